This is an optimization exercise on Yosys and OpenROAD, whose aim is small area, a short achievable clock period and few clock cycles, not a production implementation.
Where RTL was checked, it was by simulation tests only, not by an equivalence proof against the original.
Runs are listed by start time; runs that overlapped did not see each other's results, and the first one shown may already differ from the original design.
Not every run is shown, and edits may drop behaviour that the tests do not exercise.
Function not checked in runs 2, 3, 7 and 14: the RTL went through the layout flow alone.
Power and IR drop assume default switching activity.

File: config.mk
export PLATFORM = sky130hd
export DESIGN_NAME = icache_nway
export DESIGN_NICKNAME = icache_nway
export VERILOG_FILES = /design/flow/design.v
export SDC_FILE = /design/flow/constraint.sdc
export NUM_CORES = 8
export LEC_CHECK = 0
export CAP_MARGIN = 20
export CORE_MARGIN = 2
export CORE_UTILIZATION = 40
export SLEW_MARGIN = 20
File: constraint.sdc
create_clock -name core_clock -period 9.5 [get_ports {clk}]
set_input_delay 1.9000 -clock core_clock [delete_from_list [all_inputs] [get_ports {clk}]]
set_output_delay 1.9000 -clock core_clock [all_outputs]
set_load 0.01 [all_outputs]
File: design.v
module icache_nway #(
    parameter int WAYS = 4,
    parameter int SETS = 8
) (
    input  logic         clk,
    input  logic         rst,
    input  logic         mem_read,
    input  logic [15:0]  mem_address,
    output logic [15:0]  mem_rdata,
    output logic         mem_resp,
    output logic         l2_read,
    output logic [15:0]  l2_address,
    input  logic [127:0] l2_rdata,
    input  logic         l2_resp
    ,
    input  logic         flush
);
    localparam int IW = $clog2(SETS);
    localparam int TW = 12 - IW;
    localparam int WW = $clog2(WAYS);
    localparam int PW = (WAYS == 4) ? 3 : 1;
    typedef enum logic {IDLE, FILL} state_t;
    state_t state, state_nxt;
    logic [SETS-1:0] valid    [WAYS];
    logic [TW-1:0]   tag_arr  [WAYS][SETS];
    logic [127:0]    data_arr [WAYS][SETS];
    logic [PW-1:0]   plru     [SETS];
    logic [11:0]   line_q;
    logic [WW-1:0] victim_q;
    logic [IW-1:0] idx, fill_idx;
    logic [TW-1:0] tag;
    logic [2:0]    word;
    logic          unused_bit;
    assign tag        = mem_address[15:4+IW];
    assign idx        = mem_address[4+IW-1:4];
    assign word       = mem_address[3:1];
    assign fill_idx   = line_q[IW-1:0];
    assign unused_bit = mem_address[0];
    logic          hit;
    logic [WW-1:0] hit_way;
    logic [127:0]  hit_line;
    always_comb begin
        hit      = 1'b0;
        hit_way  = '0;
        hit_line = '0;
        for (int w = 0; w < WAYS; w++) begin
            if (valid[w][idx] && tag_arr[w][idx] == tag) begin
                hit      = 1'b1;
                hit_way  = WW'(w);
                hit_line = data_arr[w][idx];
            end
        end
    end
    assign mem_rdata  = hit_line[{word, 4'b0000} +: 16];
    assign l2_address = {line_q, 4'b0000};
    logic [WW-1:0] plru_way, victim;
    logic [PW-1:0] plru_hit_nxt, plru_fill_nxt;
    generate
        if (WAYS == 4) begin : g_tree
            logic [2:0] cur, fcur;
            assign cur      = plru[idx];
            assign fcur     = plru[fill_idx];
            assign plru_way = cur[0] ? {1'b1, cur[2]} : {1'b0, cur[1]};
            always_comb begin
                plru_hit_nxt    = cur;
                plru_hit_nxt[0] = ~hit_way[1];
                if (hit_way[1]) plru_hit_nxt[2] = ~hit_way[0];
                else            plru_hit_nxt[1] = ~hit_way[0];
            end
            always_comb begin
                plru_fill_nxt    = fcur;
                plru_fill_nxt[0] = ~victim_q[1];
                if (victim_q[1]) plru_fill_nxt[2] = ~victim_q[0];
                else             plru_fill_nxt[1] = ~victim_q[0];
            end
        end else begin : g_bit
            assign plru_way      = plru[idx];
            assign plru_hit_nxt  = ~hit_way;
            assign plru_fill_nxt = ~victim_q;
        end
    endgenerate
    always_comb begin
        victim = plru_way;
        for (int w = WAYS - 1; w >= 0; w--) begin
            if (!valid[w][idx]) victim = WW'(w);
        end
    end
    logic do_hit, do_miss, do_fill, flush_now;
    always_comb begin
        state_nxt = state;
        do_hit    = 1'b0;
        do_miss   = 1'b0;
        do_fill   = 1'b0;
        mem_resp  = 1'b0;
        l2_read   = 1'b0;
        case (state)
            IDLE: begin
                if (mem_read) begin
                    if (hit) begin
                        mem_resp = 1'b1;
                        do_hit   = 1'b1;
                    end else begin
                        do_miss   = 1'b1;
                        state_nxt = FILL;
                    end
                end
            end
            FILL: begin
                l2_read = 1'b1;
                if (l2_resp) begin
                    do_fill   = 1'b1;
                    state_nxt = IDLE;
                end
            end
            default: state_nxt = IDLE;
        endcase
    end
    logic flush_pend;
    assign flush_now = (state == IDLE) && (flush || flush_pend);
    always_ff @(posedge clk or posedge rst) begin
        if (rst) begin
            flush_pend <= 1'b0;
        end else if (state == FILL && flush) begin
            flush_pend <= 1'b1;
        end else if (flush_now) begin
            flush_pend <= 1'b0;
        end
    end
    always_ff @(posedge clk or posedge rst) begin
        if (rst) begin
            state    <= IDLE;
            line_q   <= '0;
            victim_q <= '0;
            for (int w = 0; w < WAYS; w++) valid[w] <= '0;
            for (int s = 0; s < SETS; s++) plru[s] <= '0;
        end else begin
            state <= state_nxt;
            if (do_miss) begin
                line_q   <= {tag, idx};
                victim_q <= victim;
            end
            if (do_fill) begin
                valid[victim_q][fill_idx] <= 1'b1;
                plru[fill_idx]            <= plru_fill_nxt;
            end
            if (do_hit) plru[idx] <= plru_hit_nxt;
            if (flush_now) begin
                for (int w = 0; w < WAYS; w++) valid[w] <= '0;
                for (int s = 0; s < SETS; s++) plru[s] <= '0;
            end
        end
    end
    always_ff @(posedge clk) begin
        if (do_fill) begin
            tag_arr[victim_q][fill_idx]  <= line_q[11:IW];
            data_arr[victim_q][fill_idx] <= l2_rdata;
        end
    end
endmodule
File: run.sh
#!/bin/bash
# synth_recipe.tcl (not shown) runs the flow's synth.tcl, then flattens the netlist and writes it again
# the make line also repeats each setting of config.mk as NAME=value (left out here)
make -C /OpenROAD-flow-scripts/flow DESIGN_CONFIG=/design/flow/config.mk WORK_HOME=/design/flow/orfs CLKGATE_MAP_FILE= SYNTH_SCRIPT=/design/flow/synth_recipe.tcl finish
==> impl_metrics.env, run 1 <==
export IMPL_total_leakage_power_nw=61.9
export IMPL_syn_area_per_cell_um2=21.9
export IMPL_clk_insertion_delay_late_ps=1010
export IMPL_max_cap_violations=0
export IMPL_remaining_drc_errors=0
export IMPL_setup_viol_count_final=0
export IMPL_portBuffers=177
export IMPL_detail_route_vias_per_cell=6.01
export IMPL_antenna_violations_before_repair=75
export IMPL_first_iter_violations=11900
export IMPL_critical_path_max_stage_delay_ps=770
export IMPL_rsz0062_at_grt="false"
export IMPL_die_x_um=661
export IMPL_synthSimpleGateAreaFrac_pct=1.99
export IMPL_clock_sink_total=4456
export IMPL_flow_area_growth_from_synthesis_pct=13.9
export IMPL_place_worst_setup_slack_ps=192
export IMPL_tritoncts_clock_tree="done"
export IMPL_most_common_layout_cells="sky130_fd_sc_hd__edfxtp_1, sky130_fd_sc_hd__mux4_2, sky130_fd_sc_hd__clkbuf_16"
export IMPL_hold_violations=0
export IMPL_largest_net_degree_at_the_start_of_global_routing=137
export IMPL_cts_made_buffers=440
export IMPL_vias_in_the_first_global_route=86300
export IMPL_status="complete, no violations"
export IMPL_period_share_pct=98.5
export IMPL_synth_lib_cells_used_distinct=89
export IMPL_crit_family="compound AO/OA/AOI/OAI gates"
export IMPL_fmaxAchievable_ghz=0.107
export IMPL_detail_route_antenna_nets=0
export IMPL_wire_length_of_the_first_global_routing_pass_um=679000
export IMPL_post_cts_resized=0
export IMPL_post_layout_nonfiller_instances=14400
export IMPL_dieHeight_um=661
export IMPL_r2r_slack_ps=4940
export IMPL_synth_yosys_warnings=3
export IMPL_min_from="valid[3][6]"
export IMPL_combinational_family_with_the_most_area_after_synthesis="multiplexers"
export IMPL_gr_usage_all_layers_pct=22.0
export IMPL_floorplan_initialDensity_pct=40.1
export IMPL_slowest_stage="sky130_fd_sc_hd__or4_4"
export IMPL_gp_congestion=0.789
export IMPL_placeable_core_area_mm2=0.430
export IMPL_syn_inst=7891
export IMPL_required_time_worst_endpoint_ps=7600
export IMPL_cp_arrival_ps=7460
export IMPL_hold_path_class="flip-flop to flip-flop"
export IMPL_layout_nets=8491
export IMPL_synth_yosys_seq_area_share_pct=77.4
export IMPL_clk_pin_slew_ps=50
export IMPL_cts_hold_buf=0
export IMPL_clockRootBuffer="sky130_fd_sc_hd__clkbuf_16"
export IMPL_synth_cell_area_mm2=0.172
export IMPL_synth_compound_gate_area_share_pct=2.45
export IMPL_cp_end_kind="primary output"
export IMPL_place_area_mm2=0.182
export IMPL_tightest_slew_ps=1320
export IMPL_crit_path_frequent_cell="sky130_fd_sc_hd__buf_4"
export IMPL_min_period_ps=9360
export IMPL_ir_drop_v=0.000182
export IMPL_cp_max_fanout=69
export IMPL_drt_pre_antenna_iters=8
export IMPL_crit_path_cell_trace="buf_8, buf_4, mux2i_1, a2bb2oi_1, o21ai_0, xor2_1, nand2_1, or4_4, nand3_4, buf_12, buf_4, o221ai_1, a22oi_1, o2111ai_1, a31o_2, buf_4"
export IMPL_power_mw=41.0
export IMPL_post_route_cells_drive_above_1_share_pct=24.4
export IMPL_relSlewSlack_pct=11.1
export IMPL_clock_skew_final_ps=53.4
export IMPL_post_cts_setup_buffer_count=0
export IMPL_yosys_mux_area_fraction_pct=16.7
export IMPL_synth_edf_count=4384
export IMPL_powerDensity_mw_per_mm2=209
export IMPL_num_rows=241
export IMPL_setup_worst_path_start_class="primary input"
export IMPL_io_pin_count=183
export IMPL_mostFrequentLayoutCell="sky130_fd_sc_hd__edfxtp_1"
export IMPL_predominant_post_synthesis_flop_cell="sky130_fd_sc_hd__edfxtp_1"
export IMPL_dr_total_vias=86800
export IMPL_r2r_cells=12
export IMPL_yosys_area_share_adder_pct=0.0435
export IMPL_setup_worst_path_class="primary input to primary output"
export IMPL_timing_final_max_slew_violations=0
export IMPL_ys_ff_latch=4456
export IMPL_final_cell_area_mm2=0.196
export IMPL_synth_xor_area_share_pct=0.173
export IMPL_worstPathBufferInverterCount=5
export IMPL_hold_path_end="valid[3][6]"
export IMPL_dp_final_hpwl_um=255000
export IMPL_post_drt_wl_per_cell_um=33.7
export IMPL_r2r_end="line_q[7]"
export IMPL_min_path_cells=2
export IMPL_post_route_worst_setup_slack_ps=144
export IMPL_clock_tree_htree_level_count=5
export IMPL_fp_dieArea_mm2=0.436
export IMPL_beginning_of_the_worst_register_to_register_path="valid[3][7]"
export IMPL_ctsLongestPathBuffers=4
export IMPL_place_detailed_instances=13600
export IMPL_grt_overflow=0
export IMPL_wirelength_um=487000
export IMPL_asyncSetResetFlopFracSynth_pct=1.62
per-stage QoR:
stage | setup TNS, ps | util, % | hold slack (ps)
after floorplan | -718660 | - | 457
after global placement | 0 | 42.4 | 473
after detailed placement | 0 | 42.4 | 484
after CTS | 0 | 45.7 | 498
after global routing | 0 | 45.7 | 505
final | 0 | 45.7 | 496
routing by layer:
layer	global-route usage (%)	vias up	wire length (µm)
met5	0	-	209
met4	6.58	32	15400
met3	3.56	805	44700
met2	35.2	4393	232000
met1	31.3	47300	195000
li1	-	34200	-
flip-flops by register name (all words and copies together) (netlist names):
register,flops
data_arr,4096
flush_pend,1
line_q,12
plru,24
state,1
tag_arr,288
valid,32
victim_q,2
how the worst max path moves through the flow:
stage                   start              end  slack, ps  cells past startpoint
6_report       mem_address[5]    mem_rdata[11]        140                     16
5_1_grt        mem_address[5]    mem_rdata[11]         40                     16
4_1_cts        mem_address[5]    mem_rdata[11]        190                     15
3_5_place_dp   mem_address[5]    mem_rdata[11]        190                     16
3_3_place_gp   mem_address[6]     mem_rdata[0]        120                     13
2_1_floorplan         l2_resp  data_arr[10][0]      -2620                      2
where the power goes:
part           leakage [nW]  switching [mW]  internal (mW)
Sequential             40.4           0.118           21.9
Combinational          14.7            1.29          0.756
Clock                  6.80            7.43           9.51
synth_stat cells, types with 9 or more instances:
library cell / instances / area, µm²
sky130_fd_sc_hd__mux2_2: 64 / 721
sky130_fd_sc_hd__and2_1: 18 / 113
sky130_fd_sc_hd__mux4_2: 1058 / 23800
sky130_fd_sc_hd__buf_1: 60 / 225
sky130_fd_sc_hd__a21oi_1: 120 / 601
sky130_fd_sc_hd__edfxtp_1: 4384 / 132000
sky130_fd_sc_hd__o221ai_1: 114 / 998
sky130_fd_sc_hd__nor2b_1: 11 / 68.8
sky130_fd_sc_hd__nand3_1: 93 / 465
sky130_fd_sc_hd__a221oi_1: 24 / 210
sky130_fd_sc_hd__and3_1: 18 / 113
sky130_fd_sc_hd__clkbuf_1: 191 / 717
sky130_fd_sc_hd__nor2_1: 188 / 706
sky130_fd_sc_hd__a22oi_1: 27 / 203
sky130_fd_sc_hd__buf_2: 163 / 816
sky130_fd_sc_hd__nor3_1: 26 / 130
sky130_fd_sc_hd__mux2i_1: 424 / 4240
sky130_fd_sc_hd__nand2_1: 350 / 1310
sky130_fd_sc_hd__a31oi_1: 59 / 369
sky130_fd_sc_hd__o22ai_1: 40 / 250
sky130_fd_sc_hd__inv_1: 14 / 52.6
sky130_fd_sc_hd__dfrtp_1: 72 / 1800
sky130_fd_sc_hd__xnor2_1: 20 / 175
sky130_fd_sc_hd__buf_6: 12 / 135
sky130_fd_sc_hd__xor2_1: 14 / 123
sky130_fd_sc_hd__o211ai_1: 10 / 75.1
sky130_fd_sc_hd__buf_4: 33 / 248
sky130_fd_sc_hd__nand4_1: 9 / 56.3
sky130_fd_sc_hd__o21ai_0: 94 / 470
sky130_fd_sc_hd__a22o_1: 10 / 87.6
sky130_fd_sc_hd__a211oi_1: 13 / 97.6
final cells by class:
cell class / instances / area (µm²)
diodes: 22 / 55.1
repair buffers: 459 / 4620
clock inverters: 271 / 2480
inverters: 15 / 65.1
flip-flops and latches: 4456 / 133000
clock buffers: 537 / 11400
fillers: 35800 / 234000
multi-input cells: 2964 / 37100
well taps: 5710 / 7140
cells by family after synthesis:
| group | Yosys count |
|---|---|
| AO/OA/AOI/OAI | 607 |
| XOR/XNOR | 34 |
| adder cells (fa/ha/maj) | 6 |
| buffers and inverters | 474 |
| flip-flops | 4456 |
| multiplexers | 1546 |
| other | 1 |
| AND/OR/NAND/NOR | 767 |
worst register-to-register path: stages (launching register included):
cell and delay [ps]:
sky130_fd_sc_hd__dfrtp_1 380, sky130_fd_sc_hd__mux4_2 460, sky130_fd_sc_hd__mux2i_1 560, sky130_fd_sc_hd__nor3_1 260, sky130_fd_sc_hd__nand4_1 150, sky130_fd_sc_hd__and4b_4 300, sky130_fd_sc_hd__nor2_4 510, sky130_fd_sc_hd__buf_12 290
sky130_fd_sc_hd__buf_4 300, sky130_fd_sc_hd__nand3_1 190, sky130_fd_sc_hd__nor2_2 460, sky130_fd_sc_hd__buf_8 230, sky130_fd_sc_hd__mux2_2 340
Testbench counts, summed over its fixed seeds: cycles 29,336.
==> run 2: changes to the inputs <==
==> design.v (replaced) <==
module icache_nway #(
    parameter int WAYS = 4,
    parameter int SETS = 8
) (
    input  logic         clk,
    input  logic         rst,
    input  logic         mem_read,
    input  logic [15:0]  mem_address,
    output logic [15:0]  mem_rdata,
    output logic         mem_resp,
    output logic         l2_read,
    output logic [15:0]  l2_address,
    input  logic [127:0] l2_rdata,
    input  logic         l2_resp
    ,
    input  logic         flush
);
    localparam int IW = $clog2(SETS);
    localparam int TW = 12 - IW;
    localparam int WW = $clog2(WAYS);
    localparam int PW = (WAYS == 4) ? 3 : 1;
    logic [SETS-1:0] valid    [WAYS];
    logic [TW-1:0]   tag_arr  [WAYS][SETS];
    logic [127:0]    data_arr [WAYS][SETS];
    logic [PW-1:0]   plru     [SETS];
    logic          fill_st;      
    logic [11:0]   p_line;
    logic [2:0]    p_word;
    logic          p_hit;
    logic [WW-1:0] p_way;
    logic [15:0]   p_data;
    logic [11:0]   in_line;
    logic [2:0]    in_word;
    logic [IW-1:0] p_set, in_set;
    logic          unused_bit;
    assign in_line    = mem_address[15:4];
    assign in_word    = mem_address[3:1];
    assign in_set     = in_line[IW-1:0];
    assign p_set      = p_line[IW-1:0];
    assign unused_bit = mem_address[0];
    logic          in_hit;
    logic [WW-1:0] in_way;
    always_comb begin
        in_hit = 1'b0;
        in_way = '0;
        for (int w = 0; w < WAYS; w++) begin
            if (valid[w][in_set] && tag_arr[w][in_set] == in_line[11:IW]) begin
                in_hit = 1'b1;
                in_way = in_way | WW'(w);
            end
        end
    end
    logic [11:0]   n_line;
    logic          n_hit;
    logic [WW-1:0] n_way;
    assign n_line = p_line + 12'd1;
    always_comb begin
        n_hit = 1'b0;
        n_way = '0;
        for (int w = 0; w < WAYS; w++) begin
            if (valid[w][n_line[IW-1:0]] && tag_arr[w][n_line[IW-1:0]] == n_line[11:IW]) begin
                n_hit = 1'b1;
                n_way = n_way | WW'(w);
            end
        end
    end
    logic [WW-1:0] victim, plru_way;
    logic [PW-1:0] plru_upd;
    logic [WW-1:0] acc_way;
    logic [2:0]    pc;
    generate
        if (WAYS == 4) begin : g_tree
            assign pc       = plru[p_set];
            assign plru_way = pc[0] ? {1'b1, pc[2]} : {1'b0, pc[1]};
            always_comb begin
                plru_upd    = pc;
                plru_upd[0] = ~acc_way[1];
                if (acc_way[1]) plru_upd[2] = ~acc_way[0];
                else            plru_upd[1] = ~acc_way[0];
            end
        end else begin : g_bit
            assign pc       = '0;
            assign plru_way = plru[p_set];
            assign plru_upd = ~acc_way;
        end
    endgenerate
    always_comb begin
        victim = plru_way;
        for (int w = WAYS - 1; w >= 0; w--) begin
            if (!valid[w][p_set]) victim = WW'(w);
        end
    end
    logic line_eq, word_eq, fast_hit, start_fill, repoint, fill_done, advance, flush_now;
    assign line_eq    = (in_line == p_line);
    assign word_eq    = (in_word == p_word);
    assign fast_hit   = !fill_st && mem_read && line_eq && word_eq && p_hit;
    assign start_fill = !fill_st && mem_read && line_eq && !p_hit;
    assign repoint    = !fill_st && mem_read && !(line_eq && (word_eq || !p_hit));
    assign fill_done  = fill_st && l2_resp;
    assign advance    = fast_hit || fill_done;
    assign acc_way    = fill_st ? victim : p_way;
    assign mem_resp   = fast_hit || (fill_done && mem_read);
    assign l2_read    = fill_st || start_fill;
    assign l2_address = {p_line, 4'b0000};
    assign mem_rdata  = fill_st ? l2_rdata[{p_word, 4'b0000} +: 16] : p_data;
    logic          nx_last;
    logic [WW-1:0] r_way;
    logic [IW-1:0] r_set;
    logic [2:0]    r_word;
    logic [15:0]   way_word [WAYS];
    logic [15:0]   r_data, p_data_nxt;
    assign nx_last = (p_word == 3'd7);
    assign r_way   = repoint ? in_way  : (nx_last ? n_way : p_way);
    assign r_set   = repoint ? in_set  : (nx_last ? n_line[IW-1:0] : p_set);
    assign r_word  = repoint ? in_word : p_word + 3'd1;
    logic [SETS*8-1:0] sw_oh;
    logic [WAYS-1:0]   way_oh;
    always_comb begin
        for (int s = 0; s < SETS; s++)
            for (int k = 0; k < 8; k++)
                sw_oh[s*8+k] = (r_set == IW'(s)) && (r_word == 3'(k));
        for (int w = 0; w < WAYS; w++) way_oh[w] = (r_way == WW'(w));
    end
    always_comb begin
        r_data = '0;
        for (int w = 0; w < WAYS; w++) begin
            way_word[w] = '0;
            for (int s = 0; s < SETS; s++)
                for (int k = 0; k < 8; k++)
                    way_word[w] = way_word[w] | ({16{sw_oh[s*8+k]}} & data_arr[w][s][k*16 +: 16]);
            r_data = r_data | ({16{way_oh[w]}} & way_word[w]);
        end
    end
    assign p_data_nxt = (fill_done && !nx_last) ? l2_rdata[{p_word + 3'd1, 4'b0000} +: 16] : r_data;
    always_ff @(posedge clk) begin
        if (repoint || advance) p_data <= p_data_nxt;
    end
    logic flush_pend;
    assign flush_now = !fill_st && (flush || flush_pend);
    always_ff @(posedge clk or posedge rst) begin
        if (rst) begin
            flush_pend <= 1'b0;
        end else if (fill_st && flush) begin
            flush_pend <= 1'b1;
        end else if (flush_now) begin
            flush_pend <= 1'b0;
        end
    end
    always_ff @(posedge clk or posedge rst) begin
        if (rst) begin
            fill_st <= 1'b0;
            p_line  <= '0;
            p_word  <= '0;
            p_hit   <= 1'b0;
            p_way   <= '0;
            for (int w = 0; w < WAYS; w++) valid[w] <= '0;
            for (int s = 0; s < SETS; s++) plru[s] <= '0;
        end else begin
            if (start_fill) begin
                fill_st <= 1'b1;
                p_word  <= in_word;
            end
            if (fill_done) begin
                fill_st              <= 1'b0;
                valid[victim][p_set] <= 1'b1;
            end
            if (advance) plru[p_set] <= plru_upd;
            if (repoint) begin
                p_line <= in_line;
                p_word <= in_word;
                p_hit  <= in_hit;
                p_way  <= in_way;
            end else if (advance) begin
                p_word <= p_word + 3'd1;
                if (nx_last) begin
                    p_line <= n_line;
                    p_hit  <= n_hit;
                    p_way  <= n_way;
                end else if (fill_done) begin
                    p_hit  <= 1'b1;
                    p_way  <= victim;
                end
            end
            if (flush_now) begin
                for (int w = 0; w < WAYS; w++) valid[w] <= '0;
                for (int s = 0; s < SETS; s++) plru[s] <= '0;
                p_hit <= 1'b0;
            end
        end
    end
    always_ff @(posedge clk) begin
        if (fill_done) begin
            tag_arr[victim][p_set]  <= p_line[11:IW];
            data_arr[victim][p_set] <= l2_rdata;
        end
    end
endmodule
==> run 2 against run 1 <==
Against the previous run: still clean on timing, DRC and antenna; first-iteration DRC count grew 96%; routed wire length grew 45%; maximum frequency grew 21%; critical path depth shrank 2; critical endpoint is now p_data[15].
==> impl_metrics.env, run 2 <==
export IMPL_asyncSetResetFlopFracSynth_pct=1.70
export IMPL_post_synth_top_count_cell="sky130_fd_sc_hd__edfxtp_1"
export IMPL_synth_top_cell_area_share_pct=77.9
export IMPL_post_route_cells_drive_above_1_share_pct=15.8
export IMPL_dp_final_hpwl_um=364000
export IMPL_cp_max_fanout=34
export IMPL_num_fill_cells=35300
export IMPL_detail_route_antenna_nets=0
export IMPL_wirelength_um=704000
export IMPL_syn_inst=9303
export IMPL_post_cts_setup_buffer_count=0
export IMPL_power_frac_seq_pct=51.7
export IMPL_gp_congestion=0.926
export IMPL_drt_pre_antenna_iters=9
export IMPL_clkPwrFrac_pct=41.6
export IMPL_wire_length_of_the_first_global_routing_pass_um=935000
export IMPL_clock_skew_final_ps=133
export IMPL_hold_violations=0
export IMPL_powerDensity_mw_per_mm2=215
export IMPL_clk_pin_slew_ps=70
export IMPL_r2r_slack_ps=2150
export IMPL_layout_top_registers="data_arr: 4096 flops, tag_arr: 288 flops, valid: 32 flops"
export IMPL_timing_hold_ws_ps=498
export IMPL_grt_overflow=0
export IMPL_max_cap_violations=0
export IMPL_clock_tree_htree_level_count=5
export IMPL_grt_util_met1_pct=41.5
export IMPL_critical_path_max_stage_delay_ps=920
export IMPL_crit_path_frequent_cell="sky130_fd_sc_hd__buf_4"
export IMPL_timing_final_max_slew_violations=0
export IMPL_ff_latch_area_mm2=0.134
export IMPL_largest_register_ffs=4096
export IMPL_synth_cell_area_mm2=0.170
export IMPL_total_leakage_power_nw=61.9
export IMPL_dieHeight_um=655
export IMPL_groute_layer_met2_usage_pct=47.1
export IMPL_ctsLongestPathBuffers=4
export IMPL_required_time_worst_endpoint_ps=10280
export IMPL_post_drt_wl_per_cell_um=44.0
export IMPL_num_rows=239
export IMPL_ir_drop_v=0.000179
export IMPL_place_worst_setup_slack_ps=1200
export IMPL_post_synth_most_frequent_cells="sky130_fd_sc_hd__edfxtp_1, sky130_fd_sc_hd__a22oi_1, sky130_fd_sc_hd__nand2_1"
export IMPL_setup_viol_count_final=0
export IMPL_worstPathBufferInverterCount=3
export IMPL_fmaxAchievable_ghz=0.129
export IMPL_r2r_end="p_data[0]"
export IMPL_clk_insertion_delay_late_ps=1060
export IMPL_rsz0062_at_grt="false"
export IMPL_clockRootBuffer="sky130_fd_sc_hd__clkbuf_16"
export IMPL_die_x_um=655
export IMPL_status="complete, no violations"
export IMPL_slowest_stage="sky130_fd_sc_hd__clkdlybuf4s50_1"
export IMPL_first_iter_violations=23200
export IMPL_groute_layer_met3_usage_pct=11.0
export IMPL_layout_nets=10000
export IMPL_syn_area_per_cell_um2=18.2
export IMPL_crit_path_cell_trace="clkdlybuf4s50_1, xor2_1, o31a_1, nor4_4, buf_4, or3_1, nand2_4, buf_4, a22o_1, a2111oi_0, and4_1, nand3_1, a311oi_1, a31oi_1"
export IMPL_hold_path_class="flip-flop to flip-flop"
export IMPL_p_int_mw=32.4
export IMPL_crit_end="p_data[15]"
export IMPL_switching_share_pct=23.2
export IMPL_ys_ff_latch=4476
export IMPL_post_cts_resized=0
export IMPL_worst_setup_path_startpoint="mem_address[1]"
export IMPL_gr_usage_all_layers_pct=32.1
export IMPL_yosysTopAreaCell="sky130_fd_sc_hd__edfxtp_1"
export IMPL_fp_dieArea_mm2=0.429
export IMPL_vias_in_the_first_global_route=105000
export IMPL_crit_family="simple AND/OR/NAND/NOR gates"
export IMPL_cp_arrival_ps=8500
export IMPL_netlist_top_cells_area="sky130_fd_sc_hd__edfxtp_1, sky130_fd_sc_hd__a22oi_1, sky130_fd_sc_hd__mux4_2"
export IMPL_synth_yosys_seq_area_share_pct=79.0
export IMPL_synth_lib_cells_used_distinct=84
export IMPL_min_path_cells=2
export IMPL_antenna_violations_before_repair=59
export IMPL_final_core_utilization_pct=46.5
export IMPL_share_comb_of_total_power_pct=6.7
export IMPL_most_common_layout_cells="sky130_fd_sc_hd__edfxtp_1, sky130_fd_sc_hd__a22oi_1, sky130_fd_sc_hd__buf_4"
export IMPL_setup_worst_path_start_class="primary input"
export IMPL_largest_net_degree_at_the_start_of_global_routing=102
export IMPL_grt_busiest_layer="met2"
export IMPL_remaining_drc_errors=0
export IMPL_synth_edf_count=4400
export IMPL_tightest_slew_ps=1270
export IMPL_relSlewSlack_pct=15.5
export IMPL_period_share_pct=81.3
export IMPL_predominant_post_synthesis_flop_cell="sky130_fd_sc_hd__edfxtp_1"
export IMPL_regMostFlops="data_arr"
export IMPL_floorplan_initialDensity_pct=40.1
export IMPL_portBuffers=177
export IMPL_post_route_worst_setup_slack_ps=1780
export IMPL_flow_area_growth_from_synthesis_pct=15.9
export IMPL_multi_input_comb_area_mm2=0.0338
export IMPL_cts_hold_buf=0
export IMPL_mostFrequentLayoutCell="sky130_fd_sc_hd__edfxtp_1"
export IMPL_clock_sink_total=4476
export IMPL_path_depth=14
export IMPL_r2r_cells=14
export IMPL_setup_worst_path_class="primary input to flip-flop"
export IMPL_cp_end_kind="flip-flop"
export IMPL_detail_route_vias_per_cell=7.04
export IMPL_cts_made_buffers=434
export IMPL_io_pin_count=183
export IMPL_placeable_core_area_mm2=0.423
export IMPL_min_period_ps=7720
export IMPL_beginning_of_the_worst_register_to_register_path="p_line[0]"
export IMPL_power_mw=42.2
export IMPL_p_sw_mw=9.80
export IMPL_tritoncts_clock_tree="done"
export IMPL_synth_yosys_warnings=4
export IMPL_dr_total_vias=113000
==> run 2: area by class of cell <==
| type | instances | share of cell area, % |
|---|---|---|
| Sequential cell | 4476 | 68.2 |
| Tap cell | 5663 | 3.60 |
| Antenna cell | 81 | 0.103 |
| Clock buffer | 515 | 5.72 |
| Multi-Input combinational cell | 4197 | 17.2 |
| Clock inverter | 293 | 1.56 |
| Timing Repair Buffer | 722 | 3.56 |
| Inverter | 41 | 0.0789 |
==> run 2: metrics by stage <==
step | area (µm²) | TNS, ps | cells
after CTS | 196000 | 0 | 15900
after detailed placement | 182000 | 0 | 15100
after global routing | 196000 | 0 | 15900
final | 197000 | 0 | 16000
after global placement | 182000 | 0 | 15100
after floorplan | 170000 | -352720 | 9306
==> run 2: cell families (layout without fill, tap and decap cells) <==
family | Yosys count | count (layout) | share of synthesized area, %
flops | 4476 | 4476 | 79.0
xor+xnor | 112 | 112 | 0.660
simple gates | 1251 | 1251 | 3.71
fa+ha+maj | 11 | 11 | 0.0812
buf+inv | 633 | 1571 | 1.55
mux | 330 | 330 | 3.67
compound gates | 2489 | 2489 | 11.3
other cells | 1 | 85 | 0.00221
==> run 2: power by group through the flow <==
stage               Clock [mW]  Combinational, mW  Sequential [mW]
CTS                       17.5               2.72             21.8
global placement             0               2.69             22.2
finish                    17.5               2.84             21.8
detailed placement           0               2.71             22.2
global route              18.2               2.84             21.8
floorplan                    0               1.15             22.2
==> run 2: worst min-delay path by stage <==
stage / endpoint / slack, ps / from
2_1_floorplan: plru[4][2] / 450 / plru[4][2]
3_3_place_gp: plru[4][2] / 470 / plru[4][2]
3_5_place_dp: plru[0][2] / 480 / plru[0][2]
4_1_cts: plru[0][2] / 490 / plru[0][2]
5_1_grt: plru[0][2] / 520 / plru[0][2]
6_report: plru[0][2] / 500 / plru[0][2]
==> run 2: worst reg2reg max path, cell delays in order, from the launching register on <==
cell and delay [ps]:
sky130_fd_sc_hd__dfrtp_4 1080, sky130_fd_sc_hd__ha_1 620, sky130_fd_sc_hd__ha_1 610, sky130_fd_sc_hd__nor3b_1 140
sky130_fd_sc_hd__a31oi_1 520, sky130_fd_sc_hd__nor2_1 190, sky130_fd_sc_hd__o21ai_1 680, sky130_fd_sc_hd__nand2_2 860
sky130_fd_sc_hd__buf_4 520, sky130_fd_sc_hd__a22oi_1 230, sky130_fd_sc_hd__nor2_1 90, sky130_fd_sc_hd__a2111oi_0 910
sky130_fd_sc_hd__and4_1 310, sky130_fd_sc_hd__o21ai_0 80, sky130_fd_sc_hd__o31a_1 270
==> run 2: per-layer routing <==
| metal | share of wire, % | vias to the layer above | routed length, µm |
|---|---|---|---|
| met4 | 6.6 | 48 | 46100 |
| met5 | 0.068 | - | 479 |
| met2 | 43 | 12100 | 306000 |
| met1 | 34 | 57500 | 237000 |
| li1 | - | 40600 | - |
| met3 | 16 | 2409 | 114000 |
==> run 3: changes to the inputs <==
==> design.v (replaced) <==
module icache_nway #(
    parameter int WAYS = 4,
    parameter int SETS = 8
) (
    input  logic         clk,
    input  logic         rst,
    input  logic         mem_read,
    input  logic [15:0]  mem_address,
    output logic [15:0]  mem_rdata,
    output logic         mem_resp,
    output logic         l2_read,
    output logic [15:0]  l2_address,
    input  logic [127:0] l2_rdata,
    input  logic         l2_resp
    ,
    input  logic         flush
);
    localparam int IW = $clog2(SETS);
    localparam int TW = 12 - IW;
    localparam int WW = $clog2(WAYS);
    localparam int PW = (WAYS == 4) ? 3 : 1;
    logic [SETS-1:0] valid    [WAYS];
    logic [TW-1:0]   tag_arr  [WAYS][SETS];
    logic [127:0]    data_arr [WAYS][SETS];
    logic [PW-1:0]   plru     [SETS];
    logic            fill_st;      
    logic [11:0]     p_line;
    logic [2:0]      p_word;
    logic            p_hit;
    logic [WAYS*SETS-1:0] fill_oh;  
    logic [WW-1:0]   p_way;
    logic [15:0]     p_data;
    logic [WAYS-1:0] p_way_oh;     
    logic [SETS-1:0] a_set_oh;     
    logic [7:0]      a_word_oh;    
    logic [7:0]      f_word_oh;    
    logic            arm_hit;      
    logic            reload;       
    logic [SETS-1:0] p_set_oh;     
    logic [7:0]      p_word_oh;    
    logic            arm_miss;     
    logic [11:0]   in_line;
    logic [2:0]    in_word;
    logic [IW-1:0] p_set, in_set;
    logic          unused_bit;
    assign in_line    = mem_address[15:4];
    assign in_word    = mem_address[3:1];
    assign in_set     = in_line[IW-1:0];
    assign p_set      = p_line[IW-1:0];
    assign unused_bit = mem_address[0];
    logic [WAYS-1:0] in_hit_oh;
    logic            in_hit;
    logic [WW-1:0]   in_way;
    always_comb begin
        in_way = '0;
        for (int w = 0; w < WAYS; w++) begin
            in_hit_oh[w] = valid[w][in_set] && tag_arr[w][in_set] == in_line[11:IW];
            if (in_hit_oh[w]) in_way = in_way | WW'(w);
        end
        in_hit = |in_hit_oh;
    end
    logic [11:0]     n_line;
    logic [11:0]     nn_line;
    logic [WAYS-1:0] nn_hit_oh;
    logic [WAYS-1:0] n_hit_oh;     
    logic            n_hit;
    logic [WW-1:0]   n_way;
    assign n_line = p_line + 12'd1;
    always_comb begin
        for (int w = 0; w < WAYS; w++)
            nn_hit_oh[w] = valid[w][nn_line[IW-1:0]] && tag_arr[w][nn_line[IW-1:0]] == nn_line[11:IW];
        n_way = '0;
        for (int w = 0; w < WAYS; w++)
            if (n_hit_oh[w]) n_way = n_way | WW'(w);
        n_hit = |n_hit_oh;
    end
    logic [WW-1:0] victim, plru_way;
    logic [PW-1:0] plru_upd;
    logic [WW-1:0] acc_way;
    logic [2:0]    pc;
    generate
        if (WAYS == 4) begin : g_tree
            assign pc       = plru[p_set];
            assign plru_way = pc[0] ? {1'b1, pc[2]} : {1'b0, pc[1]};
            always_comb begin
                plru_upd    = pc;
                plru_upd[0] = ~acc_way[1];
                if (acc_way[1]) plru_upd[2] = ~acc_way[0];
                else            plru_upd[1] = ~acc_way[0];
            end
        end else begin : g_bit
            assign pc       = '0;
            assign plru_way = plru[p_set];
            assign plru_upd = ~acc_way;
        end
    endgenerate
    always_comb begin
        victim = plru_way;
        for (int w = WAYS - 1; w >= 0; w--) begin
            if (!valid[w][p_set]) victim = WW'(w);
        end
    end
    logic line_eq, word_eq, fast_hit, start_fill, repoint, fill_done, advance, flush_now;
    logic nx_last;
    assign nx_last    = (p_word == 3'd7);
    assign line_eq    = (in_line == p_line);
    assign word_eq    = (in_word == p_word);
    assign fast_hit   = mem_read && arm_hit && line_eq && word_eq;
    assign start_fill = mem_read && arm_miss && line_eq;
    assign repoint    = mem_read && !fill_st && !reload && !(line_eq && (word_eq || arm_miss));
    assign fill_done  = fill_st && l2_resp;
    assign advance    = fast_hit || fill_done;
    assign acc_way    = fill_st ? victim : p_way;
    assign mem_resp   = fast_hit || (mem_read && fill_done);
    assign l2_read    = fill_st || start_fill;
    assign l2_address = {p_line, 4'b0000};
    always_comb begin
        mem_rdata = fill_st ? 16'h0000 : p_data;
        for (int k = 0; k < 8; k++)
            mem_rdata = mem_rdata | ({16{f_word_oh[k]}} & l2_rdata[k*16 +: 16]);
    end
    logic [11:0]   p_line_nx;
    logic [2:0]    p_word_nx;
    logic          p_hit_nx, fill_nx, reload_nx;
    logic [WW-1:0] p_way_nx;
    logic [11:0]   a_line_nx;
    logic [2:0]    a_word_nx;
    always_comb begin
        p_line_nx = p_line;
        p_word_nx = p_word;
        p_hit_nx  = p_hit;
        p_way_nx  = p_way;
        fill_nx   = fill_st;
        reload_nx = 1'b0;
        if (start_fill) begin
            fill_nx   = 1'b1;
            p_word_nx = in_word;
        end
        if (fill_done) fill_nx = 1'b0;
        if (repoint) begin
            p_line_nx = in_line;
            p_word_nx = in_word;
            p_hit_nx  = in_hit;
            p_way_nx  = in_way;
            reload_nx = in_hit;
        end else if (advance) begin
            p_word_nx = p_word + 3'd1;
            if (nx_last) begin
                p_line_nx = n_line;
                p_hit_nx  = n_hit;
                p_way_nx  = n_way;
            end else if (fill_done) begin
                p_hit_nx  = 1'b1;
                p_way_nx  = victim;
            end
        end
        if (flush_now) begin
            p_hit_nx  = 1'b0;
            reload_nx = 1'b0;
        end
        {a_line_nx, a_word_nx} = {p_line_nx, p_word_nx} + 15'd1;
        nn_line = p_line_nx + 12'd1;
    end
    logic [SETS-1:0] r_set_oh;
    logic [7:0]      r_word_oh;
    logic [WAYS-1:0] r_way_oh;
    logic [15:0]     way_word [WAYS];
    logic [15:0]     r_data, f_data, p_data_nx;
    assign r_set_oh  = reload ? p_set_oh  : a_set_oh;
    assign r_word_oh = reload ? p_word_oh : a_word_oh;
    assign r_way_oh  = (nx_last && !reload) ? n_hit_oh : p_way_oh;
    always_comb begin
        r_data = '0;
        f_data = '0;
        for (int w = 0; w < WAYS; w++) begin
            way_word[w] = '0;
            for (int s = 0; s < SETS; s++)
                for (int k = 0; k < 8; k++)
                    way_word[w] = way_word[w]
                                | ({16{r_set_oh[s] & r_word_oh[k]}} & data_arr[w][s][k*16 +: 16]);
            r_data = r_data | ({16{r_way_oh[w]}} & way_word[w]);
        end
        for (int k = 0; k < 8; k++) f_data = f_data | ({16{a_word_oh[k]}} & l2_rdata[k*16 +: 16]);
    end
    assign p_data_nx = (fill_done && !nx_last) ? f_data : r_data;
    always_ff @(posedge clk) begin
        if (reload || advance) p_data <= p_data_nx;
    end
    logic flush_pend;
    assign flush_now = !fill_st && (flush || flush_pend);
    always_ff @(posedge clk or posedge rst) begin
        if (rst) begin
            flush_pend <= 1'b0;
        end else if (fill_st && flush) begin
            flush_pend <= 1'b1;
        end else if (flush_now) begin
            flush_pend <= 1'b0;
        end
    end
    always_ff @(posedge clk or posedge rst) begin
        if (rst) begin
            fill_st   <= 1'b0;
            p_line    <= '0;
            p_word    <= '0;
            p_hit     <= 1'b0;
            p_way     <= '0;
            p_way_oh  <= WAYS'(1);
            a_set_oh  <= SETS'(1);
            a_word_oh <= 8'b0000_0010;
            f_word_oh <= '0;
            arm_hit   <= 1'b0;
            arm_miss  <= 1'b1;
            reload    <= 1'b0;
            n_hit_oh  <= '0;
            fill_oh   <= '0;
            p_set_oh  <= SETS'(1);
            p_word_oh <= 8'b0000_0001;
            for (int w = 0; w < WAYS; w++) valid[w] <= '0;
            for (int s = 0; s < SETS; s++) plru[s] <= '0;
        end else begin
            fill_st <= fill_nx;
            p_line  <= p_line_nx;
            p_word  <= p_word_nx;
            p_hit   <= p_hit_nx;
            p_way   <= p_way_nx;
            for (int w = 0; w < WAYS; w++) p_way_oh[w] <= (p_way_nx == WW'(w));
            for (int s = 0; s < SETS; s++) a_set_oh[s] <= (a_line_nx[IW-1:0] == IW'(s));
            for (int k = 0; k < 8; k++) begin
                a_word_oh[k] <= (a_word_nx == 3'(k));
                f_word_oh[k] <= fill_nx && (p_word_nx == 3'(k));
            end
            arm_hit  <= !fill_nx && p_hit_nx && !reload_nx;
            reload   <= reload_nx;
            n_hit_oh <= flush_now ? '0 : nn_hit_oh;
            if (start_fill) begin
                for (int w = 0; w < WAYS; w++)
                    for (int s = 0; s < SETS; s++)
                        fill_oh[w*SETS+s] <= (victim == WW'(w)) && (p_set == IW'(s));
            end else if (fill_done) begin
                fill_oh <= '0;
            end
            for (int s = 0; s < SETS; s++) p_set_oh[s] <= (p_line_nx[IW-1:0] == IW'(s));
            for (int k = 0; k < 8; k++) p_word_oh[k] <= (p_word_nx == 3'(k));
            arm_miss <= !fill_nx && !p_hit_nx;
            if (fill_done) valid[victim][p_set] <= 1'b1;
            if (advance) plru[p_set] <= plru_upd;
            if (flush_now) begin
                for (int w = 0; w < WAYS; w++) valid[w] <= '0;
                for (int s = 0; s < SETS; s++) plru[s] <= '0;
            end
        end
    end
    always_ff @(posedge clk) begin
        for (int w = 0; w < WAYS; w++)
            for (int s = 0; s < SETS; s++)
                if (fill_oh[w*SETS+s]) begin
                    tag_arr[w][s]  <= p_line[11:IW];
                    data_arr[w][s] <= l2_rdata;
                end
    end
endmodule
--- a/config.mk
+++ b/config.mk
@@ -9,3 +9,4 @@
 export CORE_MARGIN = 2
-export CORE_UTILIZATION = 40
+export CORE_UTILIZATION = 60
+export SETUP_SLACK_MARGIN = 4.3
 export SLEW_MARGIN = 20
==> run 3 against run 2 <==
Against the previous run: the layout now fails its checks (antenna rules); flip-flop and latch count increased by 81; utilization up 24 points; count of clock-buffer cells in the layout grew 14; first-iteration DRC count is 7.0% higher; sequential share of layout area up 0.55 points; cell area is 0.79% higher; register-to-register slack better by 2200 ps; routed wire length decreased by 2.7%; final cell count is 13% lower; highest routed layer unchanged.
==> impl_metrics.env, run 3 <==
export IMPL_layout_nets=9972
export IMPL_min_period_ps=5260
export IMPL_status="finished with violations"
export IMPL_tightest_slew_ps=1310
export IMPL_crit_family="buffers and inverters"
export IMPL_netlist_top_cells_area="sky130_fd_sc_hd__edfxtp_1, sky130_fd_sc_hd__a221oi_1, sky130_fd_sc_hd__a22o_1"
export IMPL_timing_final_max_slew_violations=0
export IMPL_antenna_violations_before_repair=35
export IMPL_slowest_stage="sky130_fd_sc_hd__clkdlybuf4s50_1"
export IMPL_cp_end_kind="primary output"
export IMPL_syn_area_per_cell_um2=18.6
export IMPL_failed_checks="antenna rules"
export IMPL_clockRootBuffer="sky130_fd_sc_hd__clkbuf_16"
export IMPL_asyncSetResetFlopFracSynth_pct=3.45
export IMPL_tritoncts_clock_tree="done"
export IMPL_min_path_cells=2
export IMPL_hold_violations=0
export IMPL_post_synth_top_count_cell="sky130_fd_sc_hd__edfxtp_1"
export IMPL_worstPathBufferInverterCount=3
export IMPL_synthSimpleGateAreaFrac_pct=3.00
export IMPL_clock_sink_total=4557
export IMPL_required_time_worst_endpoint_ps=7600
export IMPL_powerDensity_mw_per_mm2=225
export IMPL_largest_register_ffs=4096
export IMPL_synth_top_cell_area_share_pct=78.1
export IMPL_rsz0062_at_grt="true"
export IMPL_detail_route_antenna_nets=1
export IMPL_ys_ff_latch=4557
export IMPL_post_synth_most_frequent_cells="sky130_fd_sc_hd__edfxtp_1, sky130_fd_sc_hd__a221oi_1, sky130_fd_sc_hd__a22o_1"
export IMPL_num_rows=194
export IMPL_r2r_cells=13
export IMPL_fmaxAchievable_ghz=0.190
export IMPL_fp_dieArea_mm2=0.286
export IMPL_ir_drop_v=0.000194
export IMPL_clock_tree_htree_level_count=5
export IMPL_gr_usage_all_layers_pct=47.4
export IMPL_crit_path_frequent_cell="sky130_fd_sc_hd__buf_6"
export IMPL_predominant_post_synthesis_flop_cell="sky130_fd_sc_hd__edfxtp_1"
export IMPL_ctsLongestPathBuffers=4
export IMPL_yosys_mux_area_fraction_pct=1.50
export IMPL_io_pin_count=183
export IMPL_mostFrequentLayoutCell="sky130_fd_sc_hd__edfxtp_1"
export IMPL_wirelength_um=685000
export IMPL_dr_total_vias=114000
export IMPL_largest_net_degree_at_the_start_of_global_routing=112
export IMPL_num_fill_cells=17300
export IMPL_min_from="plru[2][2]"
export IMPL_floorplan_initialDensity_pct=60.4
export IMPL_yosys_area_share_adder_pct=0.148
export IMPL_max_cap_violations=0
export IMPL_gp_congestion=0.906
export IMPL_combinational_family_with_the_most_area_after_synthesis="compound AO/OA/AOI/OAI gates"
export IMPL_dp_final_hpwl_um=333000
export IMPL_cts_made_buffers=447
export IMPL_ff_latch_area_mm2=0.136
export IMPL_synth_edf_count=4400
export IMPL_place_worst_setup_slack_ps=1250
export IMPL_synth_yosys_warnings=6
export IMPL_vias_in_the_first_global_route=106000
export IMPL_detail_route_vias_per_cell=8.14
export IMPL_most_common_layout_cells="sky130_fd_sc_hd__edfxtp_1, sky130_fd_sc_hd__a221oi_1, sky130_fd_sc_hd__a22o_1"
export IMPL_first_iter_violations=24900
export IMPL_portBuffers=177
export IMPL_die_x_um=535
export IMPL_power_mw=44.6
export IMPL_dieHeight_um=535
export IMPL_relSlewSlack_pct=12.7
export IMPL_r2r_slack_ps=4360
export IMPL_drt_pre_antenna_iters=10
export IMPL_post_route_cells_drive_above_1_share_pct=17.0
export IMPL_synth_lib_cells_used_distinct=86
export IMPL_setup_tns_ps=0
export IMPL_wire_length_of_the_first_global_routing_pass_um=914000
export IMPL_yosysTopAreaCell="sky130_fd_sc_hd__edfxtp_1"
export IMPL_period_share_pct=55.4
export IMPL_synth_cell_area_mm2=0.169
export IMPL_crit_path_cell_trace="clkdlybuf4s50_1, buf_6, a221oi_2, nand3_2, buf_6"
export IMPL_cp_max_fanout=34
export IMPL_clock_skew_final_ps=39.9
export IMPL_flow_area_growth_from_synthesis_pct=17.1
export IMPL_hold_path_class="flip-flop to flip-flop"
export IMPL_placeable_core_area_mm2=0.280
export IMPL_synth_yosys_seq_area_share_pct=80.4
export IMPL_syn_inst=9082
export IMPL_beginning_of_the_worst_register_to_register_path="a_word_oh[0]"
export IMPL_synth_xor_area_share_pct=0.570
export IMPL_setup_worst_path_start_class="primary input"
export IMPL_total_leakage_power_nw=63.8
export IMPL_clk_insertion_delay_late_ps=1000
export IMPL_hold_path_end="plru[2][2]"
export IMPL_post_drt_wl_per_cell_um=49.1
export IMPL_setup_viol_count_final=0
export IMPL_grt_overflow=0
export IMPL_setup_worst_path_class="primary input to primary output"
export IMPL_post_route_worst_setup_slack_ps=4240
export IMPL_layout_top_registers="data_arr: 4096 flops, tag_arr: 288 flops"
export IMPL_cp_arrival_ps=3360
export IMPL_regMostFlops="data_arr"
export IMPL_r2r_end="p_data[12]"
export IMPL_synth_compound_gate_area_share_pct=13.0
export IMPL_critical_path_max_stage_delay_ps=430
export IMPL_clk_pin_slew_ps=70
export IMPL_remaining_drc_errors=0
export IMPL_multi_input_comb_area_mm2=0.0323
run 3: changes by cell type after synthesis, moves of 46 or more:
cell                       before  now
sky130_fd_sc_hd__a22oi_1     1623  564
sky130_fd_sc_hd__a221oi_1      99  887
sky130_fd_sc_hd__a22o_1       178  856
sky130_fd_sc_hd__nand2_1      414   97
sky130_fd_sc_hd__mux4_2       232   42
sky130_fd_sc_hd__clkbuf_1     294  455
sky130_fd_sc_hd__buf_2        158   21
sky130_fd_sc_hd__dfrtp_1       76  151
sky130_fd_sc_hd__mux2_2        10   83
sky130_fd_sc_hd__o221ai_1      61    1
sky130_fd_sc_hd__nand4_1      236  294
sky130_fd_sc_hd__buf_1        124   70
sky130_fd_sc_hd__o211ai_1      47    0
sky130_fd_sc_hd__nor2_1       151  197
run 3: tightest hold or removal path: cells and delay by family, from the launching register on:
kind / cells / cell delay (ps)
flip-flops: 1 / 340
AO/OA/AOI/OAI: 1 / 70
AND/OR/NAND/NOR: 1 / 60
run 3: timing repair:
action                     4_1_cts  5_1_grt
hold endpoints to repair         0        0
setup endpoints to repair       22       21
resized for setup              603      151
hold buffers                     0        0
pin swaps                       61       57
setup buffers                   50       29
gates cloned                    72        5
run 3: cells by family (layout without fill, tap and decap cells):
| kind of cell | Yosys count | in the layout |
|---|---|---|
| AOI/OAI and AO/OA | 2669 | 2669 |
| xor gates and xnor gates | 102 | 102 |
| adders and majority gates | 20 | 20 |
| buffers and inverters | 590 | 1669 |
| DFF | 4557 | 4557 |
| muxes | 191 | 191 |
| other | 1 | 65 |
| and+or+nand+nor | 952 | 953 |
run 3: final cells by class:
class | count | share of cell area (%)
clock buffers | 529 | 5.88
inverters | 34 | 0.0688
flip-flops and latches | 4557 | 68.7
well taps | 3724 | 2.35
multi-input cells | 3939 | 16.3
clock inverters | 282 | 1.41
diodes | 61 | 0.0770
repair buffers | 824 | 5.15
run 3: per-layer routing:
| metal | global-route usage [%] | vias up | wire length (µm) |
|---|---|---|---|
| met1 | 64.8 | 57700 | 227000 |
| met2 | 68.7 | 12600 | 296000 |
| met3 | 15.8 | 2474 | 117000 |
| met4 | 23.8 | 18 | 44100 |
| met5 | 0.183 | - | 207 |
| li1 | - | 40700 | - |
run 3: how the worst max path moves through the flow:
stage,start,to,slack [ps],cells after the start
3_5_place_dp,mem_address[11],n_hit_oh[1],1250,19
6_report,l2_rdata[59],mem_rdata[11],4240,5
3_3_place_gp,mem_address[11],n_hit_oh[0],1340,18
2_1_floorplan,mem_address[4],n_hit_oh[2],3740,21
4_1_cts,l2_rdata[93],mem_rdata[13],4280,5
5_1_grt,mem_address[11],n_hit_oh[1],4180,21
run 3: where the power goes:
group	leakage, nW	switching, mW	internal (mW)
sequential	41.6	0.0427	22.1
combinational	15.2	3.17	1.52
clock	7.05	7.72	10.1
run 3: through the flow:
step | util [%] | cells | area [µm²] | hold WS (ps)
floorplan | - | 9085 | 169000 | 465
finish | 70.8 | 14000 | 198000 | 509
global placement | 63.7 | 12900 | 178000 | 479
CTS | 70.4 | 13900 | 197000 | 506
detailed placement | 63.8 | 12900 | 179000 | 492
global route | 70.7 | 13900 | 198000 | 528
==> run 4: changes to the inputs <==
--- a/design.v
+++ b/design.v
@@ -38,4 +38,2 @@
     logic            reload;       
-    logic [SETS-1:0] p_set_oh;     
-    logic [7:0]      p_word_oh;    
     logic            arm_miss;     
@@ -50,2 +48,3 @@
     assign unused_bit = mem_address[0];
+    logic [SETS-1:0] in_set_oh;
     logic [WAYS-1:0] in_hit_oh;
@@ -54,5 +53,9 @@
     always_comb begin
+        for (int s = 0; s < SETS; s++) in_set_oh[s] = (in_set == IW'(s));
         in_way = '0;
         for (int w = 0; w < WAYS; w++) begin
-            in_hit_oh[w] = valid[w][in_set] && tag_arr[w][in_set] == in_line[11:IW];
+            in_hit_oh[w] = 1'b0;
+            for (int s = 0; s < SETS; s++)
+                in_hit_oh[w] = in_hit_oh[w]
+                             | (in_set_oh[s] && valid[w][s] && tag_arr[w][s] == in_line[11:IW]);
             if (in_hit_oh[w]) in_way = in_way | WW'(w);
@@ -63,4 +66,6 @@
     logic [11:0]     nn_line;
-    logic [WAYS-1:0] nn_hit_oh;
-    logic [WAYS-1:0] n_hit_oh;     
+    logic [SETS-1:0] n_set_oh;
+    logic [TW-1:0]   n_tag;
+    logic [WAYS-1:0] n_hit_oh;
+    logic [TW-1:0]   tag_arr_n [WAYS];
     logic            n_hit;
@@ -69,8 +74,18 @@
     always_comb begin
-        for (int w = 0; w < WAYS; w++)
-            nn_hit_oh[w] = valid[w][nn_line[IW-1:0]] && tag_arr[w][nn_line[IW-1:0]] == nn_line[11:IW];
         n_way = '0;
-        for (int w = 0; w < WAYS; w++)
+        for (int w = 0; w < WAYS; w++) begin
+            n_hit_oh[w] = 1'b0;
+            for (int s = 0; s < SETS; s++)
+                n_hit_oh[w] = n_hit_oh[w] | (n_set_oh[s] && valid[w][s]);
+            n_hit_oh[w] = n_hit_oh[w] && (n_tag == tag_arr_n[w]);
             if (n_hit_oh[w]) n_way = n_way | WW'(w);
+        end
         n_hit = |n_hit_oh;
+    end
+    always_comb begin
+        for (int w = 0; w < WAYS; w++) begin
+            tag_arr_n[w] = '0;
+            for (int s = 0; s < SETS; s++)
+                tag_arr_n[w] = tag_arr_n[w] | ({TW{n_set_oh[s]}} & tag_arr[w][s]);
+        end
     end
@@ -144,3 +159,3 @@
             p_way_nx  = in_way;
-            reload_nx = in_hit;
+            reload_nx = in_hit && nx_last;
         end else if (advance) begin
@@ -164,9 +179,15 @@
     logic [SETS-1:0] r_set_oh;
-    logic [7:0]      r_word_oh;
+    logic [7:0]      in_word_oh, r_word_oh;
     logic [WAYS-1:0] r_way_oh;
+    logic [15:0]     set_word [WAYS][8];
     logic [15:0]     way_word [WAYS];
     logic [15:0]     r_data, f_data, p_data_nx;
-    assign r_set_oh  = reload ? p_set_oh  : a_set_oh;
-    assign r_word_oh = reload ? p_word_oh : a_word_oh;
-    assign r_way_oh  = (nx_last && !reload) ? n_hit_oh : p_way_oh;
+    logic            to_next;
+    always_comb begin
+        for (int k = 0; k < 8; k++) in_word_oh[k] = (in_word == 3'(k));
+    end
+    assign to_next     = nx_last && !reload;
+    assign r_set_oh  = to_next ? a_set_oh : in_set_oh;
+    assign r_word_oh = (repoint || reload) ? in_word_oh : a_word_oh;
+    assign r_way_oh  = repoint ? in_hit_oh : (to_next ? n_hit_oh : p_way_oh);
     always_comb begin
@@ -176,6 +197,8 @@
             way_word[w] = '0;
-            for (int s = 0; s < SETS; s++)
-                for (int k = 0; k < 8; k++)
-                    way_word[w] = way_word[w]
-                                | ({16{r_set_oh[s] & r_word_oh[k]}} & data_arr[w][s][k*16 +: 16]);
+            for (int k = 0; k < 8; k++) begin
+                set_word[w][k] = '0;
+                for (int s = 0; s < SETS; s++)
+                    set_word[w][k] = set_word[w][k] | ({16{r_set_oh[s]}} & data_arr[w][s][k*16 +: 16]);
+                way_word[w] = way_word[w] | ({16{r_word_oh[k]}} & set_word[w][k]);
+            end
             r_data = r_data | ({16{r_way_oh[w]}} & way_word[w]);
@@ -186,3 +209,3 @@
     always_ff @(posedge clk) begin
-        if (reload || advance) p_data <= p_data_nx;
+        if (repoint || reload || advance) p_data <= p_data_nx;
     end
@@ -213,6 +236,5 @@
             reload    <= 1'b0;
-            n_hit_oh  <= '0;
+            n_set_oh  <= SETS'(2);
+            n_tag     <= '0;
             fill_oh   <= '0;
-            p_set_oh  <= SETS'(1);
-            p_word_oh <= 8'b0000_0001;
             for (int w = 0; w < WAYS; w++) valid[w] <= '0;
@@ -233,3 +255,4 @@
             reload   <= reload_nx;
-            n_hit_oh <= flush_now ? '0 : nn_hit_oh;
+            for (int s = 0; s < SETS; s++) n_set_oh[s] <= (nn_line[IW-1:0] == IW'(s));
+            n_tag    <= nn_line[11:IW];
             if (start_fill) begin
@@ -241,4 +264,2 @@
             end
-            for (int s = 0; s < SETS; s++) p_set_oh[s] <= (p_line_nx[IW-1:0] == IW'(s));
-            for (int k = 0; k < 8; k++) p_word_oh[k] <= (p_word_nx == 3'(k));
             arm_miss <= !fill_nx && !p_hit_nx;
--- a/config.mk
+++ b/config.mk
@@ -10,2 +10,5 @@
 export CORE_UTILIZATION = 60
+export CTS_BUF_LIST = sky130_fd_sc_hd__clkbuf_16
+export CTS_CLUSTER_DIAMETER = 80
+export CTS_CLUSTER_SIZE = 24
 export SETUP_SLACK_MARGIN = 4.3
==> run 4 against run 3 <==
Against the previous run: still fails the layout checks on antenna rules; register-to-register slack improved by 280 ps; critical path type unchanged; die area grew 0.66%; hold slack better by 34 ps; total power is 17% lower; synthesized area up 0.67%; combinational power fell by 5.1%; count of clock-buffer cells in the layout is 308 lower; via count fell by 9.0%; sequential power about the same; clock skew decreased by 6.4 ps; global-route usage fell by 8.3 points; setup slack got worse by 0.85 ps.
==> impl_metrics.env, run 4 <==
export IMPL_ir_drop_v=0.000179
export IMPL_wirelength_um=572000
export IMPL_cts_hold_buf=0
export IMPL_failed_checks="antenna rules"
export IMPL_synth_yosys_warnings=8
export IMPL_detail_route_antenna_nets=1
export IMPL_setup_viol_count_final=0
export IMPL_cp_max_fanout=2
export IMPL_synth_compound_gate_area_share_pct=12.5
export IMPL_layout_nets=9892
export IMPL_clock_skew_final_ps=33.5
export IMPL_post_drt_wl_per_cell_um=42.1
export IMPL_min_period_ps=5260
export IMPL_io_pin_count=183
export IMPL_post_route_cells_drive_above_1_share_pct=10.1
export IMPL_clock_tree_htree_level_count=4
export IMPL_largest_net_degree_at_the_start_of_global_routing=144
export IMPL_cp_arrival_ps=3360
export IMPL_clkPwrFrac_pct=27.8
export IMPL_predominant_post_synthesis_flop_cell="sky130_fd_sc_hd__edfxtp_1"
export IMPL_synth_lib_cells_used_distinct=80
export IMPL_syn_inst=9528
export IMPL_timing_final_max_slew_violations=0
export IMPL_combinational_family_with_the_most_area_after_synthesis="compound AO/OA/AOI/OAI gates"
export IMPL_place_detailed_instances=13100
export IMPL_regMostFlops="data_arr"
export IMPL_rsz0062_at_grt="true"
export IMPL_flow_area_growth_from_synthesis_pct=10.5
export IMPL_wire_length_of_the_first_global_routing_pass_um=779000
export IMPL_period_share_pct=55.4
export IMPL_timing_hold_ws_ps=543
export IMPL_p_int_mw=27.7
export IMPL_switching_share_pct=24.9
export IMPL_mostFrequentLayoutCell="sky130_fd_sc_hd__edfxtp_1"
export IMPL_post_route_worst_setup_slack_ps=4240
export IMPL_fmaxAchievable_ghz=0.190
export IMPL_post_layout_nonfiller_instances=13600
export IMPL_synth_edf_count=4400
export IMPL_grt_overflow=0
export IMPL_yosys_mux_area_fraction_pct=0.236
export IMPL_synthSimpleGateAreaFrac_pct=3.69
export IMPL_die_x_um=537
export IMPL_portBuffers=177
export IMPL_setup_worst_path_class="primary input to primary output"
export IMPL_remaining_drc_errors=0
export IMPL_synth_xor_area_share_pct=1.85
export IMPL_vias_in_the_first_global_route=96600
export IMPL_power_frac_seq_pct=60.1
export IMPL_relSlewSlack_pct=14.3
export IMPL_synth_top_cell_area_share_pct=77.6
export IMPL_post_synth_most_frequent_cells="sky130_fd_sc_hd__edfxtp_1, sky130_fd_sc_hd__a22oi_1, sky130_fd_sc_hd__nand4_1"
export IMPL_gr_usage_all_layers_pct=39.1
export IMPL_syn_area_per_cell_um2=17.9
export IMPL_ctsLongestPathBuffers=4
export IMPL_layout_top_registers="data_arr: 4096 flops, tag_arr: 288 flops"
export IMPL_cp_end_kind="primary output"
export IMPL_max_cap_violations=0
export IMPL_yosysTopAreaCell="sky130_fd_sc_hd__edfxtp_1"
export IMPL_tightest_slew_ps=1290
export IMPL_hold_violations=0
export IMPL_netlist_top_cells_area="sky130_fd_sc_hd__edfxtp_1, sky130_fd_sc_hd__a22oi_1, sky130_fd_sc_hd__nand4_1"
export IMPL_clockRootBuffer="sky130_fd_sc_hd__clkbuf_16"
export IMPL_clock_sink_total=4556
export IMPL_fp_dieArea_mm2=0.288
export IMPL_clk_insertion_delay_late_ps=960
export IMPL_placeable_core_area_mm2=0.282
export IMPL_dieHeight_um=537
export IMPL_largest_register_ffs=4096
export IMPL_setup_tns_ps=0
export IMPL_floorplan_initialDensity_pct=60.3
export IMPL_place_worst_setup_slack_ps=2660
export IMPL_total_leakage_power_nw=57.2
export IMPL_share_comb_of_total_power_pct=12.1
export IMPL_clk_pin_slew_ps=100
export IMPL_dp_final_hpwl_um=276000
export IMPL_asyncSetResetFlopFracSynth_pct=3.42
export IMPL_dr_total_vias=103000
export IMPL_num_fill_cells=18800
export IMPL_status="finished with violations"
export IMPL_gp_congestion=0.868
export IMPL_ys_ff_latch=4556
export IMPL_most_common_layout_cells="sky130_fd_sc_hd__edfxtp_1, sky130_fd_sc_hd__a22oi_1, sky130_fd_sc_hd__nand4_1"
export IMPL_detail_route_vias_per_cell=7.61
export IMPL_powerDensity_mw_per_mm2=196
export IMPL_synth_cell_area_mm2=0.170
export IMPL_p_sw_mw=9.19
export IMPL_yosys_area_share_adder_pct=0.125
export IMPL_synth_yosys_seq_area_share_pct=79.9
export IMPL_num_rows=195
export IMPL_setup_worst_path_start_class="primary input"
export IMPL_tritoncts_clock_tree="done"
export IMPL_antenna_violations_before_repair=47
export IMPL_drt_pre_antenna_iters=9
export IMPL_hold_path_class="flip-flop to flip-flop"
export IMPL_required_time_worst_endpoint_ps=7600
export IMPL_cts_made_buffers=215
export IMPL_post_synth_top_count_cell="sky130_fd_sc_hd__edfxtp_1"
export IMPL_first_iter_violations=18800
## run 4: cell types whose count changed after synthesis, sizes merged, moves of 54 or more
cell    delta
nor4      -61
xnor2    +271
mux2i     -54
buf      +114
nand3     -82
nand4    +382
a22o     -812
a22oi   +1954
nor2     -116
mux2      -74
a221oi   -856
## run 4: timing repair
action	CTS	global route
gates resized for setup	693	125
setup buffers	15	10
pin swaps	52	36
gates cloned	76	11
endpoints found under the setup margin	45	48
## run 4: path summary, 6_finish.rpt
check | startpoint | end | slack [ps] | cells past startpoint
worst max-delay path | l2_rdata[31] | mem_rdata[15] | 4240 | 4
worst min-delay path | plru[0][0] | plru[0][0] | 540 | 2
worst max register to register | p_line[0] | p_data[14] | 4640 | 13
worst min register to register | plru[0][0] | plru[0][0] | 540 | 2
max in group asynchronous | rst | p_line[2] | 6470 | 4
min in group asynchronous | rst | plru[4][1] | 1510 | 3
## run 4: power groups by stage
stage          clock, mW  sequential [mW]  combinational, mW
6_report            10.2             22.2               4.45
5_1_grt             10.9             22.2               4.57
4_1_cts             10.3             22.2               4.28
3_5_place_dp           0             22.6               3.99
3_3_place_gp           0             22.6               3.94
2_1_floorplan          0             22.6               1.98
## run 4: worst max-delay path, stage by stage
cell                       delay, ps
sky130_fd_sc_hd__buf_2           250
sky130_fd_sc_hd__a222oi_1        690
sky130_fd_sc_hd__nand3_4         270
sky130_fd_sc_hd__buf_6           210
## run 4: final cells by class
cell class	instances	area (µm²)	area share (%)
tap	3743	4680	2.49
antenna	46	115	0.0612
sequential	4556	136000	72.4
multi-input combinational	4294	32400	17.2
clock inverter	49	293	0.156
timing repair buffer	640	8860	4.71
inverter	19	75.1	0.0399
clock buffer	221	5530	2.94
## run 4: metal layers
layer | part of all wire [%] | global-route usage (%) | up-vias | routed length [µm]
met5 | 0.010 | 0 | - | 60
met4 | 4.3 | 14.9 | 10 | 24700
met3 | 14 | 9.52 | 1213 | 79800
met2 | 45 | 58.6 | 8386 | 258000
met1 | 37 | 56.2 | 53300 | 209000
li1 | - | - | 40400 | -
## run 4: logic make-up (layout without fill, tap and decap cells)
family                     Yosys count  count (layout)
DFF                               4556            4556
adders and majority gates           17              17
AOI/OAI and AO/OA                 2832            2834
muxes                               29              29
and+or+nand+nor                   1051            1052
buffers and inverters              684             929
other                                1              50
xor gates and xnor gates           358             358
## run 4: through the flow
stage	util, %	cell area [µm²]	power [mW]
floorplan	-	170000	24.6
global placement	62.9	178000	26.6
detailed placement	62.9	178000	26.6
CTS	66.4	187000	36.7
global route	66.6	188000	37.7
finish	66.6	188000	36.9
Testbench counts for the RTL of run 4, summed over its fixed seeds: cycles 28,672.
==> run 5: changes to the inputs <==
--- a/config.mk
+++ b/config.mk
@@ -9,3 +9,3 @@
 export CORE_MARGIN = 2
-export CORE_UTILIZATION = 60
+export CORE_UTILIZATION = 55
 export CTS_BUF_LIST = sky130_fd_sc_hd__clkbuf_16
==> run 5 against run 4 <==
Against the previous run: now clean on timing, DRC and antenna; first-iteration DRC count fell by 2.1%; highest routed layer unchanged; final cell count rose by 3.0%; combinational power barely moved; global-route usage fell by 3.1 points; largest power group unchanged; flip-flop and latch count did not move; critical path depth rose by 1.
==> impl_metrics.env, run 5 <==
export IMPL_hold_path_class="flip-flop to flip-flop"
export IMPL_crit_end="mem_rdata[9]"
export IMPL_num_rows=204
export IMPL_ctsLongestPathBuffers=4
export IMPL_asyncSetResetFlopFracSynth_pct=3.42
export IMPL_wirelength_um=579000
export IMPL_clock_tree_htree_level_count=4
export IMPL_tightest_slew_ps=1230
export IMPL_flow_area_growth_from_synthesis_pct=10.8
export IMPL_crit_path_frequent_cell="sky130_fd_sc_hd__buf_6"
export IMPL_r2r_slack_ps=4570
export IMPL_clock_skew_final_ps=68.3
export IMPL_syn_area_per_cell_um2=17.9
export IMPL_post_synth_most_frequent_cells="sky130_fd_sc_hd__edfxtp_1, sky130_fd_sc_hd__a22oi_1, sky130_fd_sc_hd__nand4_1"
export IMPL_placeable_core_area_mm2=0.308
export IMPL_dr_total_vias=103000
export IMPL_post_drt_wl_per_cell_um=41.4
export IMPL_rsz0062_at_grt="true"
export IMPL_mostFrequentLayoutCell="sky130_fd_sc_hd__edfxtp_1"
export IMPL_worst_setup_path_startpoint="l2_rdata[89]"
export IMPL_vias_in_the_first_global_route=98200
export IMPL_crit_family="buffers and inverters"
export IMPL_cp_max_fanout=34
export IMPL_relSlewSlack_pct=17.8
export IMPL_ys_ff_latch=4556
export IMPL_detail_route_antenna_nets=0
export IMPL_yosys_mux_area_fraction_pct=0.236
export IMPL_most_common_layout_cells="sky130_fd_sc_hd__edfxtp_1, sky130_fd_sc_hd__a22oi_1, sky130_fd_sc_hd__nand4_1"
export IMPL_gp_congestion=0.878
export IMPL_drt_pre_antenna_iters=9
export IMPL_setup_worst_path_start_class="primary input"
export IMPL_clock_sink_total=4556
export IMPL_min_period_ps=5250
export IMPL_path_depth=5
export IMPL_io_pin_count=183
export IMPL_wire_length_of_the_first_global_routing_pass_um=791000
export IMPL_predominant_post_synthesis_flop_cell="sky130_fd_sc_hd__edfxtp_1"
export IMPL_first_iter_violations=18400
export IMPL_tritoncts_clock_tree="done"
export IMPL_antenna_violations_before_repair=41
export IMPL_required_time_worst_endpoint_ps=7600
export IMPL_place_detailed_instances=13500
export IMPL_post_layout_nonfiller_instances=14000
export IMPL_timing_final_max_slew_violations=0
export IMPL_synth_cell_area_mm2=0.170
export IMPL_synthSimpleGateAreaFrac_pct=3.69
export IMPL_worstPathBufferInverterCount=3
export IMPL_hold_violations=0
export IMPL_largest_register_ffs=4096
export IMPL_powerDensity_mw_per_mm2=197
export IMPL_floorplan_initialDensity_pct=55.2
export IMPL_largest_net_degree_at_the_start_of_global_routing=135
export IMPL_status="complete, no violations"
export IMPL_remaining_drc_errors=0
export IMPL_period_share_pct=55.3
export IMPL_yosysTopAreaCell="sky130_fd_sc_hd__edfxtp_1"
export IMPL_synth_yosys_warnings=8
export IMPL_clk_pin_slew_ps=90
export IMPL_clockRootBuffer="sky130_fd_sc_hd__clkbuf_16"
export IMPL_post_route_cells_drive_above_1_share_pct=10.2
export IMPL_gr_usage_all_layers_pct=36.0
export IMPL_synth_lib_cells_used_distinct=80
export IMPL_setup_tns_ps=0
export IMPL_layout_nets=9899
export IMPL_num_fill_cells=22200
export IMPL_grt_overflow=0
export IMPL_regMostFlops="data_arr"
export IMPL_synth_compound_gate_area_share_pct=12.5
export IMPL_ir_drop_v=0.000163
export IMPL_setup_worst_path_class="primary input to primary output"
export IMPL_synth_yosys_seq_area_share_pct=79.9
export IMPL_yosys_area_share_adder_pct=0.125
export IMPL_fp_dieArea_mm2=0.314
export IMPL_layout_top_registers="data_arr: 4096 flops, tag_arr: 288 flops"
export IMPL_cts_hold_buf=0
export IMPL_netlist_top_cells_area="sky130_fd_sc_hd__edfxtp_1, sky130_fd_sc_hd__a22oi_1, sky130_fd_sc_hd__nand4_1"
export IMPL_combinational_family_with_the_most_area_after_synthesis="compound AO/OA/AOI/OAI gates"
export IMPL_detail_route_vias_per_cell=7.40
export IMPL_r2r_cells=13
export IMPL_dp_final_hpwl_um=276000
export IMPL_min_from="plru[7][0]"
export IMPL_synth_xor_area_share_pct=1.85
export IMPL_r2r_end="plru[7][1]"
export IMPL_slowest_stage="sky130_fd_sc_hd__clkdlybuf4s50_1"
export IMPL_critical_path_max_stage_delay_ps=430
export IMPL_die_x_um=560
export IMPL_dieHeight_um=560
export IMPL_cp_end_kind="primary output"
export IMPL_setup_viol_count_final=0
export IMPL_total_leakage_power_nw=57.3
export IMPL_cts_made_buffers=219
export IMPL_syn_inst=9528
export IMPL_max_cap_violations=0
export IMPL_portBuffers=177
export IMPL_post_synth_top_count_cell="sky130_fd_sc_hd__edfxtp_1"
export IMPL_synth_edf_count=4400
export IMPL_beginning_of_the_worst_register_to_register_path="p_line[1]"
export IMPL_fmaxAchievable_ghz=0.190
export IMPL_synth_top_cell_area_share_pct=77.6
export IMPL_clk_insertion_delay_late_ps=970
export IMPL_cp_arrival_ps=3350
export IMPL_crit_path_cell_trace="clkdlybuf4s50_1, buf_6, a221oi_4, nand3_4, buf_6"
## run 5: final cells by class
class	instances	area (µm²)	area share, %
Antenna cell	61	153	0.0809
Clock buffer	225	5630	2.98
Clock inverter	57	438	0.232
Inverter	19	77.6	0.0411
Multi-Input combinational cell	4293	32300	17.1
Sequential cell	4556	136000	72.2
Tap cell	4120	5150	2.73
Timing Repair Buffer	644	8790	4.66
## run 5: power breakdown
part	switching, mW	total [mW]	internal (mW)
logic	3.07	4.44	1.37
clock network	6.15	10.5	4.34
registers	0.0902	22.2	22.1
## run 5: worst reg2reg max path, delay by kind of cell, from the launching register on
| kind | cells | cell delay (ps) |
|---|---|---|
| buffers and inverters | 2 | 410 |
| multiplexers | 1 | 360 |
| flip-flops | 1 | 730 |
| adder cells (fa/ha/maj) | 2 | 620 |
| AO/OA/AOI/OAI | 8 | 2650 |
## run 5: metrics by stage
stage / worst slack (ps) / hold slack (ps) / area (µm²) / total power [mW] / util [%]
floorplan: 4310 / 469 / 170000 / 24.6 / -
global placement: 2780 / 508 / 178000 / 26.6 / 57.7
detailed placement: 2740 / 519 / 178000 / 26.6 / 57.7
CTS: 4170 / 536 / 188000 / 37.0 / 61.0
global route: 4260 / 563 / 189000 / 37.9 / 61.2
finish: 4250 / 536 / 189000 / 37.1 / 61.2
## run 5: cell families after synthesis
group                    count (synthesis)
AO/OA/AOI/OAI                         2832
XOR/XNOR                               358
adder cells (fa/ha/maj)                 17
buffers and inverters                  684
flip-flops                            4556
multiplexers                            29
other                                    1
AND/OR/NAND/NOR                       1051
## run 5: routing by layer
layer	up-vias	wire length, µm	GRT usage [%]
met5	-	321	0.467
met4	17	22900	12.4
met3	1112	75300	8.93
met2	7649	261000	54.9
met1	54300	219000	51.1
li1	40400	-	-
## run 5: timing repair
action / 4_1_cts / 5_1_grt
pin swaps: 52 / 23
setup endpoints to repair: 42 / 47
gates resized for setup: 743 / 79
setup buffers: 15 / 19
gates cloned: 77 / 7
## run 5: worst min-delay path by stage
| stage | endpoint | slack (ps) | depth (start not counted) |
|---|---|---|---|
| finish | plru[7][0] | 540 | 2 |
| global route | plru[1][0] | 560 | 2 |
| CTS | plru[4][0] | 540 | 2 |
| floorplan | flush_pend | 470 | 2 |
| detailed placement | plru[2][0] | 520 | 2 |
| global placement | plru[1][0] | 510 | 2 |
==> run 6: changes to the inputs <==
--- a/config.mk
+++ b/config.mk
@@ -9,3 +9,3 @@
 export CORE_MARGIN = 2
-export CORE_UTILIZATION = 55
+export CORE_UTILIZATION = 50
 export CTS_BUF_LIST = sky130_fd_sc_hd__clkbuf_16
==> run 6 against run 5 <==
Against the previous run: still clean on timing, DRC and antenna; setup slack better by 22 ps; clock skew is 7.8 ps higher; final cell count is 2.7% higher; routed wire length is 0.70% higher; first-iteration DRC count is 5.9% lower; cell area hardly changed; clock power hardly changed; hold slack hardly changed; sequential share of layout area hardly changed; critical endpoint is now mem_rdata[11].
==> impl_metrics.env, run 6 <==
export IMPL_status="complete, no violations"
export IMPL_tightest_slew_ps=1200
export IMPL_ir_drop_v=0.000159
export IMPL_r2r_cells=13
export IMPL_r2r_slack_ps=4570
export IMPL_grt_overflow=0
export IMPL_synth_yosys_warnings=8
export IMPL_setup_worst_path_start_class="primary input"
export IMPL_detail_route_vias_per_cell=7.19
export IMPL_period_share_pct=55.1
export IMPL_placeable_core_area_mm2=0.339
export IMPL_min_period_ps=5230
export IMPL_synth_lib_cells_used_distinct=80
export IMPL_synth_edf_count=4400
export IMPL_syn_area_per_cell_um2=17.9
export IMPL_clk_insertion_delay_late_ps=990
export IMPL_setup_viol_count_final=0
export IMPL_clk_pin_slew_ps=90
export IMPL_fmaxAchievable_ghz=0.191
export IMPL_synth_cell_area_mm2=0.170
export IMPL_die_x_um=588
export IMPL_layout_top_registers="data_arr: 4096 flops, tag_arr: 288 flops"
export IMPL_dr_total_vias=103000
export IMPL_clock_sink_total=4556
export IMPL_asyncSetResetFlopFracSynth_pct=3.42
export IMPL_drt_pre_antenna_iters=9
export IMPL_beginning_of_the_worst_register_to_register_path="p_line[1]"
export IMPL_min_from="plru[1][0]"
export IMPL_synth_yosys_seq_area_share_pct=79.9
export IMPL_fp_dieArea_mm2=0.345
export IMPL_largest_register_ffs=4096
export IMPL_netlist_top_cells_area="sky130_fd_sc_hd__edfxtp_1, sky130_fd_sc_hd__a22oi_1, sky130_fd_sc_hd__nand4_1"
export IMPL_post_layout_nonfiller_instances=14400
export IMPL_most_common_layout_cells="sky130_fd_sc_hd__edfxtp_1, sky130_fd_sc_hd__a22oi_1, sky130_fd_sc_hd__nand4_1"
export IMPL_total_leakage_power_nw=57.0
export IMPL_yosysTopAreaCell="sky130_fd_sc_hd__edfxtp_1"
export IMPL_first_iter_violations=17300
export IMPL_hold_path_end="plru[1][0]"
export IMPL_setup_worst_path_class="primary input to primary output"
export IMPL_floorplan_initialDensity_pct=50.2
export IMPL_rsz0062_at_grt="true"
export IMPL_required_time_worst_endpoint_ps=7600
export IMPL_place_detailed_instances=13900
export IMPL_detail_route_antenna_nets=0
export IMPL_gr_usage_all_layers_pct=33.0
export IMPL_ctsLongestPathBuffers=4
export IMPL_clockRootBuffer="sky130_fd_sc_hd__clkbuf_16"
export IMPL_post_synth_top_count_cell="sky130_fd_sc_hd__edfxtp_1"
export IMPL_flow_area_growth_from_synthesis_pct=10.9
export IMPL_num_fill_cells=25900
export IMPL_wirelength_um=583000
export IMPL_cp_arrival_ps=3330
export IMPL_r2r_end="plru[3][1]"
export IMPL_syn_inst=9528
export IMPL_gp_congestion=0.845
export IMPL_setup_tns_ps=0
export IMPL_relSlewSlack_pct=20.1
export IMPL_ys_ff_latch=4556
export IMPL_cp_max_fanout=17
export IMPL_post_route_cells_drive_above_1_share_pct=9.83
export IMPL_predominant_post_synthesis_flop_cell="sky130_fd_sc_hd__edfxtp_1"
export IMPL_mostFrequentLayoutCell="sky130_fd_sc_hd__edfxtp_1"
export IMPL_cts_hold_buf=0
export IMPL_vias_in_the_first_global_route=97900
export IMPL_wire_length_of_the_first_global_routing_pass_um=799000
export IMPL_post_drt_wl_per_cell_um=40.6
export IMPL_regMostFlops="data_arr"
export IMPL_clock_skew_final_ps=76.1
export IMPL_max_cap_violations=0
export IMPL_cp_end_kind="primary output"
export IMPL_remaining_drc_errors=0
export IMPL_antenna_violations_before_repair=47
export IMPL_powerDensity_mw_per_mm2=196
export IMPL_cts_made_buffers=218
export IMPL_timing_final_max_slew_violations=0
export IMPL_io_pin_count=183
export IMPL_post_synth_most_frequent_cells="sky130_fd_sc_hd__edfxtp_1, sky130_fd_sc_hd__a22oi_1, sky130_fd_sc_hd__nand4_1"
export IMPL_dp_final_hpwl_um=280000
export IMPL_clock_tree_htree_level_count=4
export IMPL_layout_nets=9871
export IMPL_hold_violations=0
export IMPL_min_path_cells=2
export IMPL_synth_top_cell_area_share_pct=77.6
export IMPL_dieHeight_um=588
export IMPL_hold_path_class="flip-flop to flip-flop"
export IMPL_portBuffers=177
export IMPL_largest_net_degree_at_the_start_of_global_routing=157
export IMPL_tritoncts_clock_tree="done"
export IMPL_num_rows=214
==> run 6: power by group <==
group	internal, mW	switching (mW)	total [mW]
combinational	1.36	3.07	4.43
sequential	22.1	0.0857	22.2
clock	4.25	6.17	10.4
==> run 6: worst max-delay path, cell delays in order <==
cell	delay [ps]
sky130_fd_sc_hd__buf_2	250
sky130_fd_sc_hd__buf_12	230
sky130_fd_sc_hd__a221oi_4	370
sky130_fd_sc_hd__nand3_4	280
sky130_fd_sc_hd__buf_6	220
==> run 6: area by class of cell <==
cell class | count | area, µm² | share of cell area (%)
sequential | 4556 | 136000 | 72.1
multi-input combinational | 4292 | 32300 | 17.1
timing repair buffer | 618 | 8540 | 4.52
tap | 4536 | 5680 | 3.01
clock buffer | 220 | 5510 | 2.92
clock inverter | 64 | 430 | 0.228
antenna | 53 | 133 | 0.0703
inverter | 19 | 75.1 | 0.0398
==> run 6: cells by family (layout without fill, tap and decap cells) <==
logic type | Yosys count | count (layout) | synth area share (%)
adders and majority gates | 17 | 17 | 0.125
and+or+nand+nor | 1051 | 1051 | 3.69
AOI/OAI and AO/OA | 2832 | 2833 | 12.5
muxes | 29 | 29 | 0.236
xor gates and xnor gates | 358 | 358 | 1.85
buffers and inverters | 684 | 921 | 1.67
other | 1 | 57 | 0.00220
DFF | 4556 | 4556 | 79.9
==> run 6: through the flow <==
stage	hold slack (ps)	utilization (%)	total power, mW	setup slack, ps	instance area, µm²
floorplan	469	-	24.6	4310	170000
global placement	506	52.6	26.6	2850	179000
detailed placement	514	52.6	26.6	2790	179000
CTS	538	55.5	36.9	4200	188000
global route	560	55.6	37.8	4260	189000
finish	536	55.6	37.0	4270	189000
==> run 6: what timing repair did <==
| action | CTS | global route |
|---|---|---|
| pin swaps | 47 | 28 |
| gates resized for setup | 734 | 79 |
| setup endpoints to repair | 57 | 40 |
| setup buffers | 13 | 6 |
| gates cloned | 75 | 3 |
==> run 6: how the worst max path moves through the flow <==
stage,from,to
final,l2_rdata[59],mem_rdata[11]
after global placement,l2_rdata[105],mem_rdata[9]
after floorplan,mem_address[14],mem_resp
after CTS,l2_rdata[73],mem_rdata[9]
after global routing,l2_rdata[85],mem_rdata[5]
after detailed placement,l2_rdata[105],mem_rdata[9]
==> run 6: layer usage <==
layer	vias up	share of wire, %	track usage [%]
met3	1151	13	7.13
met4	19	4.2	12.9
li1	40400	-	-
met5	-	0.047	0.233
met1	53800	38	47.0
met2	7796	45	50.0
==> run 7: changes to the inputs <==
--- a/design.v
+++ b/design.v
@@ -52,2 +52,4 @@
     logic [WW-1:0]   in_way;
+    logic [TW-1:0]   in_tag_w [WAYS];
+    logic [WAYS-1:0] in_val_w;
     always_comb begin
@@ -56,6 +58,9 @@
         for (int w = 0; w < WAYS; w++) begin
-            in_hit_oh[w] = 1'b0;
-            for (int s = 0; s < SETS; s++)
-                in_hit_oh[w] = in_hit_oh[w]
-                             | (in_set_oh[s] && valid[w][s] && tag_arr[w][s] == in_line[11:IW]);
+            in_tag_w[w] = '0;
+            in_val_w[w] = 1'b0;
+            for (int s = 0; s < SETS; s++) begin
+                in_tag_w[w] = in_tag_w[w] | ({TW{in_set_oh[s]}} & tag_arr[w][s]);
+                in_val_w[w] = in_val_w[w] | (in_set_oh[s] & valid[w][s]);
+            end
+            in_hit_oh[w] = in_val_w[w] && (in_tag_w[w] == in_line[11:IW]);
             if (in_hit_oh[w]) in_way = in_way | WW'(w);
==> flow/run.sh (new file) <==
#!/bin/bash
# The standard layout (standard.sh, standard synthesis unchanged), with the ports
# buffered by buf_4 cells instead of the delay cells buffer_ports picks by default.
set -euo pipefail
bash standard.sh BUFFER_PORTS_ARGS="-buffer_cell sky130_fd_sc_hd__buf_4" finish > flow_make.log 2>&1
==> standard.sh (new file) <==
#!/bin/bash
# synth_recipe.tcl (not shown) runs the flow's synth.tcl, then flattens the netlist and writes it again
# the make line also repeats each setting of config.mk as NAME=value (left out here)
make -C /OpenROAD-flow-scripts/flow DESIGN_CONFIG=/design/flow/config.mk WORK_HOME=/design/flow/orfs CLKGATE_MAP_FILE= SYNTH_SCRIPT=/design/flow/synth_recipe.tcl "${@:-finish}"
--- a/config.mk
+++ b/config.mk
@@ -9,3 +9,3 @@
 export CORE_MARGIN = 2
-export CORE_UTILIZATION = 50
+export CORE_UTILIZATION = 55
 export CTS_BUF_LIST = sky130_fd_sc_hd__clkbuf_16
removed: run.sh
==> run 7 against run 6 <==
Against the previous run: total power is 1.0% lower; hold slack worse by 24 ps; largest power group unchanged; still clean on timing, DRC and antenna; maximum frequency is 2.0% lower; synthesized area decreased by 0.30%; die area fell by 9.3%; highest routed layer unchanged.
==> impl_metrics.env, run 7 <==
export IMPL_status="complete, no violations"
export IMPL_layout_nets=9576
export IMPL_ctsLongestPathBuffers=4
export IMPL_layout_top_registers="data_arr: 4096 flops, tag_arr: 288 flops"
export IMPL_portBuffers=177
export IMPL_worstPathBufferInverterCount=4
export IMPL_dr_total_vias=101000
export IMPL_drt_pre_antenna_iters=9
export IMPL_post_layout_nonfiller_instances=13600
export IMPL_tightest_slew_ps=1300
export IMPL_asyncSetResetFlopFracSynth_pct=3.42
export IMPL_synth_cell_area_mm2=0.170
export IMPL_die_x_um=560
export IMPL_clk_pin_slew_ps=100
export IMPL_dieHeight_um=560
export IMPL_gr_usage_all_layers_pct=35.0
export IMPL_vias_in_the_first_global_route=95100
export IMPL_cp_end_kind="flip-flop"
export IMPL_total_leakage_power_nw=55.0
export IMPL_setup_tns_ps=0
export IMPL_post_synth_most_frequent_cells="sky130_fd_sc_hd__edfxtp_1, sky130_fd_sc_hd__a22oi_1, sky130_fd_sc_hd__nand4_1"
export IMPL_syn_area_per_cell_um2=18.1
export IMPL_ir_drop_v=0.000157
export IMPL_flow_area_growth_from_synthesis_pct=7.99
export IMPL_synth_edf_count=4400
export IMPL_fmaxAchievable_ghz=0.187
export IMPL_io_pin_count=183
export IMPL_place_area_mm2=0.177
export IMPL_clockRootBuffer="sky130_fd_sc_hd__clkbuf_16"
export IMPL_post_drt_wl_per_cell_um=41.0
export IMPL_dp_final_hpwl_um=284000
export IMPL_critical_path_max_stage_delay_ps=760
export IMPL_cts_made_buffers=218
export IMPL_post_route_cells_drive_above_1_share_pct=9.40
export IMPL_cp_arrival_ps=6010
export IMPL_gp_congestion=0.861
export IMPL_place_detailed_instances=13300
export IMPL_final_cell_area_mm2=0.183
export IMPL_setup_worst_path_class="primary input to flip-flop"
export IMPL_cts_hold_buf=0
export IMPL_fp_dieArea_mm2=0.313
export IMPL_syn_inst=9403
export IMPL_largest_register_ffs=4096
export IMPL_wirelength_um=558000
export IMPL_synth_yosys_seq_area_share_pct=80.1
export IMPL_powerDensity_mw_per_mm2=200
export IMPL_timing_final_max_slew_violations=0
export IMPL_period_share_pct=56.2
export IMPL_grt_overflow=0
export IMPL_hold_path_class="flip-flop to flip-flop"
export IMPL_first_iter_violations=16500
export IMPL_mostFrequentLayoutCell="sky130_fd_sc_hd__edfxtp_1"
export IMPL_detail_route_vias_per_cell=7.41
export IMPL_placeable_core_area_mm2=0.307
export IMPL_ys_ff_latch=4556
export IMPL_yosysTopAreaCell="sky130_fd_sc_hd__edfxtp_1"
export IMPL_tritoncts_clock_tree="done"
export IMPL_largest_net_degree_at_the_start_of_global_routing=121
export IMPL_most_common_layout_cells="sky130_fd_sc_hd__edfxtp_1, sky130_fd_sc_hd__a22oi_1, sky130_fd_sc_hd__nand4_1"
export IMPL_synth_top_cell_area_share_pct=77.8
export IMPL_num_rows=203
export IMPL_netlist_top_cells_area="sky130_fd_sc_hd__edfxtp_1, sky130_fd_sc_hd__a22oi_1, sky130_fd_sc_hd__dfrtp_1"
export IMPL_crit_family="compound AO/OA/AOI/OAI gates"
export IMPL_hold_violations=0
export IMPL_post_synth_top_count_cell="sky130_fd_sc_hd__edfxtp_1"
export IMPL_detail_route_antenna_nets=0
export IMPL_remaining_drc_errors=0
export IMPL_clock_sink_total=4556
export IMPL_antenna_violations_before_repair=81
export IMPL_crit_path_frequent_cell="sky130_fd_sc_hd__buf_4"
export IMPL_r2r_slack_ps=4250
export IMPL_max_cap_violations=0
export IMPL_synth_yosys_warnings=9
export IMPL_setup_worst_path_start_class="primary input"
export IMPL_min_period_ps=5340
export IMPL_regMostFlops="data_arr"
export IMPL_synth_lib_cells_used_distinct=85
export IMPL_relSlewSlack_pct=13.0
export IMPL_wire_length_of_the_first_global_routing_pass_um=768000
export IMPL_clk_insertion_delay_late_ps=980
export IMPL_cp_max_fanout=45
export IMPL_predominant_post_synthesis_flop_cell="sky130_fd_sc_hd__edfxtp_1"
export IMPL_final_core_utilization_pct=59.8
export IMPL_slowest_stage="sky130_fd_sc_hd__a21oi_4"
export IMPL_crit_path_cell_trace="buf_16, buf_4, nor2b_2, buf_4, a221o_1, a222oi_1, xnor2_1, nor4_4, a21oi_4, buf_4, o22a_1, a31oi_1"
export IMPL_required_time_worst_endpoint_ps=10170
export IMPL_clock_tree_htree_level_count=4
export IMPL_floorplan_initialDensity_pct=55.4
export IMPL_rsz0062_at_grt="true"
export IMPL_clock_skew_final_ps=52.4
export IMPL_setup_viol_count_final=0
## run 7: cell types whose count changed in the layout (fill, tap and decap cells not counted), moves of 31 or more
cell                              delta
sky130_fd_sc_hd__buf_2              -49
sky130_fd_sc_hd__a22oi_1            +41
sky130_fd_sc_hd__bufbuf_16          -70
sky130_fd_sc_hd__o22a_1             +31
sky130_fd_sc_hd__xnor2_1           -267
sky130_fd_sc_hd__and4_1             +34
sky130_fd_sc_hd__nand4_1            -99
sky130_fd_sc_hd__mux2i_1            +41
sky130_fd_sc_hd__buf_12             -72
sky130_fd_sc_hd__buf_4             +142
sky130_fd_sc_hd__a221oi_1           +40
sky130_fd_sc_hd__clkdlybuf4s50_1    -55
## run 7: path summary, 6_finish.rpt
path / start / end / cells past startpoint
max in group asynchronous: rst / a_word_oh[2] / 3
setup / recovery: mem_address[5] / p_data[8] / 12
setup reg to reg: fill_st / p_data[8] / 10
hold / removal: plru[1][1] / plru[1][1] / 2
hold reg to reg: plru[1][1] / plru[1][1] / 2
min in group asynchronous: rst / plru[6][2] / 2
## run 7: routing by layer
layer | vias to the layer above | track usage [%] | part of all wire, %
li1 | 39800 | - | -
met1 | 52900 | 49.2 | 38
met2 | 7046 | 53.0 | 46
met3 | 1100 | 8.33 | 12
met4 | 39 | 14.1 | 4.4
met5 | - | 0 | 0.080
## run 7: what timing repair did
action / CTS / global route
resized for setup: 48 / 28
endpoints found under the setup margin: 26 / 28
pin swaps: 10 / 17
cloned: 4 / 0
setup buffers: 7 / 4
## run 7: cells by family (layout without fill, tap and decap cells)
kind of cell,Yosys count,after routing,synth area share (%)
flops,4556,4556,80.1
compound gates,2933,2933,13.1
simple gates,985,985,3.52
buf+inv,695,749,1.70
mux,115,115,0.932
xor+xnor,101,101,0.521
fa+ha+maj,17,17,0.125
other cells,1,61,0.00221
## run 7: area by class of cell
type	count	area (µm²)
Sequential cell	4556	136000
Fill cell	22300	123000
Multi-Input combinational cell	4155	31400
Clock buffer	222	5560
Tap cell	4100	5130
Timing Repair Buffer	447	4420
Clock inverter	48	384
Antenna cell	57	143
Inverter	32	124
## run 7: worst register-to-register path: cells and delay by family (launching register included)
| kind | cells | cell delay [ps] |
|---|---|---|
| AO/OA/AOI/OAI | 5 | 1790 |
| buffers and inverters | 3 | 1700 |
| AND/OR/NAND/NOR | 2 | 1050 |
| flip-flops | 1 | 450 |
## run 7: power breakdown
group          total (mW)  switching, mW  leakage (nW)  internal (mW)
clock                10.4           6.12          2.98           4.26
combinational        4.04           2.87          10.4           1.17
sequential           22.2          0.129          41.6           22.1
total                36.6           9.12          55.0           27.5
## run 7: metrics by stage
stage                     hold slack [ps]  setup WS, ps  total power, mW
final                                 512          4160             36.6
after global routing                  554          4130             37.5
after CTS                             515          4170             36.6
after detailed placement              496          2970             26.6
after global placement                476          2860             26.5
after floorplan                       460          4060             24.6
==> run 8: changes to the inputs <==
--- a/design.v
+++ b/design.v
@@ -39,2 +39,3 @@
     logic            arm_miss;     
+    logic            arm_l2;       
     logic [11:0]   in_line;
@@ -133,4 +134,4 @@
     assign acc_way    = fill_st ? victim : p_way;
-    assign mem_resp   = fast_hit || (mem_read && fill_done);
-    assign l2_read    = fill_st || start_fill;
+    assign mem_resp   = mem_read && line_eq && word_eq && (arm_hit || fill_done);
+    assign l2_read    = mem_read && line_eq && arm_l2;
     assign l2_address = {p_line, 4'b0000};
@@ -240,2 +241,3 @@
             arm_miss  <= 1'b1;
+            arm_l2    <= 1'b1;
             reload    <= 1'b0;
@@ -270,2 +272,3 @@
             arm_miss <= !fill_nx && !p_hit_nx;
+            arm_l2   <= fill_nx || !p_hit_nx;
             if (fill_done) valid[victim][p_set] <= 1'b1;
==> run.sh (new file) <==
#!/bin/bash
# synth_recipe.tcl (not shown) runs the flow's synth.tcl, then flattens the netlist and writes it again
# the make line also repeats each setting of config.mk as NAME=value (left out here)
make -C /OpenROAD-flow-scripts/flow DESIGN_CONFIG=/design/flow/config.mk WORK_HOME=/design/flow/orfs CLKGATE_MAP_FILE= SYNTH_SCRIPT=/design/flow/synth_recipe.tcl finish
--- a/config.mk
+++ b/config.mk
@@ -13,3 +13,3 @@
 export CTS_CLUSTER_SIZE = 24
-export SETUP_SLACK_MARGIN = 4.3
+export SETUP_SLACK_MARGIN = 4.6
 export SLEW_MARGIN = 20
removed: flow/run.sh
removed: standard.sh
==> run 8 against run 7 <==
Against the previous run: maximum frequency grew 0.66%; clock skew rose by 5.3 ps; die area increased by 0.20%; global-route usage increased by 2.6 points; setup slack improved by 35 ps; final cell count rose by 3.0%; non-clock buffer count increased by 365; largest cell class unchanged; hold slack improved by 4.8 ps.
==> impl_metrics.env, run 8 <==
export IMPL_relSlewSlack_pct=17.8
export IMPL_most_common_layout_cells="sky130_fd_sc_hd__edfxtp_1, sky130_fd_sc_hd__a22oi_1, sky130_fd_sc_hd__nand4_1"
export IMPL_min_period_ps=5300
export IMPL_mostFrequentLayoutCell="sky130_fd_sc_hd__edfxtp_1"
export IMPL_gr_usage_all_layers_pct=37.6
export IMPL_required_time_worst_endpoint_ps=7600
export IMPL_setup_worst_path_start_class="primary input"
export IMPL_drt_pre_antenna_iters=6
export IMPL_post_synth_most_frequent_cells="sky130_fd_sc_hd__edfxtp_1, sky130_fd_sc_hd__a22oi_1, sky130_fd_sc_hd__nand4_1"
export IMPL_dp_final_hpwl_um=283000
export IMPL_largest_register_ffs=4096
export IMPL_regMostFlops="data_arr"
export IMPL_cp_arrival_ps=3400
export IMPL_setup_viol_count_final=0
export IMPL_floorplan_initialDensity_pct=55.2
export IMPL_clock_sink_total=4557
export IMPL_powerDensity_mw_per_mm2=187
export IMPL_r2r_slack_ps=4520
export IMPL_ctsLongestPathBuffers=4
export IMPL_period_share_pct=55.8
export IMPL_r2r_end="p_data[11]"
export IMPL_ys_ff_latch=4557
export IMPL_ir_drop_v=0.000160
export IMPL_wire_length_of_the_first_global_routing_pass_um=814000
export IMPL_clk_pin_slew_ps=90
export IMPL_clockRootBuffer="sky130_fd_sc_hd__clkbuf_16"
export IMPL_tightest_slew_ps=1230
export IMPL_num_rows=204
export IMPL_total_leakage_power_nw=59.2
export IMPL_cp_end_kind="primary output"
export IMPL_synth_lib_cells_used_distinct=93
export IMPL_fmaxAchievable_ghz=0.189
export IMPL_cp_max_fanout=2
export IMPL_power_mw=35.8
export IMPL_clock_skew_final_ps=57.7
export IMPL_layout_top_registers="data_arr: 4096 flops, tag_arr: 288 flops"
export IMPL_final_core_utilization_pct=62.0
export IMPL_synth_yosys_warnings=9
export IMPL_io_pin_count=183
export IMPL_placeable_core_area_mm2=0.308
export IMPL_detail_route_vias_per_cell=7.48
export IMPL_tritoncts_clock_tree="done"
export IMPL_gp_congestion=0.841
export IMPL_largest_net_degree_at_the_start_of_global_routing=125
export IMPL_hold_violations=0
export IMPL_flow_area_growth_from_synthesis_pct=12.4
export IMPL_first_iter_violations=18900
export IMPL_hold_path_class="flip-flop to flip-flop"
export IMPL_dieHeight_um=560
export IMPL_yosysTopAreaCell="sky130_fd_sc_hd__edfxtp_1"
export IMPL_beginning_of_the_worst_register_to_register_path="n_set_oh[2]"
export IMPL_asyncSetResetFlopFracSynth_pct=3.45
export IMPL_cts_made_buffers=215
export IMPL_remaining_drc_errors=0
export IMPL_hold_path_end="plru[0][2]"
export IMPL_timing_final_max_slew_violations=0
export IMPL_fp_dieArea_mm2=0.314
export IMPL_die_x_um=560
export IMPL_clock_tree_htree_level_count=4
export IMPL_place_detailed_instances=13500
export IMPL_post_drt_wl_per_cell_um=42.7
export IMPL_detail_route_antenna_nets=0
export IMPL_vias_in_the_first_global_route=98500
export IMPL_portBuffers=177
export IMPL_synth_top_cell_area_share_pct=77.7
export IMPL_synth_yosys_seq_area_share_pct=80.0
export IMPL_min_from="plru[0][2]"
export IMPL_synth_edf_count=4400
export IMPL_final_cell_area_mm2=0.191
export IMPL_num_fill_cells=21900
export IMPL_syn_inst=9435
export IMPL_status="complete, no violations"
export IMPL_rsz0062_at_grt="true"
export IMPL_place_area_mm2=0.178
export IMPL_synth_cell_area_mm2=0.170
export IMPL_netlist_top_cells_area="sky130_fd_sc_hd__edfxtp_1, sky130_fd_sc_hd__a22oi_1, sky130_fd_sc_hd__dfrtp_1"
export IMPL_post_synth_top_count_cell="sky130_fd_sc_hd__edfxtp_1"
export IMPL_r2r_cells=11
export IMPL_predominant_post_synthesis_flop_cell="sky130_fd_sc_hd__edfxtp_1"
export IMPL_clk_insertion_delay_late_ps=990
export IMPL_max_cap_violations=0
export IMPL_post_route_cells_drive_above_1_share_pct=13.3
export IMPL_post_layout_nonfiller_instances=14000
export IMPL_antenna_violations_before_repair=46
export IMPL_layout_nets=9978
export IMPL_setup_worst_path_class="primary input to primary output"
export IMPL_min_path_cells=2
export IMPL_syn_area_per_cell_um2=18.0
export IMPL_dr_total_vias=105000
export IMPL_wirelength_um=599000
export IMPL_grt_overflow=0
export IMPL_setup_tns_ps=0
==> run 8: changes by cell type after synthesis, sizes merged, moves of 16 or more <==
cell and delta:
clkbuf -172, buf +171, o21ai +42, nand3 +38, a32o -28, nand4 +21, a221oi -19, and4 -19
mux2i -19, nor2 +17, o22a -17, a22oi +16
==> run 8: cells by family after synthesis <==
kind of cell | after synthesis | share of synthesized area [%]
other cells | 1 | 0.00220
xor+xnor | 99 | 0.527
compound gates | 2936 | 13.0
flops | 4557 | 80.0
buf+inv | 689 | 1.82
mux | 112 | 0.992
simple gates | 1025 | 3.57
fa+ha+maj | 16 | 0.118
==> run 8: repair_timing <==
action	CTS	global route
setup buffers	122	26
gates cloned	110	1
setup endpoints to repair	65	32
gates resized for setup	1322	52
pin swaps	75	42
hold buffers	0	0
==> run 8: per-stage QoR <==
stage	hold WS, ps	setup WS, ps
2_1_floorplan	460	4600
3_3_place_gp	475	2570
3_5_place_dp	490	2550
4_1_cts	512	4250
5_1_grt	526	4260
6_report	517	4200
==> run 8: how the worst max path moves through the flow <==
| stage | from | end | slack [ps] | cells after the start |
|---|---|---|---|---|
| final | l2_rdata[71] | mem_rdata[7] | 4200 | 5 |
| after floorplan | mem_address[12] | mem_resp | 4600 | 5 |
| after detailed placement | mem_address[10] | p_data[4] | 2550 | 11 |
| after global placement | l2_rdata[39] | mem_rdata[7] | 2570 | 5 |
| after CTS | l2_rdata[71] | mem_rdata[7] | 4250 | 5 |
| after global routing | l2_rdata[71] | mem_rdata[7] | 4260 | 5 |
==> run 8: layer usage <==
| metal | routed length (µm) | track usage, % | vias up |
|---|---|---|---|
| li1 | - | - | 40700 |
| met5 | 40 | 0.377 | - |
| met2 | 271000 | 57.0 | 8558 |
| met4 | 31800 | 16.8 | 6 |
| met3 | 79400 | 8.33 | 1199 |
| met1 | 217000 | 52.7 | 54400 |
==> run 8: layout make-up <==
type                       count  area [µm²]  share of cell area, %
clock buffer                 220        5510                   2.88
sequential                  4557      136000                   71.2
antenna                       41         103                 0.0536
inverter                      27         111                 0.0582
tap                         4120        5150                   2.70
timing repair buffer         812       11600                   6.06
multi-input combinational   4200       32200                   16.9
clock inverter                48         349                  0.183
==> run 8: where the power goes <==
group | switching (mW) | internal [mW]
combinational | 2.26 | 1.16
clock | 6.07 | 4.26
sequential | 0.0605 | 22.0
total | 8.39 | 27.5
==> run 8: worst max-delay path: stages <==
cell and delay (ps):
sky130_fd_sc_hd__buf_12 110, sky130_fd_sc_hd__buf_12 120, sky130_fd_sc_hd__a222oi_1 650, sky130_fd_sc_hd__nand3_4 370, sky130_fd_sc_hd__buf_6 240
Testbench counts for the RTL of run 8, summed over its fixed seeds: cycles 28,672.
==> run 9: changes to the inputs <==
==> flow/run.sh (new file) <==
#!/bin/bash
# The standard layout (standard.sh, standard synthesis unchanged), with the ports
# buffered by buf_4 cells instead of the delay cells buffer_ports picks by default.
set -euo pipefail
bash standard.sh BUFFER_PORTS_ARGS="-buffer_cell sky130_fd_sc_hd__buf_4" finish > flow_make.log 2>&1
==> standard.sh (new file) <==
#!/bin/bash
# synth_recipe.tcl (not shown) runs the flow's synth.tcl, then flattens the netlist and writes it again
# the make line also repeats each setting of config.mk as NAME=value (left out here)
make -C /OpenROAD-flow-scripts/flow DESIGN_CONFIG=/design/flow/config.mk WORK_HOME=/design/flow/orfs CLKGATE_MAP_FILE= SYNTH_SCRIPT=/design/flow/synth_recipe.tcl "${@:-finish}"
removed: run.sh
==> run 9 against run 8 <==
Against the previous run: synthesized cell count stayed put; hold slack worse by 6.9 ps; clock power hardly changed; combinational power shrank 14%; clock skew fell by 17 ps; first-iteration DRC count decreased by 14%; critical endpoint unchanged; maximum frequency grew 5.0%; still clean on timing, DRC and antenna; utilization decreased by 1.9 points; largest power group unchanged; synthesized area unchanged; flip-flop and latch count is the same.
==> impl_metrics.env, run 9 <==
export IMPL_status="complete, no violations"
export IMPL_remaining_drc_errors=0
export IMPL_layout_nets=9670
export IMPL_antenna_violations_before_repair=58
export IMPL_clock_tree_htree_level_count=4
export IMPL_post_synth_most_frequent_cells="sky130_fd_sc_hd__edfxtp_1, sky130_fd_sc_hd__a22oi_1, sky130_fd_sc_hd__nand4_1"
export IMPL_cts_made_buffers=216
export IMPL_clockRootBuffer="sky130_fd_sc_hd__clkbuf_16"
export IMPL_synth_lib_cells_used_distinct=93
export IMPL_dr_total_vias=102000
export IMPL_routedLengthMet1_um=212000
export IMPL_period_share_pct=53.2
export IMPL_setup_worst_path_class="primary input to primary output"
export IMPL_tightest_slew_ps=1170
export IMPL_fp_dieArea_mm2=0.314
export IMPL_clock_skew_final_ps=40.8
export IMPL_num_rows=204
export IMPL_gr_usage_all_layers_pct=35.4
export IMPL_largest_register_ffs=4096
export IMPL_setup_worst_path_start_class="primary input"
export IMPL_detail_route_antenna_nets=0
export IMPL_vias_in_the_first_global_route=97100
export IMPL_max_cap_violations=0
export IMPL_synth_top_cell_area_share_pct=77.7
export IMPL_r2r_slack_ps=4880
export IMPL_flow_area_growth_from_synthesis_pct=8.91
export IMPL_critical_path_max_stage_delay_ps=330
export IMPL_wire_length_of_the_first_global_routing_pass_um=778000
export IMPL_powerDensity_mw_per_mm2=191
export IMPL_synth_yosys_warnings=9
export IMPL_dr_wl_met3_um=65200
export IMPL_min_period_ps=5050
export IMPL_cp_end_kind="primary output"
export IMPL_ir_drop_v=0.000162
export IMPL_synth_yosys_seq_area_share_pct=80.0
export IMPL_hold_path_class="flip-flop to flip-flop"
export IMPL_r2r_end="p_data[15]"
export IMPL_syn_area_per_cell_um2=18.0
export IMPL_floorplan_initialDensity_pct=55.2
export IMPL_rsz0062_at_grt="true"
export IMPL_required_time_worst_endpoint_ps=7600
export IMPL_grt_overflow=0
export IMPL_mostFrequentLayoutCell="sky130_fd_sc_hd__edfxtp_1"
export IMPL_place_worst_setup_slack_ps=2790
export IMPL_met2_length_um=263000
export IMPL_post_route_worst_setup_slack_ps=4450
export IMPL_cp_max_fanout=12
export IMPL_slowest_stage="sky130_fd_sc_hd__nand3_4"
export IMPL_detail_route_vias_per_cell=7.40
export IMPL_netlist_top_cells_area="sky130_fd_sc_hd__edfxtp_1, sky130_fd_sc_hd__a22oi_1, sky130_fd_sc_hd__dfrtp_1"
export IMPL_hold_violations=0
export IMPL_synth_edf_count=4400
export IMPL_die_x_um=560
export IMPL_clock_sink_total=4557
export IMPL_setup_tns_ps=0
export IMPL_post_drt_wl_per_cell_um=41.2
export IMPL_predominant_post_synthesis_flop_cell="sky130_fd_sc_hd__edfxtp_1"
export IMPL_crit_path_cell_trace="buf_16, a22o_1, a221oi_2, nand3_4, buf_6"
export IMPL_crit_end="mem_rdata[7]"
export IMPL_layout_top_registers="data_arr: 4096 flops, tag_arr: 288 flops"
export IMPL_post_synth_top_count_cell="sky130_fd_sc_hd__edfxtp_1"
export IMPL_gp_congestion=0.850
export IMPL_timing_final_max_slew_violations=0
export IMPL_yosysTopAreaCell="sky130_fd_sc_hd__edfxtp_1"
export IMPL_placeable_core_area_mm2=0.308
export IMPL_num_fill_cells=22500
export IMPL_drt_pre_antenna_iters=7
export IMPL_clk_insertion_delay_late_ps=960
export IMPL_routed_top_layer="met5"
export IMPL_cp_arrival_ps=3150
export IMPL_io_pin_count=183
export IMPL_post_layout_nonfiller_instances=13700
export IMPL_beginning_of_the_worst_register_to_register_path="p_word[0]"
export IMPL_power_mw=35.4
export IMPL_synth_cell_area_mm2=0.170
export IMPL_wirelength_um=565000
export IMPL_r2r_cells=13
export IMPL_regMostFlops="data_arr"
export IMPL_fmaxAchievable_ghz=0.198
export IMPL_clk_pin_slew_ps=90
export IMPL_relSlewSlack_pct=21.8
export IMPL_first_iter_violations=16300
export IMPL_ys_ff_latch=4557
export IMPL_total_leakage_power_nw=56.0
export IMPL_place_detailed_instances=13300
export IMPL_most_common_layout_cells="sky130_fd_sc_hd__edfxtp_1, sky130_fd_sc_hd__a22oi_1, sky130_fd_sc_hd__nand4_1"
export IMPL_worst_setup_path_startpoint="l2_rdata[39]"
export IMPL_tritoncts_clock_tree="done"
export IMPL_largest_net_degree_at_the_start_of_global_routing=124
export IMPL_asyncSetResetFlopFracSynth_pct=3.45
export IMPL_post_route_cells_drive_above_1_share_pct=10.4
export IMPL_cts_hold_buf=0
export IMPL_setup_viol_count_final=0
export IMPL_dieHeight_um=560
export IMPL_dp_final_hpwl_um=287000
export IMPL_ctsLongestPathBuffers=4
export IMPL_portBuffers=177
export IMPL_syn_inst=9435
## run 9: worst min path at each step
stage	startpoint	end	cells past startpoint
6_report	plru[5][1]	plru[5][1]	2
5_1_grt	plru[2][1]	plru[2][1]	2
4_1_cts	plru[0][1]	plru[0][1]	2
3_5_place_dp	plru[0][1]	plru[0][1]	2
3_3_place_gp	plru[0][1]	plru[0][1]	2
2_1_floorplan	plru[1][1]	plru[1][1]	2
## run 9: kinds of logic after synthesis
kind of cell / after synthesis / share of synthesized area [%]
multiplexers: 112 / 0.992
AO/OA/AOI/OAI: 2936 / 13.0
XOR/XNOR: 99 / 0.527
flip-flops: 4557 / 80.0
adder cells (fa/ha/maj): 16 / 0.118
AND/OR/NAND/NOR: 1025 / 3.57
buffers and inverters: 689 / 1.82
other: 1 / 0.00220
## run 9: area by class of cell
class	instances	area, µm²	share of cell area [%]
sequential	4557	136000	73.5
multi-input combinational	4194	31700	17.1
timing repair buffer	509	6060	3.27
clock buffer	219	5480	2.96
tap	4120	5150	2.78
clock inverter	48	420	0.227
antenna	47	118	0.0635
inverter	27	106	0.0574
## run 9: worst max-delay path, delay by kind of cell
family / cells / cell delay [ps]
buffers and inverters: 2 / 400
AND/OR/NAND/NOR: 1 / 330
AO/OA/AOI/OAI: 2 / 470
## run 9: power breakdown
part	internal [mW]	leakage (nW)	switching (mW)	total, mW
Sequential	22.0	41.6	0.0493	22.1
Clock	4.32	2.97	6.06	10.4
Combinational	0.902	11.5	2.04	2.94
## run 9: metrics by stage
| step | util, % | cell area (µm²) | hold slack (ps) |
|---|---|---|---|
| 2_1_floorplan | - | 170000 | 460 |
| 3_3_place_gp | 57.3 | 177000 | 476 |
| 3_5_place_dp | 57.3 | 177000 | 485 |
| 4_1_cts | 59.8 | 184000 | 506 |
| 5_1_grt | 60.1 | 185000 | 542 |
| 6_report | 60.1 | 185000 | 510 |
## run 9: repair_timing
item | 4_1_cts | 5_1_grt
gates resized for setup | 216 | 49
gates cloned | 17 | 11
setup buffers | 19 | 19
pin swaps | 36 | 29
endpoints found under the setup margin | 35 | 28
## run 9: metal layers
layer  track usage, %  vias to the layer above
li1                 -                    40000
met1             49.3                    53500
met2             55.2                     7001
met3             7.49                     1081
met4             14.0                       14
met5                0                        -
==> run 10: changes to the inputs <==
==> flow/run.sh (replaced) <==
#!/bin/bash
# The standard layout (standard.sh, standard synthesis unchanged), with the ports
# buffered by buf_4 cells instead of the delay cells buffer_ports picks by default, and the
# pin constraints in flow/io.tcl (each CPU-word pin beside the L2 pins forwarded to it).
set -euo pipefail
bash standard.sh BUFFER_PORTS_ARGS="-buffer_cell sky130_fd_sc_hd__buf_4" \
    IO_CONSTRAINTS="$PWD/flow/io.tcl" finish > flow_make.log 2>&1
==> flow/io.tcl (new file) <==
# CPU-word pins next to the L2 pins that can be forwarded to them
set_io_pin_constraint -pin_names {l2_rdata[0] l2_rdata[16] l2_rdata[32] l2_rdata[48] l2_rdata[64] l2_rdata[80] l2_rdata[96] l2_rdata[112] mem_rdata[0] l2_rdata[1] l2_rdata[17] l2_rdata[33] l2_rdata[49] l2_rdata[65] l2_rdata[81] l2_rdata[97] l2_rdata[113] mem_rdata[1] l2_rdata[2] l2_rdata[18] l2_rdata[34] l2_rdata[50] l2_rdata[66] l2_rdata[82] l2_rdata[98] l2_rdata[114] mem_rdata[2] l2_rdata[3] l2_rdata[19] l2_rdata[35] l2_rdata[51] l2_rdata[67] l2_rdata[83] l2_rdata[99] l2_rdata[115] mem_rdata[3] l2_rdata[4] l2_rdata[20] l2_rdata[36] l2_rdata[52] l2_rdata[68] l2_rdata[84] l2_rdata[100] l2_rdata[116] mem_rdata[4] l2_rdata[5] l2_rdata[21] l2_rdata[37] l2_rdata[53] l2_rdata[69] l2_rdata[85] l2_rdata[101] l2_rdata[117] mem_rdata[5] l2_rdata[6] l2_rdata[22] l2_rdata[38] l2_rdata[54] l2_rdata[70] l2_rdata[86] l2_rdata[102] l2_rdata[118] mem_rdata[6] l2_rdata[7] l2_rdata[23] l2_rdata[39] l2_rdata[55] l2_rdata[71] l2_rdata[87] l2_rdata[103] l2_rdata[119] mem_rdata[7] l2_rdata[8] l2_rdata[24] l2_rdata[40] l2_rdata[56] l2_rdata[72] l2_rdata[88] l2_rdata[104] l2_rdata[120] mem_rdata[8] l2_rdata[9] l2_rdata[25] l2_rdata[41] l2_rdata[57] l2_rdata[73] l2_rdata[89] l2_rdata[105] l2_rdata[121] mem_rdata[9] l2_rdata[10] l2_rdata[26] l2_rdata[42] l2_rdata[58] l2_rdata[74] l2_rdata[90] l2_rdata[106] l2_rdata[122] mem_rdata[10] l2_rdata[11] l2_rdata[27] l2_rdata[43] l2_rdata[59] l2_rdata[75] l2_rdata[91] l2_rdata[107] l2_rdata[123] mem_rdata[11] l2_rdata[12] l2_rdata[28] l2_rdata[44] l2_rdata[60] l2_rdata[76] l2_rdata[92] l2_rdata[108] l2_rdata[124] mem_rdata[12] l2_rdata[13] l2_rdata[29] l2_rdata[45] l2_rdata[61] l2_rdata[77] l2_rdata[93] l2_rdata[109] l2_rdata[125] mem_rdata[13] l2_rdata[14] l2_rdata[30] l2_rdata[46] l2_rdata[62] l2_rdata[78] l2_rdata[94] l2_rdata[110] l2_rdata[126] mem_rdata[14] l2_rdata[15] l2_rdata[31] l2_rdata[47] l2_rdata[63] l2_rdata[79] l2_rdata[95] l2_rdata[111] l2_rdata[127] mem_rdata[15]} -region bottom:* -group -order
--- a/config.mk
+++ b/config.mk
@@ -15 +15,2 @@
 export SLEW_MARGIN = 20
+export TNS_END_PERCENT = 5
==> run 10 against run 9 <==
Against the previous run: synthesized area is the same; register-to-register slack lost 110 ps; critical path depth grew 6; synthesized cell count is the same; final cell count shrank 0.57%; maximum frequency shrank 1.6%; cell area shrank 0.90%; hold slack gained 1.8 ps; sequential share of layout area grew 0.66 points; first-iteration DRC count shrank 6.1%; clock power is essentially flat; critical path type is now primary input to flip-flop; largest cell class unchanged.
==> impl_metrics.env, run 10 <==
export IMPL_io_pin_count=183
export IMPL_synth_cell_area_mm2=0.170
export IMPL_power_frac_seq_pct=62.6
export IMPL_cp_arrival_ps=5930
export IMPL_portBuffers=177
export IMPL_mostFrequentLayoutCell="sky130_fd_sc_hd__edfxtp_1"
export IMPL_synth_top_cell_area_share_pct=77.7
export IMPL_dr_total_vias=100000
export IMPL_clk_pin_slew_ps=90
export IMPL_layout_top_registers="data_arr: 4096 flops, tag_arr: 288 flops"
export IMPL_wire_length_of_the_first_global_routing_pass_um=752000
export IMPL_place_area_mm2=0.177
export IMPL_synth_lib_cells_used_distinct=93
export IMPL_share_comb_of_total_power_pct=8.2
export IMPL_tightest_slew_ps=1210
export IMPL_detail_route_antenna_nets=0
export IMPL_num_fill_cells=22800
export IMPL_status="complete, no violations"
export IMPL_largest_net_degree_at_the_start_of_global_routing=119
export IMPL_ctsLongestPathBuffers=4
export IMPL_min_period_ps=5130
export IMPL_drt_pre_antenna_iters=7
export IMPL_fmaxAchievable_ghz=0.195
export IMPL_switching_share_pct=23.2
export IMPL_setup_worst_path_start_class="primary input"
export IMPL_netlist_top_cells_area="sky130_fd_sc_hd__edfxtp_1, sky130_fd_sc_hd__a22oi_1, sky130_fd_sc_hd__dfrtp_1"
export IMPL_fp_dieArea_mm2=0.314
export IMPL_regMostFlops="data_arr"
export IMPL_post_synth_top_count_cell="sky130_fd_sc_hd__edfxtp_1"
export IMPL_detail_route_vias_per_cell=7.34
export IMPL_largest_register_ffs=4096
export IMPL_total_leakage_power_nw=55.2
export IMPL_required_time_worst_endpoint_ps=10300
export IMPL_clk_insertion_delay_late_ps=960
export IMPL_clock_skew_final_ps=69.6
export IMPL_wirelength_um=541000
export IMPL_antenna_violations_before_repair=13
export IMPL_asyncSetResetFlopFracSynth_pct=3.45
export IMPL_post_synth_most_frequent_cells="sky130_fd_sc_hd__edfxtp_1, sky130_fd_sc_hd__a22oi_1, sky130_fd_sc_hd__nand4_1"
export IMPL_grt_overflow=0
export IMPL_setup_viol_count_final=0
export IMPL_post_drt_wl_per_cell_um=39.7
export IMPL_dp_final_hpwl_um=283000
export IMPL_ir_drop_v=0.000168
export IMPL_gp_congestion=0.892
export IMPL_post_route_cells_drive_above_1_share_pct=9.78
export IMPL_clkPwrFrac_pct=29.3
export IMPL_syn_area_per_cell_um2=18.0
export IMPL_p_sw_mw=8.24
export IMPL_timing_final_max_slew_violations=0
export IMPL_first_iter_violations=15300
export IMPL_synth_yosys_warnings=9
export IMPL_clock_tree_htree_level_count=4
export IMPL_cts_made_buffers=218
export IMPL_floorplan_initialDensity_pct=55.2
export IMPL_max_cap_violations=0
export IMPL_num_rows=204
export IMPL_post_layout_nonfiller_instances=13600
export IMPL_most_common_layout_cells="sky130_fd_sc_hd__edfxtp_1, sky130_fd_sc_hd__a22oi_1, sky130_fd_sc_hd__nand4_1"
export IMPL_placeable_core_area_mm2=0.308
export IMPL_p_int_mw=27.2
export IMPL_powerDensity_mw_per_mm2=193
export IMPL_rsz0062_at_grt="true"
export IMPL_relSlewSlack_pct=19.0
export IMPL_hold_path_class="flip-flop to flip-flop"
export IMPL_synth_edf_count=4400
export IMPL_hold_violations=0
export IMPL_clockRootBuffer="sky130_fd_sc_hd__clkbuf_16"
export IMPL_remaining_drc_errors=0
export IMPL_cp_max_fanout=29
export IMPL_ys_ff_latch=4557
export IMPL_final_cell_area_mm2=0.184
export IMPL_tritoncts_clock_tree="done"
export IMPL_period_share_pct=54.0
export IMPL_place_detailed_instances=13300
export IMPL_dieHeight_um=560
export IMPL_setup_worst_path_class="primary input to flip-flop"
export IMPL_cp_end_kind="flip-flop"
export IMPL_flow_area_growth_from_synthesis_pct=7.94
export IMPL_timing_hold_ws_ps=512
export IMPL_syn_inst=9435
export IMPL_place_worst_setup_slack_ps=2670
export IMPL_gr_usage_all_layers_pct=33.8
export IMPL_setup_tns_ps=0
export IMPL_predominant_post_synthesis_flop_cell="sky130_fd_sc_hd__edfxtp_1"
export IMPL_post_route_worst_setup_slack_ps=4370
export IMPL_die_x_um=560
export IMPL_yosysTopAreaCell="sky130_fd_sc_hd__edfxtp_1"
export IMPL_clock_sink_total=4557
export IMPL_vias_in_the_first_global_route=98100
export IMPL_synth_yosys_seq_area_share_pct=80.0
export IMPL_layout_nets=9630
## run 10: cell counts after synthesis
No cell type changed its count.
## run 10: path summary, 6_finish.rpt
path / end / from / depth (start not counted) / slack, ps
hold / removal: plru[0][1] / plru[0][1] / 2 / 510
max in group asynchronous: fill_oh[29] / rst / 4 / 6490
setup / recovery: p_data[11] / mem_address[5] / 11 / 4370
min in group asynchronous: plru[6][0] / rst / 2 / 1100
setup reg to reg: p_data[15] / p_word[0] / 12 / 4770
hold reg to reg: plru[0][1] / plru[0][1] / 2 / 510
## run 10: critical path, cell delays in order
cell and delay [ps]:
sky130_fd_sc_hd__buf_12 100, sky130_fd_sc_hd__buf_4 420, sky130_fd_sc_hd__and2_2 590, sky130_fd_sc_hd__a22oi_1 240, sky130_fd_sc_hd__a21o_1 240, sky130_fd_sc_hd__a221oi_2 240
sky130_fd_sc_hd__nand3_1 160, sky130_fd_sc_hd__nor4_4 590, sky130_fd_sc_hd__mux2_4 770, sky130_fd_sc_hd__a2bb2oi_1 300, sky130_fd_sc_hd__a31oi_1 300
## run 10: timing repair
item | 4_1_cts | 5_1_grt
setup buffers | 36 | 6
gates resized for setup | 66 | 12
hold buffers | 0 | 0
pin swaps | 19 | 7
endpoints found under the setup margin | 28 | 21
gates cloned | 7 | 1
## run 10: routing by layer
layer | vias up | part of all wire [%] | GRT usage [%]
li1 | 39900 | - | -
met1 | 52400 | 37 | 44.9
met2 | 6548 | 47 | 55.0
met3 | 1288 | 10 | 5.39
met4 | 8 | 5.8 | 16.3
met5 | - | 0.0098 | 0
## run 10: per-stage QoR
step | power [mW] | util, %
finish | 35.4 | 59.5
global route | 36.3 | 59.5
CTS | 35.4 | 59.5
detailed placement | 25.4 | 57.2
global placement | 25.3 | 57.2
floorplan | 23.9 | -
## run 10: power groups by stage
stage	sequential, mW	clock [mW]	combinational, mW
after floorplan	22.6	0	1.39
after global placement	22.6	0	2.71
after detailed placement	22.6	0	2.74
after CTS	22.2	10.5	2.81
after global routing	22.2	11.1	3.01
final	22.2	10.4	2.89
## run 10: logic make-up (layout without fill, tap and decap cells)
family,Yosys count,after routing,synth area share [%]
DFF,4557,4557,80.0
AOI/OAI and AO/OA,2936,2939,13.0
and+or+nand+nor,1025,1025,3.57
buffers and inverters,689,756,1.82
muxes,112,113,0.992
xor gates and xnor gates,99,99,0.527
adders and majority gates,16,16,0.118
other,1,18,0.00220
## run 10: final cells by class
class                           instances  area (µm²)  area share (%)
Sequential cell                      4557      136000            74.2
Clock buffer                          220        5510            3.00
Inverter                               27         105          0.0572
Antenna cell                           14        35.0          0.0191
Tap cell                             4120        5150            2.81
Clock inverter                         44         448           0.244
Timing Repair Buffer                  465        4630            2.52
Multi-Input combinational cell       4196       31500            17.2
==> run 11: changes to the inputs <==
==> flow/run.sh (replaced) <==
#!/bin/bash
# The standard layout (standard.sh, standard synthesis unchanged), with the ports
# buffered by buf_4 cells instead of the delay cells buffer_ports picks by default.
set -euo pipefail
bash standard.sh BUFFER_PORTS_ARGS="-buffer_cell sky130_fd_sc_hd__buf_4" finish > flow_make.log 2>&1
removed: flow/io.tcl
==> run 11 against run 10 <==
Against the previous run: flip-flop and latch count unchanged; setup slack improved by 85 ps; non-clock buffer count up 7; hold slack worse by 1.7 ps; global-route usage grew 1.4 points; routed wire length rose by 4.4%; highest routed layer unchanged; total power fell by 0.21%.
==> impl_metrics.env, run 11 <==
export IMPL_largest_net_degree_at_the_start_of_global_routing=124
export IMPL_synth_lib_cells_used_distinct=93
export IMPL_place_area_mm2=0.177
export IMPL_clock_tree_htree_level_count=4
export IMPL_antenna_violations_before_repair=72
export IMPL_syn_inst=9435
export IMPL_asyncSetResetFlopFracSynth_pct=3.45
export IMPL_setup_viol_count_final=0
export IMPL_wire_length_of_the_first_global_routing_pass_um=773000
export IMPL_r2r_cells=13
export IMPL_cts_made_buffers=216
export IMPL_status="complete, no violations"
export IMPL_ctsLongestPathBuffers=4
export IMPL_yosysTopAreaCell="sky130_fd_sc_hd__edfxtp_1"
export IMPL_dieHeight_um=560
export IMPL_clk_pin_slew_ps=90
export IMPL_hold_path_class="flip-flop to flip-flop"
export IMPL_netlist_top_cells_area="sky130_fd_sc_hd__edfxtp_1, sky130_fd_sc_hd__a22oi_1, sky130_fd_sc_hd__dfrtp_1"
export IMPL_post_synth_top_count_cell="sky130_fd_sc_hd__edfxtp_1"
export IMPL_beginning_of_the_worst_register_to_register_path="p_word[0]"
export IMPL_detail_route_vias_per_cell=7.41
export IMPL_grt_overflow=0
export IMPL_clock_sink_total=4557
export IMPL_period_share_pct=53.1
export IMPL_vias_in_the_first_global_route=97000
export IMPL_regMostFlops="data_arr"
export IMPL_final_cell_area_mm2=0.184
export IMPL_rsz0062_at_grt="true"
export IMPL_portBuffers=177
export IMPL_remaining_drc_errors=0
export IMPL_detail_route_antenna_nets=0
export IMPL_min_period_ps=5050
export IMPL_cp_max_fanout=45
export IMPL_post_drt_wl_per_cell_um=41.3
export IMPL_timing_final_max_slew_violations=0
export IMPL_clock_skew_final_ps=50.3
export IMPL_setup_worst_path_start_class="primary input"
export IMPL_min_path_cells=2
export IMPL_gr_usage_all_layers_pct=35.2
export IMPL_gp_congestion=0.850
export IMPL_largest_register_ffs=4096
export IMPL_cp_end_kind="flip-flop"
export IMPL_ir_drop_v=0.000163
export IMPL_post_synth_most_frequent_cells="sky130_fd_sc_hd__edfxtp_1, sky130_fd_sc_hd__a22oi_1, sky130_fd_sc_hd__nand4_1"
export IMPL_post_route_cells_drive_above_1_share_pct=10.1
export IMPL_placeable_core_area_mm2=0.308
export IMPL_first_iter_violations=16300
export IMPL_floorplan_initialDensity_pct=55.2
export IMPL_dr_total_vias=101000
export IMPL_total_leakage_power_nw=55.4
export IMPL_dp_final_hpwl_um=287000
export IMPL_synth_edf_count=4400
export IMPL_synth_yosys_warnings=9
export IMPL_ys_ff_latch=4557
export IMPL_synth_yosys_seq_area_share_pct=80.0
export IMPL_cp_arrival_ps=5830
export IMPL_mostFrequentLayoutCell="sky130_fd_sc_hd__edfxtp_1"
export IMPL_relSlewSlack_pct=22.2
export IMPL_layout_top_registers="data_arr: 4096 flops, tag_arr: 288 flops"
export IMPL_max_cap_violations=0
export IMPL_tightest_slew_ps=1170
export IMPL_r2r_slack_ps=4900
export IMPL_predominant_post_synthesis_flop_cell="sky130_fd_sc_hd__edfxtp_1"
export IMPL_syn_area_per_cell_um2=18.0
export IMPL_fp_dieArea_mm2=0.314
export IMPL_die_x_um=560
export IMPL_setup_worst_path_class="primary input to flip-flop"
export IMPL_drt_pre_antenna_iters=9
export IMPL_wirelength_um=565000
export IMPL_flow_area_growth_from_synthesis_pct=8.18
export IMPL_required_time_worst_endpoint_ps=10290
export IMPL_layout_nets=9635
export IMPL_io_pin_count=183
export IMPL_hold_violations=0
export IMPL_clockRootBuffer="sky130_fd_sc_hd__clkbuf_16"
export IMPL_synth_top_cell_area_share_pct=77.7
export IMPL_num_rows=204
export IMPL_min_from="plru[0][1]"
export IMPL_synth_cell_area_mm2=0.170
export IMPL_setup_tns_ps=0
export IMPL_tritoncts_clock_tree="done"
export IMPL_powerDensity_mw_per_mm2=192
export IMPL_hold_path_end="plru[0][1]"
export IMPL_clk_insertion_delay_late_ps=970
export IMPL_most_common_layout_cells="sky130_fd_sc_hd__edfxtp_1, sky130_fd_sc_hd__a22oi_1, sky130_fd_sc_hd__nand4_1"
export IMPL_fmaxAchievable_ghz=0.198
export IMPL_r2r_end="p_data[8]"
==> run 11: kinds of logic after synthesis <==
kind of cell | after synthesis | share of synthesized area (%)
AOI/OAI and AO/OA | 2936 | 13.0
xor gates and xnor gates | 99 | 0.527
adders and majority gates | 16 | 0.118
buffers and inverters | 689 | 1.82
DFF | 4557 | 80.0
muxes | 112 | 0.992
other | 1 | 0.00220
and+or+nand+nor | 1025 | 3.57
==> run 11: metal layers <==
| layer | up-vias | GRT usage (%) | part of all wire, % |
|---|---|---|---|
| li1 | 39900 | - | - |
| met1 | 53400 | 48.9 | 38 |
| met2 | 7064 | 55.0 | 47 |
| met3 | 1144 | 7.35 | 11 |
| met4 | 22 | 13.8 | 4.4 |
| met5 | - | 0 | 0.026 |
==> run 11: repair_timing <==
action	4_1_cts	5_1_grt
gates cloned	4	6
pin swaps	27	16
setup endpoints to repair	35	33
hold buffers	0	0
setup buffers	12	9
resized for setup	114	35
==> run 11: worst max-delay path by stage <==
stage,end,slack [ps],from,depth (start not counted)
after floorplan,mem_resp,4600,mem_address[12],5
after global placement,p_data[0],2790,mem_address[5],12
after detailed placement,p_data[0],2790,mem_address[5],12
after CTS,mem_rdata[7],4500,l2_rdata[39],5
after global routing,mem_resp,4480,mem_address[5],6
final,p_data[14],4450,mem_address[6],13
==> run 11: worst max-delay path, stage by stage <==
cell and delay [ps]:
sky130_fd_sc_hd__buf_12 220, sky130_fd_sc_hd__nor2b_1 330, sky130_fd_sc_hd__buf_4 280, sky130_fd_sc_hd__nand2_1 130, sky130_fd_sc_hd__o21ai_4 830, sky130_fd_sc_hd__buf_12 380, sky130_fd_sc_hd__buf_12 350, sky130_fd_sc_hd__a22oi_1 140
sky130_fd_sc_hd__nand4_1 270, sky130_fd_sc_hd__a22oi_1 120, sky130_fd_sc_hd__and4_1 270, sky130_fd_sc_hd__o22a_1 230, sky130_fd_sc_hd__a31oi_1 230
==> run 11: metrics by stage <==
stage                     hold slack, ps  power (mW)  instances  setup slack (ps)  utilization (%)
final                                510        35.4      13700              4450             59.7
after global routing                 542        36.2      13700              4480             59.7
after CTS                            506        35.3      13600              4500             59.5
after detailed placement             485        25.3      13300              2790             57.3
after global placement               476        25.2      13300              2790             57.3
after floorplan                      460        23.9       9438              4600                -
==> run 11: power by group <==
group          internal (mW)  total (mW)  switching (mW)
Combinational          0.846        2.89            2.04
Clock                   4.32        10.4            6.05
Sequential              22.0        22.1          0.0489
==> run 11: final cells by class <==
cell class	count	area [µm²]
antenna	49	123
clock buffer	219	5480
clock inverter	48	420
fill	22600	124000
inverter	27	106
multi-input combinational	4196	31700
sequential	4557	136000
tap	4120	5150
timing repair buffer	472	4850
==> run 12: changes to the inputs <==
--- a/config.mk
+++ b/config.mk
@@ -13,2 +13,3 @@
 export CTS_CLUSTER_SIZE = 24
+export PLACE_DENSITY = 0.7
 export SETUP_SLACK_MARGIN = 4.6
==> run 12 against run 11 <==
Against the previous run: still clean on timing, DRC and antenna; cell area fell by 0.16%; via count rose by 0.34%; hold slack improved by 3.8 ps; count of clock-buffer cells in the layout rose by 3; utilization fell by 0.098 points; non-clock buffer count fell by 35; setup slack got worse by 85 ps; critical path type unchanged; critical endpoint is now p_data[7]; largest cell class unchanged; highest routed layer unchanged.
==> impl_metrics.env, run 12 <==
export IMPL_crit_family="compound AO/OA/AOI/OAI gates"
export IMPL_detail_route_antenna_nets=0
export IMPL_required_time_worst_endpoint_ps=10290
export IMPL_drt_pre_antenna_iters=8
export IMPL_io_pin_count=183
export IMPL_setup_viol_count_final=0
export IMPL_ctsLongestPathBuffers=4
export IMPL_fp_dieArea_mm2=0.314
export IMPL_placeable_core_area_mm2=0.308
export IMPL_min_period_ps=5130
export IMPL_crit_path_cell_trace="buf_4, xnor2_2, a31oi_2, a21oi_1, a21oi_4, a32o_4, buf_12, a22oi_1, and4_1, o22a_1, a31oi_1"
export IMPL_most_common_layout_cells="sky130_fd_sc_hd__edfxtp_1, sky130_fd_sc_hd__a22oi_1, sky130_fd_sc_hd__nand4_1"
export IMPL_status="complete, no violations"
export IMPL_r2r_end="p_data[5]"
export IMPL_synth_lib_cells_used_distinct=93
export IMPL_flow_area_growth_from_synthesis_pct=8.00
export IMPL_synth_top_cell_area_share_pct=77.7
export IMPL_post_synth_top_count_cell="sky130_fd_sc_hd__edfxtp_1"
export IMPL_clkPwrFrac_pct=28.9
export IMPL_tritoncts_clock_tree="done"
export IMPL_netlist_top_cells_area="sky130_fd_sc_hd__edfxtp_1, sky130_fd_sc_hd__a22oi_1, sky130_fd_sc_hd__dfrtp_1"
export IMPL_rsz0062_at_grt="true"
export IMPL_dp_final_hpwl_um=269000
export IMPL_vias_in_the_first_global_route=97700
export IMPL_switching_share_pct=22.7
export IMPL_hold_violations=0
export IMPL_clock_tree_htree_level_count=4
export IMPL_worst_setup_path_startpoint="mem_address[2]"
export IMPL_p_sw_mw=7.98
export IMPL_crit_end="p_data[7]"
export IMPL_cp_max_fanout=51
export IMPL_clock_sink_total=4557
export IMPL_synth_cell_area_mm2=0.170
export IMPL_slowest_stage="sky130_fd_sc_hd__a21oi_4"
export IMPL_first_iter_violations=18300
export IMPL_path_depth=11
export IMPL_place_worst_setup_slack_ps=3040
export IMPL_cp_arrival_ps=5920
export IMPL_wire_length_of_the_first_global_routing_pass_um=731000
export IMPL_powerDensity_mw_per_mm2=191
export IMPL_post_route_worst_setup_slack_ps=4370
export IMPL_detail_route_vias_per_cell=7.44
export IMPL_portBuffers=177
export IMPL_worstPathBufferInverterCount=2
export IMPL_cts_made_buffers=219
export IMPL_wirelength_um=529000
export IMPL_layout_top_registers="data_arr: 4096 flops, tag_arr: 288 flops"
export IMPL_largest_net_degree_at_the_start_of_global_routing=137
export IMPL_p_int_mw=27.1
export IMPL_die_x_um=560
export IMPL_gp_congestion=0.852
export IMPL_setup_tns_ps=0
export IMPL_ys_ff_latch=4557
export IMPL_synth_yosys_seq_area_share_pct=80.0
export IMPL_fmaxAchievable_ghz=0.195
export IMPL_cp_end_kind="flip-flop"
export IMPL_tightest_slew_ps=1350
export IMPL_post_drt_wl_per_cell_um=38.6
export IMPL_dieHeight_um=560
export IMPL_post_synth_most_frequent_cells="sky130_fd_sc_hd__edfxtp_1, sky130_fd_sc_hd__a22oi_1, sky130_fd_sc_hd__nand4_1"
export IMPL_clk_pin_slew_ps=90
export IMPL_share_comb_of_total_power_pct=8.1
export IMPL_place_area_mm2=0.176
export IMPL_clock_skew_final_ps=43.2
export IMPL_critical_path_max_stage_delay_ps=680
export IMPL_setup_worst_path_start_class="primary input"
export IMPL_setup_worst_path_class="primary input to flip-flop"
export IMPL_total_leakage_power_nw=55.2
export IMPL_num_rows=204
export IMPL_relSlewSlack_pct=9.98
export IMPL_layout_nets=9603
export IMPL_predominant_post_synthesis_flop_cell="sky130_fd_sc_hd__edfxtp_1"
export IMPL_floorplan_initialDensity_pct=55.2
export IMPL_antenna_violations_before_repair=86
export IMPL_power_frac_seq_pct=63.0
export IMPL_asyncSetResetFlopFracSynth_pct=3.45
export IMPL_timing_final_max_slew_violations=0
export IMPL_post_route_cells_drive_above_1_share_pct=9.75
export IMPL_gr_usage_all_layers_pct=32.7
export IMPL_beginning_of_the_worst_register_to_register_path="p_line[3]"
export IMPL_clockRootBuffer="sky130_fd_sc_hd__clkbuf_16"
export IMPL_max_cap_violations=0
export IMPL_mostFrequentLayoutCell="sky130_fd_sc_hd__edfxtp_1"
export IMPL_yosysTopAreaCell="sky130_fd_sc_hd__edfxtp_1"
export IMPL_ir_drop_v=0.000200
export IMPL_clk_insertion_delay_late_ps=960
export IMPL_largest_register_ffs=4096
export IMPL_remaining_drc_errors=0
export IMPL_grt_overflow=0
export IMPL_hold_path_class="flip-flop to flip-flop"
export IMPL_regMostFlops="data_arr"
export IMPL_synth_yosys_warnings=9
export IMPL_final_cell_area_mm2=0.184
export IMPL_dr_total_vias=102000
export IMPL_syn_area_per_cell_um2=18.0
export IMPL_synth_edf_count=4400
export IMPL_r2r_slack_ps=4570
export IMPL_period_share_pct=54.0
export IMPL_r2r_cells=13
export IMPL_syn_inst=9435
run 12: cell count changes in the layout (fill, tap and decap cells not counted), moves of 4 or more:
cell / before / now
sky130_fd_sc_hd__bufinv_16: 6 / 0
sky130_fd_sc_hd__diode_2: 49 / 76
sky130_fd_sc_hd__inv_1: 41 / 54
sky130_fd_sc_hd__buf_12: 68 / 53
sky130_fd_sc_hd__clkbuf_16: 223 / 227
sky130_fd_sc_hd__nand3_2: 11 / 7
sky130_fd_sc_hd__inv_6: 11 / 3
sky130_fd_sc_hd__xnor2_4: 3 / 9
sky130_fd_sc_hd__buf_4: 341 / 321
sky130_fd_sc_hd__xnor2_2: 13 / 7
run 12: per-stage QoR:
stage                     instances  hold slack, ps  power, mW  utilization [%]
after CTS                     13600             511       35.0             59.4
after global placement        13300             479       25.1             57.2
after floorplan                9438             460       23.9                -
after detailed placement      13300             490       25.2             57.2
after global routing          13600             549       35.8             59.5
final                         13700             514       35.1             59.6
run 12: cells by family after synthesis:
family	after synthesis	synth area share, %
buffers and inverters	689	1.82
muxes	112	0.992
adders and majority gates	16	0.118
DFF	4557	80.0
other	1	0.00220
xor gates and xnor gates	99	0.527
and+or+nand+nor	1025	3.57
AOI/OAI and AO/OA	2936	13.0
run 12: worst min-delay path: cells and delay by family (launching register included):
| kind | cells | cell delay, ps |
|---|---|---|
| flip-flops | 1 | 350 |
| AND/OR/NAND/NOR | 1 | 60 |
| AO/OA/AOI/OAI | 1 | 70 |
run 12: worst min-delay path by stage:
| stage | cells past startpoint | slack, ps | from | end |
|---|---|---|---|---|
| CTS | 2 | 510 | plru[1][1] | plru[1][1] |
| finish | 2 | 510 | plru[1][1] | plru[1][1] |
| floorplan | 2 | 460 | plru[1][1] | plru[1][1] |
| global route | 2 | 550 | plru[5][1] | plru[5][1] |
| detailed placement | 2 | 490 | plru[1][1] | plru[1][1] |
| global placement | 2 | 480 | plru[0][1] | plru[0][1] |
run 12: repair_timing:
item                       CTS  global route
cloned                       2             9
setup buffers               17             4
pin swaps                   25            21
hold buffers                 0             0
setup endpoints to repair   43            34
resized for setup          125            35
run 12: layer usage:
| layer | global-route usage, % | part of all wire [%] | vias up |
|---|---|---|---|
| li1 | - | - | 39900 |
| met1 | 45.0 | 35 | 51700 |
| met2 | 49.0 | 45 | 8857 |
| met3 | 8.60 | 15 | 1363 |
| met4 | 15.6 | 5.3 | 22 |
| met5 | 0 | 0.042 | - |
run 12: power by group through the flow:
stage | registers [mW] | clock network (mW) | logic [mW]
2_1_floorplan | 22.6 | 0 | 1.39
3_3_place_gp | 22.5 | 0 | 2.60
3_5_place_dp | 22.5 | 0 | 2.65
4_1_cts | 22.1 | 10.2 | 2.71
5_1_grt | 22.1 | 10.8 | 2.93
6_report | 22.1 | 10.2 | 2.83
run 12: cell type report:
cell class / count / area [µm²]
timing repair buffer: 437 / 4450
clock inverter: 48 / 295
antenna: 76 / 190
clock buffer: 222 / 5560
sequential: 4557 / 136000
fill: 22000 / 125000
tap: 4120 / 5150
inverter: 27 / 105
multi-input combinational: 4196 / 31800
==> run 13: changes to the inputs <==
--- a/config.mk
+++ b/config.mk
@@ -11,5 +11,4 @@
 export CTS_BUF_LIST = sky130_fd_sc_hd__clkbuf_16
-export CTS_CLUSTER_DIAMETER = 80
-export CTS_CLUSTER_SIZE = 24
-export PLACE_DENSITY = 0.7
+export CTS_CLUSTER_DIAMETER = 100
+export CTS_CLUSTER_SIZE = 30
 export SETUP_SLACK_MARGIN = 4.6
==> run 13 against run 12 <==
Against the previous run: largest power group unchanged; clock skew shrank 0.90 ps; cell area shrank 0.47%; final cell count fell by 0.39%; combinational power up 2%; global-route usage increased by 2.3 points; register-to-register slack improved by 70 ps; synthesized cell count unchanged; clock power fell by 9%; setup slack better by 89 ps; sequential power about the same; critical endpoint is now p_data[14]; hold slack got worse by 1.0 ps.
==> impl_metrics.env, run 13 <==
export IMPL_status="complete, no violations"
export IMPL_total_leakage_power_nw=54.8
export IMPL_clkPwrFrac_pct=27.1
export IMPL_post_drt_wl_per_cell_um=41.2
export IMPL_dp_final_hpwl_um=287000
export IMPL_largest_register_ffs=4096
export IMPL_dr_total_vias=101000
export IMPL_min_from="plru[5][1]"
export IMPL_cp_arrival_ps=5810
export IMPL_io_pin_count=183
export IMPL_power_frac_seq_pct=64.5
export IMPL_antenna_violations_before_repair=68
export IMPL_clk_pin_slew_ps=110
export IMPL_timing_final_max_slew_violations=0
export IMPL_tritoncts_clock_tree="done"
export IMPL_floorplan_initialDensity_pct=55.2
export IMPL_tightest_slew_ps=1190
export IMPL_met2_length_um=260000
export IMPL_netlist_top_cells_area="sky130_fd_sc_hd__edfxtp_1, sky130_fd_sc_hd__a22oi_1, sky130_fd_sc_hd__dfrtp_1"
export IMPL_die_x_um=560
export IMPL_final_cell_area_mm2=0.183
export IMPL_power_mw=34.3
export IMPL_dr_wl_met3_um=64000
export IMPL_post_layout_nonfiller_instances=13600
export IMPL_routedLengthMet1_um=212000
export IMPL_p_sw_mw=7.90
export IMPL_clock_skew_final_ps=42.3
export IMPL_wirelength_um=562000
export IMPL_relSlewSlack_pct=20.8
export IMPL_post_route_cells_drive_above_1_share_pct=9.62
export IMPL_layout_nets=9596
export IMPL_final_core_utilization_pct=59.3
export IMPL_placeable_core_area_mm2=0.308
export IMPL_place_detailed_instances=13300
export IMPL_grt_overflow=0
export IMPL_detail_route_antenna_nets=0
export IMPL_routed_top_layer="met5"
export IMPL_gp_congestion=0.850
export IMPL_period_share_pct=53.1
export IMPL_most_common_layout_cells="sky130_fd_sc_hd__edfxtp_1, sky130_fd_sc_hd__a22oi_1, sky130_fd_sc_hd__nand4_1"
export IMPL_beginning_of_the_worst_register_to_register_path="p_line[0]"
export IMPL_rsz0062_at_grt="true"
export IMPL_layout_top_registers="data_arr: 4096 flops, tag_arr: 288 flops"
export IMPL_flow_area_growth_from_synthesis_pct=7.49
export IMPL_clk_insertion_delay_late_ps=940
export IMPL_worst_setup_path_startpoint="mem_address[6]"
export IMPL_vias_in_the_first_global_route=96300
export IMPL_required_time_worst_endpoint_ps=10270
export IMPL_cts_hold_buf=0
export IMPL_first_iter_violations=16200
export IMPL_gr_usage_all_layers_pct=35.0
export IMPL_setup_worst_path_class="primary input to flip-flop"
export IMPL_cp_max_fanout=45
export IMPL_ys_ff_latch=4557
export IMPL_mostFrequentLayoutCell="sky130_fd_sc_hd__edfxtp_1"
export IMPL_regMostFlops="data_arr"
export IMPL_synth_lib_cells_used_distinct=93
export IMPL_setup_worst_path_start_class="primary input"
export IMPL_ctsLongestPathBuffers=4
export IMPL_portBuffers=177
export IMPL_drt_pre_antenna_iters=7
export IMPL_powerDensity_mw_per_mm2=188
export IMPL_post_synth_most_frequent_cells="sky130_fd_sc_hd__edfxtp_1, sky130_fd_sc_hd__a22oi_1, sky130_fd_sc_hd__nand4_1"
export IMPL_cts_made_buffers=176
export IMPL_syn_area_per_cell_um2=18.0
export IMPL_switching_share_pct=23.1
export IMPL_largest_net_degree_at_the_start_of_global_routing=124
export IMPL_post_synth_top_count_cell="sky130_fd_sc_hd__edfxtp_1"
export IMPL_synth_top_cell_area_share_pct=77.7
export IMPL_num_rows=204
export IMPL_clock_sink_total=4557
export IMPL_hold_violations=0
export IMPL_wire_length_of_the_first_global_routing_pass_um=770000
export IMPL_ir_drop_v=0.000136
export IMPL_clock_tree_htree_level_count=4
export IMPL_cp_end_kind="flip-flop"
export IMPL_predominant_post_synthesis_flop_cell="sky130_fd_sc_hd__edfxtp_1"
export IMPL_synth_yosys_seq_area_share_pct=80.0
export IMPL_min_period_ps=5040
export IMPL_place_area_mm2=0.177
export IMPL_share_comb_of_total_power_pct=8.4
export IMPL_detail_route_vias_per_cell=7.39
export IMPL_clockRootBuffer="sky130_fd_sc_hd__clkbuf_16"
export IMPL_fmaxAchievable_ghz=0.198
export IMPL_synth_edf_count=4400
export IMPL_p_int_mw=26.4
export IMPL_remaining_drc_errors=0
export IMPL_synth_yosys_warnings=9
export IMPL_dieHeight_um=560
export IMPL_hold_path_class="flip-flop to flip-flop"
export IMPL_max_cap_violations=0
export IMPL_setup_viol_count_final=0
export IMPL_fp_dieArea_mm2=0.314
export IMPL_asyncSetResetFlopFracSynth_pct=3.45
export IMPL_setup_tns_ps=0
export IMPL_syn_inst=9435
export IMPL_yosysTopAreaCell="sky130_fd_sc_hd__edfxtp_1"
export IMPL_synth_cell_area_mm2=0.170
run 13: changes by cell type in the layout (fill, tap and decap cells not counted), moves of 13 or more:
cell                        previous run  this run
sky130_fd_sc_hd__buf_12               53        66
sky130_fd_sc_hd__buf_4               321       346
sky130_fd_sc_hd__clkbuf_16           227       189
sky130_fd_sc_hd__diode_2              76        47
sky130_fd_sc_hd__inv_1                54        37
run 13: area by class of cell:
cell class | instances | area (µm²)
Multi-Input combinational cell | 4196 | 31700
Sequential cell | 4557 | 136000
Tap cell | 4120 | 5150
Timing Repair Buffer | 473 | 4830
Clock inverter | 28 | 205
Clock buffer | 181 | 4530
Inverter | 27 | 106
Fill cell | 22700 | 125000
Antenna cell | 47 | 118
run 13: path summary, 6_finish.rpt:
path                               endpoint  slack, ps  depth (start not counted)
max in group asynchronous       fill_oh[24]       7050                          4
worst max-delay path             p_data[14]       4460                         13
min in group asynchronous        plru[5][0]       1210                          3
worst min-delay path             plru[5][1]        510                          2
worst min register to register   plru[5][1]        510                          2
worst max register to register   p_data[14]       4640                         11
run 13: kinds of logic after synthesis:
group	after synthesis	synth area share (%)
DFF	4557	80.0
AOI/OAI and AO/OA	2936	13.0
and+or+nand+nor	1025	3.57
buffers and inverters	689	1.82
muxes	112	0.992
xor gates and xnor gates	99	0.527
adders and majority gates	16	0.118
other	1	0.00220
run 13: worst max-delay path, stage by stage:
cell	delay [ps]
sky130_fd_sc_hd__buf_12	220
sky130_fd_sc_hd__nor2b_1	350
sky130_fd_sc_hd__buf_4	290
sky130_fd_sc_hd__nand2_1	130
sky130_fd_sc_hd__o21ai_4	810
sky130_fd_sc_hd__buf_12	390
sky130_fd_sc_hd__buf_12	340
sky130_fd_sc_hd__a22oi_1	140
sky130_fd_sc_hd__nand4_1	270
sky130_fd_sc_hd__a22oi_1	120
sky130_fd_sc_hd__and4_1	270
sky130_fd_sc_hd__o22a_1	230
sky130_fd_sc_hd__a31oi_1	220
run 13: metal layers:
layer | vias up | global-route usage [%]
met4 | 16 | 14.4
met3 | 1043 | 6.56
met2 | 6751 | 54.6
li1 | 39800 | -
met5 | - | 0.136
met1 | 53200 | 49.0
run 13: power groups by stage:
| stage | Clock, mW | Combinational, mW | Sequential [mW] |
|---|---|---|---|
| after floorplan | 0 | 1.39 | 22.6 |
| after global placement | 0 | 2.70 | 22.5 |
| after detailed placement | 0 | 2.74 | 22.5 |
| after CTS | 9.38 | 2.78 | 22.1 |
| after global routing | 10.0 | 2.99 | 22.1 |
| final | 9.31 | 2.88 | 22.1 |
run 13: metrics by stage:
| step | hold slack [ps] | setup WS [ps] |
|---|---|---|
| after floorplan | 460 | 4600 |
| after global placement | 476 | 2790 |
| after detailed placement | 485 | 2790 |
| after CTS | 510 | 4450 |
| after global routing | 547 | 4480 |
| final | 513 | 4460 |
run 13: timing repair:
item,CTS,global route
setup buffers,13,7
resized for setup,74,72
setup endpoints to repair,37,34
pin swaps,19,30
cloned,2,10
==> run 14: changes to the inputs <==
--- a/design.v
+++ b/design.v
@@ -33,3 +33,5 @@
     logic [WAYS-1:0] p_way_oh;     
-    logic [SETS-1:0] a_set_oh;     
+    logic [SETS-1:0] rd_set_oh;    
+    logic [7:0]      rd_word_oh;   
+    logic            rd_next;      
     logic [7:0]      a_word_oh;    
@@ -146,4 +148,4 @@
     logic [WW-1:0] p_way_nx;
-    logic [11:0]   a_line_nx;
-    logic [2:0]    a_word_nx;
+    logic [11:0]   a_line_nx, rd_line_nx;
+    logic [2:0]    a_word_nx, rd_word_nx;
     always_comb begin
@@ -165,3 +167,3 @@
             p_way_nx  = in_way;
-            reload_nx = in_hit && nx_last;
+            reload_nx = in_hit;
         end else if (advance) begin
@@ -182,2 +184,3 @@
         {a_line_nx, a_word_nx} = {p_line_nx, p_word_nx} + 15'd1;
+        {rd_line_nx, rd_word_nx} = reload_nx ? {p_line_nx, p_word_nx} : {a_line_nx, a_word_nx};
         nn_line = p_line_nx + 12'd1;
@@ -185,3 +188,3 @@
     logic [SETS-1:0] r_set_oh;
-    logic [7:0]      in_word_oh, r_word_oh;
+    logic [7:0]      r_word_oh;
     logic [WAYS-1:0] r_way_oh;
@@ -190,10 +193,5 @@
     logic [15:0]     r_data, f_data, p_data_nx;
-    logic            to_next;
-    always_comb begin
-        for (int k = 0; k < 8; k++) in_word_oh[k] = (in_word == 3'(k));
-    end
-    assign to_next     = nx_last && !reload;
-    assign r_set_oh  = to_next ? a_set_oh : in_set_oh;
-    assign r_word_oh = (repoint || reload) ? in_word_oh : a_word_oh;
-    assign r_way_oh  = repoint ? in_hit_oh : (to_next ? n_hit_oh : p_way_oh);
+    assign r_set_oh  = rd_set_oh;
+    assign r_word_oh = rd_word_oh;
+    assign r_way_oh  = rd_next ? n_hit_oh : p_way_oh;
     always_comb begin
@@ -215,3 +213,3 @@
     always_ff @(posedge clk) begin
-        if (repoint || reload || advance) p_data <= p_data_nx;
+        if (reload || advance) p_data <= p_data_nx;
     end
@@ -236,3 +234,5 @@
             p_way_oh  <= WAYS'(1);
-            a_set_oh  <= SETS'(1);
+            rd_set_oh  <= SETS'(1);
+            rd_word_oh <= 8'b0000_0010;
+            rd_next    <= 1'b0;
             a_word_oh <= 8'b0000_0010;
@@ -255,3 +255,5 @@
             for (int w = 0; w < WAYS; w++) p_way_oh[w] <= (p_way_nx == WW'(w));
-            for (int s = 0; s < SETS; s++) a_set_oh[s] <= (a_line_nx[IW-1:0] == IW'(s));
+            for (int s = 0; s < SETS; s++) rd_set_oh[s] <= (rd_line_nx[IW-1:0] == IW'(s));
+            for (int k = 0; k < 8; k++) rd_word_oh[k] <= (rd_word_nx == 3'(k));
+            rd_next <= !reload_nx && (p_word_nx == 3'd7);
             for (int k = 0; k < 8; k++) begin
==> run 14 against run 13 <==
Against the previous run: still clean; clock power up 0.5%; global-route usage is 0.20 points higher; utilization about the same; synthesized area fell by 0.10%; maximum frequency shrank 0.66%; via count increased by 0.23%; routed wire length is 0.26% higher; critical path type is now flip-flop to flip-flop; largest cell class unchanged; largest power group unchanged.
==> impl_metrics.env, run 14 <==
export IMPL_drt_pre_antenna_iters=7
export IMPL_layout_nets=9585
export IMPL_antenna_violations_before_repair=58
export IMPL_cp_max_fanout=40
export IMPL_setup_worst_path_start_class="flip-flop"
export IMPL_detail_route_vias_per_cell=7.43
export IMPL_synth_lib_cells_used_distinct=92
export IMPL_crit_path_cell_trace="buf_4, a22oi_1, nand4_1, xor2_1, nor4_1, nand4_1, mux2_2, buf_4, a31oi_1, nor4_1, a21oi_1"
export IMPL_min_from="plru[0][2]"
export IMPL_hold_violations=0
export IMPL_clkPwrFrac_pct=25.2
export IMPL_yosysTopAreaCell="sky130_fd_sc_hd__edfxtp_1"
export IMPL_hold_path_class="flip-flop to flip-flop"
export IMPL_min_period_ps=5080
export IMPL_r2r_end="p_data[14]"
export IMPL_clock_sink_total=4566
export IMPL_detail_route_antenna_nets=0
export IMPL_die_x_um=560
export IMPL_netlist_top_cells_area="sky130_fd_sc_hd__edfxtp_1, sky130_fd_sc_hd__a22oi_1, sky130_fd_sc_hd__dfrtp_1"
export IMPL_rsz0062_at_grt="true"
export IMPL_p_sw_mw=9.87
export IMPL_clockRootBuffer="sky130_fd_sc_hd__clkbuf_16"
export IMPL_cts_hold_buf=0
export IMPL_flow_area_growth_from_synthesis_pct=7.46
export IMPL_most_common_layout_cells="sky130_fd_sc_hd__edfxtp_1, sky130_fd_sc_hd__a22oi_1, sky130_fd_sc_hd__nand4_1"
export IMPL_setup_worst_path_class="flip-flop to flip-flop"
export IMPL_setup_tns_ps=0
export IMPL_fmaxAchievable_ghz=0.197
export IMPL_vias_in_the_first_global_route=96300
export IMPL_layout_top_registers="data_arr: 4096 flops, tag_arr: 288 flops"
export IMPL_r2r_slack_ps=4420
export IMPL_post_synth_most_frequent_cells="sky130_fd_sc_hd__edfxtp_1, sky130_fd_sc_hd__a22oi_1, sky130_fd_sc_hd__nand4_1"
export IMPL_remaining_drc_errors=0
export IMPL_ys_ff_latch=4566
export IMPL_setup_viol_count_final=0
export IMPL_share_comb_of_total_power_pct=14.2
export IMPL_max_cap_violations=0
export IMPL_slowest_stage="sky130_fd_sc_hd__mux2_2"
export IMPL_ir_drop_v=0.000251
export IMPL_first_iter_violations=15700
export IMPL_cp_arrival_ps=5730
export IMPL_placeable_core_area_mm2=0.308
export IMPL_powerDensity_mw_per_mm2=203
export IMPL_post_layout_nonfiller_instances=13600
export IMPL_min_path_cells=2
export IMPL_wirelength_um=563000
export IMPL_fp_dieArea_mm2=0.313
export IMPL_switching_share_pct=26.6
export IMPL_num_rows=204
export IMPL_mostFrequentLayoutCell="sky130_fd_sc_hd__edfxtp_1"
export IMPL_ctsLongestPathBuffers=4
export IMPL_wire_length_of_the_first_global_routing_pass_um=773000
export IMPL_predominant_post_synthesis_flop_cell="sky130_fd_sc_hd__edfxtp_1"
export IMPL_cts_made_buffers=176
export IMPL_relSlewSlack_pct=14.4
export IMPL_clock_skew_final_ps=50.5
export IMPL_gr_usage_all_layers_pct=35.2
export IMPL_p_int_mw=27.2
export IMPL_synth_top_cell_area_share_pct=77.8
export IMPL_status="complete, no violations"
export IMPL_timing_final_max_slew_violations=0
export IMPL_critical_path_max_stage_delay_ps=880
export IMPL_total_leakage_power_nw=54.8
export IMPL_gp_congestion=0.867
export IMPL_io_pin_count=183
export IMPL_floorplan_initialDensity_pct=55.2
export IMPL_num_fill_cells=22700
export IMPL_largest_register_ffs=4096
export IMPL_synth_cell_area_mm2=0.170
export IMPL_post_route_cells_drive_above_1_share_pct=8.93
export IMPL_synth_yosys_seq_area_share_pct=80.2
export IMPL_tightest_slew_ps=1260
export IMPL_post_route_worst_setup_slack_ps=4420
export IMPL_synth_edf_count=4400
export IMPL_post_drt_wl_per_cell_um=41.4
export IMPL_synth_yosys_warnings=9
export IMPL_grt_overflow=0
export IMPL_period_share_pct=53.4
export IMPL_largest_net_degree_at_the_start_of_global_routing=110
export IMPL_place_detailed_instances=13300
export IMPL_clk_pin_slew_ps=110
export IMPL_power_mw=37.1
export IMPL_r2r_cells=11
export IMPL_syn_inst=9451
export IMPL_tritoncts_clock_tree="done"
export IMPL_dr_total_vias=101000
export IMPL_place_worst_setup_slack_ps=2870
export IMPL_beginning_of_the_worst_register_to_register_path="n_set_oh[1]"
export IMPL_cp_end_kind="flip-flop"
export IMPL_required_time_worst_endpoint_ps=10150
export IMPL_asyncSetResetFlopFracSynth_pct=3.64
export IMPL_dieHeight_um=560
export IMPL_dp_final_hpwl_um=292000
export IMPL_regMostFlops="data_arr"
export IMPL_timing_hold_ws_ps=511
export IMPL_syn_area_per_cell_um2=18.0
export IMPL_clk_insertion_delay_late_ps=950
export IMPL_clock_tree_htree_level_count=4
export IMPL_power_frac_seq_pct=60.6
export IMPL_hold_path_end="plru[0][2]"
export IMPL_post_synth_top_count_cell="sky130_fd_sc_hd__edfxtp_1"
export IMPL_portBuffers=177
-- run 14: cell types whose count changed after synthesis, sizes merged, moves of 48 or more --
cell,delta
a221oi,+60
clkbuf,+206
a22oi,-125
a22o,+69
buf,-197
a31oi,+48
-- run 14: layout make-up --
cell class	instances	area (µm²)	share of cell area, %
Timing Repair Buffer	455	4770	2.61
Inverter	26	104	0.0569
Sequential cell	4566	136000	74.7
Antenna cell	30	75.1	0.0411
Clock inverter	27	188	0.103
Tap cell	4120	5150	2.82
Clock buffer	182	4550	2.49
Multi-Input combinational cell	4191	31300	17.1
-- run 14: worst max-delay path by stage --
stage	from	to	slack, ps	cells past startpoint
2_1_floorplan	mem_address[11]	l2_read	4560	5
3_3_place_gp	mem_address[5]	rd_set_oh[7]	2940	11
3_5_place_dp	mem_address[5]	rd_set_oh[5]	2870	11
4_1_cts	l2_rdata[99]	mem_rdata[3]	4350	5
5_1_grt	l2_rdata[64]	mem_rdata[0]	4440	4
6_report	n_set_oh[1]	p_data[14]	4420	11
-- run 14: power groups by stage --
stage	clock network (mW)	logic (mW)	registers (mW)
6_report	9.36	5.26	22.5
2_1_floorplan	0	2.86	22.7
5_1_grt	10.0	5.50	22.5
4_1_cts	9.41	5.14	22.5
3_3_place_gp	0	5.03	22.9
3_5_place_dp	0	5.08	22.9
-- run 14: timing repair --
item	4_1_cts	5_1_grt
gates cloned	5	5
endpoints found under the setup margin	56	36
resized for setup	112	97
setup buffers	14	13
pin swaps	21	30
-- run 14: critical path, delay by kind of cell, from the launching register on --
kind | cells | cell delay [ps]
buffers and inverters | 2 | 1230
AND/OR/NAND/NOR | 4 | 1320
XOR/XNOR | 1 | 190
flip-flops | 1 | 540
multiplexers | 1 | 880
AO/OA/AOI/OAI | 3 | 550
-- run 14: routing by layer --
metal  global-route usage [%]  part of all wire [%]  vias to the layer above
met4                     15.4                   4.9                       30
met2                     54.5                    46                     6899
met1                     48.6                    37                    53200
li1                         -                     -                    39800
met3                     7.56                    11                     1100
met5                        0                 0.036                        -
-- run 14: logic make-up after synthesis --
family | count (synthesis) | synth area share, %
XOR/XNOR | 102 | 0.526
flip-flops | 4566 | 80.2
multiplexers | 138 | 1.07
buffers and inverters | 697 | 1.66
adder cells (fa/ha/maj) | 20 | 0.147
other | 1 | 0.00221
AO/OA/AOI/OAI | 2951 | 13.0
AND/OR/NAND/NOR | 976 | 3.35
-- run 14: metrics by stage --
| stage | util, % | area, µm² |
|---|---|---|
| 6_report | 59.3 | 183000 |
| 3_5_place_dp | 57.2 | 176000 |
| 2_1_floorplan | - | 170000 |
| 3_3_place_gp | 57.2 | 176000 |
| 5_1_grt | 59.3 | 183000 |
| 4_1_cts | 59.0 | 182000 |
==> run 15: changes to the inputs <==
==> design.v: back to that of run 8 <==
==> flow/run.sh (replaced) <==
#!/bin/bash
# The standard layout (standard.sh, standard synthesis unchanged), with the ports
# buffered by buf_4 cells instead of the delay cells buffer_ports picks by default, and the
# timing repair after global routing run with 25% slower wire estimates (flow/grt_rc.tcl).
set -euo pipefail
bash standard.sh BUFFER_PORTS_ARGS="-buffer_cell sky130_fd_sc_hd__buf_4" \
    PRE_GLOBAL_ROUTE_TCL="$PWD/flow/grt_rc.tcl" finish > flow_make.log 2>&1
==> flow/grt_rc.tcl (new file) <==
# Sourced before global routing: the repair after global routing sees wires 25% slower
# than the platform's estimate, since detailed routing makes the long select and data nets
# slower than global routing estimates them. Later steps use the platform's values again.
set_layer_rc -layer li1 -capacitance [expr {1.25 * 1.499e-04}] -resistance [expr {1.25 * 7.176e-02}]
set_layer_rc -layer met1 -capacitance [expr {1.25 * 1.72375E-04}] -resistance [expr {1.25 * 8.929e-04}]
set_layer_rc -layer met2 -capacitance [expr {1.25 * 1.36233E-04}] -resistance [expr {1.25 * 8.929e-04}]
set_layer_rc -layer met3 -capacitance [expr {1.25 * 2.14962E-04}] -resistance [expr {1.25 * 1.567e-04}]
set_layer_rc -layer met4 -capacitance [expr {1.25 * 1.48128E-04}] -resistance [expr {1.25 * 1.567e-04}]
set_layer_rc -layer met5 -capacitance [expr {1.25 * 1.54087E-04}] -resistance [expr {1.25 * 1.781e-05}]
set_wire_rc -signal -layer met1
set_wire_rc -clock -layer met3
--- a/config.mk
+++ b/config.mk
@@ -11,4 +11,4 @@
 export CTS_BUF_LIST = sky130_fd_sc_hd__clkbuf_16
-export CTS_CLUSTER_DIAMETER = 100
-export CTS_CLUSTER_SIZE = 30
+export CTS_CLUSTER_DIAMETER = 80
+export CTS_CLUSTER_SIZE = 24
 export SETUP_SLACK_MARGIN = 4.6
==> run 15 against run 14 <==
Against the previous run: hold slack lost 0.95 ps; critical path type is now primary input to primary output; highest routed layer unchanged; combinational power is 45% lower; first-iteration DRC count increased by 1.7%; flip-flop and latch count is 9 lower; still clean on timing, DRC and antenna; largest cell class unchanged; clock power increased by 11%; count of clock-buffer cells in the layout is 37 higher; setup slack better by 59 ps.
==> impl_metrics.env, run 15 <==
export IMPL_floorplan_initialDensity_pct=55.2
export IMPL_num_rows=204
export IMPL_detail_route_vias_per_cell=7.41
export IMPL_post_route_cells_drive_above_1_share_pct=10.3
export IMPL_synth_yosys_warnings=9
export IMPL_largest_register_ffs=4096
export IMPL_hold_path_class="flip-flop to flip-flop"
export IMPL_gr_usage_all_layers_pct=35.2
export IMPL_synth_edf_count=4400
export IMPL_period_share_pct=52.8
export IMPL_rsz0062_at_grt="true"
export IMPL_wirelength_um=564000
export IMPL_ir_drop_v=0.000164
export IMPL_synth_yosys_seq_area_share_pct=80.0
export IMPL_layout_nets=9655
export IMPL_mostFrequentLayoutCell="sky130_fd_sc_hd__edfxtp_1"
export IMPL_hold_violations=0
export IMPL_final_cell_area_mm2=0.184
export IMPL_required_time_worst_endpoint_ps=7600
export IMPL_setup_viol_count_final=0
export IMPL_die_x_um=560
export IMPL_detail_route_antenna_nets=0
export IMPL_wire_length_of_the_first_global_routing_pass_um=773000
export IMPL_cp_end_kind="primary output"
export IMPL_drt_pre_antenna_iters=9
export IMPL_flow_area_growth_from_synthesis_pct=8.39
export IMPL_clockRootBuffer="sky130_fd_sc_hd__clkbuf_16"
export IMPL_io_pin_count=183
export IMPL_tightest_slew_ps=1090
export IMPL_remaining_drc_errors=0
export IMPL_first_iter_violations=16000
export IMPL_place_area_mm2=0.177
export IMPL_relSlewSlack_pct=27.4
export IMPL_largest_net_degree_at_the_start_of_global_routing=124
export IMPL_synth_cell_area_mm2=0.170
export IMPL_ys_ff_latch=4557
export IMPL_syn_inst=9435
export IMPL_post_drt_wl_per_cell_um=41.1
export IMPL_timing_final_max_slew_violations=0
export IMPL_clock_skew_final_ps=49.0
export IMPL_asyncSetResetFlopFracSynth_pct=3.45
export IMPL_netlist_top_cells_area="sky130_fd_sc_hd__edfxtp_1, sky130_fd_sc_hd__a22oi_1, sky130_fd_sc_hd__dfrtp_1"
export IMPL_status="complete, no violations"
export IMPL_predominant_post_synthesis_flop_cell="sky130_fd_sc_hd__edfxtp_1"
export IMPL_vias_in_the_first_global_route=97000
export IMPL_placeable_core_area_mm2=0.308
export IMPL_clk_pin_slew_ps=90
export IMPL_max_cap_violations=0
export IMPL_dr_total_vias=102000
export IMPL_powerDensity_mw_per_mm2=192
export IMPL_setup_worst_path_class="primary input to primary output"
export IMPL_syn_area_per_cell_um2=18.0
export IMPL_dp_final_hpwl_um=287000
export IMPL_regMostFlops="data_arr"
export IMPL_layout_top_registers="data_arr: 4096 flops, tag_arr: 288 flops"
export IMPL_gp_congestion=0.850
export IMPL_cp_arrival_ps=3120
export IMPL_dieHeight_um=560
export IMPL_yosysTopAreaCell="sky130_fd_sc_hd__edfxtp_1"
export IMPL_cts_made_buffers=216
export IMPL_tritoncts_clock_tree="done"
export IMPL_most_common_layout_cells="sky130_fd_sc_hd__edfxtp_1, sky130_fd_sc_hd__a22oi_1, sky130_fd_sc_hd__nand4_1"
export IMPL_clock_sink_total=4557
export IMPL_min_period_ps=5020
export IMPL_grt_overflow=0
export IMPL_clk_insertion_delay_late_ps=970
export IMPL_synth_top_cell_area_share_pct=77.7
export IMPL_post_synth_most_frequent_cells="sky130_fd_sc_hd__edfxtp_1, sky130_fd_sc_hd__a22oi_1, sky130_fd_sc_hd__nand4_1"
export IMPL_setup_worst_path_start_class="primary input"
export IMPL_ctsLongestPathBuffers=4
export IMPL_clock_tree_htree_level_count=4
export IMPL_fp_dieArea_mm2=0.314
export IMPL_setup_tns_ps=0
export IMPL_cp_max_fanout=17
export IMPL_total_leakage_power_nw=55.6
export IMPL_portBuffers=177
export IMPL_synth_lib_cells_used_distinct=93
export IMPL_antenna_violations_before_repair=72
export IMPL_cts_hold_buf=0
export IMPL_fmaxAchievable_ghz=0.199
export IMPL_post_synth_top_count_cell="sky130_fd_sc_hd__edfxtp_1"
[run 15: changes by cell type after synthesis, moves of 25 or more]
cell | previous run | this run
sky130_fd_sc_hd__mux2i_1 | 76 | 33
sky130_fd_sc_hd__buf_2 | 25 | 303
sky130_fd_sc_hd__a31oi_1 | 81 | 31
sky130_fd_sc_hd__buf_1 | 135 | 63
sky130_fd_sc_hd__a22o_1 | 93 | 24
sky130_fd_sc_hd__and4_1 | 6 | 49
sky130_fd_sc_hd__clkbuf_1 | 479 | 273
sky130_fd_sc_hd__a221oi_1 | 100 | 40
sky130_fd_sc_hd__a22oi_1 | 2442 | 2563
sky130_fd_sc_hd__nor2_1 | 91 | 116
[run 15: path summary, 6_finish.rpt]
path | startpoint | endpoint | slack (ps) | depth (start not counted)
min in group asynchronous | rst | valid[1][1] | 1190 | 3
setup / recovery | l2_rdata[39] | mem_rdata[7] | 4480 | 5
max in group asynchronous | rst | fill_oh[24] | 7050 | 4
hold reg to reg | plru[5][1] | plru[5][1] | 510 | 2
setup reg to reg | p_word[0] | p_data[7] | 5110 | 13
hold / removal | plru[5][1] | plru[5][1] | 510 | 2
[run 15: report_power, final]
| part | leakage, nW | total, mW | internal (mW) | switching, mW |
|---|---|---|---|---|
| Combinational | 11.0 | 2.90 | 0.854 | 2.05 |
| Clock | 2.97 | 10.4 | 4.32 | 6.05 |
| Sequential | 41.6 | 22.1 | 22.0 | 0.0481 |
| Total | 55.6 | 35.4 | 27.2 | 8.14 |
[run 15: final cells by class]
cell class / instances / area, µm²
Sequential cell: 4557 / 136000
Fill cell: 22600 / 124000
Multi-Input combinational cell: 4197 / 31700
Clock buffer: 219 / 5480
Timing Repair Buffer: 491 / 5170
Tap cell: 4120 / 5150
Clock inverter: 48 / 420
Antenna cell: 55 / 138
Inverter: 27 / 108
[run 15: cells by family after synthesis]
family | synth area share, %
flip-flops | 80.0
XOR/XNOR | 0.527
AND/OR/NAND/NOR | 3.57
buffers and inverters | 1.82
multiplexers | 0.992
AO/OA/AOI/OAI | 13.0
other | 0.00220
adder cells (fa/ha/maj) | 0.118
[run 15: repair_timing]
action,CTS,global route
gates cloned,4,7
endpoints found under the setup margin,35,34
setup buffers,12,22
pin swaps,27,22
gates resized for setup,114,40
[run 15: routing by layer]
layer	vias to the layer above	global-route usage (%)	share of wire, %
met4	20	13.8	4.4
met1	53500	48.9	38
li1	40000	-	-
met5	-	0	0.061
met2	7043	55.0	47
met3	1100	7.34	11
[run 15: worst max-delay path, cell delays in order]
cell and delay, ps:
sky130_fd_sc_hd__buf_16 160, sky130_fd_sc_hd__a22o_1 220, sky130_fd_sc_hd__a221oi_2 240, sky130_fd_sc_hd__nand3_4 320, sky130_fd_sc_hd__buf_6 250
[run 15: stage by stage]
| step | std cells | hold WS, ps | setup slack, ps | power (mW) | utilization [%] |
|---|---|---|---|---|---|
| after floorplan | 9438 | 460 | 4600 | 23.9 | - |
| after global placement | 13300 | 476 | 2790 | 25.2 | 57.3 |
| after detailed placement | 13300 | 485 | 2790 | 25.3 | 57.3 |
| after CTS | 13600 | 506 | 4500 | 35.3 | 59.5 |
| after global routing | 13700 | 557 | 4390 | 37.3 | 59.8 |
| final | 13700 | 510 | 4480 | 35.4 | 59.8 |
Testbench counts for the RTL of run 15, summed over its fixed seeds: cycles 28,672.
==> run 16: changes to the inputs <==
--- a/flow/run.sh
+++ b/flow/run.sh
@@ -3,3 +3,3 @@
 # buffered by buf_4 cells instead of the delay cells buffer_ports picks by default, and the
-# timing repair after global routing run with 25% slower wire estimates (flow/grt_rc.tcl).
+# timing repair after global routing run with 45% slower wire estimates (flow/grt_rc.tcl).
 set -euo pipefail
==> flow/grt_rc.tcl (replaced) <==
# Sourced before global routing: the repair after global routing sees wires 45% slower
# than the platform's estimate, since detailed routing makes the long select and data nets
# slower than global routing estimates them. Later steps use the platform's values again.
set_layer_rc -layer li1 -capacitance [expr {1.45 * 1.499e-04}] -resistance [expr {1.45 * 7.176e-02}]
set_layer_rc -layer met1 -capacitance [expr {1.45 * 1.72375E-04}] -resistance [expr {1.45 * 8.929e-04}]
set_layer_rc -layer met2 -capacitance [expr {1.45 * 1.36233E-04}] -resistance [expr {1.45 * 8.929e-04}]
set_layer_rc -layer met3 -capacitance [expr {1.45 * 2.14962E-04}] -resistance [expr {1.45 * 1.567e-04}]
set_layer_rc -layer met4 -capacitance [expr {1.45 * 1.48128E-04}] -resistance [expr {1.45 * 1.567e-04}]
set_layer_rc -layer met5 -capacitance [expr {1.45 * 1.54087E-04}] -resistance [expr {1.45 * 1.781e-05}]
set_wire_rc -signal -layer met1
set_wire_rc -clock -layer met3
==> run 16 against run 15 <==
Against the previous run: the layout now fails its checks (antenna rules); count of clock-buffer cells in the layout is the same; sequential share of layout area is 0.33 points lower; register-to-register slack gained 130 ps; maximum frequency down 0.31%; synthesized area stayed put; die area unchanged; final cell count up 0.16%; largest power group unchanged; critical path type unchanged; routed wire length decreased by 0.60%; cell area up 0.45%; flip-flop and latch count is the same; highest routed layer unchanged; first-iteration DRC count grew 2.7%.
==> impl_metrics.env, run 16 <==
export IMPL_post_route_cells_drive_above_1_share_pct=10.7
export IMPL_clockRootBuffer="sky130_fd_sc_hd__clkbuf_16"
export IMPL_dieHeight_um=560
export IMPL_cp_end_kind="primary output"
export IMPL_floorplan_initialDensity_pct=55.2
export IMPL_worst_setup_path_startpoint="l2_rdata[37]"
export IMPL_tritoncts_clock_tree="done"
export IMPL_detail_route_vias_per_cell=7.38
export IMPL_predominant_post_synthesis_flop_cell="sky130_fd_sc_hd__edfxtp_1"
export IMPL_gr_usage_all_layers_pct=35.2
export IMPL_power_mw=35.4
export IMPL_post_synth_top_count_cell="sky130_fd_sc_hd__edfxtp_1"
export IMPL_dr_total_vias=101000
export IMPL_setup_viol_count_final=0
export IMPL_fp_dieArea_mm2=0.314
export IMPL_post_drt_wl_per_cell_um=40.8
export IMPL_yosys_area_share_adder_pct=0.118
export IMPL_ctsLongestPathBuffers=4
export IMPL_antenna_violations_before_repair=71
export IMPL_synth_yosys_seq_area_share_pct=80.0
export IMPL_failed_checks="antenna rules"
export IMPL_min_period_ps=5030
export IMPL_beginning_of_the_worst_register_to_register_path="n_set_oh[1]"
export IMPL_tightest_slew_ps=1010
export IMPL_synth_compound_gate_area_share_pct=13.0
export IMPL_drt_pre_antenna_iters=8
export IMPL_rsz0062_at_grt="true"
export IMPL_place_detailed_instances=13300
export IMPL_most_common_layout_cells="sky130_fd_sc_hd__edfxtp_1, sky130_fd_sc_hd__a22oi_1, sky130_fd_sc_hd__nand4_1"
export IMPL_wirelength_um=561000
export IMPL_yosys_mux_area_fraction_pct=0.992
export IMPL_post_synth_most_frequent_cells="sky130_fd_sc_hd__edfxtp_1, sky130_fd_sc_hd__a22oi_1, sky130_fd_sc_hd__nand4_1"
export IMPL_combinational_family_with_the_most_area_after_synthesis="compound AO/OA/AOI/OAI gates"
export IMPL_clk_insertion_delay_late_ps=970
export IMPL_synth_edf_count=4400
export IMPL_clk_pin_slew_ps=90
export IMPL_synth_yosys_warnings=9
export IMPL_vias_in_the_first_global_route=97000
export IMPL_num_fill_cells=22500
export IMPL_dp_final_hpwl_um=287000
export IMPL_hold_violations=0
export IMPL_synthSimpleGateAreaFrac_pct=3.57
export IMPL_total_leakage_power_nw=55.9
export IMPL_first_iter_violations=16400
export IMPL_yosysTopAreaCell="sky130_fd_sc_hd__edfxtp_1"
export IMPL_cp_arrival_ps=3130
export IMPL_syn_area_per_cell_um2=18.0
export IMPL_num_rows=204
export IMPL_layout_top_registers="data_arr: 4096 flops, tag_arr: 288 flops"
export IMPL_timing_final_max_slew_violations=0
export IMPL_clock_tree_htree_level_count=4
export IMPL_required_time_worst_endpoint_ps=7600
export IMPL_powerDensity_mw_per_mm2=191
export IMPL_ir_drop_v=0.000164
export IMPL_layout_nets=9681
export IMPL_asyncSetResetFlopFracSynth_pct=3.45
export IMPL_die_x_um=560
export IMPL_remaining_drc_errors=0
export IMPL_relSlewSlack_pct=32.5
export IMPL_largest_net_degree_at_the_start_of_global_routing=124
export IMPL_synth_cell_area_mm2=0.170
export IMPL_clock_sink_total=4557
export IMPL_placeable_core_area_mm2=0.308
export IMPL_gp_congestion=0.850
export IMPL_ys_ff_latch=4557
export IMPL_max_cap_violations=0
export IMPL_clock_skew_final_ps=43.3
export IMPL_setup_tns_ps=0
export IMPL_grt_overflow=0
export IMPL_period_share_pct=53.0
export IMPL_hold_path_class="flip-flop to flip-flop"
export IMPL_cts_made_buffers=216
export IMPL_cp_max_fanout=34
export IMPL_synth_lib_cells_used_distinct=93
export IMPL_synth_xor_area_share_pct=0.527
export IMPL_largest_register_ffs=4096
export IMPL_io_pin_count=183
export IMPL_status="finished with violations"
export IMPL_synth_top_cell_area_share_pct=77.7
export IMPL_portBuffers=177
export IMPL_post_layout_nonfiller_instances=13700
export IMPL_fmaxAchievable_ghz=0.199
export IMPL_regMostFlops="data_arr"
export IMPL_setup_worst_path_start_class="primary input"
export IMPL_netlist_top_cells_area="sky130_fd_sc_hd__edfxtp_1, sky130_fd_sc_hd__a22oi_1, sky130_fd_sc_hd__dfrtp_1"
export IMPL_setup_worst_path_class="primary input to primary output"
export IMPL_syn_inst=9435
export IMPL_mostFrequentLayoutCell="sky130_fd_sc_hd__edfxtp_1"
export IMPL_min_from="plru[5][1]"
export IMPL_flow_area_growth_from_synthesis_pct=8.89
export IMPL_wire_length_of_the_first_global_routing_pass_um=773000
export IMPL_detail_route_antenna_nets=2
run 16: what timing repair did:
item                       4_1_cts  5_1_grt
hold buffers                     0        0
resized for setup              114       70
pin swaps                       27       29
setup buffers                   12       25
gates cloned                     4        5
setup endpoints to repair       35       58
run 16: layout make-up:
| type | count | area (µm²) | share of cell area, % |
|---|---|---|---|
| clock buffers | 219 | 5480 | 2.96 |
| multi-input cells | 4195 | 31700 | 17.1 |
| clock inverters | 48 | 420 | 0.227 |
| well taps | 4120 | 5150 | 2.78 |
| diodes | 51 | 128 | 0.0689 |
| flip-flops and latches | 4557 | 136000 | 73.5 |
| inverters | 27 | 108 | 0.0581 |
| repair buffers | 519 | 6030 | 3.26 |
run 16: worst paths after layout:
path                                endpoint  slack [ps]  cells after the start
worst max-delay path            mem_rdata[5]        4470                      5
max in group asynchronous        fill_oh[24]        7050                      4
worst min-delay path              plru[5][1]         510                      2
min in group asynchronous        valid[1][1]        1190                      3
worst min register to register    plru[5][1]         510                      2
worst max register to register    p_data[14]        5240                     11
run 16: critical path: stages:
cell	delay (ps)
sky130_fd_sc_hd__buf_4	220
sky130_fd_sc_hd__a22o_1	250
sky130_fd_sc_hd__a221oi_2	290
sky130_fd_sc_hd__nand3_4	240
sky130_fd_sc_hd__buf_6	210
run 16: routing by layer:
layer  track usage, %  vias to the layer above  part of all wire [%]
li1                 -                    40000                     -
met2             55.0                     6915                    46
met3             7.34                     1120                    11
met1             48.9                    53300                    38
met4             13.8                       22                   4.5
met5                0                        -                 0.026
run 16: cells by family (layout without fill, tap and decap cells):
group	after synthesis	in the layout
DFF	4557	4557
and+or+nand+nor	1025	1025
adders and majority gates	16	16
buffers and inverters	689	813
xor gates and xnor gates	99	99
other	1	55
AOI/OAI and AO/OA	2936	2936
muxes	112	115
run 16: through the flow:
stage | utilization, % | hold WS, ps | setup WS [ps] | cell area, µm²
after floorplan | - | 460 | 4600 | 170000
after global placement | 57.3 | 476 | 2790 | 177000
after detailed placement | 57.3 | 485 | 2790 | 177000
after CTS | 59.5 | 506 | 4500 | 183000
after global routing | 60.0 | 570 | 4320 | 185000
final | 60.1 | 510 | 4470 | 185000
run 16: report_power, final:
group          switching (mW)  internal, mW  total (mW)
logic                    2.04         0.868        2.91
clock network            6.05          4.32        10.4
registers              0.0465          22.0        22.1
total                    8.13          27.2        35.4
==> run 17: changes to the inputs <==
==> flow/run.sh (replaced) <==
#!/bin/bash
# The standard layout (standard.sh, standard synthesis unchanged), with the ports
# buffered by buf_4 cells instead of the delay cells buffer_ports picks by default, the
# timing repair after global routing run with 25% slower wire estimates (flow/grt_rc.tcl),
# and the pin constraints in flow/io.tcl (each CPU-word pin beside the L2 pins forwarded
# to it).
set -euo pipefail
bash standard.sh BUFFER_PORTS_ARGS="-buffer_cell sky130_fd_sc_hd__buf_4" \
    PRE_GLOBAL_ROUTE_TCL="$PWD/flow/grt_rc.tcl" IO_CONSTRAINTS="$PWD/flow/io.tcl" \
    finish > flow_make.log 2>&1
==> flow/grt_rc.tcl (replaced) <==
# Sourced before global routing: the repair after global routing sees wires 25% slower
# than the platform's estimate, since detailed routing makes the long select and data nets
# slower than global routing estimates them. Later steps use the platform's values again.
set_layer_rc -layer li1 -capacitance [expr {1.25 * 1.499e-04}] -resistance [expr {1.25 * 7.176e-02}]
set_layer_rc -layer met1 -capacitance [expr {1.25 * 1.72375E-04}] -resistance [expr {1.25 * 8.929e-04}]
set_layer_rc -layer met2 -capacitance [expr {1.25 * 1.36233E-04}] -resistance [expr {1.25 * 8.929e-04}]
set_layer_rc -layer met3 -capacitance [expr {1.25 * 2.14962E-04}] -resistance [expr {1.25 * 1.567e-04}]
set_layer_rc -layer met4 -capacitance [expr {1.25 * 1.48128E-04}] -resistance [expr {1.25 * 1.567e-04}]
set_layer_rc -layer met5 -capacitance [expr {1.25 * 1.54087E-04}] -resistance [expr {1.25 * 1.781e-05}]
set_wire_rc -signal -layer met1
set_wire_rc -clock -layer met3
==> flow/io.tcl (new file) <==
# CPU-word pins next to the L2 pins that can be forwarded to them
set_io_pin_constraint -pin_names {l2_rdata[0] l2_rdata[16] l2_rdata[32] l2_rdata[48] l2_rdata[64] l2_rdata[80] l2_rdata[96] l2_rdata[112] mem_rdata[0] l2_rdata[1] l2_rdata[17] l2_rdata[33] l2_rdata[49] l2_rdata[65] l2_rdata[81] l2_rdata[97] l2_rdata[113] mem_rdata[1] l2_rdata[2] l2_rdata[18] l2_rdata[34] l2_rdata[50] l2_rdata[66] l2_rdata[82] l2_rdata[98] l2_rdata[114] mem_rdata[2] l2_rdata[3] l2_rdata[19] l2_rdata[35] l2_rdata[51] l2_rdata[67] l2_rdata[83] l2_rdata[99] l2_rdata[115] mem_rdata[3] l2_rdata[4] l2_rdata[20] l2_rdata[36] l2_rdata[52] l2_rdata[68] l2_rdata[84] l2_rdata[100] l2_rdata[116] mem_rdata[4] l2_rdata[5] l2_rdata[21] l2_rdata[37] l2_rdata[53] l2_rdata[69] l2_rdata[85] l2_rdata[101] l2_rdata[117] mem_rdata[5] l2_rdata[6] l2_rdata[22] l2_rdata[38] l2_rdata[54] l2_rdata[70] l2_rdata[86] l2_rdata[102] l2_rdata[118] mem_rdata[6] l2_rdata[7] l2_rdata[23] l2_rdata[39] l2_rdata[55] l2_rdata[71] l2_rdata[87] l2_rdata[103] l2_rdata[119] mem_rdata[7] l2_rdata[8] l2_rdata[24] l2_rdata[40] l2_rdata[56] l2_rdata[72] l2_rdata[88] l2_rdata[104] l2_rdata[120] mem_rdata[8] l2_rdata[9] l2_rdata[25] l2_rdata[41] l2_rdata[57] l2_rdata[73] l2_rdata[89] l2_rdata[105] l2_rdata[121] mem_rdata[9] l2_rdata[10] l2_rdata[26] l2_rdata[42] l2_rdata[58] l2_rdata[74] l2_rdata[90] l2_rdata[106] l2_rdata[122] mem_rdata[10] l2_rdata[11] l2_rdata[27] l2_rdata[43] l2_rdata[59] l2_rdata[75] l2_rdata[91] l2_rdata[107] l2_rdata[123] mem_rdata[11] l2_rdata[12] l2_rdata[28] l2_rdata[44] l2_rdata[60] l2_rdata[76] l2_rdata[92] l2_rdata[108] l2_rdata[124] mem_rdata[12] l2_rdata[13] l2_rdata[29] l2_rdata[45] l2_rdata[61] l2_rdata[77] l2_rdata[93] l2_rdata[109] l2_rdata[125] mem_rdata[13] l2_rdata[14] l2_rdata[30] l2_rdata[46] l2_rdata[62] l2_rdata[78] l2_rdata[94] l2_rdata[110] l2_rdata[126] mem_rdata[14] l2_rdata[15] l2_rdata[31] l2_rdata[47] l2_rdata[63] l2_rdata[79] l2_rdata[95] l2_rdata[111] l2_rdata[127] mem_rdata[15]} -region bottom:* -group -order
==> run 17 against run 16 <==
Against the previous run: the run now finishes clean; via count fell by 1.1%; sequential power hardly changed; flip-flop and latch count unchanged; sequential share of layout area up 0.44 points; total power rose by 0.24%.
==> impl_metrics.env, run 17 <==
export IMPL_status="complete, no violations"
export IMPL_layout_top_registers="data_arr: 4096 flops, tag_arr: 288 flops"
export IMPL_post_synth_most_frequent_cells="sky130_fd_sc_hd__edfxtp_1, sky130_fd_sc_hd__a22oi_1, sky130_fd_sc_hd__nand4_1"
export IMPL_largest_net_degree_at_the_start_of_global_routing=119
export IMPL_min_period_ps=5060
export IMPL_synth_yosys_seq_area_share_pct=80.0
export IMPL_netlist_top_cells_area="sky130_fd_sc_hd__edfxtp_1, sky130_fd_sc_hd__a22oi_1, sky130_fd_sc_hd__dfrtp_1"
export IMPL_setup_viol_count_final=0
export IMPL_remaining_drc_errors=0
export IMPL_final_core_utilization_pct=59.7
export IMPL_hold_path_class="flip-flop to flip-flop"
export IMPL_p_sw_mw=8.24
export IMPL_regMostFlops="data_arr"
export IMPL_floorplan_initialDensity_pct=55.2
export IMPL_synth_top_cell_area_share_pct=77.7
export IMPL_syn_area_per_cell_um2=18.0
export IMPL_place_detailed_instances=13300
export IMPL_clockRootBuffer="sky130_fd_sc_hd__clkbuf_16"
export IMPL_power_frac_seq_pct=62.5
export IMPL_clock_skew_final_ps=66.6
export IMPL_powerDensity_mw_per_mm2=193
export IMPL_drt_pre_antenna_iters=9
export IMPL_gr_usage_all_layers_pct=33.8
export IMPL_grt_overflow=0
export IMPL_flow_area_growth_from_synthesis_pct=8.24
export IMPL_post_layout_nonfiller_instances=13700
export IMPL_fmaxAchievable_ghz=0.197
export IMPL_yosysTopAreaCell="sky130_fd_sc_hd__edfxtp_1"
export IMPL_detail_route_vias_per_cell=7.33
export IMPL_portBuffers=177
export IMPL_tritoncts_clock_tree="done"
export IMPL_setup_tns_ps=0
export IMPL_power_mw=35.5
export IMPL_num_rows=204
export IMPL_critical_path_max_stage_delay_ps=290
export IMPL_hold_violations=0
export IMPL_ctsLongestPathBuffers=4
export IMPL_num_fill_cells=22700
export IMPL_predominant_post_synthesis_flop_cell="sky130_fd_sc_hd__edfxtp_1"
export IMPL_clk_insertion_delay_late_ps=960
export IMPL_post_synth_top_count_cell="sky130_fd_sc_hd__edfxtp_1"
export IMPL_fp_dieArea_mm2=0.314
export IMPL_switching_share_pct=23.2
export IMPL_synth_cell_area_mm2=0.170
export IMPL_cp_max_fanout=4
export IMPL_wirelength_um=542000
export IMPL_clock_sink_total=4557
export IMPL_antenna_violations_before_repair=10
export IMPL_dieHeight_um=560
export IMPL_post_drt_wl_per_cell_um=39.6
export IMPL_asyncSetResetFlopFracSynth_pct=3.45
export IMPL_cp_end_kind="primary output"
export IMPL_place_area_mm2=0.177
export IMPL_placeable_core_area_mm2=0.308
export IMPL_setup_worst_path_start_class="primary input"
export IMPL_post_route_cells_drive_above_1_share_pct=10.1
export IMPL_timing_final_max_slew_violations=0
export IMPL_period_share_pct=53.3
export IMPL_syn_inst=9435
export IMPL_synth_yosys_warnings=9
export IMPL_dr_total_vias=100000
export IMPL_cp_arrival_ps=3160
export IMPL_dp_final_hpwl_um=283000
export IMPL_gp_congestion=0.892
export IMPL_max_cap_violations=0
export IMPL_largest_register_ffs=4096
export IMPL_synth_lib_cells_used_distinct=93
export IMPL_clk_pin_slew_ps=80
export IMPL_most_common_layout_cells="sky130_fd_sc_hd__edfxtp_1, sky130_fd_sc_hd__a22oi_1, sky130_fd_sc_hd__nand4_1"
export IMPL_synth_edf_count=4400
export IMPL_die_x_um=560
export IMPL_rsz0062_at_grt="true"
export IMPL_first_iter_violations=15400
export IMPL_share_comb_of_total_power_pct=8.2
export IMPL_cts_made_buffers=218
export IMPL_ir_drop_v=0.000168
export IMPL_layout_nets=9658
export IMPL_clkPwrFrac_pct=29.2
export IMPL_vias_in_the_first_global_route=98100
export IMPL_crit_path_cell_trace="buf_12, buf_16, xnor2_4, nand4_4, nor3_4, and3_4, buf_6"
export IMPL_io_pin_count=183
export IMPL_relSlewSlack_pct=25.9
export IMPL_clock_tree_htree_level_count=4
export IMPL_slowest_stage="sky130_fd_sc_hd__nor3_4"
export IMPL_p_int_mw=27.2
export IMPL_wire_length_of_the_first_global_routing_pass_um=753000
export IMPL_mostFrequentLayoutCell="sky130_fd_sc_hd__edfxtp_1"
export IMPL_required_time_worst_endpoint_ps=7600
export IMPL_total_leakage_power_nw=55.4
export IMPL_ys_ff_latch=4557
export IMPL_setup_worst_path_class="primary input to primary output"
export IMPL_final_cell_area_mm2=0.184
export IMPL_tightest_slew_ps=1110
export IMPL_detail_route_antenna_nets=0
==> run 17: power groups by stage <==
stage	Sequential [mW]	Clock, mW	Combinational [mW]
after floorplan	22.6	0	1.39
after global placement	22.6	0	2.71
after detailed placement	22.6	0	2.74
after CTS	22.2	10.5	2.81
after global routing	22.2	11.9	3.38
final	22.2	10.4	2.92
==> run 17: worst paths after layout <==
kind / endpoint / startpoint / cells past startpoint / slack, ps
max: mem_resp / mem_address[5] / 7 / 4440
min: plru[0][1] / plru[0][1] / 2 / 510
max reg2reg: p_data[11] / p_word[1] / 11 / 5090
min reg2reg: plru[0][1] / plru[0][1] / 2 / 510
max in group asynchronous: fill_oh[29] / rst / 4 / 6470
min in group asynchronous: plru[6][0] / rst / 2 / 1110
==> run 17: area by class of cell <==
type,count,area [µm²],share of cell area [%]
multi-input combinational,4197,31600,17.2
clock buffer,220,5510,2.99
timing repair buffer,492,5060,2.75
sequential,4557,136000,74.0
inverter,27,105,0.0571
tap,4120,5150,2.80
clock inverter,44,448,0.243
antenna,14,35.0,0.0190
==> run 17: per-layer routing <==
layer  wire, µm  vias to the layer above  part of all wire, %  GRT usage [%]
met2     258000                     6439                   48           55.0
met5         53                        -               0.0098              0
li1           -                    39900                    -              -
met3      53400                     1200                  9.9           5.40
met4      31000                        8                  5.7           16.4
met1     200000                    52600                   37           45.0
==> run 17: timing repair <==
action                                  CTS  global route
gates resized for setup                  66            24
gates cloned                              7             3
setup buffers                            36            29
pin swaps                                19            13
hold buffers                              0             0
endpoints found under the setup margin   28            43
==> run 17: cell families (layout without fill, tap and decap cells) <==
family                     count (synthesis)  in the layout  share of synthesized area, %
and+or+nand+nor                         1025           1025                          3.57
DFF                                     4557           4557                          80.0
buffers and inverters                    689            783                          1.82
AOI/OAI and AO/OA                       2936           2939                          13.0
xor gates and xnor gates                  99             99                         0.527
muxes                                    112            114                         0.992
adders and majority gates                 16             16                         0.118
other                                      1             18                       0.00220
==> run 17: metrics by stage <==
step,worst slack [ps],hold slack (ps)
CTS,4500,508
detailed placement,2670,487
finish,4440,508
global route,4330,547
global placement,2710,473
floorplan,4600,460
==> run 17: critical path, delay by kind of cell <==
kind	cells	cell delay (ps)
simple gates	3	730
buf+inv	3	370
xor+xnor	1	150
==> run 18: changes to the inputs <==
==> flow/run.sh (replaced) <==
#!/bin/bash
# The standard layout (standard.sh, standard synthesis unchanged), with the ports
# buffered by buf_4 cells instead of the delay cells buffer_ports picks by default, and the
# timing repair after global routing run with 15% slower wire estimates (flow/grt_rc.tcl).
set -euo pipefail
bash standard.sh BUFFER_PORTS_ARGS="-buffer_cell sky130_fd_sc_hd__buf_4" \
    PRE_GLOBAL_ROUTE_TCL="$PWD/flow/grt_rc.tcl" finish > flow_make.log 2>&1
==> flow/grt_rc.tcl (replaced) <==
# Sourced before global routing: the repair after global routing sees wires 15% slower
# than the platform's estimate, since detailed routing makes the long select and data nets
# slower than global routing estimates them. Later steps use the platform's values again.
set_layer_rc -layer li1 -capacitance [expr {1.15 * 1.499e-04}] -resistance [expr {1.15 * 7.176e-02}]
set_layer_rc -layer met1 -capacitance [expr {1.15 * 1.72375E-04}] -resistance [expr {1.15 * 8.929e-04}]
set_layer_rc -layer met2 -capacitance [expr {1.15 * 1.36233E-04}] -resistance [expr {1.15 * 8.929e-04}]
set_layer_rc -layer met3 -capacitance [expr {1.15 * 2.14962E-04}] -resistance [expr {1.15 * 1.567e-04}]
set_layer_rc -layer met4 -capacitance [expr {1.15 * 1.48128E-04}] -resistance [expr {1.15 * 1.567e-04}]
set_layer_rc -layer met5 -capacitance [expr {1.15 * 1.54087E-04}] -resistance [expr {1.15 * 1.781e-05}]
set_wire_rc -signal -layer met1
set_wire_rc -clock -layer met3
--- a/config.mk
+++ b/config.mk
@@ -13,3 +13,3 @@
 export CTS_CLUSTER_SIZE = 24
-export SETUP_SLACK_MARGIN = 4.6
+export SETUP_SLACK_MARGIN = 4.8
 export SLEW_MARGIN = 20
removed: flow/io.tcl
==> run 18 against run 17 <==
Against the previous run: still clean; synthesized cell count is the same; total power is 0.18% lower; maximum frequency increased by 0.82%; setup slack gained 41 ps; synthesized area unchanged; critical endpoint is now mem_rdata[7].
==> impl_metrics.env, run 18 <==
export IMPL_min_period_ps=5020
export IMPL_largest_net_degree_at_the_start_of_global_routing=124
export IMPL_detail_route_antenna_nets=0
export IMPL_relSlewSlack_pct=26.5
export IMPL_setup_worst_path_class="primary input to primary output"
export IMPL_post_route_worst_setup_slack_ps=4480
export IMPL_vias_in_the_first_global_route=97100
export IMPL_synth_yosys_warnings=9
export IMPL_crit_path_cell_trace="buf_16, a222oi_1, nand3_4, buf_6"
export IMPL_setup_worst_path_start_class="primary input"
export IMPL_remaining_drc_errors=0
export IMPL_synth_compound_gate_area_share_pct=13.0
export IMPL_powerDensity_mw_per_mm2=192
export IMPL_worst_setup_path_startpoint="l2_rdata[71]"
export IMPL_required_time_worst_endpoint_ps=7600
export IMPL_floorplan_initialDensity_pct=55.2
export IMPL_crit_family="compound AO/OA/AOI/OAI gates"
export IMPL_largest_register_ffs=4096
export IMPL_synth_xor_area_share_pct=0.527
export IMPL_layout_nets=9645
export IMPL_r2r_cells=11
export IMPL_critical_path_max_stage_delay_ps=460
export IMPL_worstPathBufferInverterCount=2
export IMPL_final_core_utilization_pct=59.8
export IMPL_synth_cell_area_mm2=0.170
export IMPL_yosys_area_share_adder_pct=0.118
export IMPL_post_synth_top_count_cell="sky130_fd_sc_hd__edfxtp_1"
export IMPL_predominant_post_synthesis_flop_cell="sky130_fd_sc_hd__edfxtp_1"
export IMPL_num_rows=204
export IMPL_gp_congestion=0.850
export IMPL_tightest_slew_ps=1100
export IMPL_cts_hold_buf=0
export IMPL_r2r_slack_ps=4920
export IMPL_fp_dieArea_mm2=0.314
export IMPL_synth_edf_count=4400
export IMPL_layout_top_registers="data_arr: 4096 flops, tag_arr: 288 flops"
export IMPL_timing_final_max_slew_violations=0
export IMPL_clock_tree_htree_level_count=4
export IMPL_dp_final_hpwl_um=287000
export IMPL_period_share_pct=52.9
export IMPL_portBuffers=177
export IMPL_mostFrequentLayoutCell="sky130_fd_sc_hd__edfxtp_1"
export IMPL_tritoncts_clock_tree="done"
export IMPL_clock_sink_total=4557
export IMPL_p_int_mw=27.2
export IMPL_antenna_violations_before_repair=72
export IMPL_fmaxAchievable_ghz=0.199
export IMPL_cts_made_buffers=216
export IMPL_die_x_um=560
export IMPL_synth_top_cell_area_share_pct=77.7
export IMPL_placeable_core_area_mm2=0.308
export IMPL_grt_overflow=0
export IMPL_power_mw=35.4
export IMPL_place_worst_setup_slack_ps=2790
export IMPL_drt_pre_antenna_iters=9
export IMPL_post_route_cells_drive_above_1_share_pct=10.2
export IMPL_total_leakage_power_nw=55.6
export IMPL_power_frac_seq_pct=62.4
export IMPL_cp_end_kind="primary output"
export IMPL_p_sw_mw=8.15
export IMPL_most_common_layout_cells="sky130_fd_sc_hd__edfxtp_1, sky130_fd_sc_hd__a22oi_1, sky130_fd_sc_hd__nand4_1"
export IMPL_slowest_stage="sky130_fd_sc_hd__a222oi_1"
export IMPL_detail_route_vias_per_cell=7.39
export IMPL_yosys_mux_area_fraction_pct=0.992
export IMPL_cp_max_fanout=2
export IMPL_syn_inst=9435
export IMPL_clockRootBuffer="sky130_fd_sc_hd__clkbuf_16"
export IMPL_max_cap_violations=0
export IMPL_syn_area_per_cell_um2=18.0
export IMPL_ys_ff_latch=4557
export IMPL_synth_lib_cells_used_distinct=93
export IMPL_flow_area_growth_from_synthesis_pct=8.49
export IMPL_first_iter_violations=16400
export IMPL_wirelength_um=565000
export IMPL_clk_insertion_delay_late_ps=970
export IMPL_clk_pin_slew_ps=90
export IMPL_regMostFlops="data_arr"
export IMPL_io_pin_count=183
export IMPL_setup_viol_count_final=0
export IMPL_dr_total_vias=101000
export IMPL_rsz0062_at_grt="true"
export IMPL_synth_yosys_seq_area_share_pct=80.0
export IMPL_ir_drop_v=0.000164
export IMPL_dieHeight_um=560
export IMPL_netlist_top_cells_area="sky130_fd_sc_hd__edfxtp_1, sky130_fd_sc_hd__a22oi_1, sky130_fd_sc_hd__dfrtp_1"
export IMPL_synthSimpleGateAreaFrac_pct=3.57
export IMPL_hold_violations=0
export IMPL_clock_skew_final_ps=48.6
export IMPL_ctsLongestPathBuffers=4
export IMPL_yosysTopAreaCell="sky130_fd_sc_hd__edfxtp_1"
export IMPL_path_depth=4
export IMPL_gr_usage_all_layers_pct=35.3
export IMPL_asyncSetResetFlopFracSynth_pct=3.45
export IMPL_status="complete, no violations"
export IMPL_combinational_family_with_the_most_area_after_synthesis="compound AO/OA/AOI/OAI gates"
export IMPL_wire_length_of_the_first_global_routing_pass_um=776000
export IMPL_setup_tns_ps=0
export IMPL_clkPwrFrac_pct=29.3
export IMPL_beginning_of_the_worst_register_to_register_path="p_line[0]"
export IMPL_post_synth_most_frequent_cells="sky130_fd_sc_hd__edfxtp_1, sky130_fd_sc_hd__a22oi_1, sky130_fd_sc_hd__nand4_1"
export IMPL_hold_path_class="flip-flop to flip-flop"
export IMPL_post_drt_wl_per_cell_um=41.2
export IMPL_switching_share_pct=23.0
export IMPL_share_comb_of_total_power_pct=8.2
export IMPL_r2r_end="p_data[14]"
export IMPL_cp_arrival_ps=3120
export IMPL_crit_end="mem_rdata[7]"
run 18: how the worst min path moves through the flow:
stage               cells past startpoint  startpoint          to  slack [ps]
floorplan                               2  plru[1][1]  plru[1][1]         460
global placement                        2  plru[0][1]  plru[0][1]         480
detailed placement                      2  plru[0][1]  plru[0][1]         490
CTS                                     2  plru[0][1]  plru[0][1]         510
global route                            2  plru[2][1]  plru[2][1]         550
finish                                  2  plru[5][1]  plru[5][1]         510
run 18: repair_timing:
| item | in CTS | in global routing |
|---|---|---|
| gates cloned | 10 | 3 |
| pin swaps | 34 | 16 |
| setup buffers | 21 | 5 |
| resized for setup | 175 | 18 |
| setup endpoints to repair | 45 | 34 |
run 18: power groups by stage:
stage	Combinational (mW)	Sequential [mW]	Clock, mW
finish	2.91	22.1	10.4
global route	3.22	22.1	11.6
CTS	2.83	22.1	10.4
detailed placement	2.74	22.5	0
global placement	2.70	22.5	0
floorplan	1.39	22.6	0
run 18: kinds of logic (layout without fill, tap and decap cells):
group           Yosys count  after routing
simple gates           1025           1025
xor+xnor                 99             99
mux                     112            114
other cells               1             74
buf+inv                 689            776
compound gates         2936           2938
flops                  4557           4557
fa+ha+maj                16             16
run 18: per-layer routing:
metal	vias to the layer above	GRT usage (%)	part of all wire, %
li1	40000	-	-
met1	53300	49.1	38
met2	7020	54.8	46
met3	1107	7.67	12
met4	16	14.5	4.4
met5	-	0	0.018
run 18: area by class of cell:
| type | count | area [µm²] |
|---|---|---|
| antenna | 70 | 175 |
| clock buffer | 219 | 5480 |
| clock inverter | 48 | 420 |
| fill | 22600 | 124000 |
| inverter | 27 | 108 |
| multi-input combinational | 4196 | 31800 |
| sequential | 4557 | 136000 |
| tap | 4120 | 5150 |
| timing repair buffer | 482 | 5220 |
run 18: metrics by stage:
step	instance area (µm²)	hold slack, ps	std cells
final	185000	510	13700
after global routing	184000	551	13700
after CTS	184000	506	13600
after detailed placement	177000	485	13300
after global placement	177000	476	13300
after floorplan	170000	460	9438
run 18: worst register-to-register path: stages, from the launching register on:
cell                        delay, ps
sky130_fd_sc_hd__dfrtp_2          760
sky130_fd_sc_hd__xnor2_2          210
sky130_fd_sc_hd__nand4_4          150
sky130_fd_sc_hd__buf_4            200
sky130_fd_sc_hd__o31ai_1          520
sky130_fd_sc_hd__a21bo_2          390
sky130_fd_sc_hd__o2bb2ai_4        330
sky130_fd_sc_hd__buf_12           350
sky130_fd_sc_hd__a22oi_1          620
sky130_fd_sc_hd__nand4_1          320
sky130_fd_sc_hd__a2bb2oi_1        310
sky130_fd_sc_hd__a31oi_1          140
==> run 19: changes to the inputs <==
--- a/flow/run.sh
+++ b/flow/run.sh
@@ -3,3 +3,3 @@
 # buffered by buf_4 cells instead of the delay cells buffer_ports picks by default, and the
-# timing repair after global routing run with 15% slower wire estimates (flow/grt_rc.tcl).
+# timing repair after global routing run with 25% slower wire estimates (flow/grt_rc.tcl).
 set -euo pipefail
==> flow/grt_rc.tcl (replaced) <==
# Sourced before global routing: the repair after global routing sees wires 25% slower
# than the platform's estimate, since detailed routing makes the long select and data nets
# slower than global routing estimates them. Later steps use the platform's values again.
set_layer_rc -layer li1 -capacitance [expr {1.25 * 1.499e-04}] -resistance [expr {1.25 * 7.176e-02}]
set_layer_rc -layer met1 -capacitance [expr {1.25 * 1.72375E-04}] -resistance [expr {1.25 * 8.929e-04}]
set_layer_rc -layer met2 -capacitance [expr {1.25 * 1.36233E-04}] -resistance [expr {1.25 * 8.929e-04}]
set_layer_rc -layer met3 -capacitance [expr {1.25 * 2.14962E-04}] -resistance [expr {1.25 * 1.567e-04}]
set_layer_rc -layer met4 -capacitance [expr {1.25 * 1.48128E-04}] -resistance [expr {1.25 * 1.567e-04}]
set_layer_rc -layer met5 -capacitance [expr {1.25 * 1.54087E-04}] -resistance [expr {1.25 * 1.781e-05}]
set_wire_rc -signal -layer met1
set_wire_rc -clock -layer met3
--- a/config.mk
+++ b/config.mk
@@ -9,3 +9,3 @@
 export CORE_MARGIN = 2
-export CORE_UTILIZATION = 55
+export CORE_UTILIZATION = 50
 export CTS_BUF_LIST = sky130_fd_sc_hd__clkbuf_16
==> run 19 against run 18 <==
Against the previous run: critical path type unchanged; still clean on timing, DRC and antenna; die area rose by 9.9%; critical endpoint is now mem_rdata[3]; critical path depth unchanged; clock power about the same; register-to-register slack improved by 120 ps; largest power group unchanged; maximum frequency fell by 0.58%.
==> impl_metrics.env, run 19 <==
export IMPL_largest_net_degree_at_the_start_of_global_routing=117
export IMPL_ff_latch_area_mm2=0.136
export IMPL_most_common_layout_cells="sky130_fd_sc_hd__edfxtp_1, sky130_fd_sc_hd__a22oi_1, sky130_fd_sc_hd__nand4_1"
export IMPL_placeable_core_area_mm2=0.339
export IMPL_wire_length_of_the_first_global_routing_pass_um=779000
export IMPL_netlist_top_cells_area="sky130_fd_sc_hd__edfxtp_1, sky130_fd_sc_hd__a22oi_1, sky130_fd_sc_hd__dfrtp_1"
export IMPL_synth_yosys_warnings=9
export IMPL_cp_max_fanout=17
export IMPL_post_synth_most_frequent_cells="sky130_fd_sc_hd__edfxtp_1, sky130_fd_sc_hd__a22oi_1, sky130_fd_sc_hd__nand4_1"
export IMPL_status="complete, no violations"
export IMPL_crit_path_cell_trace="buf_16, a222oi_1, nand3_4, buf_6"
export IMPL_required_time_worst_endpoint_ps=7600
export IMPL_synth_edf_count=4400
export IMPL_largest_register_ffs=4096
export IMPL_cts_made_buffers=217
export IMPL_gr_usage_all_layers_pct=32.1
export IMPL_cts_hold_buf=0
export IMPL_critical_path_max_stage_delay_ps=560
export IMPL_final_core_utilization_pct=54.8
export IMPL_syn_inst=9435
export IMPL_synthSimpleGateAreaFrac_pct=3.57
export IMPL_asyncSetResetFlopFracSynth_pct=3.45
export IMPL_timing_hold_ws_ps=514
export IMPL_combinational_family_with_the_most_area_after_synthesis="compound AO/OA/AOI/OAI gates"
export IMPL_post_synth_top_count_cell="sky130_fd_sc_hd__edfxtp_1"
export IMPL_flow_area_growth_from_synthesis_pct=9.29
export IMPL_relSlewSlack_pct=20.1
export IMPL_setup_worst_path_class="primary input to primary output"
export IMPL_total_leakage_power_nw=56.1
export IMPL_num_rows=214
export IMPL_clockRootBuffer="sky130_fd_sc_hd__clkbuf_16"
export IMPL_layout_nets=9704
export IMPL_clk_insertion_delay_late_ps=980
export IMPL_fp_dieArea_mm2=0.345
export IMPL_synth_top_cell_area_share_pct=77.7
export IMPL_predominant_post_synthesis_flop_cell="sky130_fd_sc_hd__edfxtp_1"
export IMPL_p_int_mw=27.2
export IMPL_detail_route_vias_per_cell=7.20
export IMPL_routed_top_layer="met5"
export IMPL_mostFrequentLayoutCell="sky130_fd_sc_hd__edfxtp_1"
export IMPL_powerDensity_mw_per_mm2=191
export IMPL_wirelength_um=568000
export IMPL_min_from="plru[6][1]"
export IMPL_dr_total_vias=102000
export IMPL_fmaxAchievable_ghz=0.198
export IMPL_drt_pre_antenna_iters=19
export IMPL_io_pin_count=183
export IMPL_ir_drop_v=0.000168
export IMPL_tritoncts_clock_tree="done"
export IMPL_ctsLongestPathBuffers=4
export IMPL_floorplan_initialDensity_pct=50.1
export IMPL_worstPathBufferInverterCount=2
export IMPL_regMostFlops="data_arr"
export IMPL_antenna_violations_before_repair=73
export IMPL_clk_pin_slew_ps=90
export IMPL_cp_end_kind="primary output"
export IMPL_cp_arrival_ps=3150
export IMPL_setup_viol_count_final=0
export IMPL_clock_skew_final_ps=60.5
export IMPL_worst_setup_path_startpoint="l2_rdata[67]"
export IMPL_share_comb_of_total_power_pct=8.4
export IMPL_clock_tree_htree_level_count=4
export IMPL_hold_violations=0
export IMPL_synth_yosys_seq_area_share_pct=80.0
export IMPL_dr_wl_met3_um=70300
export IMPL_synth_xor_area_share_pct=0.527
export IMPL_rsz0062_at_grt="true"
export IMPL_post_drt_wl_per_cell_um=40.0
export IMPL_vias_in_the_first_global_route=96900
export IMPL_hold_path_class="flip-flop to flip-flop"
export IMPL_min_period_ps=5050
export IMPL_beginning_of_the_worst_register_to_register_path="p_line[10]"
export IMPL_routedLengthMet1_um=215000
export IMPL_dieHeight_um=587
export IMPL_die_x_um=587
export IMPL_timing_final_max_slew_violations=0
export IMPL_crit_family="compound AO/OA/AOI/OAI gates"
export IMPL_clock_sink_total=4557
export IMPL_max_cap_violations=0
export IMPL_clkPwrFrac_pct=29.3
export IMPL_yosysTopAreaCell="sky130_fd_sc_hd__edfxtp_1"
export IMPL_switching_share_pct=23.2
export IMPL_power_frac_seq_pct=62.4
export IMPL_tightest_slew_ps=1200
export IMPL_detail_route_antenna_nets=0
export IMPL_dp_final_hpwl_um=291000
export IMPL_synth_compound_gate_area_share_pct=13.0
export IMPL_power_mw=35.4
export IMPL_met2_length_um=257000
export IMPL_slowest_stage="sky130_fd_sc_hd__a222oi_1"
export IMPL_synth_lib_cells_used_distinct=93
export IMPL_p_sw_mw=8.23
export IMPL_first_iter_violations=17200
export IMPL_gp_congestion=0.844
export IMPL_yosys_area_share_adder_pct=0.118
export IMPL_grt_overflow=0
export IMPL_period_share_pct=53.2
export IMPL_setup_tns_ps=0
export IMPL_portBuffers=177
export IMPL_multi_input_comb_area_mm2=0.0319
export IMPL_setup_worst_path_start_class="primary input"
export IMPL_synth_cell_area_mm2=0.170
export IMPL_layout_top_registers="data_arr: 4096 flops, tag_arr: 288 flops"
export IMPL_num_fill_cells=26100
export IMPL_remaining_drc_errors=0
export IMPL_syn_area_per_cell_um2=18.0
export IMPL_ys_ff_latch=4557
export IMPL_yosys_mux_area_fraction_pct=0.992
export IMPL_post_route_cells_drive_above_1_share_pct=10.9
[run 19: cell counts after synthesis]
No cell type changed its count.
[run 19: worst reg2reg max path, stage by stage (launching register included)]
cell	delay (ps)
sky130_fd_sc_hd__dfrtp_2	850
sky130_fd_sc_hd__xnor2_4	200
sky130_fd_sc_hd__nand4_4	170
sky130_fd_sc_hd__buf_4	210
sky130_fd_sc_hd__o31ai_2	380
sky130_fd_sc_hd__a21bo_2	360
sky130_fd_sc_hd__o2bb2ai_4	210
sky130_fd_sc_hd__buf_4	310
sky130_fd_sc_hd__buf_4	380
sky130_fd_sc_hd__a22oi_1	390
sky130_fd_sc_hd__and4_1	250
sky130_fd_sc_hd__a2bb2oi_1	310
sky130_fd_sc_hd__a31oi_1	160
[run 19: cell families (layout without fill, tap and decap cells)]
kind of cell / count (synthesis) / count (layout)
AOI/OAI and AO/OA: 2936 / 2939
xor gates and xnor gates: 99 / 99
adders and majority gates: 16 / 16
buffers and inverters: 689 / 842
DFF: 4557 / 4557
muxes: 112 / 114
other: 1 / 53
and+or+nand+nor: 1025 / 1025
[run 19: stage by stage]
stage,std cells,cell area [µm²],worst slack (ps)
6_report,14200,186000,4450
5_1_grt,14200,186000,4340
4_1_cts,14100,185000,4520
3_5_place_dp,13800,177000,2660
3_3_place_gp,13800,177000,2750
2_1_floorplan,9438,170000,4600
[run 19: worst paths after layout]
path                                      to  slack [ps]  depth (start not counted)
max in group asynchronous       f_word_oh[5]        7060                          3
worst max register to register     p_data[1]        5040                         12
worst min-delay path              plru[6][1]         510                          2
worst max-delay path            mem_rdata[3]        4450                          4
min in group asynchronous         plru[4][1]        1000                          2
worst min register to register    plru[6][1]         510                          2
[run 19: routing by layer]
| metal | vias up | GRT usage, % |
|---|---|---|
| met5 | - | 0 |
| met1 | 53300 | 45.5 |
| li1 | 40100 | - |
| met4 | 30 | 13.1 |
| met3 | 1106 | 7.69 |
| met2 | 7542 | 48.1 |
[run 19: power by group through the flow]
stage	clock network, mW	registers [mW]	logic [mW]
4_1_cts	10.4	22.1	2.85
3_3_place_gp	0	22.5	2.70
6_report	10.4	22.1	2.96
3_5_place_dp	0	22.5	2.74
2_1_floorplan	0	22.6	1.39
5_1_grt	11.9	22.1	3.41
[run 19: timing repair]
item | 4_1_cts | 5_1_grt
pin swaps | 42 | 34
endpoints found under the setup margin | 56 | 49
setup buffers | 39 | 38
cloned | 7 | 5
gates resized for setup | 193 | 73
[run 19: area by class of cell]
cell class / instances / area share (%)
timing repair buffer: 539 / 3.21
clock inverter: 55 / 0.209
multi-input combinational: 4197 / 17.2
antenna: 49 / 0.0660
clock buffer: 221 / 2.97
inverter: 27 / 0.0586
sequential: 4557 / 73.3
tap: 4536 / 3.05
==> run 20: changes to the inputs <==
--- a/config.mk
+++ b/config.mk
@@ -9,3 +9,3 @@
 export CORE_MARGIN = 2
-export CORE_UTILIZATION = 50
+export CORE_UTILIZATION = 55
 export CTS_BUF_LIST = sky130_fd_sc_hd__clkbuf_16
==> run 20 against run 19 <==
Against the previous run: cell area fell by 0.48%; count of clock-buffer cells in the layout shrank 2; largest cell class unchanged; combinational power about the same; maximum frequency increased by 1.1%; highest routed layer unchanged; synthesized area did not move; critical path type unchanged; die area shrank 9.0%; routed wire length hardly changed; global-route usage grew 3.2 points; final cell count is 3.2% lower.
==> impl_metrics.env, run 20 <==
export IMPL_syn_area_per_cell_um2=18.0
export IMPL_vias_in_the_first_global_route=97100
export IMPL_post_route_cells_drive_above_1_share_pct=10.5
export IMPL_mostFrequentLayoutCell="sky130_fd_sc_hd__edfxtp_1"
export IMPL_regMostFlops="data_arr"
export IMPL_synth_yosys_seq_area_share_pct=80.0
export IMPL_synth_edf_count=4400
export IMPL_timing_final_max_slew_violations=0
export IMPL_post_synth_most_frequent_cells="sky130_fd_sc_hd__edfxtp_1, sky130_fd_sc_hd__a22oi_1, sky130_fd_sc_hd__nand4_1"
export IMPL_worstPathBufferInverterCount=2
export IMPL_required_time_worst_endpoint_ps=7600
export IMPL_gr_usage_all_layers_pct=35.3
export IMPL_ctsLongestPathBuffers=4
export IMPL_synth_top_cell_area_share_pct=77.7
export IMPL_predominant_post_synthesis_flop_cell="sky130_fd_sc_hd__edfxtp_1"
export IMPL_tritoncts_clock_tree="done"
export IMPL_critical_path_max_stage_delay_ps=460
export IMPL_clockRootBuffer="sky130_fd_sc_hd__clkbuf_16"
export IMPL_synth_yosys_warnings=9
export IMPL_yosysTopAreaCell="sky130_fd_sc_hd__edfxtp_1"
export IMPL_wire_length_of_the_first_global_routing_pass_um=776000
export IMPL_gp_congestion=0.850
export IMPL_crit_family="compound AO/OA/AOI/OAI gates"
export IMPL_dp_final_hpwl_um=287000
export IMPL_floorplan_initialDensity_pct=55.2
export IMPL_netlist_top_cells_area="sky130_fd_sc_hd__edfxtp_1, sky130_fd_sc_hd__a22oi_1, sky130_fd_sc_hd__dfrtp_1"
export IMPL_largest_register_ffs=4096
export IMPL_cts_hold_buf=0
export IMPL_hold_violations=0
export IMPL_post_drt_wl_per_cell_um=41.3
export IMPL_relSlewSlack_pct=26.4
export IMPL_path_depth=4
export IMPL_synth_cell_area_mm2=0.170
export IMPL_ys_ff_latch=4557
export IMPL_min_path_cells=2
export IMPL_asyncSetResetFlopFracSynth_pct=3.45
export IMPL_placeable_core_area_mm2=0.308
export IMPL_setup_worst_path_start_class="primary input"
export IMPL_min_period_ps=5000
export IMPL_synth_lib_cells_used_distinct=93
export IMPL_fp_dieArea_mm2=0.314
export IMPL_clk_pin_slew_ps=90
export IMPL_wirelength_um=567000
export IMPL_cp_arrival_ps=3100
export IMPL_slowest_stage="sky130_fd_sc_hd__a222oi_1"
export IMPL_ir_drop_v=0.000164
export IMPL_clk_insertion_delay_late_ps=970
export IMPL_clock_tree_htree_level_count=4
export IMPL_crit_path_cell_trace="buf_16, a222oi_1, nand3_4, buf_6"
export IMPL_first_iter_violations=16100
export IMPL_setup_viol_count_final=0
export IMPL_layout_top_registers="data_arr: 4096 flops, tag_arr: 288 flops"
export IMPL_post_synth_top_count_cell="sky130_fd_sc_hd__edfxtp_1"
export IMPL_antenna_violations_before_repair=70
export IMPL_dr_total_vias=101000
export IMPL_detail_route_antenna_nets=0
export IMPL_syn_inst=9435
export IMPL_cts_made_buffers=216
export IMPL_clock_skew_final_ps=45.5
export IMPL_cp_max_fanout=2
export IMPL_setup_worst_path_class="primary input to primary output"
export IMPL_fmaxAchievable_ghz=0.200
export IMPL_post_layout_nonfiller_instances=13700
export IMPL_hold_path_class="flip-flop to flip-flop"
export IMPL_grt_overflow=0
export IMPL_largest_net_degree_at_the_start_of_global_routing=124
export IMPL_setup_tns_ps=0
export IMPL_total_leakage_power_nw=55.9
export IMPL_post_route_worst_setup_slack_ps=4500
export IMPL_place_worst_setup_slack_ps=2790
export IMPL_place_area_mm2=0.177
export IMPL_layout_nets=9673
export IMPL_remaining_drc_errors=0
export IMPL_max_cap_violations=0
export IMPL_powerDensity_mw_per_mm2=192
export IMPL_detail_route_vias_per_cell=7.38
export IMPL_portBuffers=177
export IMPL_dieHeight_um=560
export IMPL_final_cell_area_mm2=0.185
export IMPL_final_core_utilization_pct=60.0
export IMPL_r2r_cells=11
export IMPL_io_pin_count=183
export IMPL_most_common_layout_cells="sky130_fd_sc_hd__edfxtp_1, sky130_fd_sc_hd__a22oi_1, sky130_fd_sc_hd__nand4_1"
export IMPL_num_rows=204
export IMPL_tightest_slew_ps=1100
export IMPL_period_share_pct=52.6
export IMPL_place_detailed_instances=13300
export IMPL_rsz0062_at_grt="true"
export IMPL_drt_pre_antenna_iters=7
export IMPL_die_x_um=560
export IMPL_status="complete, no violations"
export IMPL_cp_end_kind="primary output"
export IMPL_clock_sink_total=4557
export IMPL_flow_area_growth_from_synthesis_pct=8.77
-- run 20: cell count changes in the layout (fill, tap and decap cells not counted), moves of 5 or more --
cell and change:
sky130_fd_sc_hd__buf_12 -5, sky130_fd_sc_hd__buf_4 -9, sky130_fd_sc_hd__buf_6 -14, sky130_fd_sc_hd__buf_8 -5, sky130_fd_sc_hd__bufinv_16 +5, sky130_fd_sc_hd__inv_1 -7
sky130_fd_sc_hd__nand3_2 +5
-- run 20: area by class of cell --
| class | count | area (µm²) |
|---|---|---|
| well taps | 4120 | 5150 |
| diodes | 48 | 120 |
| clock inverters | 48 | 420 |
| fillers | 22500 | 123000 |
| clock buffers | 219 | 5480 |
| repair buffers | 509 | 5670 |
| multi-input cells | 4197 | 31900 |
| flip-flops and latches | 4557 | 136000 |
| inverters | 27 | 108 |
-- run 20: repair_timing --
| action | CTS | global route |
|---|---|---|
| endpoints found under the setup margin | 45 | 57 |
| cloned | 10 | 6 |
| pin swaps | 34 | 24 |
| setup buffers | 21 | 26 |
| resized for setup | 175 | 43 |
-- run 20: cell families after synthesis --
kind of cell / synth area share (%)
XOR/XNOR: 0.527
AND/OR/NAND/NOR: 3.57
AO/OA/AOI/OAI: 13.0
buffers and inverters: 1.82
flip-flops: 80.0
multiplexers: 0.992
other: 0.00220
adder cells (fa/ha/maj): 0.118
-- run 20: tightest hold or removal path: stages (launching register included) --
cell and delay (ps):
sky130_fd_sc_hd__dfrtp_1 350, sky130_fd_sc_hd__nand3_1 60, sky130_fd_sc_hd__o21ai_0 60
-- run 20: worst paths after layout --
check	from	end	slack [ps]
max in group asynchronous	rst	fill_oh[24]	7060
min	plru[5][1]	plru[5][1]	510
min in group asynchronous	rst	valid[2][3]	1190
max	l2_rdata[71]	mem_rdata[7]	4500
max reg2reg	n_set_oh[1]	p_data[11]	5200
min reg2reg	plru[5][1]	plru[5][1]	510
-- run 20: per-layer routing --
layer	GRT usage (%)	vias up	share of wire, %
li1	-	40000	-
met5	0	-	0.065
met4	14.5	22	4.8
met3	7.66	1143	12
met2	54.8	6812	46
met1	49.1	53400	37
-- run 20: power by group --
part	total, mW	internal [mW]	switching (mW)
clock network	10.4	4.32	6.07
registers	22.1	22.0	0.0507
logic	2.94	0.886	2.06
total	35.4	27.3	8.18
-- run 20: through the flow --
stage	power (mW)	hold WS, ps
after floorplan	23.9	460
after detailed placement	25.3	485
final	35.4	508
after global routing	37.4	557
after CTS	35.4	506
after global placement	25.2	476

## re-timing with driven ports
The flow's constraints put no driver on any port. The routed layouts listed below were extracted and timed again, unchanged, in two steps. Step 1 sets driving cells, clkbuf_16 on the clock port and buf_2 on the other inputs (assumed; they add their load-dependent delay and slew). Step 2 adds t to the input delays and takes it off the output delays; t is the mean of the earliest and latest rising clock arrival at the registers after step 1. Input paths then give back, and output paths get back, about the clock's delay inside the block. a / b / c = ideal / step 1 / step 2; a / b = the first two.
run	t, ns	setup slack, ns	latest minus earliest clock arrival (ns)	worst data-port slew with drivers (ns)
run 1	1.086	0.144 / 0.087 / 0.087	0.080 / 0.079	0.31
run 2	1.116	1.775 / 1.659 / 0.543	0.139 / 0.138	0.24
run 3	1.101	4.241 / 4.212 / 3.266	0.048 / 0.047	0.19
run 4	1.052	4.240 / 4.076 / 3.257	0.038 / 0.038	0.42
run 5	1.055	4.248 / 4.083 / 3.320	0.075 / 0.076	0.40
run 6	1.069	4.270 / 4.039 / 3.314	0.089 / 0.090	0.53
run 7	1.075	4.164 / 4.033 / 2.962	0.053 / 0.053	0.57
run 8	1.072	4.199 / 4.105 / 3.415	0.064 / 0.064	0.39
run 9	1.050	4.450 / 4.229 / 3.383	0.046 / 0.046	0.64
run 10	1.032	4.369 / 4.264 / 3.232	0.083 / 0.083	0.21
run 11	1.056	4.454 / 4.223 / 3.349	0.052 / 0.052	0.54
run 12	1.046	4.369 / 4.252 / 3.298	0.049 / 0.049	0.48
run 13	1.031	4.458 / 4.230 / 3.427	0.047 / 0.047	0.56
run 14	1.041	4.424 / 4.135 / 3.520	0.062 / 0.062	0.64
run 15	1.057	4.483 / 4.217 / 3.580	0.050 / 0.050	0.54
run 16	1.058	4.467 / 4.226 / 3.760	0.046 / 0.047	0.52
run 17	1.031	4.436 / 4.298 / 3.560	0.083 / 0.083	0.21
run 18	1.058	4.477 / 4.220 / 3.397	0.052 / 0.051	0.52
run 19	1.073	4.448 / 4.141 / 3.682	0.066 / 0.066	0.64
run 20	1.056	4.503 / 4.251 / 3.639	0.048 / 0.049	0.51
For run 2, which loses most, drivers alone change the setup slack by -0.116 ns; drivers and shift together by -1.232 ns.
